What follows belongs to an exercise in optimizing a design on an open flow for small area, a short achievable clock period and few clock cycles per item; a production flow would make more cautious choices. Where RTL was checked, it was by simulation tests only, not by an equivalence proof against the original. Order is by start time. A run may have started before the one above it ended, and the first run may already hold edits. Not every run is shown, and edits may drop behaviour that the tests do not exercise. Only the layout flow was run in run 3; the RTL was not checked for function there.

[config.mk]
export PLATFORM = sky130hd
export DESIGN_NAME = arcball_rotation_quaternion_unit
export DESIGN_NICKNAME = arcball_rotation_quaternion_unit
export VERILOG_FILES = /design/flow/design.v
export SDC_FILE = /design/flow/constraint.sdc
export NUM_CORES = 4
export LEC_CHECK = 0
export CAP_MARGIN = 20
export CORE_MARGIN = 2
export CORE_UTILIZATION = 40
export SLEW_MARGIN = 20
[constraint.sdc]
create_clock -name core_clock -period 12.5 [get_ports {clk}]
set_input_delay 2.5000 -clock core_clock [delete_from_list [all_inputs] [get_ports {clk}]]
set_output_delay 2.5000 -clock core_clock [all_outputs]
set_load 0.01 [all_outputs]
[design.v]
package arb_pkg;
  localparam int CFG_INDEX_W = 2;
  localparam int CFG_DATA_W  = 32;
  localparam int EPS_W       = 32;
  localparam logic [CFG_INDEX_W-1:0] REG_SCALE_X    = 2'd0;
  localparam logic [CFG_INDEX_W-1:0] REG_SCALE_Y    = 2'd1;
  localparam logic [CFG_INDEX_W-1:0] REG_EPSILON_SQ = 2'd2;
  localparam logic ACT_PRESS = 1'b0;
  localparam logic ACT_DRAG  = 1'b1;
  typedef enum logic [1:0] {
    MAC_HOLD,
    MAC_LOAD,
    MAC_ADD,
    MAC_SUB
  } mac_op_t;
  typedef enum logic {
    ITER_SQRT,
    ITER_DIV
  } iter_mode_t;
  typedef struct packed {
    logic       start;
    iter_mode_t mode;
  } iter_ctl_t;
endpackage
import arb_pkg::*;
module arb_mac #(
  parameter int MW = 27
) (
  input  logic                     clk,
  input  arb_pkg::mac_op_t         op,
  input  logic signed [MW-1:0]     a,
  input  logic signed [MW-1:0]     b,
  output logic signed [2*MW+1:0]   acc
);
  logic signed [2*MW-1:0] prod;
  logic signed [2*MW+1:0] prod_x;
  assign prod   = a * b;
  assign prod_x = {{2{prod[2*MW-1]}}, prod};
  always_ff @(posedge clk) begin
    case (op)
      MAC_LOAD: acc <= prod_x;
      MAC_ADD:  acc <= acc + prod_x;
      MAC_SUB:  acc <= acc - prod_x;
      default:  acc <= acc;
    endcase
  end
endmodule
import arb_pkg::*;
module arb_iter #(
  parameter int FRAC_BITS = 16
) (
  input  logic                       clk,
  input  logic                       rst,
  input  arb_pkg::iter_ctl_t         ctl,
  input  logic [2*FRAC_BITS+3:0]     radicand,
  input  logic [2*FRAC_BITS+1:0]     numer,
  input  logic [FRAC_BITS+1:0]       denom,
  output logic                       done,
  output logic [FRAC_BITS+1:0]       res
);
  localparam int QB    = FRAC_BITS + 2;
  localparam int RW    = FRAC_BITS + 5;
  localparam int SW    = 2*FRAC_BITS + 4;
  localparam int NW    = 2*FRAC_BITS + 2;
  localparam int CNT_W = $clog2(QB + 1);
  logic             busy;
  logic [CNT_W-1:0] cnt;
  arb_pkg::iter_mode_t mode_q;
  logic [RW-1:0]    rem;
  logic [SW-1:0]    src;
  logic [QB-1:0]    den_q;
  logic [RW-1:0]    cand;
  logic [RW-1:0]    sub;
  logic             ge;
  always_comb begin
    if (mode_q == ITER_SQRT) begin
      cand = {rem[RW-3:0], src[SW-1:SW-2]};
      sub  = {1'b0, res, 2'b01};
    end else begin
      cand = {rem[RW-2:0], src[SW-1]};
      sub  = {3'b000, den_q};
    end
    ge = (cand >= sub);
  end
  always_ff @(posedge clk) begin
    if (rst) begin
      busy <= 1'b0;
      done <= 1'b0;
      cnt  <= '0;
    end else begin
      done <= 1'b0;
      if (ctl.start) begin
        busy <= 1'b1;
        cnt  <= '0;
      end else if (busy) begin
        cnt <= cnt + 1'b1;
        if (cnt == CNT_W'(QB - 1)) begin
          busy <= 1'b0;
          done <= 1'b1;
        end
      end
    end
  end
  always_ff @(posedge clk) begin
    if (ctl.start) begin
      mode_q <= ctl.mode;
      res    <= '0;
      den_q  <= denom;
      if (ctl.mode == ITER_SQRT) begin
        rem <= '0;
        src <= radicand;
      end else begin
        rem <= {5'b00000, numer[NW-1:QB]};
        src <= {numer[QB-1:0], {(SW-QB){1'b0}}};
      end
    end else if (busy) begin
      rem <= ge ? (cand - sub) : cand;
      res <= {res[QB-2:0], ge};
      if (mode_q == ITER_SQRT) src <= src << 2;
      else                     src <= src << 1;
    end
  end
endmodule
import arb_pkg::*;
module arcball_rotation_quaternion_unit #(
  parameter int COORD_BITS = 12,
  parameter int FRAC_BITS  = 16
) (
  input  logic                   clk,
  input  logic                   rst,
  input  logic                   cfg_we,
  input  logic [CFG_INDEX_W-1:0] cfg_index,
  input  logic [CFG_DATA_W-1:0]  cfg_data,
  input  logic                   pointer_valid,
  output logic                   pointer_ready,
  input  logic                   pointer_action,
  input  logic [COORD_BITS-1:0]  pointer_x,
  input  logic [COORD_BITS-1:0]  pointer_y,
  output logic                   rotation_valid,
  input  logic                   rotation_ready,
  output logic [FRAC_BITS+1:0]   rot_x,
  output logic [FRAC_BITS+1:0]   rot_y,
  output logic [FRAC_BITS+1:0]   rot_z,
  output logic [FRAC_BITS+1:0]   rot_w
);
  localparam int F     = FRAC_BITS;
  localparam int OW    = F + 2;
  localparam int MXW   = F + 3;
  localparam int MW    = (COORD_BITS + 1 > F + 3) ? COORD_BITS + 1 : F + 3;
  localparam int ACC_W = 2*MW + 2;
  localparam int LW    = 2*F + 4;
  localparam int NW    = 2*F + 2;
  localparam int TWO_F = 2*F;
  localparam int CW    = ((TWO_F > 32) ? TWO_F : 32) + 4;
  localparam int SH_L  = (TWO_F < 32) ? 32 - TWO_F : 0;
  localparam int SH_R  = (TWO_F >= 32) ? TWO_F - 32 : 0;
  localparam logic signed [ACC_W-1:0] ONE_A   = ACC_W'(64'd1 << F);
  localparam logic signed [ACC_W-1:0] THREE_A = ACC_W'(64'd3 << F);
  localparam logic signed [MXW-1:0]   TWO_M   = MXW'(64'd2 << F);
  localparam logic [LW-1:0]           ONE2    = LW'(64'd1 << TWO_F);
  localparam logic [OW-1:0]           ONE_O   = OW'(64'd1 << F);
  typedef enum logic [11:0] {
    S_IDLE = 12'b000000000001,
    S_MAPX = 12'b000000000010,
    S_MAPY = 12'b000000000100,
    S_SQ0  = 12'b000000001000,
    S_SQ1  = 12'b000000010000,
    S_SQ2  = 12'b000000100000,
    S_ROOT = 12'b000001000000,
    S_DIVX = 12'b000010000000,
    S_DIVY = 12'b000100000000,
    S_VEC  = 12'b001000000000,
    S_PROD = 12'b010000000000,
    S_FIN  = 12'b100000000000
  } state_t;
  state_t state;
  logic [3:0] step;
  logic [F+1:0]  scale_x;
  logic [F+1:0]  scale_y;
  logic [EPS_W-1:0] epsilon_sq;
  logic                  action;
  logic [COORD_BITS-1:0] px;
  logic [COORD_BITS-1:0] py;
  logic signed [MXW-1:0] mx;
  logic signed [MXW-1:0] my;
  logic [LW-1:0]         len;
  logic                  outside;
  logic [OW-1:0]         rad;
  logic signed [OW-1:0]  vx, vy, vz;
  logic signed [OW-1:0]  sx, sy, sz;
  logic signed [OW-1:0]  cx, cy, cz, dw;
  logic                  ovalid;
  logic signed [OW-1:0]  ox, oy, oz, ow_r;
  arb_pkg::mac_op_t      mop;
  logic signed [MW-1:0]  ma, mb;
  logic signed [ACC_W-1:0] acc;
  arb_pkg::iter_ctl_t    ictl;
  logic [LW-1:0]         radicand;
  logic [NW-1:0]         numer;
  logic [OW-1:0]         denom;
  logic                  idone;
  logic [OW-1:0]         ires;
  logic signed [ACC_W-1:0] mx_diff, my_diff;
  logic signed [MXW-1:0]   mx_c, my_c;
  logic [OW-1:0]           rad_c;
  logic [OW-1:0]           abs_mx, abs_my;
  logic [OW-1:0]           q_c;
  logic signed [OW-1:0]    rnd;
  logic [CW-1:0]           lhs, rhs;
  logic                    degen;
  function automatic logic signed [MW-1:0] ext_v(input logic signed [OW-1:0] v);
    ext_v = {{(MW-OW){v[OW-1]}}, v};
  endfunction
  function automatic logic signed [OW-1:0] round_sat(input logic signed [ACC_W-1:0] v);
    logic [ACC_W-1:0] mag;
    logic [ACC_W-1:0] rr;
    logic [OW-1:0]    lim;
    mag = v[ACC_W-1] ? ACC_W'(-v) : ACC_W'(v);
    rr  = (mag + ACC_W'(64'd1 << (F - 1))) >> F;
    lim = (rr > ACC_W'(ONE_O)) ? ONE_O : rr[OW-1:0];
    round_sat = v[ACC_W-1] ? OW'(-lim) : lim;
  endfunction
  always_comb begin
    mx_diff = acc - ONE_A;
    my_diff = ONE_A - acc;
    mx_c    = (acc > THREE_A) ? TWO_M : mx_diff[MXW-1:0];
    my_c    = (acc > THREE_A) ? -TWO_M : my_diff[MXW-1:0];
    len     = acc[LW-1:0];
    rad_c   = (ires == '0) ? OW'(1) : ires;
    abs_mx  = mx[MXW-1] ? OW'(-mx) : OW'(mx);
    abs_my  = my[MXW-1] ? OW'(-my) : OW'(my);
    q_c     = (ires > ONE_O) ? ONE_O : ires;
    rnd     = round_sat(acc);
    lhs     = CW'(acc[2*F+1:0]) << SH_L;
    rhs     = CW'(epsilon_sq) << SH_R;
    degen   = (lhs <= rhs);
  end
  always_comb begin
    mop        = MAC_HOLD;
    ma         = '0;
    mb         = '0;
    ictl.start = 1'b0;
    ictl.mode  = ITER_SQRT;
    radicand   = (len > ONE2) ? len : ONE2 - len;
    denom      = (state == S_ROOT) ? rad_c : rad;
    numer      = (state == S_ROOT)
               ? ((NW'(abs_mx) << F) + NW'(rad_c >> 1))
               : ((NW'(abs_my) << F) + NW'(rad >> 1));
    case (state)
      S_MAPX: begin
        mop = MAC_LOAD;
        ma  = MW'({1'b0, px});
        mb  = MW'({1'b0, scale_x});
      end
      S_MAPY: begin
        mop = MAC_LOAD;
        ma  = MW'({1'b0, py});
        mb  = MW'({1'b0, scale_y});
      end
      S_SQ0: begin
        mop = MAC_LOAD;
        ma  = {{(MW-MXW){mx[MXW-1]}}, mx};
        mb  = {{(MW-MXW){mx[MXW-1]}}, mx};
      end
      S_SQ1: begin
        mop = MAC_ADD;
        ma  = {{(MW-MXW){my[MXW-1]}}, my};
        mb  = {{(MW-MXW){my[MXW-1]}}, my};
      end
      S_SQ2: begin
        ictl.start = 1'b1;
        ictl.mode  = ITER_SQRT;
      end
      S_ROOT: begin
        ictl.start = idone && outside;
        ictl.mode  = ITER_DIV;
      end
      S_DIVX: begin
        ictl.start = idone;
        ictl.mode  = ITER_DIV;
      end
      S_PROD: begin
        case (step)
          4'd0:  begin mop = MAC_LOAD; ma = ext_v(sy); mb = ext_v(vz); end
          4'd1:  begin mop = MAC_SUB;  ma = ext_v(sz); mb = ext_v(vy); end
          4'd2:  begin mop = MAC_LOAD; ma = ext_v(sz); mb = ext_v(vx); end
          4'd3:  begin mop = MAC_SUB;  ma = ext_v(sx); mb = ext_v(vz); end
          4'd4:  begin mop = MAC_LOAD; ma = ext_v(sx); mb = ext_v(vy); end
          4'd5:  begin mop = MAC_SUB;  ma = ext_v(sy); mb = ext_v(vx); end
          4'd6:  begin mop = MAC_LOAD; ma = ext_v(sx); mb = ext_v(vx); end
          4'd7:  begin mop = MAC_ADD;  ma = ext_v(sy); mb = ext_v(vy); end
          4'd8:  begin mop = MAC_ADD;  ma = ext_v(sz); mb = ext_v(vz); end
          4'd9:  begin mop = MAC_LOAD; ma = ext_v(cx); mb = ext_v(cx); end
          4'd10: begin mop = MAC_ADD;  ma = ext_v(cy); mb = ext_v(cy); end
          4'd11: begin mop = MAC_ADD;  ma = ext_v(cz); mb = ext_v(cz); end
          default: mop = MAC_HOLD;
        endcase
      end
      default: mop = MAC_HOLD;
    endcase
  end
  arb_mac #(.MW(MW)) u_mac (
    .clk (clk),
    .op  (mop),
    .a   (ma),
    .b   (mb),
    .acc (acc)
  );
  arb_iter #(.FRAC_BITS(F)) u_iter (
    .clk      (clk),
    .rst      (rst),
    .ctl      (ictl),
    .radicand (radicand),
    .numer    (numer),
    .denom    (denom),
    .done     (idone),
    .res      (ires)
  );
  assign pointer_ready  = (state == S_IDLE);
  assign rotation_valid = ovalid;
  assign rot_x = ox;
  assign rot_y = oy;
  assign rot_z = oz;
  assign rot_w = ow_r;
  always_ff @(posedge clk) begin
    if (rst) begin
      scale_x    <= (F+2)'(256);
      scale_y    <= (F+2)'(256);
      epsilon_sq <= EPS_W'(1);
      state      <= S_IDLE;
      step       <= '0;
      ovalid     <= 1'b0;
      sx         <= '0;
      sy         <= '0;
      sz         <= '0;
    end else begin
      if (cfg_we) begin
        case (cfg_index)
          REG_SCALE_X:    scale_x    <= cfg_data[F+1:0];
          REG_SCALE_Y:    scale_y    <= cfg_data[F+1:0];
          REG_EPSILON_SQ: epsilon_sq <= cfg_data[EPS_W-1:0];
          default: ;
        endcase
      end
      if (ovalid && rotation_ready) ovalid <= 1'b0;
      case (state)
        S_IDLE: if (pointer_valid) state <= S_MAPX;
        S_MAPX: state <= S_MAPY;
        S_MAPY: state <= S_SQ0;
        S_SQ0:  state <= S_SQ1;
        S_SQ1:  state <= S_SQ2;
        S_SQ2:  state <= S_ROOT;
        S_ROOT: if (idone) state <= outside ? S_DIVX : S_VEC;
        S_DIVX: if (idone) state <= S_DIVY;
        S_DIVY: if (idone) state <= S_VEC;
        S_VEC: begin
          step <= '0;
          if (action == ACT_PRESS) begin
            sx    <= vx;
            sy    <= vy;
            sz    <= vz;
            state <= S_IDLE;
          end else begin
            state <= S_PROD;
          end
        end
        S_PROD: begin
          step <= step + 1'b1;
          if (step == 4'd12) state <= S_FIN;
        end
        S_FIN: begin
          if (!ovalid || rotation_ready) begin
            ovalid <= 1'b1;
            state  <= S_IDLE;
          end
        end
        default: state <= S_IDLE;
      endcase
    end
  end
  always_ff @(posedge clk) begin
    case (state)
      S_IDLE: begin
        action <= pointer_action;
        px     <= pointer_x;
        py     <= pointer_y;
      end
      S_MAPY: mx <= mx_c;
      S_SQ0:  my <= my_c;
      S_SQ2:  outside <= (len > ONE2);
      S_ROOT: begin
        if (idone) begin
          rad <= rad_c;
          if (!outside) begin
            vx <= OW'(mx);
            vy <= OW'(my);
            vz <= ires;
          end
        end
      end
      S_DIVX: if (idone) vx <= mx[MXW-1] ? OW'(-q_c) : q_c;
      S_DIVY: begin
        if (idone) begin
          vy <= my[MXW-1] ? OW'(-q_c) : q_c;
          vz <= '0;
        end
      end
      S_PROD: begin
        case (step)
          4'd2:  cx <= rnd;
          4'd4:  cy <= rnd;
          4'd6:  cz <= rnd;
          4'd9:  dw <= rnd;
          4'd12: begin
            if (degen) begin
              cx <= '0;
              cy <= '0;
              cz <= '0;
              dw <= ONE_O;
            end
          end
          default: ;
        endcase
      end
      S_FIN: begin
        if (!ovalid || rotation_ready) begin
          ox   <= cx;
          oy   <= cy;
          oz   <= cz;
          ow_r <= dw;
        end
      end
      default: ;
    endcase
  end
endmodule
[run.sh]
#!/bin/bash
# synth_recipe.tcl (not shown) runs the flow's synth.tcl, then flattens the netlist and writes it again
# the make line also repeats each setting of config.mk as NAME=value (left out here)
make -C /OpenROAD-flow-scripts/flow DESIGN_CONFIG=/design/flow/config.mk WORK_HOME=/design/flow/orfs CLKGATE_MAP_FILE= SYNTH_SCRIPT=/design/flow/synth_recipe.tcl finish
==> results of run 1 <==
Yosys cell counts (92+ instances only):
cell type / instances
xnor2_1: 162
o21ai_0: 188
mux2i_1: 92
a21oi_1: 323
ha_1: 224
inv_1: 518
edfxtp_1: 395
xor2_1: 136
clkbuf_1: 252
nand2_1: 718
nand3_1: 103
dfxtp_1: 164
nor2_1: 382
fa_1: 372
sequential cells by signal, indices dropped and copies added, names as in the netlist, 19 cells and up:
| signal | flops |
|---|---|
| u_iter.src | 36 |
| mx | 19 |
| u_iter.rem | 20 |
| epsilon_sq | 32 |
| my | 19 |
| u_mac.acc | 40 |
repair_timing:
| item | 4_1_cts | 5_1_grt |
|---|---|---|
| endpoints found under the setup margin | 4 | 12 |
| hold buffers | 0 | 0 |
| pin swaps | 0 | 8 |
| gates resized for setup | 1 | 68 |
| setup buffers | 0 | 9 |
| endpoints found under the hold margin | 0 | 0 |
path summary, 6_finish.rpt:
path / endpoint / slack (ns)
worst max-delay path: u_mac.acc[39] / 0.56
worst min register to register: ow_r[1] / 0.42
worst min-delay path: ow_r[1] / 0.42
worst max register to register: u_mac.acc[39] / 0.56
layout make-up:
type | count | area, µm² | area share, %
flip-flops and latches | 559 | 15100 | 28.2
multi-input cells | 3666 | 28700 | 53.4
well taps | 1524 | 1910 | 3.56
clock inverters | 38 | 499 | 0.931
repair buffers | 418 | 3590 | 6.70
clock buffers | 88 | 1860 | 3.47
inverters | 521 | 1960 | 3.65
metrics by stage:
step	setup TNS (ns)	hold WS [ns]	setup WS, ns
after floorplan	0	0.400	0.375
final	0	0.417	0.563
after global placement	-0.556	0.402	-0.208
after detailed placement	-0.544	0.405	-0.224
after CTS	0	0.419	0.0371
after global routing	-0.0428	0.423	-0.0428
logic make-up after synthesis:
| logic type | after synthesis |
|---|---|
| DFF | 559 |
| muxes | 135 |
| AOI/OAI and AO/OA | 952 |
| adders and majority gates | 596 |
| and+or+nand+nor | 1683 |
| buffers and inverters | 805 |
| xor gates and xnor gates | 300 |
per-layer routing:
| layer | track usage (%) | routed length, µm | share of wire (%) |
|---|---|---|---|
| met2 | 42.7 | 73500 | 46 |
| met3 | 4.23 | 11800 | 7.4 |
| met4 | 11.3 | 7270 | 4.6 |
| met5 | 0 | 0 | 0 |
| met1 | 35.8 | 66000 | 42 |
==> run_results.csv, run 1 <==
group,metric,value,unit
worst_hold_path,whs_path_depth,0,
clock_network,ctsRootBufferMaster,"clkbuf_16",
final_layout,fillers,11200,
synthesis,ys_warn_count,3,
clock_network,clk_latency,0.65,ns
synthesis,synth_nets,5690,
timing,max_freq,83.8,MHz
clock_network,clk_pin_slew_worst_paths,0.06,ns
detailed_routing,drc,0,
final_layout,drive_gt1_share,10.9,%
synthesis,netlist_area,46500,µm²
timing,tightest_slew,1.20,ns
worst_hold_path,hold_path_class,"flop to flop",
detailed_routing,routedWlPerCell,23.3,µm
floorplan,die-area,119000,µm²
timing,setup_violations,0,
critical_path,crit_buf_inv,8,
timing,maxSlewViolCount,0,
critical_path,critical-path-top-delay-family,"adder cells",
timing,finClkSkew,0.0312,ns
global_routing,track_usage,26.6,%
critical_path,critical_path.slowest_cell,"fa_1",
critical_path,required,12.95,ns
place,port_buffers,137,
clock_network,cts_buffer_depth,3,
synthesis,synth-compound-area-share,13.2,%
place,place_area,50900,µm²
global_routing,grt_pass1_wl,237000,µm
timing,hold_viol_final,0,
critical_path,end_kind,"flop",
floorplan,io_pins,138,
worst_hold_path,hold_path_startpoint,"dw[1]",
final_layout,final_area,53600,µm²
synthesis,synth.top_cell.area_share,25.5,%
critical_path,reg2reg_from,"step[0]",
detailed_routing,wirelength,159000,µm
clock_network,cts_made_buffers,68,
global_routing,overflow,0,
global_routing,antenna_found_initial,2,
floorplan,die_h,345,µm
synthesis,synthTopCellsByArea,"edfxtp_1, fa_1, dfxtp_1, ha_1, nand2_1",
synthesis,avgSynthCellArea,9.24,µm²
final_layout,layout_commonest_cell,"nand2_1",
floorplan,row_count,125,
final_layout,final_core_util,46.3,%
critical_path,critPathLaunch,"step[0]",
clock_network,cts.sinks,559,
critical_path,r2r_cells,43,
floorplan,dieWidth,345,µm
synthesis,postSynth.asyncResetShare,0,%
final_layout,nets,5894,
detailed_routing,drt_iter0_drc,3611,
run_status,status,"timing/DRC/antenna clean",
place,place_hpwl,124000,µm
detailed_routing,dr.pass1.iters,7,
synthesis,synth_xor_area_share,5.69,%
critical_path,crit_cells,43,
clock_network,cts_tree,"done",
clock_network,htree_levels,3,
detailed_routing,via_per_inst,5.65,
synthesis,synth_comb_area_leader,"adder cells",
synthesis,synth-seq-area-share,32.6,%
job,cap_violations,0,
synthesis,synth-seq-cells,559,
place,gp_congestion,0.966,
synthesis,synth_ff_type,"edfxtp_1",
global_routing,grt_max_degree,81,
synthesis,synthSimpleGateAreaFrac,16.8,%
timing,maxSlewHeadroom,19.3,%
critical_path,critPathMaxStageDelay,0.60,ns
synthesis,ys_types,107,
synthesis,syn_inst,5030,
critical_path,cp_max_fo,17,
critical_path,worst_setup_path_start_kind,"flop",
floorplan,start_util,40.1,%
critical_path,cp_data_arrival_time,12.39,ns
synthesis,muxShareOfSynthArea,3.02,%
final_layout,layout_common_cells,"nand2_1, inv_1, edfxtp_1, nor2_1, fa_1",
synthesis,synth-edff-count,395,
floorplan,core_area,116000,µm²
global_routing,grt_pass1_vias,37100,
detailed_routing,antenna_left,0,
final_layout,diodes,0,
synthesis,synth-adder-area-share,22.1,%
final_layout,fin_cells,6814,
critical_path,worstSetupPathType,"flop to flop",
timing,period_share,95.5,%
synthesis,synth_area_leader_cell,"edfxtp_1",
timing,period_needed,11.94,ns
detailed_routing,num_vias,38500,
final_layout,area.growth.synth_to_final,15.4,%
place,dp.cells,6678,
Testbench counts, summed over its fixed seeds: cycles 136,962, items 2,880.
Power of run 1 is not shown: the default activity estimate is doubtful for this run.
==> run 2, diff against run 1 <==
==> design.v (replaced) <==
package arb_pkg;
  localparam int CFG_INDEX_W = 2;
  localparam int CFG_DATA_W  = 32;
  localparam int EPS_W       = 32;
  localparam logic [CFG_INDEX_W-1:0] REG_SCALE_X    = 2'd0;
  localparam logic [CFG_INDEX_W-1:0] REG_SCALE_Y    = 2'd1;
  localparam logic [CFG_INDEX_W-1:0] REG_EPSILON_SQ = 2'd2;
  localparam logic ACT_PRESS = 1'b0;
  localparam logic ACT_DRAG  = 1'b1;
  localparam logic [2:0] OP_NOP  = 3'd0;
  localparam logic [2:0] OP_MAPX = 3'd1;   
  localparam logic [2:0] OP_MAPY = 3'd2;   
  localparam logic [2:0] OP_LD   = 3'd3;   
  localparam logic [2:0] OP_AC   = 3'd4;   
endpackage
module arb_mul (
  input  logic [17:0] a,
  input  logic [17:0] b,
  output logic [35:0] s,
  output logic [35:0] c
);
  wire t0s = (a[0] & b[13]) ^ (a[1] & b[12]);
  wire t0c = (a[0] & b[13]) & (a[1] & b[12]);
  wire t1s = (a[0] & b[14]) ^ (a[1] & b[13]) ^ (a[2] & b[12]);
  wire t1c = ((a[0] & b[14]) & (a[1] & b[13])) | ((a[0] & b[14]) & (a[2] & b[12])) | ((a[1] & b[13]) & (a[2] & b[12]));
  wire t2s = (a[3] & b[11]) ^ (a[4] & b[10]);
  wire t2c = (a[3] & b[11]) & (a[4] & b[10]);
  wire t3s = (a[0] & b[15]) ^ (a[1] & b[14]) ^ (a[2] & b[13]);
  wire t3c = ((a[0] & b[15]) & (a[1] & b[14])) | ((a[0] & b[15]) & (a[2] & b[13])) | ((a[1] & b[14]) & (a[2] & b[13]));
  wire t4s = (a[3] & b[12]) ^ (a[4] & b[11]) ^ (a[5] & b[10]);
  wire t4c = ((a[3] & b[12]) & (a[4] & b[11])) | ((a[3] & b[12]) & (a[5] & b[10])) | ((a[4] & b[11]) & (a[5] & b[10]));
  wire t5s = (a[6] & b[9]) ^ (a[7] & b[8]);
  wire t5c = (a[6] & b[9]) & (a[7] & b[8]);
  wire t6s = (a[0] & b[16]) ^ (a[1] & b[15]) ^ (a[2] & b[14]);
  wire t6c = ((a[0] & b[16]) & (a[1] & b[15])) | ((a[0] & b[16]) & (a[2] & b[14])) | ((a[1] & b[15]) & (a[2] & b[14]));
  wire t7s = (a[3] & b[13]) ^ (a[4] & b[12]) ^ (a[5] & b[11]);
  wire t7c = ((a[3] & b[13]) & (a[4] & b[12])) | ((a[3] & b[13]) & (a[5] & b[11])) | ((a[4] & b[12]) & (a[5] & b[11]));
  wire t8s = (a[6] & b[10]) ^ (a[7] & b[9]) ^ (a[8] & b[8]);
  wire t8c = ((a[6] & b[10]) & (a[7] & b[9])) | ((a[6] & b[10]) & (a[8] & b[8])) | ((a[7] & b[9]) & (a[8] & b[8]));
  wire t9s = (a[9] & b[7]) ^ (a[10] & b[6]);
  wire t9c = (a[9] & b[7]) & (a[10] & b[6]);
  wire t10s = (a[0] & b[17]) ^ (a[1] & b[16]) ^ (a[2] & b[15]);
  wire t10c = ((a[0] & b[17]) & (a[1] & b[16])) | ((a[0] & b[17]) & (a[2] & b[15])) | ((a[1] & b[16]) & (a[2] & b[15]));
  wire t11s = (a[3] & b[14]) ^ (a[4] & b[13]) ^ (a[5] & b[12]);
  wire t11c = ((a[3] & b[14]) & (a[4] & b[13])) | ((a[3] & b[14]) & (a[5] & b[12])) | ((a[4] & b[13]) & (a[5] & b[12]));
  wire t12s = (a[6] & b[11]) ^ (a[7] & b[10]) ^ (a[8] & b[9]);
  wire t12c = ((a[6] & b[11]) & (a[7] & b[10])) | ((a[6] & b[11]) & (a[8] & b[9])) | ((a[7] & b[10]) & (a[8] & b[9]));
  wire t13s = (a[9] & b[8]) ^ (a[10] & b[7]) ^ (a[11] & b[6]);
  wire t13c = ((a[9] & b[8]) & (a[10] & b[7])) | ((a[9] & b[8]) & (a[11] & b[6])) | ((a[10] & b[7]) & (a[11] & b[6]));
  wire t14s = (a[12] & b[5]) ^ (a[13] & b[4]);
  wire t14c = (a[12] & b[5]) & (a[13] & b[4]);
  wire t15s = (a[1] & b[17]) ^ (a[2] & b[16]) ^ (a[3] & b[15]);
  wire t15c = ((a[1] & b[17]) & (a[2] & b[16])) | ((a[1] & b[17]) & (a[3] & b[15])) | ((a[2] & b[16]) & (a[3] & b[15]));
  wire t16s = (a[4] & b[14]) ^ (a[5] & b[13]) ^ (a[6] & b[12]);
  wire t16c = ((a[4] & b[14]) & (a[5] & b[13])) | ((a[4] & b[14]) & (a[6] & b[12])) | ((a[5] & b[13]) & (a[6] & b[12]));
  wire t17s = (a[7] & b[11]) ^ (a[8] & b[10]) ^ (a[9] & b[9]);
  wire t17c = ((a[7] & b[11]) & (a[8] & b[10])) | ((a[7] & b[11]) & (a[9] & b[9])) | ((a[8] & b[10]) & (a[9] & b[9]));
  wire t18s = (a[10] & b[8]) ^ (a[11] & b[7]) ^ (a[12] & b[6]);
  wire t18c = ((a[10] & b[8]) & (a[11] & b[7])) | ((a[10] & b[8]) & (a[12] & b[6])) | ((a[11] & b[7]) & (a[12] & b[6]));
  wire t19s = (a[13] & b[5]) ^ (a[14] & b[4]);
  wire t19c = (a[13] & b[5]) & (a[14] & b[4]);
  wire t20s = (a[2] & b[17]) ^ (a[3] & b[16]) ^ (a[4] & b[15]);
  wire t20c = ((a[2] & b[17]) & (a[3] & b[16])) | ((a[2] & b[17]) & (a[4] & b[15])) | ((a[3] & b[16]) & (a[4] & b[15]));
  wire t21s = (a[5] & b[14]) ^ (a[6] & b[13]) ^ (a[7] & b[12]);
  wire t21c = ((a[5] & b[14]) & (a[6] & b[13])) | ((a[5] & b[14]) & (a[7] & b[12])) | ((a[6] & b[13]) & (a[7] & b[12]));
  wire t22s = (a[8] & b[11]) ^ (a[9] & b[10]) ^ (a[10] & b[9]);
  wire t22c = ((a[8] & b[11]) & (a[9] & b[10])) | ((a[8] & b[11]) & (a[10] & b[9])) | ((a[9] & b[10]) & (a[10] & b[9]));
  wire t23s = (a[11] & b[8]) ^ (a[12] & b[7]) ^ (a[13] & b[6]);
  wire t23c = ((a[11] & b[8]) & (a[12] & b[7])) | ((a[11] & b[8]) & (a[13] & b[6])) | ((a[12] & b[7]) & (a[13] & b[6]));
  wire t24s = (a[3] & b[17]) ^ (a[4] & b[16]) ^ (a[5] & b[15]);
  wire t24c = ((a[3] & b[17]) & (a[4] & b[16])) | ((a[3] & b[17]) & (a[5] & b[15])) | ((a[4] & b[16]) & (a[5] & b[15]));
  wire t25s = (a[6] & b[14]) ^ (a[7] & b[13]) ^ (a[8] & b[12]);
  wire t25c = ((a[6] & b[14]) & (a[7] & b[13])) | ((a[6] & b[14]) & (a[8] & b[12])) | ((a[7] & b[13]) & (a[8] & b[12]));
  wire t26s = (a[9] & b[11]) ^ (a[10] & b[10]) ^ (a[11] & b[9]);
  wire t26c = ((a[9] & b[11]) & (a[10] & b[10])) | ((a[9] & b[11]) & (a[11] & b[9])) | ((a[10] & b[10]) & (a[11] & b[9]));
  wire t27s = (a[4] & b[17]) ^ (a[5] & b[16]) ^ (a[6] & b[15]);
  wire t27c = ((a[4] & b[17]) & (a[5] & b[16])) | ((a[4] & b[17]) & (a[6] & b[15])) | ((a[5] & b[16]) & (a[6] & b[15]));
  wire t28s = (a[7] & b[14]) ^ (a[8] & b[13]) ^ (a[9] & b[12]);
  wire t28c = ((a[7] & b[14]) & (a[8] & b[13])) | ((a[7] & b[14]) & (a[9] & b[12])) | ((a[8] & b[13]) & (a[9] & b[12]));
  wire t29s = (a[5] & b[17]) ^ (a[6] & b[16]) ^ (a[7] & b[15]);
  wire t29c = ((a[5] & b[17]) & (a[6] & b[16])) | ((a[5] & b[17]) & (a[7] & b[15])) | ((a[6] & b[16]) & (a[7] & b[15]));
  wire t30s = (a[0] & b[9]) ^ (a[1] & b[8]);
  wire t30c = (a[0] & b[9]) & (a[1] & b[8]);
  wire t31s = (a[0] & b[10]) ^ (a[1] & b[9]) ^ (a[2] & b[8]);
  wire t31c = ((a[0] & b[10]) & (a[1] & b[9])) | ((a[0] & b[10]) & (a[2] & b[8])) | ((a[1] & b[9]) & (a[2] & b[8]));
  wire t32s = (a[3] & b[7]) ^ (a[4] & b[6]);
  wire t32c = (a[3] & b[7]) & (a[4] & b[6]);
  wire t33s = (a[0] & b[11]) ^ (a[1] & b[10]) ^ (a[2] & b[9]);
  wire t33c = ((a[0] & b[11]) & (a[1] & b[10])) | ((a[0] & b[11]) & (a[2] & b[9])) | ((a[1] & b[10]) & (a[2] & b[9]));
  wire t34s = (a[3] & b[8]) ^ (a[4] & b[7]) ^ (a[5] & b[6]);
  wire t34c = ((a[3] & b[8]) & (a[4] & b[7])) | ((a[3] & b[8]) & (a[5] & b[6])) | ((a[4] & b[7]) & (a[5] & b[6]));
  wire t35s = (a[6] & b[5]) ^ (a[7] & b[4]);
  wire t35c = (a[6] & b[5]) & (a[7] & b[4]);
  wire t36s = (a[0] & b[12]) ^ (a[1] & b[11]) ^ (a[2] & b[10]);
  wire t36c = ((a[0] & b[12]) & (a[1] & b[11])) | ((a[0] & b[12]) & (a[2] & b[10])) | ((a[1] & b[11]) & (a[2] & b[10]));
  wire t37s = (a[3] & b[9]) ^ (a[4] & b[8]) ^ (a[5] & b[7]);
  wire t37c = ((a[3] & b[9]) & (a[4] & b[8])) | ((a[3] & b[9]) & (a[5] & b[7])) | ((a[4] & b[8]) & (a[5] & b[7]));
  wire t38s = (a[6] & b[6]) ^ (a[7] & b[5]) ^ (a[8] & b[4]);
  wire t38c = ((a[6] & b[6]) & (a[7] & b[5])) | ((a[6] & b[6]) & (a[8] & b[4])) | ((a[7] & b[5]) & (a[8] & b[4]));
  wire t39s = (a[9] & b[3]) ^ (a[10] & b[2]);
  wire t39c = (a[9] & b[3]) & (a[10] & b[2]);
  wire t40s = t0s ^ (a[2] & b[11]) ^ (a[3] & b[10]);
  wire t40c = (t0s & (a[2] & b[11])) | (t0s & (a[3] & b[10])) | ((a[2] & b[11]) & (a[3] & b[10]));
  wire t41s = (a[4] & b[9]) ^ (a[5] & b[8]) ^ (a[6] & b[7]);
  wire t41c = ((a[4] & b[9]) & (a[5] & b[8])) | ((a[4] & b[9]) & (a[6] & b[7])) | ((a[5] & b[8]) & (a[6] & b[7]));
  wire t42s = (a[7] & b[6]) ^ (a[8] & b[5]) ^ (a[9] & b[4]);
  wire t42c = ((a[7] & b[6]) & (a[8] & b[5])) | ((a[7] & b[6]) & (a[9] & b[4])) | ((a[8] & b[5]) & (a[9] & b[4]));
  wire t43s = (a[10] & b[3]) ^ (a[11] & b[2]) ^ (a[12] & b[1]);
  wire t43c = ((a[10] & b[3]) & (a[11] & b[2])) | ((a[10] & b[3]) & (a[12] & b[1])) | ((a[11] & b[2]) & (a[12] & b[1]));
  wire t44s = t0c ^ t1s ^ t2s;
  wire t44c = (t0c & t1s) | (t0c & t2s) | (t1s & t2s);
  wire t45s = (a[5] & b[9]) ^ (a[6] & b[8]) ^ (a[7] & b[7]);
  wire t45c = ((a[5] & b[9]) & (a[6] & b[8])) | ((a[5] & b[9]) & (a[7] & b[7])) | ((a[6] & b[8]) & (a[7] & b[7]));
  wire t46s = (a[8] & b[6]) ^ (a[9] & b[5]) ^ (a[10] & b[4]);
  wire t46c = ((a[8] & b[6]) & (a[9] & b[5])) | ((a[8] & b[6]) & (a[10] & b[4])) | ((a[9] & b[5]) & (a[10] & b[4]));
  wire t47s = (a[11] & b[3]) ^ (a[12] & b[2]) ^ (a[13] & b[1]);
  wire t47c = ((a[11] & b[3]) & (a[12] & b[2])) | ((a[11] & b[3]) & (a[13] & b[1])) | ((a[12] & b[2]) & (a[13] & b[1]));
  wire t48s = t1c ^ t2c ^ t3s;
  wire t48c = (t1c & t2c) | (t1c & t3s) | (t2c & t3s);
  wire t49s = t4s ^ t5s ^ (a[8] & b[7]);
  wire t49c = (t4s & t5s) | (t4s & (a[8] & b[7])) | (t5s & (a[8] & b[7]));
  wire t50s = (a[9] & b[6]) ^ (a[10] & b[5]) ^ (a[11] & b[4]);
  wire t50c = ((a[9] & b[6]) & (a[10] & b[5])) | ((a[9] & b[6]) & (a[11] & b[4])) | ((a[10] & b[5]) & (a[11] & b[4]));
  wire t51s = (a[12] & b[3]) ^ (a[13] & b[2]) ^ (a[14] & b[1]);
  wire t51c = ((a[12] & b[3]) & (a[13] & b[2])) | ((a[12] & b[3]) & (a[14] & b[1])) | ((a[13] & b[2]) & (a[14] & b[1]));
  wire t52s = t3c ^ t4c ^ t5c;
  wire t52c = (t3c & t4c) | (t3c & t5c) | (t4c & t5c);
  wire t53s = t6s ^ t7s ^ t8s;
  wire t53c = (t6s & t7s) | (t6s & t8s) | (t7s & t8s);
  wire t54s = t9s ^ (a[11] & b[5]) ^ (a[12] & b[4]);
  wire t54c = (t9s & (a[11] & b[5])) | (t9s & (a[12] & b[4])) | ((a[11] & b[5]) & (a[12] & b[4]));
  wire t55s = (a[13] & b[3]) ^ (a[14] & b[2]) ^ (a[15] & b[1]);
  wire t55c = ((a[13] & b[3]) & (a[14] & b[2])) | ((a[13] & b[3]) & (a[15] & b[1])) | ((a[14] & b[2]) & (a[15] & b[1]));
  wire t56s = t6c ^ t7c ^ t8c;
  wire t56c = (t6c & t7c) | (t6c & t8c) | (t7c & t8c);
  wire t57s = t9c ^ t10s ^ t11s;
  wire t57c = (t9c & t10s) | (t9c & t11s) | (t10s & t11s);
  wire t58s = t12s ^ t13s ^ t14s;
  wire t58c = (t12s & t13s) | (t12s & t14s) | (t13s & t14s);
  wire t59s = (a[14] & b[3]) ^ (a[15] & b[2]) ^ (a[16] & b[1]);
  wire t59c = ((a[14] & b[3]) & (a[15] & b[2])) | ((a[14] & b[3]) & (a[16] & b[1])) | ((a[15] & b[2]) & (a[16] & b[1]));
  wire t60s = t10c ^ t11c ^ t12c;
  wire t60c = (t10c & t11c) | (t10c & t12c) | (t11c & t12c);
  wire t61s = t13c ^ t14c ^ t15s;
  wire t61c = (t13c & t14c) | (t13c & t15s) | (t14c & t15s);
  wire t62s = t16s ^ t17s ^ t18s;
  wire t62c = (t16s & t17s) | (t16s & t18s) | (t17s & t18s);
  wire t63s = t19s ^ (a[15] & b[3]) ^ (a[16] & b[2]);
  wire t63c = (t19s & (a[15] & b[3])) | (t19s & (a[16] & b[2])) | ((a[15] & b[3]) & (a[16] & b[2]));
  wire t64s = t15c ^ t16c ^ t17c;
  wire t64c = (t15c & t16c) | (t15c & t17c) | (t16c & t17c);
  wire t65s = t18c ^ t19c ^ t20s;
  wire t65c = (t18c & t19c) | (t18c & t20s) | (t19c & t20s);
  wire t66s = t21s ^ t22s ^ t23s;
  wire t66c = (t21s & t22s) | (t21s & t23s) | (t22s & t23s);
  wire t67s = (a[14] & b[5]) ^ (a[15] & b[4]) ^ (a[16] & b[3]);
  wire t67c = ((a[14] & b[5]) & (a[15] & b[4])) | ((a[14] & b[5]) & (a[16] & b[3])) | ((a[15] & b[4]) & (a[16] & b[3]));
  wire t68s = t20c ^ t21c ^ t22c;
  wire t68c = (t20c & t21c) | (t20c & t22c) | (t21c & t22c);
  wire t69s = t23c ^ t24s ^ t25s;
  wire t69c = (t23c & t24s) | (t23c & t25s) | (t24s & t25s);
  wire t70s = t26s ^ (a[12] & b[8]) ^ (a[13] & b[7]);
  wire t70c = (t26s & (a[12] & b[8])) | (t26s & (a[13] & b[7])) | ((a[12] & b[8]) & (a[13] & b[7]));
  wire t71s = (a[14] & b[6]) ^ (a[15] & b[5]) ^ (a[16] & b[4]);
  wire t71c = ((a[14] & b[6]) & (a[15] & b[5])) | ((a[14] & b[6]) & (a[16] & b[4])) | ((a[15] & b[5]) & (a[16] & b[4]));
  wire t72s = t24c ^ t25c ^ t26c;
  wire t72c = (t24c & t25c) | (t24c & t26c) | (t25c & t26c);
  wire t73s = t27s ^ t28s ^ (a[10] & b[11]);
  wire t73c = (t27s & t28s) | (t27s & (a[10] & b[11])) | (t28s & (a[10] & b[11]));
  wire t74s = (a[11] & b[10]) ^ (a[12] & b[9]) ^ (a[13] & b[8]);
  wire t74c = ((a[11] & b[10]) & (a[12] & b[9])) | ((a[11] & b[10]) & (a[13] & b[8])) | ((a[12] & b[9]) & (a[13] & b[8]));
  wire t75s = (a[14] & b[7]) ^ (a[15] & b[6]) ^ (a[16] & b[5]);
  wire t75c = ((a[14] & b[7]) & (a[15] & b[6])) | ((a[14] & b[7]) & (a[16] & b[5])) | ((a[15] & b[6]) & (a[16] & b[5]));
  wire t76s = t27c ^ t28c ^ t29s;
  wire t76c = (t27c & t28c) | (t27c & t29s) | (t28c & t29s);
  wire t77s = (a[8] & b[14]) ^ (a[9] & b[13]) ^ (a[10] & b[12]);
  wire t77c = ((a[8] & b[14]) & (a[9] & b[13])) | ((a[8] & b[14]) & (a[10] & b[12])) | ((a[9] & b[13]) & (a[10] & b[12]));
  wire t78s = (a[11] & b[11]) ^ (a[12] & b[10]) ^ (a[13] & b[9]);
  wire t78c = ((a[11] & b[11]) & (a[12] & b[10])) | ((a[11] & b[11]) & (a[13] & b[9])) | ((a[12] & b[10]) & (a[13] & b[9]));
  wire t79s = (a[14] & b[8]) ^ (a[15] & b[7]) ^ (a[16] & b[6]);
  wire t79c = ((a[14] & b[8]) & (a[15] & b[7])) | ((a[14] & b[8]) & (a[16] & b[6])) | ((a[15] & b[7]) & (a[16] & b[6]));
  wire t80s = t29c ^ (a[6] & b[17]) ^ (a[7] & b[16]);
  wire t80c = (t29c & (a[6] & b[17])) | (t29c & (a[7] & b[16])) | ((a[6] & b[17]) & (a[7] & b[16]));
  wire t81s = (a[8] & b[15]) ^ (a[9] & b[14]) ^ (a[10] & b[13]);
  wire t81c = ((a[8] & b[15]) & (a[9] & b[14])) | ((a[8] & b[15]) & (a[10] & b[13])) | ((a[9] & b[14]) & (a[10] & b[13]));
  wire t82s = (a[11] & b[12]) ^ (a[12] & b[11]) ^ (a[13] & b[10]);
  wire t82c = ((a[11] & b[12]) & (a[12] & b[11])) | ((a[11] & b[12]) & (a[13] & b[10])) | ((a[12] & b[11]) & (a[13] & b[10]));
  wire t83s = (a[14] & b[9]) ^ (a[15] & b[8]) ^ (a[16] & b[7]);
  wire t83c = ((a[14] & b[9]) & (a[15] & b[8])) | ((a[14] & b[9]) & (a[16] & b[7])) | ((a[15] & b[8]) & (a[16] & b[7]));
  wire t84s = (a[7] & b[17]) ^ (a[8] & b[16]) ^ (a[9] & b[15]);
  wire t84c = ((a[7] & b[17]) & (a[8] & b[16])) | ((a[7] & b[17]) & (a[9] & b[15])) | ((a[8] & b[16]) & (a[9] & b[15]));
  wire t85s = (a[10] & b[14]) ^ (a[11] & b[13]) ^ (a[12] & b[12]);
  wire t85c = ((a[10] & b[14]) & (a[11] & b[13])) | ((a[10] & b[14]) & (a[12] & b[12])) | ((a[11] & b[13]) & (a[12] & b[12]));
  wire t86s = (a[13] & b[11]) ^ (a[14] & b[10]) ^ (a[15] & b[9]);
  wire t86c = ((a[13] & b[11]) & (a[14] & b[10])) | ((a[13] & b[11]) & (a[15] & b[9])) | ((a[14] & b[10]) & (a[15] & b[9]));
  wire t87s = (a[8] & b[17]) ^ (a[9] & b[16]) ^ (a[10] & b[15]);
  wire t87c = ((a[8] & b[17]) & (a[9] & b[16])) | ((a[8] & b[17]) & (a[10] & b[15])) | ((a[9] & b[16]) & (a[10] & b[15]));
  wire t88s = (a[11] & b[14]) ^ (a[12] & b[13]) ^ (a[13] & b[12]);
  wire t88c = ((a[11] & b[14]) & (a[12] & b[13])) | ((a[11] & b[14]) & (a[13] & b[12])) | ((a[12] & b[13]) & (a[13] & b[12]));
  wire t89s = (a[9] & b[17]) ^ (a[10] & b[16]) ^ (a[11] & b[15]);
  wire t89c = ((a[9] & b[17]) & (a[10] & b[16])) | ((a[9] & b[17]) & (a[11] & b[15])) | ((a[10] & b[16]) & (a[11] & b[15]));
  wire t90s = (a[0] & b[6]) ^ (a[1] & b[5]);
  wire t90c = (a[0] & b[6]) & (a[1] & b[5]);
  wire t91s = (a[0] & b[7]) ^ (a[1] & b[6]) ^ (a[2] & b[5]);
  wire t91c = ((a[0] & b[7]) & (a[1] & b[6])) | ((a[0] & b[7]) & (a[2] & b[5])) | ((a[1] & b[6]) & (a[2] & b[5]));
  wire t92s = (a[3] & b[4]) ^ (a[4] & b[3]);
  wire t92c = (a[3] & b[4]) & (a[4] & b[3]);
  wire t93s = (a[0] & b[8]) ^ (a[1] & b[7]) ^ (a[2] & b[6]);
  wire t93c = ((a[0] & b[8]) & (a[1] & b[7])) | ((a[0] & b[8]) & (a[2] & b[6])) | ((a[1] & b[7]) & (a[2] & b[6]));
  wire t94s = (a[3] & b[5]) ^ (a[4] & b[4]) ^ (a[5] & b[3]);
  wire t94c = ((a[3] & b[5]) & (a[4] & b[4])) | ((a[3] & b[5]) & (a[5] & b[3])) | ((a[4] & b[4]) & (a[5] & b[3]));
  wire t95s = (a[6] & b[2]) ^ (a[7] & b[1]);
  wire t95c = (a[6] & b[2]) & (a[7] & b[1]);
  wire t96s = t30s ^ (a[2] & b[7]) ^ (a[3] & b[6]);
  wire t96c = (t30s & (a[2] & b[7])) | (t30s & (a[3] & b[6])) | ((a[2] & b[7]) & (a[3] & b[6]));
  wire t97s = (a[4] & b[5]) ^ (a[5] & b[4]) ^ (a[6] & b[3]);
  wire t97c = ((a[4] & b[5]) & (a[5] & b[4])) | ((a[4] & b[5]) & (a[6] & b[3])) | ((a[5] & b[4]) & (a[6] & b[3]));
  wire t98s = (a[7] & b[2]) ^ (a[8] & b[1]) ^ (a[9] & b[0]);
  wire t98c = ((a[7] & b[2]) & (a[8] & b[1])) | ((a[7] & b[2]) & (a[9] & b[0])) | ((a[8] & b[1]) & (a[9] & b[0]));
  wire t99s = t30c ^ t31s ^ t32s;
  wire t99c = (t30c & t31s) | (t30c & t32s) | (t31s & t32s);
  wire t100s = (a[5] & b[5]) ^ (a[6] & b[4]) ^ (a[7] & b[3]);
  wire t100c = ((a[5] & b[5]) & (a[6] & b[4])) | ((a[5] & b[5]) & (a[7] & b[3])) | ((a[6] & b[4]) & (a[7] & b[3]));
  wire t101s = (a[8] & b[2]) ^ (a[9] & b[1]) ^ (a[10] & b[0]);
  wire t101c = ((a[8] & b[2]) & (a[9] & b[1])) | ((a[8] & b[2]) & (a[10] & b[0])) | ((a[9] & b[1]) & (a[10] & b[0]));
  wire t102s = t31c ^ t32c ^ t33s;
  wire t102c = (t31c & t32c) | (t31c & t33s) | (t32c & t33s);
  wire t103s = t34s ^ t35s ^ (a[8] & b[3]);
  wire t103c = (t34s & t35s) | (t34s & (a[8] & b[3])) | (t35s & (a[8] & b[3]));
  wire t104s = (a[9] & b[2]) ^ (a[10] & b[1]) ^ (a[11] & b[0]);
  wire t104c = ((a[9] & b[2]) & (a[10] & b[1])) | ((a[9] & b[2]) & (a[11] & b[0])) | ((a[10] & b[1]) & (a[11] & b[0]));
  wire t105s = t33c ^ t34c ^ t35c;
  wire t105c = (t33c & t34c) | (t33c & t35c) | (t34c & t35c);
  wire t106s = t36s ^ t37s ^ t38s;
  wire t106c = (t36s & t37s) | (t36s & t38s) | (t37s & t38s);
  wire t107s = t39s ^ (a[11] & b[1]) ^ (a[12] & b[0]);
  wire t107c = (t39s & (a[11] & b[1])) | (t39s & (a[12] & b[0])) | ((a[11] & b[1]) & (a[12] & b[0]));
  wire t108s = t36c ^ t37c ^ t38c;
  wire t108c = (t36c & t37c) | (t36c & t38c) | (t37c & t38c);
  wire t109s = t39c ^ t40s ^ t41s;
  wire t109c = (t39c & t40s) | (t39c & t41s) | (t40s & t41s);
  wire t110s = t42s ^ t43s ^ (a[13] & b[0]);
  wire t110c = (t42s & t43s) | (t42s & (a[13] & b[0])) | (t43s & (a[13] & b[0]));
  wire t111s = t40c ^ t41c ^ t42c;
  wire t111c = (t40c & t41c) | (t40c & t42c) | (t41c & t42c);
  wire t112s = t43c ^ t44s ^ t45s;
  wire t112c = (t43c & t44s) | (t43c & t45s) | (t44s & t45s);
  wire t113s = t46s ^ t47s ^ (a[14] & b[0]);
  wire t113c = (t46s & t47s) | (t46s & (a[14] & b[0])) | (t47s & (a[14] & b[0]));
  wire t114s = t44c ^ t45c ^ t46c;
  wire t114c = (t44c & t45c) | (t44c & t46c) | (t45c & t46c);
  wire t115s = t47c ^ t48s ^ t49s;
  wire t115c = (t47c & t48s) | (t47c & t49s) | (t48s & t49s);
  wire t116s = t50s ^ t51s ^ (a[15] & b[0]);
  wire t116c = (t50s & t51s) | (t50s & (a[15] & b[0])) | (t51s & (a[15] & b[0]));
  wire t117s = t48c ^ t49c ^ t50c;
  wire t117c = (t48c & t49c) | (t48c & t50c) | (t49c & t50c);
  wire t118s = t51c ^ t52s ^ t53s;
  wire t118c = (t51c & t52s) | (t51c & t53s) | (t52s & t53s);
  wire t119s = t54s ^ t55s ^ (a[16] & b[0]);
  wire t119c = (t54s & t55s) | (t54s & (a[16] & b[0])) | (t55s & (a[16] & b[0]));
  wire t120s = t52c ^ t53c ^ t54c;
  wire t120c = (t52c & t53c) | (t52c & t54c) | (t53c & t54c);
  wire t121s = t55c ^ t56s ^ t57s;
  wire t121c = (t55c & t56s) | (t55c & t57s) | (t56s & t57s);
  wire t122s = t58s ^ t59s ^ (a[17] & b[0]);
  wire t122c = (t58s & t59s) | (t58s & (a[17] & b[0])) | (t59s & (a[17] & b[0]));
  wire t123s = t56c ^ t57c ^ t58c;
  wire t123c = (t56c & t57c) | (t56c & t58c) | (t57c & t58c);
  wire t124s = t59c ^ t60s ^ t61s;
  wire t124c = (t59c & t60s) | (t59c & t61s) | (t60s & t61s);
  wire t125s = t62s ^ t63s ^ (a[17] & b[1]);
  wire t125c = (t62s & t63s) | (t62s & (a[17] & b[1])) | (t63s & (a[17] & b[1]));
  wire t126s = t60c ^ t61c ^ t62c;
  wire t126c = (t60c & t61c) | (t60c & t62c) | (t61c & t62c);
  wire t127s = t63c ^ t64s ^ t65s;
  wire t127c = (t63c & t64s) | (t63c & t65s) | (t64s & t65s);
  wire t128s = t66s ^ t67s ^ (a[17] & b[2]);
  wire t128c = (t66s & t67s) | (t66s & (a[17] & b[2])) | (t67s & (a[17] & b[2]));
  wire t129s = t64c ^ t65c ^ t66c;
  wire t129c = (t64c & t65c) | (t64c & t66c) | (t65c & t66c);
  wire t130s = t67c ^ t68s ^ t69s;
  wire t130c = (t67c & t68s) | (t67c & t69s) | (t68s & t69s);
  wire t131s = t70s ^ t71s ^ (a[17] & b[3]);
  wire t131c = (t70s & t71s) | (t70s & (a[17] & b[3])) | (t71s & (a[17] & b[3]));
  wire t132s = t68c ^ t69c ^ t70c;
  wire t132c = (t68c & t69c) | (t68c & t70c) | (t69c & t70c);
  wire t133s = t71c ^ t72s ^ t73s;
  wire t133c = (t71c & t72s) | (t71c & t73s) | (t72s & t73s);
  wire t134s = t74s ^ t75s ^ (a[17] & b[4]);
  wire t134c = (t74s & t75s) | (t74s & (a[17] & b[4])) | (t75s & (a[17] & b[4]));
  wire t135s = t72c ^ t73c ^ t74c;
  wire t135c = (t72c & t73c) | (t72c & t74c) | (t73c & t74c);
  wire t136s = t75c ^ t76s ^ t77s;
  wire t136c = (t75c & t76s) | (t75c & t77s) | (t76s & t77s);
  wire t137s = t78s ^ t79s ^ (a[17] & b[5]);
  wire t137c = (t78s & t79s) | (t78s & (a[17] & b[5])) | (t79s & (a[17] & b[5]));
  wire t138s = t76c ^ t77c ^ t78c;
  wire t138c = (t76c & t77c) | (t76c & t78c) | (t77c & t78c);
  wire t139s = t79c ^ t80s ^ t81s;
  wire t139c = (t79c & t80s) | (t79c & t81s) | (t80s & t81s);
  wire t140s = t82s ^ t83s ^ (a[17] & b[6]);
  wire t140c = (t82s & t83s) | (t82s & (a[17] & b[6])) | (t83s & (a[17] & b[6]));
  wire t141s = t80c ^ t81c ^ t82c;
  wire t141c = (t80c & t81c) | (t80c & t82c) | (t81c & t82c);
  wire t142s = t83c ^ t84s ^ t85s;
  wire t142c = (t83c & t84s) | (t83c & t85s) | (t84s & t85s);
  wire t143s = t86s ^ (a[16] & b[8]) ^ (a[17] & b[7]);
  wire t143c = (t86s & (a[16] & b[8])) | (t86s & (a[17] & b[7])) | ((a[16] & b[8]) & (a[17] & b[7]));
  wire t144s = t84c ^ t85c ^ t86c;
  wire t144c = (t84c & t85c) | (t84c & t86c) | (t85c & t86c);
  wire t145s = t87s ^ t88s ^ (a[14] & b[11]);
  wire t145c = (t87s & t88s) | (t87s & (a[14] & b[11])) | (t88s & (a[14] & b[11]));
  wire t146s = (a[15] & b[10]) ^ (a[16] & b[9]) ^ (a[17] & b[8]);
  wire t146c = ((a[15] & b[10]) & (a[16] & b[9])) | ((a[15] & b[10]) & (a[17] & b[8])) | ((a[16] & b[9]) & (a[17] & b[8]));
  wire t147s = t87c ^ t88c ^ t89s;
  wire t147c = (t87c & t88c) | (t87c & t89s) | (t88c & t89s);
  wire t148s = (a[12] & b[14]) ^ (a[13] & b[13]) ^ (a[14] & b[12]);
  wire t148c = ((a[12] & b[14]) & (a[13] & b[13])) | ((a[12] & b[14]) & (a[14] & b[12])) | ((a[13] & b[13]) & (a[14] & b[12]));
  wire t149s = (a[15] & b[11]) ^ (a[16] & b[10]) ^ (a[17] & b[9]);
  wire t149c = ((a[15] & b[11]) & (a[16] & b[10])) | ((a[15] & b[11]) & (a[17] & b[9])) | ((a[16] & b[10]) & (a[17] & b[9]));
  wire t150s = t89c ^ (a[10] & b[17]) ^ (a[11] & b[16]);
  wire t150c = (t89c & (a[10] & b[17])) | (t89c & (a[11] & b[16])) | ((a[10] & b[17]) & (a[11] & b[16]));
  wire t151s = (a[12] & b[15]) ^ (a[13] & b[14]) ^ (a[14] & b[13]);
  wire t151c = ((a[12] & b[15]) & (a[13] & b[14])) | ((a[12] & b[15]) & (a[14] & b[13])) | ((a[13] & b[14]) & (a[14] & b[13]));
  wire t152s = (a[15] & b[12]) ^ (a[16] & b[11]) ^ (a[17] & b[10]);
  wire t152c = ((a[15] & b[12]) & (a[16] & b[11])) | ((a[15] & b[12]) & (a[17] & b[10])) | ((a[16] & b[11]) & (a[17] & b[10]));
  wire t153s = (a[11] & b[17]) ^ (a[12] & b[16]) ^ (a[13] & b[15]);
  wire t153c = ((a[11] & b[17]) & (a[12] & b[16])) | ((a[11] & b[17]) & (a[13] & b[15])) | ((a[12] & b[16]) & (a[13] & b[15]));
  wire t154s = (a[14] & b[14]) ^ (a[15] & b[13]) ^ (a[16] & b[12]);
  wire t154c = ((a[14] & b[14]) & (a[15] & b[13])) | ((a[14] & b[14]) & (a[16] & b[12])) | ((a[15] & b[13]) & (a[16] & b[12]));
  wire t155s = (a[12] & b[17]) ^ (a[13] & b[16]) ^ (a[14] & b[15]);
  wire t155c = ((a[12] & b[17]) & (a[13] & b[16])) | ((a[12] & b[17]) & (a[14] & b[15])) | ((a[13] & b[16]) & (a[14] & b[15]));
  wire t156s = (a[0] & b[4]) ^ (a[1] & b[3]);
  wire t156c = (a[0] & b[4]) & (a[1] & b[3]);
  wire t157s = (a[0] & b[5]) ^ (a[1] & b[4]) ^ (a[2] & b[3]);
  wire t157c = ((a[0] & b[5]) & (a[1] & b[4])) | ((a[0] & b[5]) & (a[2] & b[3])) | ((a[1] & b[4]) & (a[2] & b[3]));
  wire t158s = (a[3] & b[2]) ^ (a[4] & b[1]);
  wire t158c = (a[3] & b[2]) & (a[4] & b[1]);
  wire t159s = t90s ^ (a[2] & b[4]) ^ (a[3] & b[3]);
  wire t159c = (t90s & (a[2] & b[4])) | (t90s & (a[3] & b[3])) | ((a[2] & b[4]) & (a[3] & b[3]));
  wire t160s = (a[4] & b[2]) ^ (a[5] & b[1]) ^ (a[6] & b[0]);
  wire t160c = ((a[4] & b[2]) & (a[5] & b[1])) | ((a[4] & b[2]) & (a[6] & b[0])) | ((a[5] & b[1]) & (a[6] & b[0]));
  wire t161s = t90c ^ t91s ^ t92s;
  wire t161c = (t90c & t91s) | (t90c & t92s) | (t91s & t92s);
  wire t162s = (a[5] & b[2]) ^ (a[6] & b[1]) ^ (a[7] & b[0]);
  wire t162c = ((a[5] & b[2]) & (a[6] & b[1])) | ((a[5] & b[2]) & (a[7] & b[0])) | ((a[6] & b[1]) & (a[7] & b[0]));
  wire t163s = t91c ^ t92c ^ t93s;
  wire t163c = (t91c & t92c) | (t91c & t93s) | (t92c & t93s);
  wire t164s = t94s ^ t95s ^ (a[8] & b[0]);
  wire t164c = (t94s & t95s) | (t94s & (a[8] & b[0])) | (t95s & (a[8] & b[0]));
  wire t165s = t93c ^ t94c ^ t95c;
  wire t165c = (t93c & t94c) | (t93c & t95c) | (t94c & t95c);
  wire t166s = t96s ^ t97s ^ t98s;
  wire t166c = (t96s & t97s) | (t96s & t98s) | (t97s & t98s);
  wire t167s = t96c ^ t97c ^ t98c;
  wire t167c = (t96c & t97c) | (t96c & t98c) | (t97c & t98c);
  wire t168s = t99s ^ t100s ^ t101s;
  wire t168c = (t99s & t100s) | (t99s & t101s) | (t100s & t101s);
  wire t169s = t99c ^ t100c ^ t101c;
  wire t169c = (t99c & t100c) | (t99c & t101c) | (t100c & t101c);
  wire t170s = t102s ^ t103s ^ t104s;
  wire t170c = (t102s & t103s) | (t102s & t104s) | (t103s & t104s);
  wire t171s = t102c ^ t103c ^ t104c;
  wire t171c = (t102c & t103c) | (t102c & t104c) | (t103c & t104c);
  wire t172s = t105s ^ t106s ^ t107s;
  wire t172c = (t105s & t106s) | (t105s & t107s) | (t106s & t107s);
  wire t173s = t105c ^ t106c ^ t107c;
  wire t173c = (t105c & t106c) | (t105c & t107c) | (t106c & t107c);
  wire t174s = t108s ^ t109s ^ t110s;
  wire t174c = (t108s & t109s) | (t108s & t110s) | (t109s & t110s);
  wire t175s = t108c ^ t109c ^ t110c;
  wire t175c = (t108c & t109c) | (t108c & t110c) | (t109c & t110c);
  wire t176s = t111s ^ t112s ^ t113s;
  wire t176c = (t111s & t112s) | (t111s & t113s) | (t112s & t113s);
  wire t177s = t111c ^ t112c ^ t113c;
  wire t177c = (t111c & t112c) | (t111c & t113c) | (t112c & t113c);
  wire t178s = t114s ^ t115s ^ t116s;
  wire t178c = (t114s & t115s) | (t114s & t116s) | (t115s & t116s);
  wire t179s = t114c ^ t115c ^ t116c;
  wire t179c = (t114c & t115c) | (t114c & t116c) | (t115c & t116c);
  wire t180s = t117s ^ t118s ^ t119s;
  wire t180c = (t117s & t118s) | (t117s & t119s) | (t118s & t119s);
  wire t181s = t117c ^ t118c ^ t119c;
  wire t181c = (t117c & t118c) | (t117c & t119c) | (t118c & t119c);
  wire t182s = t120s ^ t121s ^ t122s;
  wire t182c = (t120s & t121s) | (t120s & t122s) | (t121s & t122s);
  wire t183s = t120c ^ t121c ^ t122c;
  wire t183c = (t120c & t121c) | (t120c & t122c) | (t121c & t122c);
  wire t184s = t123s ^ t124s ^ t125s;
  wire t184c = (t123s & t124s) | (t123s & t125s) | (t124s & t125s);
  wire t185s = t123c ^ t124c ^ t125c;
  wire t185c = (t123c & t124c) | (t123c & t125c) | (t124c & t125c);
  wire t186s = t126s ^ t127s ^ t128s;
  wire t186c = (t126s & t127s) | (t126s & t128s) | (t127s & t128s);
  wire t187s = t126c ^ t127c ^ t128c;
  wire t187c = (t126c & t127c) | (t126c & t128c) | (t127c & t128c);
  wire t188s = t129s ^ t130s ^ t131s;
  wire t188c = (t129s & t130s) | (t129s & t131s) | (t130s & t131s);
  wire t189s = t129c ^ t130c ^ t131c;
  wire t189c = (t129c & t130c) | (t129c & t131c) | (t130c & t131c);
  wire t190s = t132s ^ t133s ^ t134s;
  wire t190c = (t132s & t133s) | (t132s & t134s) | (t133s & t134s);
  wire t191s = t132c ^ t133c ^ t134c;
  wire t191c = (t132c & t133c) | (t132c & t134c) | (t133c & t134c);
  wire t192s = t135s ^ t136s ^ t137s;
  wire t192c = (t135s & t136s) | (t135s & t137s) | (t136s & t137s);
  wire t193s = t135c ^ t136c ^ t137c;
  wire t193c = (t135c & t136c) | (t135c & t137c) | (t136c & t137c);
  wire t194s = t138s ^ t139s ^ t140s;
  wire t194c = (t138s & t139s) | (t138s & t140s) | (t139s & t140s);
  wire t195s = t138c ^ t139c ^ t140c;
  wire t195c = (t138c & t139c) | (t138c & t140c) | (t139c & t140c);
  wire t196s = t141s ^ t142s ^ t143s;
  wire t196c = (t141s & t142s) | (t141s & t143s) | (t142s & t143s);
  wire t197s = t141c ^ t142c ^ t143c;
  wire t197c = (t141c & t142c) | (t141c & t143c) | (t142c & t143c);
  wire t198s = t144s ^ t145s ^ t146s;
  wire t198c = (t144s & t145s) | (t144s & t146s) | (t145s & t146s);
  wire t199s = t144c ^ t145c ^ t146c;
  wire t199c = (t144c & t145c) | (t144c & t146c) | (t145c & t146c);
  wire t200s = t147s ^ t148s ^ t149s;
  wire t200c = (t147s & t148s) | (t147s & t149s) | (t148s & t149s);
  wire t201s = t147c ^ t148c ^ t149c;
  wire t201c = (t147c & t148c) | (t147c & t149c) | (t148c & t149c);
  wire t202s = t150s ^ t151s ^ t152s;
  wire t202c = (t150s & t151s) | (t150s & t152s) | (t151s & t152s);
  wire t203s = t150c ^ t151c ^ t152c;
  wire t203c = (t150c & t151c) | (t150c & t152c) | (t151c & t152c);
  wire t204s = t153s ^ t154s ^ (a[17] & b[11]);
  wire t204c = (t153s & t154s) | (t153s & (a[17] & b[11])) | (t154s & (a[17] & b[11]));
  wire t205s = t153c ^ t154c ^ t155s;
  wire t205c = (t153c & t154c) | (t153c & t155s) | (t154c & t155s);
  wire t206s = (a[15] & b[14]) ^ (a[16] & b[13]) ^ (a[17] & b[12]);
  wire t206c = ((a[15] & b[14]) & (a[16] & b[13])) | ((a[15] & b[14]) & (a[17] & b[12])) | ((a[16] & b[13]) & (a[17] & b[12]));
  wire t207s = t155c ^ (a[13] & b[17]) ^ (a[14] & b[16]);
  wire t207c = (t155c & (a[13] & b[17])) | (t155c & (a[14] & b[16])) | ((a[13] & b[17]) & (a[14] & b[16]));
  wire t208s = (a[15] & b[15]) ^ (a[16] & b[14]) ^ (a[17] & b[13]);
  wire t208c = ((a[15] & b[15]) & (a[16] & b[14])) | ((a[15] & b[15]) & (a[17] & b[13])) | ((a[16] & b[14]) & (a[17] & b[13]));
  wire t209s = (a[14] & b[17]) ^ (a[15] & b[16]) ^ (a[16] & b[15]);
  wire t209c = ((a[14] & b[17]) & (a[15] & b[16])) | ((a[14] & b[17]) & (a[16] & b[15])) | ((a[15] & b[16]) & (a[16] & b[15]));
  wire t210s = (a[0] & b[3]) ^ (a[1] & b[2]);
  wire t210c = (a[0] & b[3]) & (a[1] & b[2]);
  wire t211s = t156s ^ (a[2] & b[2]) ^ (a[3] & b[1]);
  wire t211c = (t156s & (a[2] & b[2])) | (t156s & (a[3] & b[1])) | ((a[2] & b[2]) & (a[3] & b[1]));
  wire t212s = t156c ^ t157s ^ t158s;
  wire t212c = (t156c & t157s) | (t156c & t158s) | (t157s & t158s);
  wire t213s = t157c ^ t158c ^ t159s;
  wire t213c = (t157c & t158c) | (t157c & t159s) | (t158c & t159s);
  wire t214s = t159c ^ t160c ^ t161s;
  wire t214c = (t159c & t160c) | (t159c & t161s) | (t160c & t161s);
  wire t215s = t161c ^ t162c ^ t163s;
  wire t215c = (t161c & t162c) | (t161c & t163s) | (t162c & t163s);
  wire t216s = t163c ^ t164c ^ t165s;
  wire t216c = (t163c & t164c) | (t163c & t165s) | (t164c & t165s);
  wire t217s = t165c ^ t166c ^ t167s;
  wire t217c = (t165c & t166c) | (t165c & t167s) | (t166c & t167s);
  wire t218s = t167c ^ t168c ^ t169s;
  wire t218c = (t167c & t168c) | (t167c & t169s) | (t168c & t169s);
  wire t219s = t169c ^ t170c ^ t171s;
  wire t219c = (t169c & t170c) | (t169c & t171s) | (t170c & t171s);
  wire t220s = t171c ^ t172c ^ t173s;
  wire t220c = (t171c & t172c) | (t171c & t173s) | (t172c & t173s);
  wire t221s = t173c ^ t174c ^ t175s;
  wire t221c = (t173c & t174c) | (t173c & t175s) | (t174c & t175s);
  wire t222s = t175c ^ t176c ^ t177s;
  wire t222c = (t175c & t176c) | (t175c & t177s) | (t176c & t177s);
  wire t223s = t177c ^ t178c ^ t179s;
  wire t223c = (t177c & t178c) | (t177c & t179s) | (t178c & t179s);
  wire t224s = t179c ^ t180c ^ t181s;
  wire t224c = (t179c & t180c) | (t179c & t181s) | (t180c & t181s);
  wire t225s = t181c ^ t182c ^ t183s;
  wire t225c = (t181c & t182c) | (t181c & t183s) | (t182c & t183s);
  wire t226s = t183c ^ t184c ^ t185s;
  wire t226c = (t183c & t184c) | (t183c & t185s) | (t184c & t185s);
  wire t227s = t185c ^ t186c ^ t187s;
  wire t227c = (t185c & t186c) | (t185c & t187s) | (t186c & t187s);
  wire t228s = t187c ^ t188c ^ t189s;
  wire t228c = (t187c & t188c) | (t187c & t189s) | (t188c & t189s);
  wire t229s = t189c ^ t190c ^ t191s;
  wire t229c = (t189c & t190c) | (t189c & t191s) | (t190c & t191s);
  wire t230s = t191c ^ t192c ^ t193s;
  wire t230c = (t191c & t192c) | (t191c & t193s) | (t192c & t193s);
  wire t231s = t193c ^ t194c ^ t195s;
  wire t231c = (t193c & t194c) | (t193c & t195s) | (t194c & t195s);
  wire t232s = t195c ^ t196c ^ t197s;
  wire t232c = (t195c & t196c) | (t195c & t197s) | (t196c & t197s);
  wire t233s = t197c ^ t198c ^ t199s;
  wire t233c = (t197c & t198c) | (t197c & t199s) | (t198c & t199s);
  wire t234s = t199c ^ t200c ^ t201s;
  wire t234c = (t199c & t200c) | (t199c & t201s) | (t200c & t201s);
  wire t235s = t201c ^ t202c ^ t203s;
  wire t235c = (t201c & t202c) | (t201c & t203s) | (t202c & t203s);
  wire t236s = t203c ^ t204c ^ t205s;
  wire t236c = (t203c & t204c) | (t203c & t205s) | (t204c & t205s);
  wire t237s = t205c ^ t206c ^ t207s;
  wire t237c = (t205c & t206c) | (t205c & t207s) | (t206c & t207s);
  wire t238s = t207c ^ t208c ^ t209s;
  wire t238c = (t207c & t208c) | (t207c & t209s) | (t208c & t209s);
  wire t239s = t209c ^ (a[15] & b[17]) ^ (a[16] & b[16]);
  wire t239c = (t209c & (a[15] & b[17])) | (t209c & (a[16] & b[16])) | ((a[15] & b[17]) & (a[16] & b[16]));
  wire t240s = (a[0] & b[2]) ^ (a[1] & b[1]);
  wire t240c = (a[0] & b[2]) & (a[1] & b[1]);
  wire t241s = t210s ^ (a[2] & b[1]) ^ (a[3] & b[0]);
  wire t241c = (t210s & (a[2] & b[1])) | (t210s & (a[3] & b[0])) | ((a[2] & b[1]) & (a[3] & b[0]));
  wire t242s = t210c ^ t211s ^ (a[4] & b[0]);
  wire t242c = (t210c & t211s) | (t210c & (a[4] & b[0])) | (t211s & (a[4] & b[0]));
  wire t243s = t211c ^ t212s ^ (a[5] & b[0]);
  wire t243c = (t211c & t212s) | (t211c & (a[5] & b[0])) | (t212s & (a[5] & b[0]));
  wire t244s = t212c ^ t213s ^ t160s;
  wire t244c = (t212c & t213s) | (t212c & t160s) | (t213s & t160s);
  wire t245s = t213c ^ t214s ^ t162s;
  wire t245c = (t213c & t214s) | (t213c & t162s) | (t214s & t162s);
  wire t246s = t214c ^ t215s ^ t164s;
  wire t246c = (t214c & t215s) | (t214c & t164s) | (t215s & t164s);
  wire t247s = t215c ^ t216s ^ t166s;
  wire t247c = (t215c & t216s) | (t215c & t166s) | (t216s & t166s);
  wire t248s = t216c ^ t217s ^ t168s;
  wire t248c = (t216c & t217s) | (t216c & t168s) | (t217s & t168s);
  wire t249s = t217c ^ t218s ^ t170s;
  wire t249c = (t217c & t218s) | (t217c & t170s) | (t218s & t170s);
  wire t250s = t218c ^ t219s ^ t172s;
  wire t250c = (t218c & t219s) | (t218c & t172s) | (t219s & t172s);
  wire t251s = t219c ^ t220s ^ t174s;
  wire t251c = (t219c & t220s) | (t219c & t174s) | (t220s & t174s);
  wire t252s = t220c ^ t221s ^ t176s;
  wire t252c = (t220c & t221s) | (t220c & t176s) | (t221s & t176s);
  wire t253s = t221c ^ t222s ^ t178s;
  wire t253c = (t221c & t222s) | (t221c & t178s) | (t222s & t178s);
  wire t254s = t222c ^ t223s ^ t180s;
  wire t254c = (t222c & t223s) | (t222c & t180s) | (t223s & t180s);
  wire t255s = t223c ^ t224s ^ t182s;
  wire t255c = (t223c & t224s) | (t223c & t182s) | (t224s & t182s);
  wire t256s = t224c ^ t225s ^ t184s;
  wire t256c = (t224c & t225s) | (t224c & t184s) | (t225s & t184s);
  wire t257s = t225c ^ t226s ^ t186s;
  wire t257c = (t225c & t226s) | (t225c & t186s) | (t226s & t186s);
  wire t258s = t226c ^ t227s ^ t188s;
  wire t258c = (t226c & t227s) | (t226c & t188s) | (t227s & t188s);
  wire t259s = t227c ^ t228s ^ t190s;
  wire t259c = (t227c & t228s) | (t227c & t190s) | (t228s & t190s);
  wire t260s = t228c ^ t229s ^ t192s;
  wire t260c = (t228c & t229s) | (t228c & t192s) | (t229s & t192s);
  wire t261s = t229c ^ t230s ^ t194s;
  wire t261c = (t229c & t230s) | (t229c & t194s) | (t230s & t194s);
  wire t262s = t230c ^ t231s ^ t196s;
  wire t262c = (t230c & t231s) | (t230c & t196s) | (t231s & t196s);
  wire t263s = t231c ^ t232s ^ t198s;
  wire t263c = (t231c & t232s) | (t231c & t198s) | (t232s & t198s);
  wire t264s = t232c ^ t233s ^ t200s;
  wire t264c = (t232c & t233s) | (t232c & t200s) | (t233s & t200s);
  wire t265s = t233c ^ t234s ^ t202s;
  wire t265c = (t233c & t234s) | (t233c & t202s) | (t234s & t202s);
  wire t266s = t234c ^ t235s ^ t204s;
  wire t266c = (t234c & t235s) | (t234c & t204s) | (t235s & t204s);
  wire t267s = t235c ^ t236s ^ t206s;
  wire t267c = (t235c & t236s) | (t235c & t206s) | (t236s & t206s);
  wire t268s = t236c ^ t237s ^ t208s;
  wire t268c = (t236c & t237s) | (t236c & t208s) | (t237s & t208s);
  wire t269s = t237c ^ t238s ^ (a[17] & b[14]);
  wire t269c = (t237c & t238s) | (t237c & (a[17] & b[14])) | (t238s & (a[17] & b[14]));
  wire t270s = t238c ^ t239s ^ (a[17] & b[15]);
  wire t270c = (t238c & t239s) | (t238c & (a[17] & b[15])) | (t239s & (a[17] & b[15]));
  wire t271s = t239c ^ (a[16] & b[17]) ^ (a[17] & b[16]);
  wire t271c = (t239c & (a[16] & b[17])) | (t239c & (a[17] & b[16])) | ((a[16] & b[17]) & (a[17] & b[16]));
  assign s[0] = (a[0] & b[0]);
  assign c[0] = 1'b0;
  assign s[1] = (a[0] & b[1]);
  assign c[1] = (a[1] & b[0]);
  assign s[2] = t240s;
  assign c[2] = (a[2] & b[0]);
  assign s[3] = t240c;
  assign c[3] = t241s;
  assign s[4] = t241c;
  assign c[4] = t242s;
  assign s[5] = t242c;
  assign c[5] = t243s;
  assign s[6] = t243c;
  assign c[6] = t244s;
  assign s[7] = t244c;
  assign c[7] = t245s;
  assign s[8] = t245c;
  assign c[8] = t246s;
  assign s[9] = t246c;
  assign c[9] = t247s;
  assign s[10] = t247c;
  assign c[10] = t248s;
  assign s[11] = t248c;
  assign c[11] = t249s;
  assign s[12] = t249c;
  assign c[12] = t250s;
  assign s[13] = t250c;
  assign c[13] = t251s;
  assign s[14] = t251c;
  assign c[14] = t252s;
  assign s[15] = t252c;
  assign c[15] = t253s;
  assign s[16] = t253c;
  assign c[16] = t254s;
  assign s[17] = t254c;
  assign c[17] = t255s;
  assign s[18] = t255c;
  assign c[18] = t256s;
  assign s[19] = t256c;
  assign c[19] = t257s;
  assign s[20] = t257c;
  assign c[20] = t258s;
  assign s[21] = t258c;
  assign c[21] = t259s;
  assign s[22] = t259c;
  assign c[22] = t260s;
  assign s[23] = t260c;
  assign c[23] = t261s;
  assign s[24] = t261c;
  assign c[24] = t262s;
  assign s[25] = t262c;
  assign c[25] = t263s;
  assign s[26] = t263c;
  assign c[26] = t264s;
  assign s[27] = t264c;
  assign c[27] = t265s;
  assign s[28] = t265c;
  assign c[28] = t266s;
  assign s[29] = t266c;
  assign c[29] = t267s;
  assign s[30] = t267c;
  assign c[30] = t268s;
  assign s[31] = t268c;
  assign c[31] = t269s;
  assign s[32] = t269c;
  assign c[32] = t270s;
  assign s[33] = t270c;
  assign c[33] = t271s;
  assign s[34] = t271c;
  assign c[34] = (a[17] & b[17]);
  assign s[35] = 1'b0;
  assign c[35] = 1'b0;
endmodule
module arb_iter #(
  parameter int K = 3
) (
  input  logic        div,
  input  logic [20:0] rem_i,
  input  logic [35:0] rad_i,
  input  logic [17:0] root_i,
  output logic [20:0] rem_o,
  output logic [35:0] rad_o,
  output logic [17:0] root_o
);
  always_comb begin
    logic [20:0] rem;
    logic [35:0] rad;
    logic [17:0] root;
    logic [20:0] cand, trial;
    logic [21:0] diff;
    logic        ge;
    rem  = rem_i;
    rad  = rad_i;
    root = root_i;
    for (int i = 0; i < K; i++) begin
      if (div) begin
        cand  = {2'b00, rem[17:0], rad[35]};
        trial = {3'b000, root};
      end else begin
        cand  = {rem[18:0], rad[35:34]};
        trial = {1'b0, root, 2'b01};
      end
      diff = {1'b0, cand} - {1'b0, trial};
      ge   = ~diff[21];
      rem  = ge ? diff[20:0] : cand;
      if (div) begin
        rad = {rad[34:0], ge};
      end else begin
        rad  = {rad[33:0], 2'b00};
        root = {root[16:0], ge};
      end
    end
    rem_o  = rem;
    rad_o  = rad;
    root_o = root;
  end
endmodule
import arb_pkg::*;
module arcball_rotation_quaternion_unit #(
  parameter int COORD_BITS = 12,
  parameter int FRAC_BITS  = 16
) (
  input  logic                   clk,
  input  logic                   rst,
  input  logic                   cfg_we,
  input  logic [CFG_INDEX_W-1:0] cfg_index,
  input  logic [CFG_DATA_W-1:0]  cfg_data,
  input  logic                   pointer_valid,
  output logic                   pointer_ready,
  input  logic                   pointer_action,
  input  logic [COORD_BITS-1:0]  pointer_x,
  input  logic [COORD_BITS-1:0]  pointer_y,
  output logic                   rotation_valid,
  input  logic                   rotation_ready,
  output logic [FRAC_BITS+1:0]   rot_x,
  output logic [FRAC_BITS+1:0]   rot_y,
  output logic [FRAC_BITS+1:0]   rot_z,
  output logic [FRAC_BITS+1:0]   rot_w
);
  localparam logic [17:0] ONE_O = 18'h10000;
  logic [17:0] scale_x, scale_y;
  logic [31:0] eps;
  logic        rq_v, rq_act;
  logic [11:0] rq_px, rq_py;
  logic [4:0]  cnt;
  logic        f_v, f_act, b_v, t_v;
  logic        eps_pend;
  logic [3:0]  ec;
  logic        ovalid;
  logic        bigf;
  logic        outside;
  logic        mx_s, my_s;
  logic [17:0] mx_m, my_m;
  logic        ex_s, ey_s, ax_s, ay_s;
  logic [16:0] ex_m, ey_m, ez_m, ax_m, ay_m, az_m;
  logic        it_div;
  logic [20:0] it_rem;
  logic [35:0] it_rad;
  logic [17:0] it_root;
  logic [20:0] nx_rem;
  logic [35:0] nx_rad;
  logic [17:0] nx_root;
  logic [17:0] opa, opb;
  logic [2:0]  iop;
  logic        ineg;
  logic [35:0] ms, mc;
  logic [35:0] s_q, c_q;
  logic [2:0]  op_q;
  logic        neg_q;
  logic [35:0] acc;
  logic [17:0] ox, oy, oz, ow;
  logic go0, hold2, adv;
  assign go0   = rq_v | b_v | t_v;
  assign hold2 = eps_pend | (b_v & ovalid & ~rotation_ready);
  assign adv   = (cnt == 5'd0) ? go0 : (cnt == 5'd2) ? ~hold2 : 1'b1;
  logic [2:0]  ei;         
  logic [1:0]  ej;         
  logic [17:0] ec_c;
  logic [16:0] ec_x;
  always_comb begin
    case (ec)
      4'd0, 4'd1, 4'd2: begin ei = 3'd0; end
      4'd3, 4'd4, 4'd5: begin ei = 3'd1; end
      default:          begin ei = 3'd2; end
    endcase
    case (ec)
      4'd0, 4'd3, 4'd6: ej = 2'd0;
      4'd1, 4'd4, 4'd7: ej = 2'd1;
      default:          ej = 2'd2;
    endcase
    ec_c = (ei == 3'd0) ? ox : (ei == 3'd1) ? oy : oz;
    ec_x = ec_c[17] ? ~ec_c[16:0] : ec_c[16:0];
  end
  always_comb begin
    opa  = '0;
    opb  = '0;
    iop  = OP_NOP;
    ineg = 1'b0;
    case (cnt)
      5'd0: if (rq_v) begin
        opa = {6'd0, rq_px}; opb = scale_x; iop = OP_MAPX;
      end
      5'd1: if (f_v) begin
        opa = {6'd0, rq_py}; opb = scale_y; iop = OP_MAPY;
      end
      5'd2: begin
        if (eps_pend) begin
          if (ec <= 4'd8) begin
            iop = (ec == 4'd0) ? OP_LD : OP_AC;
            case (ej)
              2'd0:    begin opa = {1'b0, ec_x}; opb = {1'b0, ec_x}; end
              2'd1:    begin opa = {1'b0, ec_x}; opb = {16'd0, ec_c[17], 1'b0}; end
              default: begin opa = {17'd0, ec_c[17]}; opb = 18'd1; end
            endcase
          end
        end else if (f_v && !hold2) begin
          opa = mx_m; opb = mx_m; iop = OP_LD;
        end
      end
      5'd3: if (f_v) begin
        opa = my_m; opb = my_m; iop = OP_AC;
      end
      5'd4: if (b_v) begin   
        opa = {1'b0, ay_m}; opb = {1'b0, ez_m}; iop = OP_LD; ineg = ay_s;
      end
      5'd5: if (b_v) begin
        opa = {1'b0, az_m}; opb = {1'b0, ey_m}; iop = OP_AC; ineg = ~ey_s;
      end
      5'd6: if (b_v) begin   
        opa = {1'b0, az_m}; opb = {1'b0, ex_m}; iop = OP_LD; ineg = ex_s;
      end
      5'd7: if (b_v) begin
        opa = {1'b0, ax_m}; opb = {1'b0, ez_m}; iop = OP_AC; ineg = ~ax_s;
      end
      5'd8: if (b_v) begin   
        opa = {1'b0, ax_m}; opb = {1'b0, ey_m}; iop = OP_LD; ineg = ax_s ^ ey_s;
      end
      5'd9: if (b_v) begin
        opa = {1'b0, ay_m}; opb = {1'b0, ex_m}; iop = OP_AC; ineg = ~(ay_s ^ ex_s);
      end
      5'd10: if (b_v) begin   
        opa = {1'b0, ax_m}; opb = {1'b0, ex_m}; iop = OP_LD; ineg = ax_s ^ ex_s;
      end
      5'd11: if (b_v) begin
        opa = {1'b0, ay_m}; opb = {1'b0, ey_m}; iop = OP_AC; ineg = ay_s ^ ey_s;
      end
      5'd12: if (b_v) begin
        opa = {1'b0, az_m}; opb = {1'b0, ez_m}; iop = OP_AC; ineg = 1'b0;
      end
      default: ;
    endcase
  end
  arb_mul u_mul (
    .a (opa),
    .b (opb),
    .s (ms),
    .c (mc)
  );
  always_ff @(posedge clk) begin
    s_q   <= ms;
    c_q   <= mc;
    neg_q <= ineg;
    if (rst) op_q <= OP_NOP;
    else     op_q <= iop;
  end
  logic [35:0] prod, base, res;
  always_comb begin
    prod = s_q + c_q;
    base = (op_q == OP_AC) ? acc : 36'd0;
    res  = neg_q ? (base - prod) : (base + prod);
  end
  logic        p_lt;
  logic [17:0] p_mag;
  always_comb begin
    logic        gt3;
    logic [17:0] m_lt, m_ge;
    p_lt  = (res[35:16] == 20'd0);
    m_lt  = 18'h10000 - {2'b00, res[15:0]};
    gt3   = (res[35:18] != 18'd0) || ((res[17:16] == 2'b11) && (res[15:0] != 16'd0));
    m_ge  = gt3 ? 18'h20000 : (res[17:0] - 18'h10000);
    p_mag = p_lt ? m_lt : m_ge;
  end
  logic [17:0] rnd;
  logic        rnd_big;
  logic [16:0] hi_mask;
  always_comb begin
    logic        sg, cy;
    logic [20:0] q;
    logic [16:0] x;
    sg = acc[35];
    cy = acc[15] & (~sg | (acc[14:0] != 15'd0));
    q  = {acc[35], acc[35:16]} + {20'd0, cy};
    if (!q[20] && (q > 21'h10000))      rnd = 18'h10000;
    else if (q[20] && (q < 21'h1F0000)) rnd = 18'h30000;
    else                                rnd = q[17:0];
    for (int i = 0; i < 17; i++) hi_mask[i] = ((eps >> (2 * i)) == 32'd0);
    x = rnd[17] ? ~rnd[16:0] : rnd[16:0];
    rnd_big = |(x & hi_mask);
  end
  arb_iter #(.K(3)) u_iter (
    .div    (it_div),
    .rem_i  (it_rem),
    .rad_i  (it_rad),
    .root_i (it_root),
    .rem_o  (nx_rem),
    .rad_o  (nx_rad),
    .root_o (nx_root)
  );
  logic        len_out;
  logic [35:0] len_rad;
  logic [33:0] numer;
  always_comb begin
    len_out = (acc[35:33] != 3'd0) || (acc[32] && (acc[31:0] != 32'd0));
    len_rad = len_out ? acc : ({4'd0, 32'd0} + 36'h1_0000_0000 - acc);
    numer   = {(((cnt == 5'd16) ? mx_m : my_m) + {17'd0, it_root[17]}), it_root[16:1]};
  end
  assign pointer_ready  = ~rq_v;
  assign rotation_valid = ovalid;
  assign rot_x = ox;
  assign rot_y = oy;
  assign rot_z = oz;
  assign rot_w = ow;
  always_ff @(posedge clk) begin
    if (rst) begin
      scale_x  <= 18'd256;
      scale_y  <= 18'd256;
      eps      <= 32'd1;
      rq_v     <= 1'b0;
      cnt      <= '0;
      f_v      <= 1'b0;
      b_v      <= 1'b0;
      t_v      <= 1'b0;
      eps_pend <= 1'b0;
      ec       <= '0;
      ovalid   <= 1'b0;
      ax_s     <= 1'b0;
      ay_s     <= 1'b0;
      ax_m     <= '0;
      ay_m     <= '0;
      az_m     <= '0;
    end else begin
      if (cfg_we) begin
        case (cfg_index)
          REG_SCALE_X:    scale_x <= cfg_data[17:0];
          REG_SCALE_Y:    scale_y <= cfg_data[17:0];
          REG_EPSILON_SQ: eps     <= cfg_data;
          default: ;
        endcase
      end
      if (pointer_valid && !rq_v) begin
        rq_v   <= 1'b1;
        rq_act <= pointer_action;
        rq_px  <= pointer_x;
        rq_py  <= pointer_y;
      end
      if (ovalid && rotation_ready) ovalid <= 1'b0;
      case (cnt)
        5'd0: if (go0) begin
          f_v   <= rq_v;
          f_act <= rq_act;
        end
        5'd1: begin
          if (f_v) rq_v <= 1'b0;
          if (t_v) begin
            t_v <= 1'b0;
            if (bigf) ovalid <= 1'b1;
            else      eps_pend <= 1'b1;
          end
        end
        5'd2: if (eps_pend) begin
          ec <= ec + 4'd1;
          if (ec == 4'd10) begin
            ec       <= '0;
            eps_pend <= 1'b0;
            ovalid   <= 1'b1;
          end
        end
        5'd12: begin
          if (f_v && !f_act) begin
            ax_s <= mx_s;
            ay_s <= my_s;
            ax_m <= mx_m[16:0];
            ay_m <= my_m[16:0];
            az_m <= outside ? 17'd0 : it_root[16:0];
          end
          b_v <= f_v & f_act;
          t_v <= b_v;
          f_v <= 1'b0;
        end
        default: ;
      endcase
      if (adv) begin
        case (cnt)
          5'd2:    cnt <= (f_v | b_v) ? 5'd3 : 5'd0;
          5'd11:   cnt <= (f_v && outside) ? 5'd16 : 5'd12;
          5'd12:   cnt <= 5'd0;
          5'd30:   cnt <= 5'd12;
          default: cnt <= cnt + 5'd1;
        endcase
      end
    end
  end
  always_ff @(posedge clk) begin
    case (op_q)
      OP_MAPX: begin mx_s <= p_lt; mx_m <= p_mag; end
      OP_MAPY: begin my_s <= ~p_lt; my_m <= p_mag; end
      OP_LD, OP_AC: acc <= res;
      default: ;
    endcase
    if (cnt == 5'd12 && f_v && f_act) begin
      ex_s <= mx_s;
      ey_s <= my_s;
      ex_m <= mx_m[16:0];
      ey_m <= my_m[16:0];
      ez_m <= outside ? 17'd0 : it_root[16:0];
    end
    case (cnt)
      5'd5: begin
        outside <= len_out;
        it_div  <= 1'b0;
        it_rem  <= '0;
        it_rad  <= len_rad;
        it_root <= '0;
      end
      5'd6, 5'd7, 5'd8, 5'd9, 5'd10, 5'd11,
      5'd17, 5'd18, 5'd19, 5'd20, 5'd21, 5'd22,
      5'd24, 5'd25, 5'd26, 5'd27, 5'd28, 5'd29: begin
        it_rem  <= nx_rem;
        it_rad  <= nx_rad;
        it_root <= nx_root;
      end
      5'd16, 5'd23: begin
        it_div <= 1'b1;
        it_rem <= {5'd0, numer[33:18]};
        it_rad <= {numer[17:0], 18'd0};
        if (cnt == 5'd23) mx_m <= it_rad[17:0];
      end
      5'd30: my_m <= it_rad[17:0];
      default: ;
    endcase
    if (b_v) begin
      case (cnt)
        5'd7:  begin ox <= rnd; bigf <= rnd_big; end
        5'd9:  begin oy <= rnd; bigf <= bigf | rnd_big; end
        5'd11: begin oz <= rnd; bigf <= bigf | rnd_big; end
        default: ;
      endcase
    end
    if (cnt == 5'd1 && t_v) ow <= rnd;
    if (cnt == 5'd2 && eps_pend && ec == 4'd10 && acc <= {4'd0, eps}) begin
      ox <= '0;
      oy <= '0;
      oz <= '0;
      ow <= ONE_O;
    end
  end
endmodule
==> run 2 against run 1 <==
Sequential cell count decreased by 49. Critical path depth decreased by 7. Count of clock-buffer cells in the layout decreased by 18. Worst setup slack improved by 1.5 ns. Utilization decreased by 1.2 points. Synthesized cell count decreased by 0.34%. Non-clock buffer count decreased by 188. Design area decreased by 13%. Critical path type unchanged. Register-to-register slack improved by 1.5 ns. Maximum frequency increased by 15%. Sequential share of layout area decreased by 1.9 points. Synthesized area decreased by 9.8%.
==> run_results.csv, run 2 <==
group,metric,value,unit
global_routing,track_usage,28.0,%
timing,tightest_slew,1.16,ns
critical_path,end_kind,"flop",
global_routing,grt_pass1_vias,36200,
clock_network,post_cts_buffers,0,
clock_network,cts_tree,"done",
synthesis,synth-seq-cells,510,
critical_path,worstSetupPathType,"flop to flop",
synthesis,yosysMostFrequentCell,"nand2_1",
synthesis,synth.top_cell.area_share,15.1,%
detailed_routing,via_per_inst,5.87,
final_layout,reg.largest.list,"acc: 36 flops, it_rad: 36 flops, s_q: 35 flops",
timing,setup-tns-final,0,ns
synthesis,synth_area_leader_cell,"edfxtp_1",
critical_path,critPathMaxStageDelay,0.68,ns
place,place_hpwl,116000,µm
detailed_routing,drc,0,
place,gp_congestion,0.979,
synthesis,ys_warn_count,2,
critical_path,cp_common_cell,"a21oi_1",
synthesis,synth_ff_type,"dfxtp_1",
detailed_routing,drt_iter0_drc,4047,
final_layout,layout_commonest_cell,"nand2_1",
run_status,status,"timing/DRC/antenna clean",
clock_network,cts_buffer_depth,3,
critical_path,cp_data_arrival_time,10.93,ns
floorplan,die_h,328,µm
detailed_routing,antenna_left,0,
synthesis,ys_types,102,
synthesis,avgSynthCellArea,8.36,µm²
worst_hold_path,hold_path_class,"flop to flop",
timing,setup_violations,0,
critical_path,worst_setup_path_start_kind,"flop",
final_layout,nets,5540,
synthesis,postSynth.asyncResetShare,0,%
global_routing,grt_max_degree,97,
clock_network,cts_resized,0,
detailed_routing,dr.pass1.iters,7,
floorplan,dieWidth,328,µm
timing,maxSlewHeadroom,21.7,%
floorplan,row_count,118,
final_layout,diodes,0,
floorplan,start_util,40.4,%
final_layout,drive_gt1_share,6.23,%
final_layout,area.growth.synth_to_final,11.7,%
clock_network,clk_latency,0.66,ns
timing,maxSlewViolCount,0,
timing,max_freq,96.1,MHz
critical_path,cp_max_fo,25,
clock_network,clk_pin_slew_worst_paths,0.06,ns
floorplan,die-area,107000,µm²
detailed_routing,num_vias,37900,
floorplan,core_area,104000,µm²
floorplan,io_pins,138,
synthesis,synth-edff-count,211,
synthesis,yosys-top-cells-count,"nand2_1, a21oi_1, nor2_1, inv_1, dfxtp_1",
synthesis,synth-seq-area-share,29.4,%
timing,hold_viol_final,0,
timing,finClkSkew,0.0284,ns
clock_network,ctsRootBufferMaster,"clkbuf_16",
synthesis,synth_nets,5528,
clock_network,htree_levels,2,
final_layout,layout_common_cells,"nand2_1, a21oi_1, nor2_1, inv_1, dfxtp_1",
timing,period_needed,10.41,ns
global_routing,grt_pass1_wl,229000,µm
detailed_routing,routedWlPerCell,23.8,µm
global_routing,antenna_found_initial,3,
timing,period_share,83.3,%
global_routing,overflow,0,
clock_network,holdBufCountCts,0,
synthesis,synthTopCellsByArea,"edfxtp_1, dfxtp_1, fa_1, nand2_1, a21oi_1",
critical_path,required,13.02,ns
detailed_routing,wirelength,153000,µm
clock_network,cts.sinks,510,
timing,rsz0062_at_grt,"no",
place,port_buffers,137,
critical_path,critical_path.slowest_cell,"edfxtp_1",
job,cap_violations,0,
clock_network,cts_made_buffers,58,
synthesis,syn_inst,5013,
synthesis,netlist_area,41900,µm²
run 2: critical path, delay by kind of cell, from the launching register on:
family          cells  cell delay (ns)
compound gates     16             4.78
xor+xnor            1             0.08
fa+ha+maj           3             1.03
buf+inv             3             0.97
flops               1             0.68
mux                 1             0.33
simple gates       12             2.38
run 2: kinds of logic after synthesis:
| kind of cell | synth area share, % |
|---|---|
| adders and majority gates | 18.1 |
| DFF | 29.4 |
| and+or+nand+nor | 19.9 |
| muxes | 2.88 |
| buffers and inverters | 6.50 |
| AOI/OAI and AO/OA | 18.3 |
| xor gates and xnor gates | 4.91 |
run 2: final cells by class:
class                      count  area (µm²)
fill                       10300       56800
multi-input combinational   3801       27000
sequential                   510       12300
timing repair buffer         230        2080
tap                         1380        1730
clock buffer                  70        1620
inverter                     424        1590
clock inverter                40         465
run 2: stage by stage:
step | util [%] | area (µm²) | setup WS [ns] | cells | hold slack, ns
6_report | 45.2 | 46800 | 2.09 | 6455 | 0.454
5_1_grt | 45.2 | 46800 | 1.35 | 6455 | 0.469
4_1_cts | 45.2 | 46800 | 2.14 | 6455 | 0.455
3_5_place_dp | 43.1 | 44700 | 2.23 | 6345 | 0.447
3_3_place_gp | 43.1 | 44700 | 2.21 | 6345 | 0.442
2_1_floorplan | - | 41900 | 1.96 | 5013 | 0.400
run 2: final timing paths:
path | startpoint | endpoint | slack (ns) | cells after the start
setup / recovery | it_div | it_rem[6] | 2.09 | 36
hold / removal | ow[12] | ow[12] | 0.45 | 2
setup reg to reg | it_div | it_rem[6] | 2.09 | 36
hold reg to reg | ow[12] | ow[12] | 0.45 | 2
run 2: layer usage:
metal	part of all wire [%]	track usage, %	vias up
met5	0	0	-
met4	4.7	12.1	0
met2	45	44.3	1761
met1	41	37.9	18500
met3	8.6	4.43	286
li1	-	-	17400
Testbench counts for the RTL of run 2, summed over its fixed seeds: cycles 49,081, items 2,880.
Power of run 2 is not shown: the default activity estimate is doubtful for this run.
==> run 3, diff against run 2 <==
--- a/design.v
+++ b/design.v
@@ -636,10 +636,9 @@
   assign s[35] = 1'b0;
   assign c[35] = 1'b0;
 endmodule
-module arb_iter #(
+module arb_sqrt #(
   parameter int K = 3
 ) (
-  input  logic        div,
   input  logic [20:0] rem_i,
   input  logic [35:0] rad_i,
   input  logic [17:0] root_i,
@@ -651,35 +650,49 @@
     logic [20:0] rem;
     logic [35:0] rad;
     logic [17:0] root;
-    logic [20:0] cand, trial;
+    logic [20:0] cand;
     logic [21:0] diff;
-    logic        ge;
     rem  = rem_i;
     rad  = rad_i;
     root = root_i;
     for (int i = 0; i < K; i++) begin
-      if (div) begin
-        cand  = {2'b00, rem[17:0], rad[35]};
-        trial = {3'b000, root};
-      end else begin
-        cand  = {rem[18:0], rad[35:34]};
-        trial = {1'b0, root, 2'b01};
-      end
-      diff = {1'b0, cand} - {1'b0, trial};
-      ge   = ~diff[21];
-      rem  = ge ? diff[20:0] : cand;
-      if (div) begin
-        rad = {rad[34:0], ge};
-      end else begin
-        rad  = {rad[33:0], 2'b00};
-        root = {root[16:0], ge};
-      end
+      cand = {rem[18:0], rad[35:34]};
+      diff = {1'b0, cand} - {2'b00, root, 2'b01};
+      rem  = diff[21] ? cand : diff[20:0];
+      root = {root[16:0], ~diff[21]};
+      rad  = {rad[33:0], 2'b00};
     end
     rem_o  = rem;
     rad_o  = rad;
     root_o = root;
   end
 endmodule
+module arb_div #(
+  parameter int K = 3
+) (
+  input  logic [17:0] den,
+  input  logic [17:0] rem_i,
+  input  logic [17:0] nq_i,
+  output logic [17:0] rem_o,
+  output logic [17:0] nq_o
+);
+  always_comb begin
+    logic [17:0] rem;
+    logic [17:0] nq;
+    logic [18:0] cand;
+    logic [19:0] diff;
+    rem = rem_i;
+    nq  = nq_i;
+    for (int i = 0; i < K; i++) begin
+      cand = {rem, nq[17]};
+      diff = {1'b0, cand} - {2'b00, den};
+      rem  = diff[19] ? cand[17:0] : diff[17:0];
+      nq   = {nq[16:0], ~diff[19]};
+    end
+    rem_o = rem;
+    nq_o  = nq;
+  end
+endmodule
 import arb_pkg::*;
 module arcball_rotation_quaternion_unit #(
   parameter int COORD_BITS = 12,
@@ -718,13 +731,14 @@
   logic [17:0] mx_m, my_m;
   logic        ex_s, ey_s, ax_s, ay_s;
   logic [16:0] ex_m, ey_m, ez_m, ax_m, ay_m, az_m;
-  logic        it_div;
   logic [20:0] it_rem;
   logic [35:0] it_rad;
   logic [17:0] it_root;
+  logic [17:0] dy_rem;
   logic [20:0] nx_rem;
   logic [35:0] nx_rad;
   logic [17:0] nx_root;
+  logic [17:0] nx_dxr, nx_dxq, nx_dyr, nx_dyq;
   logic [17:0] opa, opb;
   logic [2:0]  iop;
   logic        ineg;
@@ -778,7 +792,7 @@
               default: begin opa = {17'd0, ec_c[17]}; opb = 18'd1; end
             endcase
           end
-        end else if (f_v && !hold2) begin
+        end else if (f_v) begin
           opa = mx_m; opb = mx_m; iop = OP_LD;
         end
       end
@@ -828,11 +842,14 @@
     if (rst) op_q <= OP_NOP;
     else     op_q <= iop;
   end
-  logic [35:0] prod, base, res;
+  logic [35:0] base, bx, u, v, tsum, res;
   always_comb begin
-    prod = s_q + c_q;
     base = (op_q == OP_AC) ? acc : 36'd0;
-    res  = neg_q ? (base - prod) : (base + prod);
+    bx   = neg_q ? ~base : base;
+    u    = bx ^ s_q ^ c_q;
+    v    = (bx & s_q) | (bx & c_q) | (s_q & c_q);
+    tsum = u + {v[34:0], 1'b0};
+    res  = neg_q ? ~tsum : tsum;
   end
   logic        p_lt;
   logic [17:0] p_mag;
@@ -862,8 +879,7 @@
     x = rnd[17] ? ~rnd[16:0] : rnd[16:0];
     rnd_big = |(x & hi_mask);
   end
-  arb_iter #(.K(3)) u_iter (
-    .div    (it_div),
+  arb_sqrt #(.K(3)) u_sqrt (
     .rem_i  (it_rem),
     .rad_i  (it_rad),
     .root_i (it_root),
@@ -871,13 +887,28 @@
     .rad_o  (nx_rad),
     .root_o (nx_root)
   );
+  arb_div #(.K(3)) u_divx (
+    .den   (it_root),
+    .rem_i (it_rem[17:0]),
+    .nq_i  (it_rad[35:18]),
+    .rem_o (nx_dxr),
+    .nq_o  (nx_dxq)
+  );
+  arb_div #(.K(3)) u_divy (
+    .den   (it_root),
+    .rem_i (dy_rem),
+    .nq_i  (it_rad[17:0]),
+    .rem_o (nx_dyr),
+    .nq_o  (nx_dyq)
+  );
   logic        len_out;
   logic [35:0] len_rad;
-  logic [33:0] numer;
+  logic [33:0] numx, numy;
   always_comb begin
     len_out = (acc[35:33] != 3'd0) || (acc[32] && (acc[31:0] != 32'd0));
-    len_rad = len_out ? acc : ({4'd0, 32'd0} + 36'h1_0000_0000 - acc);
-    numer   = {(((cnt == 5'd16) ? mx_m : my_m) + {17'd0, it_root[17]}), it_root[16:1]};
+    len_rad = len_out ? acc : (36'h1_0000_0000 - acc);
+    numx    = {(mx_m + {17'd0, it_root[17]}), it_root[16:1]};
+    numy    = {(my_m + {17'd0, it_root[17]}), it_root[16:1]};
   end
   assign pointer_ready  = ~rq_v;
   assign rotation_valid = ovalid;
@@ -959,7 +990,7 @@
           5'd2:    cnt <= (f_v | b_v) ? 5'd3 : 5'd0;
           5'd11:   cnt <= (f_v && outside) ? 5'd16 : 5'd12;
           5'd12:   cnt <= 5'd0;
-          5'd30:   cnt <= 5'd12;
+          5'd22:   cnt <= 5'd12;
           default: cnt <= cnt + 5'd1;
         endcase
       end
@@ -982,25 +1013,29 @@
     case (cnt)
       5'd5: begin
         outside <= len_out;
-        it_div  <= 1'b0;
         it_rem  <= '0;
         it_rad  <= len_rad;
         it_root <= '0;
       end
-      5'd6, 5'd7, 5'd8, 5'd9, 5'd10, 5'd11,
-      5'd17, 5'd18, 5'd19, 5'd20, 5'd21, 5'd22,
-      5'd24, 5'd25, 5'd26, 5'd27, 5'd28, 5'd29: begin
+      5'd6, 5'd7, 5'd8, 5'd9, 5'd10, 5'd11: begin
         it_rem  <= nx_rem;
         it_rad  <= nx_rad;
         it_root <= nx_root;
       end
-      5'd16, 5'd23: begin
-        it_div <= 1'b1;
-        it_rem <= {5'd0, numer[33:18]};
-        it_rad <= {numer[17:0], 18'd0};
-        if (cnt == 5'd23) mx_m <= it_rad[17:0];
+      5'd16: begin
+        it_rem <= {5'd0, numx[33:18]};
+        dy_rem <= {2'd0, numy[33:18]};
+        it_rad <= {numx[17:0], numy[17:0]};
+      end
+      5'd17, 5'd18, 5'd19, 5'd20, 5'd21, 5'd22: begin
+        it_rem <= {3'd0, nx_dxr};
+        dy_rem <= nx_dyr;
+        it_rad <= {nx_dxq, nx_dyq};
+        if (cnt == 5'd22) begin
+          mx_m <= nx_dxq;
+          my_m <= nx_dyq;
+        end
       end
-      5'd30: my_m <= it_rad[17:0];
       default: ;
     endcase
     if (b_v) begin
--- a/config.mk
+++ b/config.mk
@@ -8,4 +8,5 @@
 export CAP_MARGIN = 20
 export CORE_MARGIN = 2
 export CORE_UTILIZATION = 40
+export SETUP_SLACK_MARGIN = 5
 export SLEW_MARGIN = 20
==> run 3 against run 2 <==
Still clean. Sequential cell count increased by 17. Hold slack improved by 0.00077 ns. Non-clock buffer count increased by 170. Worst setup slack improved by 2.8 ns. Critical path type unchanged. Critical endpoint is now dy_rem[6].
==> run_results.csv, run 3 <==
group,metric,value,unit
global_routing,overflow,0,
critical_path,rrSetupSlack,4.93,ns
timing,period_needed,7.57,ns
global_routing,track_usage,29.1,%
final_layout,nets,6267,
synthesis,synth-seq-cells,527,
synthesis,yosysMostFrequentCell,"nand2_1",
detailed_routing,routedWlPerCell,24.2,µm
floorplan,row_count,123,
synthesis,ys_warn_count,3,
floorplan,start_util,40.3,%
worst_hold_path,hold_path_startpoint,"ow[0]",
detailed_routing,drc,0,
critical_path,worst_setup_path_start_kind,"flop",
clock_network,cts.sinks,527,
synthesis,synth-seq-area-share,27.9,%
detailed_routing,num_vias,42000,
timing,rsz0062_at_grt,"yes",
final_layout,layout_common_cells,"nand2_1, inv_1, nor2_1, a21oi_1, dfxtp_1",
clock_network,holdBufCountCts,0,
critical_path,reg2reg_from,"it_rad[17]",
synthesis,syn_inst,5425,
timing,maxSlewHeadroom,8.26,%
clock_network,cts_buffer_depth,3,
final_layout,final_core_util,47.7,%
timing,finClkSkew,0.0404,ns
floorplan,io_pins,138,
synthesis,synth_nets,6049,
worst_hold_path,hold_path_class,"flop to flop",
synthesis,synth_ff_type,"dfxtp_1",
critical_path,critical_path.slowest_cell,"edfxtp_1",
detailed_routing,via_per_inst,5.84,
synthesis,netlist_area,45300,µm²
global_routing,grt_max_degree,75,
critical_path,critPathMaxStageDelay,0.50,ns
detailed_routing,wirelength,174000,µm
clock_network,clk_pin_slew_worst_paths,0.06,ns
global_routing,grt_pass1_vias,40500,
global_routing,antenna_found_initial,0,
critical_path,r2r_cells,33,
detailed_routing,antenna_left,0,
final_layout,layout_commonest_cell,"nand2_1",
timing,tightest_slew,1.36,ns
clock_network,cts_tree,"done",
timing,setup_violations,0,
clock_network,htree_levels,3,
final_layout,drive_gt1_share,12.6,%
critical_path,required,12.85,ns
critical_path,worstSetupPathType,"flop to flop",
timing,setup-tns-final,0,ns
worst_hold_path,min_delay_worst_endpoint,"ow[0]",
critical_path,cp_max_fo,7,
synthesis,synthTopCellsByArea,"dfxtp_1, edfxtp_1, fa_1, ha_1, nand2_1",
clock_network,cts_made_buffers,66,
critical_path,cp_common_cell,"a21o_1",
synthesis,postSynth.asyncResetShare,0,%
synthesis,avgSynthCellArea,8.35,µm²
worst_hold_path,whs_path_depth,2,
place,place_hpwl,129000,µm
place,port_buffers,137,
synthesis,synth_area_leader_cell,"dfxtp_1",
final_layout,fin_cells,7197,
global_routing,grt_pass1_wl,256000,µm
clock_network,clk_latency,0.66,ns
timing,hold_viol_final,0,
detailed_routing,dr.pass1.iters,10,
floorplan,die-area,116000,µm²
synthesis,yosys-top-cells-count,"nand2_1, inv_1, nor2_1, a21oi_1, dfxtp_1",
critical_path,cp_data_arrival_time,7.92,ns
timing,period_share,60.6,%
floorplan,die_h,341,µm
timing,maxSlewViolCount,0,
floorplan,dieWidth,341,µm
timing,max_freq,132,MHz
clock_network,ctsRootBufferMaster,"clkbuf_16",
floorplan,core_area,112000,µm²
final_layout,reg.largest.list,"acc: 36 flops, it_rad: 36 flops, s_q: 35 flops",
synthesis,synth-edff-count,210,
critical_path,critical-path-top-delay-family,"compound AO/OA/AOI/OAI gates",
detailed_routing,drt_iter0_drc,4928,
run_status,status,"timing/DRC/antenna clean",
critical_path,end_kind,"flop",
final_layout,area.growth.synth_to_final,18.2,%
job,cap_violations,0,
synthesis,ys_types,94,
critical_path,rr_endpoint,"dy_rem[6]",
place,gp_congestion,0.976,
synthesis,synth.top_cell.area_share,14.0,%
critical_path,crit_buf_inv,4,
place,dp.cells,6914,
run 3: per-layer routing:
metal	GRT usage, %	share of wire, %	up-vias
li1	-	-	19100
met1	37.5	40	20600
met2	47.2	46	1943
met3	4.30	8.0	440
met4	16.0	6.3	0
met5	0	0	-
run 3: kinds of logic (layout without fill, tap and decap cells):
family | after synthesis | count (layout) | share of synthesized area, %
simple gates | 1751 | 1758 | 17.2
xor+xnor | 342 | 342 | 6.61
fa+ha+maj | 560 | 560 | 20.4
other cells | 0 | 2 | 0
compound gates | 1336 | 1336 | 18.8
mux | 99 | 99 | 2.32
buf+inv | 810 | 1073 | 6.79
flops | 527 | 527 | 27.9
run 3: worst max-delay path by stage:
stage | slack (ns) | cells after the start | to | start
global route | 4.70 | 36 | it_rem[16] | it_root[1]
finish | 4.93 | 33 | dy_rem[6] | it_rad[17]
CTS | 4.89 | 35 | it_rad[0] | it_root[1]
floorplan | 5.02 | 38 | dy_rem[4] | it_root[1]
detailed placement | 3.08 | 29 | it_rem[15] | it_root[1]
global placement | 3.20 | 29 | it_rem[15] | it_root[1]
run 3: tightest hold or removal path: stages, from the launching register on:
cell and delay [ns]:
dfxtp_1 0.31, nand2_1 0.05, a21oi_1 0.05
run 3: metrics by stage:
step	cell area, µm²	setup slack [ns]	hold WS (ns)
2_1_floorplan	45400	5.02	0.400
3_3_place_gp	48500	3.20	0.439
3_5_place_dp	48600	3.08	0.440
4_1_cts	52100	4.89	0.453
5_1_grt	53500	4.70	0.470
6_report	53500	4.93	0.455
run 3: final cells by class:
type / count / area, µm²
antenna: 2 / 5.00
clock buffer: 90 / 1890
clock inverter: 30 / 270
fill: 10900 / 58800
inverter: 553 / 2090
multi-input combinational: 4095 / 31000
sequential: 527 / 12700
tap: 1500 / 1880
timing repair buffer: 400 / 3720
run 3: repair_timing:
action,CTS,global route
setup buffers,64,82
gates resized for setup,163,165
pin swaps,45,62
setup endpoints to repair,62,62
cloned,11,3
Power of run 3 is not shown: the default activity estimate is doubtful for this run.
==> run 4, diff against run 3 <==
--- a/design.v
+++ b/design.v
@@ -727,6 +727,8 @@
   logic        ovalid;
   logic        bigf;
   logic        outside;
+  logic        d_v, d_act, d_xs, d_ys;    
+  logic        b_out;                     
   logic        mx_s, my_s;
   logic [17:0] mx_m, my_m;
   logic        ex_s, ey_s, ax_s, ay_s;
@@ -749,7 +751,7 @@
   logic [35:0] acc;
   logic [17:0] ox, oy, oz, ow;
   logic go0, hold2, adv;
-  assign go0   = rq_v | b_v | t_v;
+  assign go0   = rq_v | b_v | t_v | d_v;
   assign hold2 = eps_pend | (b_v & ovalid & ~rotation_ready);
   assign adv   = (cnt == 5'd0) ? go0 : (cnt == 5'd2) ? ~hold2 : 1'b1;
   logic [2:0]  ei;         
@@ -799,32 +801,56 @@
       5'd3: if (f_v) begin
         opa = my_m; opb = my_m; iop = OP_AC;
       end
-      5'd4: if (b_v) begin   
+      5'd4: if (b_v && !b_out) begin   
         opa = {1'b0, ay_m}; opb = {1'b0, ez_m}; iop = OP_LD; ineg = ay_s;
       end
-      5'd5: if (b_v) begin
+      5'd5: if (b_v && !b_out) begin
         opa = {1'b0, az_m}; opb = {1'b0, ey_m}; iop = OP_AC; ineg = ~ey_s;
       end
-      5'd6: if (b_v) begin   
+      5'd6: if (b_v && !b_out) begin   
         opa = {1'b0, az_m}; opb = {1'b0, ex_m}; iop = OP_LD; ineg = ex_s;
       end
       5'd7: if (b_v) begin
-        opa = {1'b0, ax_m}; opb = {1'b0, ez_m}; iop = OP_AC; ineg = ~ax_s;
+        if (!b_out) begin
+          opa = {1'b0, ax_m}; opb = {1'b0, ez_m}; iop = OP_AC; ineg = ~ax_s;
+        end else begin      
+          opa = {1'b0, az_m}; opb = {1'b0, ey_m}; iop = OP_LD; ineg = ~ey_s;
+        end
       end
-      5'd8: if (b_v) begin   
-        opa = {1'b0, ax_m}; opb = {1'b0, ey_m}; iop = OP_LD; ineg = ax_s ^ ey_s;
+      5'd8: if (b_v) begin
+        if (!b_out) begin   
+          opa = {1'b0, ax_m}; opb = {1'b0, ey_m}; iop = OP_LD; ineg = ax_s ^ ey_s;
+        end else begin      
+          opa = {1'b0, az_m}; opb = {1'b0, ex_m}; iop = OP_LD; ineg = ex_s;
+        end
       end
       5'd9: if (b_v) begin
-        opa = {1'b0, ay_m}; opb = {1'b0, ex_m}; iop = OP_AC; ineg = ~(ay_s ^ ex_s);
+        if (!b_out) begin
+          opa = {1'b0, ay_m}; opb = {1'b0, ex_m}; iop = OP_AC; ineg = ~(ay_s ^ ex_s);
+        end else begin      
+          opa = {1'b0, ax_m}; opb = {1'b0, ey_m}; iop = OP_LD; ineg = ax_s ^ ey_s;
+        end
       end
-      5'd10: if (b_v) begin   
-        opa = {1'b0, ax_m}; opb = {1'b0, ex_m}; iop = OP_LD; ineg = ax_s ^ ex_s;
+      5'd10: if (b_v) begin
+        if (!b_out) begin   
+          opa = {1'b0, ax_m}; opb = {1'b0, ex_m}; iop = OP_LD; ineg = ax_s ^ ex_s;
+        end else begin
+          opa = {1'b0, ay_m}; opb = {1'b0, ex_m}; iop = OP_AC; ineg = ~(ay_s ^ ex_s);
+        end
       end
       5'd11: if (b_v) begin
-        opa = {1'b0, ay_m}; opb = {1'b0, ey_m}; iop = OP_AC; ineg = ay_s ^ ey_s;
+        if (!b_out) begin
+          opa = {1'b0, ay_m}; opb = {1'b0, ey_m}; iop = OP_AC; ineg = ay_s ^ ey_s;
+        end else begin      
+          opa = {1'b0, ax_m}; opb = {1'b0, ex_m}; iop = OP_LD; ineg = ax_s ^ ex_s;
+        end
       end
       5'd12: if (b_v) begin
-        opa = {1'b0, az_m}; opb = {1'b0, ez_m}; iop = OP_AC; ineg = 1'b0;
+        if (!b_out) begin
+          opa = {1'b0, az_m}; opb = {1'b0, ez_m}; iop = OP_AC; ineg = 1'b0;
+        end else begin
+          opa = {1'b0, ay_m}; opb = {1'b0, ey_m}; iop = OP_AC; ineg = ay_s ^ ey_s;
+        end
       end
       default: ;
     endcase
@@ -929,6 +955,7 @@
       eps_pend <= 1'b0;
       ec       <= '0;
       ovalid   <= 1'b0;
+      d_v      <= 1'b0;
       ax_s     <= 1'b0;
       ay_s     <= 1'b0;
       ax_m     <= '0;
@@ -971,26 +998,39 @@
             ovalid   <= 1'b1;
           end
         end
+        5'd5: if (d_v) begin
+          d_v <= 1'b0;
+          if (!d_act) begin
+            ax_s <= d_xs;
+            ay_s <= d_ys;
+            ax_m <= nx_dxq[16:0];
+            ay_m <= nx_dyq[16:0];
+            az_m <= '0;
+          end
+        end
         5'd12: begin
-          if (f_v && !f_act) begin
+          if (f_v && !f_act && !outside) begin
             ax_s <= mx_s;
             ay_s <= my_s;
             ax_m <= mx_m[16:0];
             ay_m <= my_m[16:0];
-            az_m <= outside ? 17'd0 : it_root[16:0];
+            az_m <= it_root[16:0];
           end
-          b_v <= f_v & f_act;
-          t_v <= b_v;
-          f_v <= 1'b0;
+          d_v   <= f_v & outside;
+          d_act <= f_act;
+          d_xs  <= mx_s;
+          d_ys  <= my_s;
+          b_v   <= f_v & f_act;
+          b_out <= outside;
+          t_v   <= b_v;
+          f_v   <= 1'b0;
         end
         default: ;
       endcase
       if (adv) begin
         case (cnt)
-          5'd2:    cnt <= (f_v | b_v) ? 5'd3 : 5'd0;
-          5'd11:   cnt <= (f_v && outside) ? 5'd16 : 5'd12;
+          5'd2:    cnt <= (f_v | b_v | d_v) ? 5'd3 : 5'd0;
           5'd12:   cnt <= 5'd0;
-          5'd22:   cnt <= 5'd12;
           default: cnt <= cnt + 5'd1;
         endcase
       end
@@ -1003,12 +1043,24 @@
       OP_LD, OP_AC: acc <= res;
       default: ;
     endcase
-    if (cnt == 5'd12 && f_v && f_act) begin
+    if (cnt == 5'd12 && f_v && f_act && !outside) begin
       ex_s <= mx_s;
       ey_s <= my_s;
       ex_m <= mx_m[16:0];
       ey_m <= my_m[16:0];
-      ez_m <= outside ? 17'd0 : it_root[16:0];
+      ez_m <= it_root[16:0];
+    end
+    if (cnt == 5'd5 && d_v && d_act) begin
+      ex_s <= d_xs;
+      ey_s <= d_ys;
+      ex_m <= nx_dxq[16:0];
+      ey_m <= nx_dyq[16:0];
+      ez_m <= '0;
+    end
+    if (d_v && adv && cnt <= 5'd5) begin
+      it_rem <= {3'd0, nx_dxr};
+      dy_rem <= nx_dyr;
+      it_rad <= {nx_dxq, nx_dyq};
     end
     case (cnt)
       5'd5: begin
@@ -1022,23 +1074,14 @@
         it_rad  <= nx_rad;
         it_root <= nx_root;
       end
-      5'd16: begin
+      5'd12: begin
         it_rem <= {5'd0, numx[33:18]};
         dy_rem <= {2'd0, numy[33:18]};
         it_rad <= {numx[17:0], numy[17:0]};
       end
-      5'd17, 5'd18, 5'd19, 5'd20, 5'd21, 5'd22: begin
-        it_rem <= {3'd0, nx_dxr};
-        dy_rem <= nx_dyr;
-        it_rad <= {nx_dxq, nx_dyq};
-        if (cnt == 5'd22) begin
-          mx_m <= nx_dxq;
-          my_m <= nx_dyq;
-        end
-      end
       default: ;
     endcase
-    if (b_v) begin
+    if (b_v && !b_out) begin
       case (cnt)
         5'd7:  begin ox <= rnd; bigf <= rnd_big; end
         5'd9:  begin oy <= rnd; bigf <= bigf | rnd_big; end
@@ -1046,6 +1089,14 @@
         default: ;
       endcase
     end
+    if (b_v && b_out) begin
+      case (cnt)
+        5'd9:  begin ox <= rnd; bigf <= rnd_big; end
+        5'd10: begin oy <= rnd; bigf <= bigf | rnd_big; end
+        5'd12: begin oz <= rnd; bigf <= bigf | rnd_big; end
+        default: ;
+      endcase
+    end
     if (cnt == 5'd1 && t_v) ow <= rnd;
     if (cnt == 5'd2 && eps_pend && ec == 4'd10 && acc <= {4'd0, eps}) begin
       ox <= '0;
==> run 4 against run 3 <==
Still clean. Sequential cell count grew 5. Worst setup slack worse by 0.32 ns. Clock skew decreased by 0.020 ns.
==> run_results.csv, run 4 <==
group,metric,value,unit
run_status,status,"timing/DRC/antenna clean",
final_layout,nets,6384,
final_layout,area.growth.synth_to_final,20.1,%
global_routing,track_usage,30.1,%
final_layout,reg.largest.list,"acc: 36 flops, it_rad: 36 flops, s_q: 35 flops",
final_layout,fin_cells,7329,
timing,max_freq,127,MHz
synthesis,synth_area_leader_cell,"edfxtp_1",
critical_path,critPathMaxStageDelay,0.43,ns
timing,maxSlewViolCount,0,
synthesis,synth-edff-count,230,
detailed_routing,drc,0,
detailed_routing,routedWlPerCell,25.2,µm
place,place_hpwl,131000,µm
critical_path,critical_path.slowest_cell,"a2111oi_4",
floorplan,die-area,118000,µm²
detailed_routing,antenna_left,0,
place,gp_congestion,0.988,
floorplan,row_count,124,
detailed_routing,via_per_inst,5.96,
synthesis,synth-seq-cells,532,
synthesis,yosys-top-cells-count,"nand2_1, nor2_1, inv_1, a21oi_1, dfxtp_1",
final_layout,layout_commonest_cell,"nor2_1",
worst_hold_path,whs_path_depth,0,
clock_network,cts_buffer_depth,3,
critical_path,reg2reg_from,"it_root[1]",
timing,tightest_slew,1.26,ns
global_routing,grt_pass1_wl,267000,µm
clock_network,clk_pin_slew_worst_paths,0.07,ns
critical_path,critPathLaunch,"it_root[1]",
final_layout,final_core_util,48.5,%
synthesis,postSynth.asyncResetShare,0,%
synthesis,ys_types,93,
timing,hold_viol_final,0,
detailed_routing,dr.pass1.iters,8,
critical_path,worst_setup_path_start_kind,"flop",
synthesis,ys_warn_count,3,
synthesis,netlist_area,46300,µm²
critical_path,cp_max_fo,7,
clock_network,cts_tree,"done",
clock_network,htree_levels,2,
global_routing,antenna_found_initial,17,
global_routing,grt_max_degree,87,
timing,rsz0062_at_grt,"yes",
floorplan,io_pins,138,
clock_network,cts_made_buffers,56,
synthesis,avgSynthCellArea,8.42,µm²
floorplan,start_util,40.4,%
synthesis,syn_inst,5495,
synthesis,yosysMostFrequentCell,"nand2_1",
job,cap_violations,0,
critical_path,end_kind,"flop",
critical_path,rrSetupSlack,4.61,ns
global_routing,grt_pass1_vias,41400,
floorplan,die_h,344,µm
synthesis,synth-seq-area-share,28.0,%
synthesis,synth.top_cell.area_share,14.9,%
timing,period_share,63.1,%
floorplan,core_area,115000,µm²
critical_path,required,12.88,ns
worst_hold_path,hold_path_startpoint,"rq_act",
synthesis,synthTopCellsByArea,"edfxtp_1, dfxtp_1, fa_1, ha_1, nand2_1",
timing,finClkSkew,0.0200,ns
final_layout,fillers,10800,
clock_network,holdBufCountCts,0,
final_layout,layout_common_cells,"nor2_1, nand2_1, inv_1, a21oi_1, dfxtp_1",
place,place_area,49900,µm²
clock_network,clk_latency,0.66,ns
timing,setup-tns-final,0,ns
floorplan,dieWidth,344,µm
critical_path,worstSetupPathType,"flop to flop",
synthesis,synth_ff_type,"dfxtp_1",
detailed_routing,wirelength,185000,µm
final_layout,drive_gt1_share,15.6,%
place,dp.cells,6987,
critical_path,cp_data_arrival_time,8.27,ns
detailed_routing,num_vias,43700,
clock_network,ctsRootBufferMaster,"clkbuf_16",
global_routing,overflow,0,
detailed_routing,drt_iter0_drc,5591,
synthesis,synth_nets,6119,
worst_hold_path,hold_path_class,"flop to flop",
critical_path,r2r_cells,44,
timing,period_needed,7.89,ns
final_layout,final_area,55600,µm²
clock_network,cts.sinks,532,
timing,maxSlewHeadroom,15.8,%
place,port_buffers,137,
timing,setup_violations,0,
[run 4: cell count changes after synthesis, moves of 41 or more]
cell     delta
a21oi_1    -71
mux2_2     +46
mux2i_1    +45
nand2_1   -121
nor2_1    +161
o21ai_0    -41
[run 4: kinds of logic after synthesis]
group           share of synthesized area, %
simple gates                            17.8
mux                                     4.33
buf+inv                                 6.74
flops                                   28.0
compound gates                          16.7
fa+ha+maj                               19.9
xor+xnor                                6.42
[run 4: cell type report]
class                   count  area, µm²  share of cell area [%]
inverters                 561       2150                    3.87
flip-flops and latches    532      13000                    23.3
well taps                1512       1890                    3.40
multi-input cells        4145      32300                    58.1
clock inverters            37        429                   0.772
clock buffers              68       1540                    2.77
diodes                     10       25.0                  0.0450
repair buffers            462       4300                    7.73
repair inverters            2       12.5                  0.0225
[run 4: routing by layer]
layer  vias up  part of all wire (%)  track usage [%]
li1      19400                     -                -
met1     21300                    40             40.3
met2      2471                    43             45.8
met3       541                    11             7.08
met4        12                   6.2             14.5
met5         -                 0.052                0
[run 4: worst max-delay path, delay by kind of cell (launching register included)]
kind / cells / cell delay (ns)
and+or+nand+nor: 6 / 0.67
DFF: 1 / 0.40
AOI/OAI and AO/OA: 24 / 4.06
adders and majority gates: 3 / 0.74
muxes: 2 / 0.53
buffers and inverters: 9 / 1.19
[run 4: timing repair]
item / CTS / global route
pin swaps: 85 / 80
endpoints found under the setup margin: 51 / 63
gates cloned: 17 / 1
resized for setup: 238 / 145
hold endpoints to repair: 0 / 0
setup buffers: 160 / 49
[run 4: worst paths after layout]
kind | endpoint
max | dy_rem[3]
min | f_act
max reg2reg | dy_rem[3]
min reg2reg | f_act
[run 4: stage by stage]
step	hold slack (ns)	setup slack [ns]
2_1_floorplan	0.400	4.78
3_3_place_gp	0.402	2.86
3_5_place_dp	0.408	2.71
4_1_cts	0.423	4.79
5_1_grt	0.430	4.29
6_report	0.421	4.61
Testbench counts for the RTL of run 4, summed over its fixed seeds: cycles 37,576, items 2,880.
Power of run 4 is not shown: the default activity estimate is doubtful for this run.
==> run 5, diff against run 4 <==
--- a/config.mk
+++ b/config.mk
@@ -7,6 +7,7 @@
 export LEC_CHECK = 0
 export CAP_MARGIN = 20
 export CORE_MARGIN = 2
-export CORE_UTILIZATION = 40
-export SETUP_SLACK_MARGIN = 5
+export CORE_UTILIZATION = 60
+export PLACE_DENSITY = 0.7
+export SETUP_SLACK_MARGIN = 4
 export SLEW_MARGIN = 20
==> run 5 against run 4 <==
Utilization increased by 20 points. Final cell count fell by 8.8%. Global-route usage up 13 points. Clock skew up 0.0093 ns. Count of clock-buffer cells in the layout increased by 16. Die area down 33%. Register-to-register slack got worse by 0.55 ns. Routed wire length is 6.7% lower. Maximum frequency down 6.5%. Synthesized area unchanged.
==> run_results.csv, run 5 <==
group,metric,value,unit
run_status,status,"timing/DRC/antenna clean",
synthesis,yosysMostFrequentCell,"nand2_1",
synthesis,synth-adder-area-share,19.9,%
floorplan,io_pins,138,
synthesis,synth_xor_area_share,6.42,%
timing,finClkSkew,0.0293,ns
timing,maxSlewHeadroom,22.4,%
timing,period_share,67.5,%
detailed_routing,drt_iter0_drc,5095,
global_routing,track_usage,42.7,%
critical_path,required,12.87,ns
synthesis,synth-compound-area-share,16.7,%
floorplan,core_area,76200,µm²
critical_path,worst_setup_path_start_kind,"flop",
final_layout,nets,6227,
critical_path,cp_common_cell,"o21ai_2",
global_routing,antenna_found_initial,5,
timing,max_freq,119,MHz
synthesis,ys_warn_count,3,
clock_network,cts_buffer_depth,3,
final_layout,layout_common_cells,"nand2_1, nor2_1, inv_1, a21oi_1, dfxtp_1",
final_layout,reg.largest.list,"acc: 36 flops, it_rad: 36 flops, s_q: 35 flops",
final_layout,area.growth.synth_to_final,12.9,%
clock_network,htree_levels,2,
clock_network,ctsRootBufferMaster,"clkbuf_16",
detailed_routing,dr.pass1.iters,11,
critical_path,cp_data_arrival_time,8.80,ns
timing,maxSlewViolCount,0,
critical_path,end_kind,"flop",
timing,hold_viol_final,0,
clock_network,cts.sinks,532,
detailed_routing,num_vias,42900,
synthesis,ys_types,93,
global_routing,overflow,0,
synthesis,synth_ff_type,"dfxtp_1",
synthesis,yosys-top-cells-count,"nand2_1, nor2_1, inv_1, a21oi_1, dfxtp_1",
timing,setup_violations,0,
detailed_routing,routed.top_layer,"met5",
place,port_buffers,137,
synthesis,synth.top_cell.area_share,14.9,%
synthesis,muxShareOfSynthArea,4.33,%
detailed_routing,wirelength,172000,µm
global_routing,grt_pass1_wl,253000,µm
final_layout,drive_gt1_share,10.5,%
detailed_routing,wl_met2,74700,µm
critical_path,worstSetupPathType,"flop to flop",
worst_hold_path,hold_path_class,"flop to flop",
detailed_routing,drc,0,
floorplan,dieWidth,282,µm
clock_network,clk_pin_slew_worst_paths,0.06,ns
final_layout,layout_commonest_cell,"nand2_1",
critical_path,critPathMaxStageDelay,0.56,ns
floorplan,start_util,60.7,%
synthesis,avgSynthCellArea,8.42,µm²
timing,rsz0062_at_grt,"yes",
synthesis,synthTopCellsByArea,"edfxtp_1, dfxtp_1, fa_1, ha_1, nand2_1",
synthesis,postSynth.asyncResetShare,0,%
floorplan,die_h,282,µm
global_routing,grt_max_degree,76,
timing,setup-tns-final,0,ns
floorplan,die-area,79400,µm²
synthesis,synth_nets,6119,
critical_path,cp_max_fo,16,
synthesis,synth_comb_area_leader,"adder cells",
synthesis,netlist_area,46300,µm²
detailed_routing,via_per_inst,6.42,
clock_network,clk_latency,0.67,ns
detailed_routing,drt-met1-wl,65100,µm
job,cap_violations,0,
clock_network,cts_tree,"done",
detailed_routing,dr_wl_met3,20300,µm
detailed_routing,antenna_left,0,
synthesis,synth-edff-count,230,
global_routing,grt_pass1_vias,41100,
timing,tightest_slew,1.15,ns
synthesis,synth-seq-cells,532,
critical_path,critical_path.slowest_cell,"a21oi_1",
detailed_routing,routedWlPerCell,25.8,µm
synthesis,synth-seq-area-share,28.0,%
floorplan,row_count,101,
clock_network,holdBufCountCts,0,
synthesis,synth_area_leader_cell,"edfxtp_1",
synthesis,synthSimpleGateAreaFrac,17.8,%
place,place_hpwl,127000,µm
timing,period_needed,8.44,ns
clock_network,cts_made_buffers,60,
place,gp_congestion,1.04,
synthesis,syn_inst,5495,
==> run 5: path summary, 6_finish.rpt <==
check / end / cells past startpoint / slack, ns / start
worst min register to register: f_act / 0 / 0.43 / rq_act
worst max-delay path: ex_m[0] / 35 / 4.06 / it_root[10]
worst max register to register: ex_m[0] / 35 / 4.06 / it_root[10]
worst min-delay path: f_act / 0 / 0.43 / rq_act
==> run 5: cell families after synthesis <==
family,count (synthesis)
multiplexers,189
AND/OR/NAND/NOR,1850
buffers and inverters,824
adder cells (fa/ha/maj),560
XOR/XNOR,339
AO/OA/AOI/OAI,1201
flip-flops,532
==> run 5: what timing repair did <==
item / 4_1_cts / 5_1_grt
pin swaps: 8 / 18
setup endpoints to repair: 44 / 44
setup buffers: 24 / 29
cloned: 2 / 2
resized for setup: 62 / 90
==> run 5: cell type report <==
cell class	instances	area, µm²
diodes	2	5.00
clock buffers	84	1780
clock inverters	26	353
fillers	6298	24000
inverters	561	2120
multi-input cells	4139	30900
flip-flops and latches	532	13000
well taps	1030	1290
repair buffers	308	2790
repair inverters	1	5.00
==> run 5: metrics by stage <==
stage / area, µm² / hold WS [ns] / cells / utilization (%) / worst slack [ns]
global placement: 49100 / 0.412 / 6512 / 64.4 / 2.42
CTS: 51600 / 0.432 / 6649 / 67.8 / 4.00
finish: 52200 / 0.431 / 6683 / 68.6 / 4.06
global route: 52200 / 0.437 / 6681 / 68.6 / 3.94
detailed placement: 49100 / 0.406 / 6513 / 64.4 / 2.20
floorplan: 46300 / 0.400 / 5495 / - / 3.95
==> run 5: per-layer routing <==
| layer | track usage, % | up-vias |
|---|---|---|
| li1 | - | 19100 |
| met1 | 54.7 | 20600 |
| met4 | 25.3 | 8 |
| met5 | 0.794 | - |
| met3 | 12.1 | 635 |
| met2 | 64.5 | 2634 |
==> run 5: critical path, delay by kind of cell, from the launching register on <==
family / cells / cell delay [ns]
mux: 1 / 0.41
flops: 1 / 0.44
buf+inv: 8 / 1.33
compound gates: 20 / 4.32
fa+ha+maj: 3 / 0.98
simple gates: 3 / 0.65
Power of run 5 is not shown: the default activity estimate is doubtful for this run.
==> run 6, diff against run 5 <==
--- a/design.v
+++ b/design.v
@@ -720,27 +720,28 @@
   logic [31:0] eps;
   logic        rq_v, rq_act;
   logic [11:0] rq_px, rq_py;
-  logic [4:0]  cnt;
-  logic        f_v, f_act, b_v, t_v;
+  logic [3:0]  cnt;
+  logic        m_v, m_act, s_v, s_act, d_v, d_act, d_out, b_v, b_out;
   logic        eps_pend;
   logic [3:0]  ec;
   logic        ovalid;
   logic        bigf;
   logic        outside;
-  logic        d_v, d_act, d_xs, d_ys;    
-  logic        b_out;                     
   logic        mx_s, my_s;
   logic [17:0] mx_m, my_m;
-  logic        ex_s, ey_s, ax_s, ay_s;
-  logic [16:0] ex_m, ey_m, ez_m, ax_m, ay_m, az_m;
+  logic        sx_s, sy_s;
+  logic [17:0] sx_m, sy_m;
   logic [20:0] it_rem;
   logic [35:0] it_rad;
   logic [17:0] it_root;
-  logic [17:0] dy_rem;
   logic [20:0] nx_rem;
   logic [35:0] nx_rad;
   logic [17:0] nx_root;
+  logic        d_xs, d_ys;
+  logic [17:0] dxr, dxq, dyr, dyq, dden;
   logic [17:0] nx_dxr, nx_dxq, nx_dyr, nx_dyq;
+  logic        ex_s, ey_s, ax_s, ay_s;
+  logic [16:0] ex_m, ey_m, ez_m, ax_m, ay_m, az_m;
   logic [17:0] opa, opb;
   logic [2:0]  iop;
   logic        ineg;
@@ -751,107 +752,159 @@
   logic [35:0] acc;
   logic [17:0] ox, oy, oz, ow;
   logic go0, hold2, adv;
-  assign go0   = rq_v | b_v | t_v | d_v;
+  assign go0   = rq_v | s_v | d_v | b_v | eps_pend;
   assign hold2 = eps_pend | (b_v & ovalid & ~rotation_ready);
-  assign adv   = (cnt == 5'd0) ? go0 : (cnt == 5'd2) ? ~hold2 : 1'b1;
-  logic [2:0]  ei;         
-  logic [1:0]  ej;         
-  logic [17:0] ec_c;
-  logic [16:0] ec_x;
+  assign adv   = (cnt == 4'd0) ? go0 : (cnt == 4'd2) ? ~hold2 : 1'b1;
+  logic [3:0] cnt_n, ec_n;
+  logic       eps_pend_n, b_out_n;
   always_comb begin
-    case (ec)
-      4'd0, 4'd1, 4'd2: begin ei = 3'd0; end
-      4'd3, 4'd4, 4'd5: begin ei = 3'd1; end
-      default:          begin ei = 3'd2; end
-    endcase
-    case (ec)
+    cnt_n = cnt;
+    if (adv) begin
+      case (cnt)
+        4'd2:    cnt_n = (m_v | s_v | d_v | b_v) ? 4'd3 : 4'd0;
+        4'd12:   cnt_n = 4'd0;
+        default: cnt_n = cnt + 4'd1;
+      endcase
+    end
+    ec_n       = ec;
+    eps_pend_n = eps_pend;
+    if (cnt == 4'd2 && eps_pend) begin
+      ec_n = ec + 4'd1;
+      if (ec == 4'd10) begin
+        ec_n       = '0;
+        eps_pend_n = 1'b0;
+      end
+    end
+    if (cnt == 4'd12 && b_v && !bigf) eps_pend_n = 1'b1;
+    b_out_n = (cnt == 4'd12) ? d_out : b_out;
+    if (rst) begin
+      cnt_n      = '0;
+      ec_n       = '0;
+      eps_pend_n = 1'b0;
+    end
+  end
+  localparam int A_PX = 0, A_PY = 1, A_MX = 2, A_MY = 3, A_AX = 4, A_AY = 5,
+                 A_AZ = 6, A_EC = 7, A_ES = 8;
+  localparam int B_SX = 0, B_SY = 1, B_MX = 2, B_MY = 3, B_EX = 4, B_EY = 5,
+                 B_EZ = 6, B_EC = 7, B_E2 = 8, B_ONE = 9;
+  logic [8:0]  sel_a, sel_a_n;
+  logic [9:0]  sel_b, sel_b_n;
+  logic [2:0]  ecs, ecs_n;    
+  always_comb begin
+    logic [1:0] ej;
+    sel_a_n = '0;
+    sel_b_n = '0;
+    case (ec_n)
       4'd0, 4'd3, 4'd6: ej = 2'd0;
       4'd1, 4'd4, 4'd7: ej = 2'd1;
       default:          ej = 2'd2;
     endcase
-    ec_c = (ei == 3'd0) ? ox : (ei == 3'd1) ? oy : oz;
+    case (ec_n)
+      4'd0, 4'd1, 4'd2: ecs_n = 3'b001;
+      4'd3, 4'd4, 4'd5: ecs_n = 3'b010;
+      default:          ecs_n = 3'b100;
+    endcase
+    case (cnt_n)
+      4'd0: begin sel_a_n[A_PX] = 1'b1; sel_b_n[B_SX] = 1'b1; end
+      4'd1: begin sel_a_n[A_PY] = 1'b1; sel_b_n[B_SY] = 1'b1; end
+      4'd2: begin
+        if (eps_pend_n) begin
+          case (ej)
+            2'd0:    begin sel_a_n[A_EC] = 1'b1; sel_b_n[B_EC] = 1'b1; end
+            2'd1:    begin sel_a_n[A_EC] = 1'b1; sel_b_n[B_E2] = 1'b1; end
+            default: begin sel_a_n[A_ES] = 1'b1; sel_b_n[B_ONE] = 1'b1; end
+          endcase
+        end else if (b_out_n) begin sel_a_n[A_AZ] = 1'b1; sel_b_n[B_EY] = 1'b1; end
+        else                  begin sel_a_n[A_AY] = 1'b1; sel_b_n[B_EZ] = 1'b1; end
+      end
+      4'd3: begin sel_a_n[A_AZ] = 1'b1; if (b_out_n) sel_b_n[B_EX] = 1'b1; else sel_b_n[B_EY] = 1'b1; end
+      4'd4: begin
+        if (b_out_n) begin sel_a_n[A_AX] = 1'b1; sel_b_n[B_EY] = 1'b1; end
+        else         begin sel_a_n[A_AZ] = 1'b1; sel_b_n[B_EX] = 1'b1; end
+      end
+      4'd5: begin
+        if (b_out_n) begin sel_a_n[A_AY] = 1'b1; sel_b_n[B_EX] = 1'b1; end
+        else         begin sel_a_n[A_AX] = 1'b1; sel_b_n[B_EZ] = 1'b1; end
+      end
+      4'd6: begin sel_a_n[A_AX] = 1'b1; if (b_out_n) sel_b_n[B_EX] = 1'b1; else sel_b_n[B_EY] = 1'b1; end
+      4'd7: begin sel_a_n[A_AY] = 1'b1; if (b_out_n) sel_b_n[B_EY] = 1'b1; else sel_b_n[B_EX] = 1'b1; end
+      4'd8:  begin sel_a_n[A_AX] = 1'b1; sel_b_n[B_EX] = 1'b1; end
+      4'd9:  begin sel_a_n[A_AY] = 1'b1; sel_b_n[B_EY] = 1'b1; end
+      4'd10: begin sel_a_n[A_AZ] = 1'b1; sel_b_n[B_EZ] = 1'b1; end
+      4'd11: begin sel_a_n[A_MX] = 1'b1; sel_b_n[B_MX] = 1'b1; end
+      4'd12: begin sel_a_n[A_MY] = 1'b1; sel_b_n[B_MY] = 1'b1; end
+      default: ;
+    endcase
+  end
+  always_ff @(posedge clk) begin
+    sel_a <= sel_a_n;
+    sel_b <= sel_b_n;
+    ecs   <= ecs_n;
+  end
+  logic [17:0] ec_c;
+  logic [16:0] ec_x;
+  always_comb begin
+    ec_c = ({18{ecs[0]}} & ox) | ({18{ecs[1]}} & oy) | ({18{ecs[2]}} & oz);
     ec_x = ec_c[17] ? ~ec_c[16:0] : ec_c[16:0];
+    opa  = ({18{sel_a[A_PX]}} & {6'd0, rq_px})
+         | ({18{sel_a[A_PY]}} & {6'd0, rq_py})
+         | ({18{sel_a[A_MX]}} & mx_m)
+         | ({18{sel_a[A_MY]}} & my_m)
+         | ({18{sel_a[A_AX]}} & {1'b0, ax_m})
+         | ({18{sel_a[A_AY]}} & {1'b0, ay_m})
+         | ({18{sel_a[A_AZ]}} & {1'b0, az_m})
+         | ({18{sel_a[A_EC]}} & {1'b0, ec_x})
+         | ({18{sel_a[A_ES]}} & {17'd0, ec_c[17]});
+    opb  = ({18{sel_b[B_SX]}} & scale_x)
+         | ({18{sel_b[B_SY]}} & scale_y)
+         | ({18{sel_b[B_MX]}} & mx_m)
+         | ({18{sel_b[B_MY]}} & my_m)
+         | ({18{sel_b[B_EX]}} & {1'b0, ex_m})
+         | ({18{sel_b[B_EY]}} & {1'b0, ey_m})
+         | ({18{sel_b[B_EZ]}} & {1'b0, ez_m})
+         | ({18{sel_b[B_EC]}} & {1'b0, ec_x})
+         | ({18{sel_b[B_E2]}} & {16'd0, ec_c[17], 1'b0})
+         | ({18{sel_b[B_ONE]}} & 18'd1);
   end
   always_comb begin
-    opa  = '0;
-    opb  = '0;
     iop  = OP_NOP;
     ineg = 1'b0;
     case (cnt)
-      5'd0: if (rq_v) begin
-        opa = {6'd0, rq_px}; opb = scale_x; iop = OP_MAPX;
-      end
-      5'd1: if (f_v) begin
-        opa = {6'd0, rq_py}; opb = scale_y; iop = OP_MAPY;
-      end
-      5'd2: begin
+      4'd0: if (rq_v) iop = OP_MAPX;
+      4'd1: if (m_v)  iop = OP_MAPY;
+      4'd2: begin
         if (eps_pend) begin
-          if (ec <= 4'd8) begin
-            iop = (ec == 4'd0) ? OP_LD : OP_AC;
-            case (ej)
-              2'd0:    begin opa = {1'b0, ec_x}; opb = {1'b0, ec_x}; end
-              2'd1:    begin opa = {1'b0, ec_x}; opb = {16'd0, ec_c[17], 1'b0}; end
-              default: begin opa = {17'd0, ec_c[17]}; opb = 18'd1; end
-            endcase
-          end
-        end else if (f_v) begin
-          opa = mx_m; opb = mx_m; iop = OP_LD;
-        end
-      end
-      5'd3: if (f_v) begin
-        opa = my_m; opb = my_m; iop = OP_AC;
-      end
-      5'd4: if (b_v && !b_out) begin   
-        opa = {1'b0, ay_m}; opb = {1'b0, ez_m}; iop = OP_LD; ineg = ay_s;
-      end
-      5'd5: if (b_v && !b_out) begin
-        opa = {1'b0, az_m}; opb = {1'b0, ey_m}; iop = OP_AC; ineg = ~ey_s;
-      end
-      5'd6: if (b_v && !b_out) begin   
-        opa = {1'b0, az_m}; opb = {1'b0, ex_m}; iop = OP_LD; ineg = ex_s;
-      end
-      5'd7: if (b_v) begin
-        if (!b_out) begin
-          opa = {1'b0, ax_m}; opb = {1'b0, ez_m}; iop = OP_AC; ineg = ~ax_s;
-        end else begin      
-          opa = {1'b0, az_m}; opb = {1'b0, ey_m}; iop = OP_LD; ineg = ~ey_s;
-        end
-      end
-      5'd8: if (b_v) begin
-        if (!b_out) begin   
-          opa = {1'b0, ax_m}; opb = {1'b0, ey_m}; iop = OP_LD; ineg = ax_s ^ ey_s;
-        end else begin      
-          opa = {1'b0, az_m}; opb = {1'b0, ex_m}; iop = OP_LD; ineg = ex_s;
-        end
-      end
-      5'd9: if (b_v) begin
-        if (!b_out) begin
-          opa = {1'b0, ay_m}; opb = {1'b0, ex_m}; iop = OP_AC; ineg = ~(ay_s ^ ex_s);
-        end else begin      
-          opa = {1'b0, ax_m}; opb = {1'b0, ey_m}; iop = OP_LD; ineg = ax_s ^ ey_s;
-        end
-      end
-      5'd10: if (b_v) begin
-        if (!b_out) begin   
-          opa = {1'b0, ax_m}; opb = {1'b0, ex_m}; iop = OP_LD; ineg = ax_s ^ ex_s;
-        end else begin
-          opa = {1'b0, ay_m}; opb = {1'b0, ex_m}; iop = OP_AC; ineg = ~(ay_s ^ ex_s);
-        end
-      end
-      5'd11: if (b_v) begin
-        if (!b_out) begin
-          opa = {1'b0, ay_m}; opb = {1'b0, ey_m}; iop = OP_AC; ineg = ay_s ^ ey_s;
-        end else begin      
-          opa = {1'b0, ax_m}; opb = {1'b0, ex_m}; iop = OP_LD; ineg = ax_s ^ ex_s;
-        end
-      end
-      5'd12: if (b_v) begin
-        if (!b_out) begin
-          opa = {1'b0, az_m}; opb = {1'b0, ez_m}; iop = OP_AC; ineg = 1'b0;
-        end else begin
-          opa = {1'b0, ay_m}; opb = {1'b0, ey_m}; iop = OP_AC; ineg = ay_s ^ ey_s;
-        end
-      end
+          if (ec <= 4'd8) iop = (ec == 4'd0) ? OP_LD : OP_AC;
+        end else if (b_v) begin
+          iop  = OP_LD;
+          ineg = b_out ? ~ey_s : ay_s;                
+        end
+      end
+      4'd3: if (b_v) begin
+        if (!b_out) begin iop = OP_AC; ineg = ~ey_s; end    
+        else        begin iop = OP_LD; ineg = ex_s;  end    
+      end
+      4'd4: if (b_v) begin
+        iop  = OP_LD;
+        ineg = b_out ? (ax_s ^ ey_s) : ex_s;         
+      end
+      4'd5: if (b_v) begin
+        iop  = OP_AC;
+        ineg = b_out ? ~(ay_s ^ ex_s) : ~ax_s;       
+      end
+      4'd6: if (b_v) begin
+        iop  = OP_LD;
+        ineg = b_out ? (ax_s ^ ex_s) : (ax_s ^ ey_s);  
+      end
+      4'd7: if (b_v) begin
+        iop  = OP_AC;
+        ineg = b_out ? (ay_s ^ ey_s) : ~(ay_s ^ ex_s);  
+      end
+      4'd8:  if (b_v && !b_out) begin iop = OP_LD; ineg = ax_s ^ ex_s; end   
+      4'd9:  if (b_v && !b_out) begin iop = OP_AC; ineg = ay_s ^ ey_s; end   
+      4'd10: if (b_v && !b_out) begin iop = OP_AC; ineg = 1'b0;        end   
+      4'd11: if (m_v) iop = OP_LD;
+      4'd12: if (m_v) iop = OP_AC;
       default: ;
     endcase
   end
@@ -905,7 +958,7 @@
     x = rnd[17] ? ~rnd[16:0] : rnd[16:0];
     rnd_big = |(x & hi_mask);
   end
-  arb_sqrt #(.K(3)) u_sqrt (
+  arb_sqrt #(.K(2)) u_sqrt (
     .rem_i  (it_rem),
     .rad_i  (it_rad),
     .root_i (it_root),
@@ -913,17 +966,17 @@
     .rad_o  (nx_rad),
     .root_o (nx_root)
   );
-  arb_div #(.K(3)) u_divx (
-    .den   (it_root),
-    .rem_i (it_rem[17:0]),
-    .nq_i  (it_rad[35:18]),
+  arb_div #(.K(2)) u_divx (
+    .den   (dden),
+    .rem_i (dxr),
+    .nq_i  (dxq),
     .rem_o (nx_dxr),
     .nq_o  (nx_dxq)
   );
-  arb_div #(.K(3)) u_divy (
-    .den   (it_root),
-    .rem_i (dy_rem),
-    .nq_i  (it_rad[17:0]),
+  arb_div #(.K(2)) u_divy (
+    .den   (dden),
+    .rem_i (dyr),
+    .nq_i  (dyq),
     .rem_o (nx_dyr),
     .nq_o  (nx_dyq)
   );
@@ -933,8 +986,8 @@
   always_comb begin
     len_out = (acc[35:33] != 3'd0) || (acc[32] && (acc[31:0] != 32'd0));
     len_rad = len_out ? acc : (36'h1_0000_0000 - acc);
-    numx    = {(mx_m + {17'd0, it_root[17]}), it_root[16:1]};
-    numy    = {(my_m + {17'd0, it_root[17]}), it_root[16:1]};
+    numx    = {(sx_m + {17'd0, it_root[17]}), it_root[16:1]};
+    numy    = {(sy_m + {17'd0, it_root[17]}), it_root[16:1]};
   end
   assign pointer_ready  = ~rq_v;
   assign rotation_valid = ovalid;
@@ -948,14 +1001,11 @@
       scale_y  <= 18'd256;
       eps      <= 32'd1;
       rq_v     <= 1'b0;
-      cnt      <= '0;
-      f_v      <= 1'b0;
+      m_v      <= 1'b0;
+      s_v      <= 1'b0;
+      d_v      <= 1'b0;
       b_v      <= 1'b0;
-      t_v      <= 1'b0;
-      eps_pend <= 1'b0;
-      ec       <= '0;
       ovalid   <= 1'b0;
-      d_v      <= 1'b0;
       ax_s     <= 1'b0;
       ay_s     <= 1'b0;
       ax_m     <= '0;
@@ -978,63 +1028,35 @@
       end
       if (ovalid && rotation_ready) ovalid <= 1'b0;
       case (cnt)
-        5'd0: if (go0) begin
-          f_v   <= rq_v;
-          f_act <= rq_act;
-        end
-        5'd1: begin
-          if (f_v) rq_v <= 1'b0;
-          if (t_v) begin
-            t_v <= 1'b0;
-            if (bigf) ovalid <= 1'b1;
-            else      eps_pend <= 1'b1;
-          end
-        end
-        5'd2: if (eps_pend) begin
-          ec <= ec + 4'd1;
-          if (ec == 4'd10) begin
-            ec       <= '0;
-            eps_pend <= 1'b0;
-            ovalid   <= 1'b1;
-          end
-        end
-        5'd5: if (d_v) begin
-          d_v <= 1'b0;
-          if (!d_act) begin
+        4'd0: if (go0) begin
+          m_v   <= rq_v;
+          m_act <= rq_act;
+        end
+        4'd1: if (m_v) rq_v <= 1'b0;
+        4'd2: if (eps_pend && ec == 4'd10) ovalid <= 1'b1;
+        4'd12: begin
+          if (b_v && bigf) ovalid <= 1'b1;
+          if (d_v && !d_act) begin
             ax_s <= d_xs;
             ay_s <= d_ys;
-            ax_m <= nx_dxq[16:0];
-            ay_m <= nx_dyq[16:0];
-            az_m <= '0;
+            ax_m <= dxq[16:0];
+            ay_m <= dyq[16:0];
+            az_m <= d_out ? 17'd0 : dden[16:0];
           end
-        end
-        5'd12: begin
-          if (f_v && !f_act && !outside) begin
-            ax_s <= mx_s;
-            ay_s <= my_s;
-            ax_m <= mx_m[16:0];
-            ay_m <= my_m[16:0];
-            az_m <= it_root[16:0];
-          end
-          d_v   <= f_v & outside;
-          d_act <= f_act;
-          d_xs  <= mx_s;
-          d_ys  <= my_s;
-          b_v   <= f_v & f_act;
-          b_out <= outside;
-          t_v   <= b_v;
-          f_v   <= 1'b0;
+          b_v   <= d_v & d_act;
+          d_v   <= s_v;
+          d_act <= s_act;
+          s_v   <= m_v;
+          s_act <= m_act;
+          m_v   <= 1'b0;
         end
         default: ;
       endcase
-      if (adv) begin
-        case (cnt)
-          5'd2:    cnt <= (f_v | b_v | d_v) ? 5'd3 : 5'd0;
-          5'd12:   cnt <= 5'd0;
-          default: cnt <= cnt + 5'd1;
-        endcase
-      end
     end
+    cnt      <= cnt_n;
+    ec       <= ec_n;
+    eps_pend <= eps_pend_n;
+    b_out    <= b_out_n;
   end
   always_ff @(posedge clk) begin
     case (op_q)
@@ -1043,62 +1065,67 @@
       OP_LD, OP_AC: acc <= res;
       default: ;
     endcase
-    if (cnt == 5'd12 && f_v && f_act && !outside) begin
-      ex_s <= mx_s;
-      ey_s <= my_s;
-      ex_m <= mx_m[16:0];
-      ey_m <= my_m[16:0];
-      ez_m <= it_root[16:0];
+    if (cnt == 4'd1) begin
+      outside <= len_out;
+      it_rem  <= '0;
+      it_rad  <= len_rad;
+      it_root <= '0;
     end
-    if (cnt == 5'd5 && d_v && d_act) begin
-      ex_s <= d_xs;
-      ey_s <= d_ys;
-      ex_m <= nx_dxq[16:0];
-      ey_m <= nx_dyq[16:0];
-      ez_m <= '0;
+    if (adv && cnt >= 4'd2 && cnt <= 4'd10) begin
+      it_rem  <= nx_rem;
+      it_rad  <= nx_rad;
+      it_root <= nx_root;
     end
-    if (d_v && adv && cnt <= 5'd5) begin
-      it_rem <= {3'd0, nx_dxr};
-      dy_rem <= nx_dyr;
-      it_rad <= {nx_dxq, nx_dyq};
+    if (d_v && d_out && adv && cnt <= 4'd8) begin
+      dxr <= nx_dxr;
+      dxq <= nx_dxq;
+      dyr <= nx_dyr;
+      dyq <= nx_dyq;
     end
-    case (cnt)
-      5'd5: begin
-        outside <= len_out;
-        it_rem  <= '0;
-        it_rad  <= len_rad;
-        it_root <= '0;
-      end
-      5'd6, 5'd7, 5'd8, 5'd9, 5'd10, 5'd11: begin
-        it_rem  <= nx_rem;
-        it_rad  <= nx_rad;
-        it_root <= nx_root;
-      end
-      5'd12: begin
-        it_rem <= {5'd0, numx[33:18]};
-        dy_rem <= {2'd0, numy[33:18]};
-        it_rad <= {numx[17:0], numy[17:0]};
+    if (cnt == 4'd12) begin
+      sx_s <= mx_s;
+      sx_m <= mx_m;
+      sy_s <= my_s;
+      sy_m <= my_m;
+      if (d_v && d_act) begin
+        ex_s <= d_xs;
+        ey_s <= d_ys;
+        ex_m <= dxq[16:0];
+        ey_m <= dyq[16:0];
+        ez_m <= d_out ? 17'd0 : dden[16:0];
+      end
+      d_xs  <= sx_s;
+      d_ys  <= sy_s;
+      d_out <= outside;
+      dden  <= it_root;
+      if (outside) begin
+        dxr <= {2'd0, numx[33:18]};
+        dxq <= numx[17:0];
+        dyr <= {2'd0, numy[33:18]};
+        dyq <= numy[17:0];
+      end else begin
+        dxq <= sx_m;
+        dyq <= sy_m;
       end
-      default: ;
-    endcase
+    end
     if (b_v && !b_out) begin
       case (cnt)
-        5'd7:  begin ox <= rnd; bigf <= rnd_big; end
-        5'd9:  begin oy <= rnd; bigf <= bigf | rnd_big; end
-        5'd11: begin oz <= rnd; bigf <= bigf | rnd_big; end
+        4'd5: begin ox <= rnd; bigf <= rnd_big; end
+        4'd7: begin oy <= rnd; bigf <= bigf | rnd_big; end
+        4'd9: begin oz <= rnd; bigf <= bigf | rnd_big; end
         default: ;
       endcase
     end
     if (b_v && b_out) begin
       case (cnt)
-        5'd9:  begin ox <= rnd; bigf <= rnd_big; end
-        5'd10: begin oy <= rnd; bigf <= bigf | rnd_big; end
-        5'd12: begin oz <= rnd; bigf <= bigf | rnd_big; end
+        4'd4: begin ox <= rnd; bigf <= rnd_big; end
+        4'd5: begin oy <= rnd; bigf <= bigf | rnd_big; end
+        4'd7: begin oz <= rnd; bigf <= bigf | rnd_big; end
         default: ;
       endcase
     end
-    if (cnt == 5'd1 && t_v) ow <= rnd;
-    if (cnt == 5'd2 && eps_pend && ec == 4'd10 && acc <= {4'd0, eps}) begin
+    if (cnt == 4'd12 && b_v) ow <= rnd;
+    if (cnt == 4'd2 && eps_pend && ec == 4'd10 && acc <= {4'd0, eps}) begin
       ox <= '0;
       oy <= '0;
       oz <= '0;
==> flow/run.sh (new file) <==
#!/bin/bash
set -euo pipefail
export SETUP_SLACK_MARGIN=6.5
bash standard.sh finish > run_standard.log 2>&1
==> standard.sh (new file) <==
#!/bin/bash
# synth_recipe.tcl (not shown) runs the flow's synth.tcl, then flattens the netlist and writes it again
# the make line also repeats each setting of config.mk as NAME=value (left out here)
make -C /OpenROAD-flow-scripts/flow DESIGN_CONFIG=/design/flow/config.mk WORK_HOME=/design/flow/orfs CLKGATE_MAP_FILE= SYNTH_SCRIPT=/design/flow/synth_recipe.tcl "${@:-finish}"
--- a/config.mk
+++ b/config.mk
@@ -7,7 +7,5 @@
 export LEC_CHECK = 0
 export CAP_MARGIN = 20
 export CORE_MARGIN = 2
-export CORE_UTILIZATION = 60
-export PLACE_DENSITY = 0.7
-export SETUP_SLACK_MARGIN = 4
+export CORE_UTILIZATION = 40
 export SLEW_MARGIN = 20
removed: run.sh
==> run 6 against run 5 <==
Sequential share of layout area is 6.8 points higher. Final cell count is 0.84% higher. Maximum frequency is 44% higher. Synthesized cell count is 7.3% lower. Die area is 48% higher. Global-route usage is 16 points lower. Count of clock-buffer cells in the layout is 21 higher. Utilization is 23 points lower. Non-clock buffer count is 59 lower. Critical path depth is 14 lower. Critical endpoint is now my_m[9].
==> run_results.csv, run 6 <==
group,metric,value,unit
clock_network,clk_pin_slew_worst_paths,0.06,ns
clock_network,cts.sinks,660,
critical_path,cp_data_arrival_time,6.35,ns
final_layout,area.growth.synth_to_final,13.3,%
detailed_routing,drt_iter0_drc,4395,
synthesis,netlist_area,45900,µm²
final_layout,fillers,11000,
clock_network,cts_tree,"done",
timing,hold_viol_final,0,
detailed_routing,dr.pass1.iters,10,
final_layout,drive_gt1_share,7.08,%
job,cap_violations,0,
clock_network,holdBufCountCts,0,
worst_hold_path,hold_path_class,"flop to flop",
floorplan,io_pins,138,
worst_hold_path,whs_path_depth,0,
critical_path,cp_max_fo,11,
place,place_hpwl,118000,µm
global_routing,overflow,0,
critical_path,worstSetupPathType,"flop to flop",
synthesis,synthSimpleGateAreaFrac,16.4,%
critical_path,worst_setup_path_start_kind,"flop",
global_routing,grt_max_degree,74,
synthesis,synth_nets,5661,
place,port_buffers,137,
synthesis,synth-seq-area-share,35.8,%
global_routing,grt_pass1_vias,36900,
floorplan,die_h,343,µm
floorplan,row_count,124,
synthesis,syn_inst,5094,
place,gp_congestion,0.956,
synthesis,synth-seq-cells,660,
clock_network,htree_levels,3,
detailed_routing,wirelength,158000,µm
clock_network,cts_buffer_depth,3,
clock_network,ctsRootBufferMaster,"clkbuf_16",
floorplan,start_util,40.2,%
detailed_routing,num_vias,38100,
timing,period_share,46.9,%
timing,rsz0062_at_grt,"yes",
synthesis,synth_area_leader_cell,"edfxtp_1",
synthesis,synth-adder-area-share,18.5,%
timing,finClkSkew,0.0341,ns
final_layout,layout_common_cells,"nand2_1, inv_1, nor2_1, dfxtp_1, a21oi_1",
synthesis,postSynth.asyncResetShare,0,%
timing,period_needed,5.86,ns
timing,setup-tns-final,0,ns
synthesis,synth_xor_area_share,5.79,%
clock_network,cts_made_buffers,78,
final_layout,multi_input_area,26600,µm²
timing,tightest_slew,1.14,ns
critical_path,r2r_cells,21,
floorplan,dieWidth,343,µm
synthesis,synth-edff-count,320,
synthesis,avgSynthCellArea,9.00,µm²
clock_network,clk_latency,0.67,ns
synthesis,synth.top_cell.area_share,20.9,%
critical_path,rrSetupSlack,6.64,ns
synthesis,synth_ff_type,"dfxtp_1",
floorplan,die-area,117000,µm²
final_layout,fin_cells,6739,
synthesis,yosys-top-cells-count,"nand2_1, inv_1, nor2_1, a21oi_1, dfxtp_1",
timing,max_freq,171,MHz
place,dp.cells,6566,
timing,setup_violations,0,
synthesis,yosysMostFrequentCell,"nand2_1",
synthesis,synth_comb_area_leader,"adder cells",
worst_hold_path,hold_path_startpoint,"rq_act",
synthesis,synthTopCellsByArea,"edfxtp_1, dfxtp_1, fa_1, ha_1, nand2_1",
final_layout,reg.largest.list,"acc: 36 flops, it_rad: 36 flops, s_q: 35 flops",
critical_path,end_kind,"flop",
final_layout,regArea,16400,µm²
synthesis,ys_warn_count,3,
synthesis,muxShareOfSynthArea,2.68,%
critical_path,required,12.99,ns
synthesis,synth-compound-area-share,14.0,%
final_layout,nets,5730,
detailed_routing,drc,0,
global_routing,track_usage,26.5,%
final_layout,layout_commonest_cell,"nand2_1",
timing,maxSlewViolCount,0,
detailed_routing,routedWlPerCell,23.4,µm
timing,maxSlewHeadroom,24.1,%
global_routing,antenna_found_initial,6,
floorplan,core_area,114000,µm²
critical_path,rr_endpoint,"my_m[9]",
run_status,status,"timing/DRC/antenna clean",
worst_hold_path,min_delay_worst_endpoint,"m_act",
critical_path,reg2reg_from,"op_q[2]",
detailed_routing,via_per_inst,5.65,
synthesis,ys_types,88,
final_layout,diodes,0,
detailed_routing,antenna_left,0,
global_routing,grt_pass1_wl,235000,µm
[run 6: per-stage QoR]
| stage | instance area (µm²) | utilization (%) | worst slack, ns | hold WS [ns] |
|---|---|---|---|---|
| after CTS | 51600 | 45.2 | 6.50 | 0.405 |
| after global placement | 48800 | 42.8 | 5.90 | 0.401 |
| after floorplan | 45900 | - | 6.58 | 0.400 |
| final | 52000 | 45.6 | 6.64 | 0.401 |
| after detailed placement | 48800 | 42.8 | 5.83 | 0.405 |
| after global routing | 52000 | 45.6 | 6.38 | 0.432 |
[run 6: cell type report]
class,instances,share of cell area [%]
clock buffer,105,4.17
sequential,660,31.6
tap,1512,3.64
multi-input combinational,3595,51.1
inverter,579,4.20
timing repair buffer,249,4.52
clock inverter,39,0.747
[run 6: how the worst max path moves through the flow]
stage                           to  slack (ns)     from  cells past startpoint
after floorplan             dyq[0]        6.58  dden[1]                     24
after global placement    mx_m[17]        5.90    neg_q                     18
after detailed placement  mx_m[17]        5.83    neg_q                     18
after CTS                  c_q[23]        6.50   ecs[1]                     14
after global routing        dyr[0]        6.38  dden[1]                     24
final                      my_m[9]        6.64  op_q[2]                     21
[run 6: routing by layer]
layer,part of all wire (%),routed length [µm],global-route usage (%),up-vias
li1,-,-,-,17400
met1,43,67200,36.4,18700
met2,44,70000,40.8,1716
met3,9.3,14700,5.90,285
met4,3.8,6040,9.69,2
met5,0.010,16,0,-
[run 6: repair_timing]
| action | CTS | global route |
|---|---|---|
| resized for setup | 29 | 39 |
| setup endpoints to repair | 113 | 94 |
| endpoints found under the hold margin | 0 | 0 |
| pin swaps | 8 | 5 |
| setup buffers | 6 | 14 |
| cloned | 0 | 2 |
[run 6: kinds of logic (layout without fill, tap and decap cells)]
family | after synthesis | in the layout
mux | 121 | 121
flops | 660 | 660
compound gates | 1007 | 1007
simple gates | 1661 | 1661
fa+ha+maj | 503 | 503
buf+inv | 839 | 972
xor+xnor | 303 | 303
[run 6: worst max-delay path: stages (launching register included)]
cell and delay [ns]:
dfxtp_1 0.38, nor3b_4 0.28, clkbuf_16 0.22, nand2_1 0.07, xnor2_1 0.15, fa_1 0.48, inv_1 0.04, ha_1 0.24
fa_2 0.42, a21o_1 0.19, a22oi_2 0.19, a21o_1 0.23, a21oi_1 0.15, o31a_1 0.31, xnor2_1 0.16, a2111o_1 0.30
or4b_1 0.55, a2111oi_4 0.28, buf_4 0.19, or4b_4 0.50, buf_12 0.18, nor2_2 0.16
Testbench counts for the RTL of run 6, summed over its fixed seeds: cycles 37,768, items 2,880.
Power of run 6 is not shown: the default activity estimate is doubtful for this run.
==> run 7, diff against run 6 <==
--- a/design.v
+++ b/design.v
@@ -752,18 +752,19 @@
   logic [35:0] acc;
   logic [17:0] ox, oy, oz, ow;
   logic go0, hold2, adv;
+  logic short, last;       
+  assign last = (cnt == 4'd12) | (short & (cnt == 4'd11));
   assign go0   = rq_v | s_v | d_v | b_v | eps_pend;
   assign hold2 = eps_pend | (b_v & ovalid & ~rotation_ready);
   assign adv   = (cnt == 4'd0) ? go0 : (cnt == 4'd2) ? ~hold2 : 1'b1;
   logic [3:0] cnt_n, ec_n;
-  logic       eps_pend_n, b_out_n;
+  logic       eps_pend_n, b_out_n, short_n;
   always_comb begin
     cnt_n = cnt;
     if (adv) begin
       case (cnt)
         4'd2:    cnt_n = (m_v | s_v | d_v | b_v) ? 4'd3 : 4'd0;
-        4'd12:   cnt_n = 4'd0;
-        default: cnt_n = cnt + 4'd1;
+        default: cnt_n = last ? 4'd0 : cnt + 4'd1;
       endcase
     end
     ec_n       = ec;
@@ -775,12 +776,14 @@
         eps_pend_n = 1'b0;
       end
     end
-    if (cnt == 4'd12 && b_v && !bigf) eps_pend_n = 1'b1;
-    b_out_n = (cnt == 4'd12) ? d_out : b_out;
+    if (last && b_v && !bigf) eps_pend_n = 1'b1;
+    b_out_n = last ? d_out : b_out;
+    short_n = last ? (~(d_v & d_act) | d_out) : short;
     if (rst) begin
       cnt_n      = '0;
       ec_n       = '0;
       eps_pend_n = 1'b0;
+      short_n    = 1'b1;
     end
   end
   localparam int A_PX = 0, A_PY = 1, A_MX = 2, A_MY = 3, A_AX = 4, A_AY = 5,
@@ -830,8 +833,14 @@
       4'd7: begin sel_a_n[A_AY] = 1'b1; if (b_out_n) sel_b_n[B_EY] = 1'b1; else sel_b_n[B_EX] = 1'b1; end
       4'd8:  begin sel_a_n[A_AX] = 1'b1; sel_b_n[B_EX] = 1'b1; end
       4'd9:  begin sel_a_n[A_AY] = 1'b1; sel_b_n[B_EY] = 1'b1; end
-      4'd10: begin sel_a_n[A_AZ] = 1'b1; sel_b_n[B_EZ] = 1'b1; end
-      4'd11: begin sel_a_n[A_MX] = 1'b1; sel_b_n[B_MX] = 1'b1; end
+      4'd10: begin
+        if (short_n) begin sel_a_n[A_MX] = 1'b1; sel_b_n[B_MX] = 1'b1; end
+        else         begin sel_a_n[A_AZ] = 1'b1; sel_b_n[B_EZ] = 1'b1; end
+      end
+      4'd11: begin
+        if (short_n) begin sel_a_n[A_MY] = 1'b1; sel_b_n[B_MY] = 1'b1; end
+        else         begin sel_a_n[A_MX] = 1'b1; sel_b_n[B_MX] = 1'b1; end
+      end
       4'd12: begin sel_a_n[A_MY] = 1'b1; sel_b_n[B_MY] = 1'b1; end
       default: ;
     endcase
@@ -839,6 +848,7 @@
   always_ff @(posedge clk) begin
     sel_a <= sel_a_n;
     sel_b <= sel_b_n;
+    short <= short_n;
     ecs   <= ecs_n;
   end
   logic [17:0] ec_c;
@@ -902,8 +912,11 @@
       end
       4'd8:  if (b_v && !b_out) begin iop = OP_LD; ineg = ax_s ^ ex_s; end   
       4'd9:  if (b_v && !b_out) begin iop = OP_AC; ineg = ay_s ^ ey_s; end   
-      4'd10: if (b_v && !b_out) begin iop = OP_AC; ineg = 1'b0;        end   
-      4'd11: if (m_v) iop = OP_LD;
+      4'd10: begin
+        if (short) begin if (m_v) iop = OP_LD; end                           
+        else if (b_v) begin iop = OP_AC; ineg = 1'b0; end                    
+      end
+      4'd11: if (m_v) iop = short ? OP_AC : OP_LD;
       4'd12: if (m_v) iop = OP_AC;
       default: ;
     endcase
@@ -1034,24 +1047,24 @@
         end
         4'd1: if (m_v) rq_v <= 1'b0;
         4'd2: if (eps_pend && ec == 4'd10) ovalid <= 1'b1;
-        4'd12: begin
-          if (b_v && bigf) ovalid <= 1'b1;
-          if (d_v && !d_act) begin
-            ax_s <= d_xs;
-            ay_s <= d_ys;
-            ax_m <= dxq[16:0];
-            ay_m <= dyq[16:0];
-            az_m <= d_out ? 17'd0 : dden[16:0];
-          end
-          b_v   <= d_v & d_act;
-          d_v   <= s_v;
-          d_act <= s_act;
-          s_v   <= m_v;
-          s_act <= m_act;
-          m_v   <= 1'b0;
-        end
         default: ;
       endcase
+      if (last) begin
+        if (b_v && bigf) ovalid <= 1'b1;
+        if (d_v && !d_act) begin
+          ax_s <= d_xs;
+          ay_s <= d_ys;
+          ax_m <= dxq[16:0];
+          ay_m <= dyq[16:0];
+          az_m <= d_out ? 17'd0 : dden[16:0];
+        end
+        b_v   <= d_v & d_act;
+        d_v   <= s_v;
+        d_act <= s_act;
+        s_v   <= m_v;
+        s_act <= m_act;
+        m_v   <= 1'b0;
+      end
     end
     cnt      <= cnt_n;
     ec       <= ec_n;
@@ -1082,7 +1095,7 @@
       dyr <= nx_dyr;
       dyq <= nx_dyq;
     end
-    if (cnt == 4'd12) begin
+    if (last) begin
       sx_s <= mx_s;
       sx_m <= mx_m;
       sy_s <= my_s;
@@ -1124,7 +1137,7 @@
         default: ;
       endcase
     end
-    if (cnt == 4'd12 && b_v) ow <= rnd;
+    if (last && b_v) ow <= rnd;
     if (cnt == 4'd2 && eps_pend && ec == 4'd10 && acc <= {4'd0, eps}) begin
       ox <= '0;
       oy <= '0;
==> flow/run.sh (replaced) <==
#!/bin/bash
set -euo pipefail
export SETUP_SLACK_MARGIN=7
bash standard.sh finish > run_standard.log 2>&1
==> run 7 against run 6 <==
Critical endpoint is now my_m[17]. Utilization is 2.5 points higher. First-iteration DRC count down 0.75%. Maximum frequency increased by 0.89%. Critical path depth fell by 1. Routed wire length up 4.0%. Still clean. Sequential cell count grew 1. Global-route usage increased by 0.65 points. Sequential share of layout area decreased by 1.6 points. Hold slack improved by 0.031 ns. Register-to-register slack better by 0.05 ns.
==> run_results.csv, run 7 <==
group,metric,value,unit
critical_path,crit_end,"my_m[17]",
final_layout,drive_gt1_share,13.3,%
synthesis,synth-seq-cells,661,
detailed_routing,dr_wl_met3,15400,µm
synthesis,syn_inst,5093,
critical_path,rr_endpoint,"my_m[17]",
synthesis,postSynth.asyncResetShare,0,%
timing,setup-tns-final,0,ns
global_routing,grt_max_degree,86,
synthesis,synth.top_cell.area_share,20.9,%
floorplan,die_h,343,µm
floorplan,row_count,124,
timing,period_needed,5.81,ns
final_layout,layout_common_cells,"nand2_1, inv_1, nor2_1, dfxtp_1, edfxtp_1",
worst_hold_path,whs_path_depth,0,
critical_path,cp_data_arrival_time,6.20,ns
clock_network,cts_tree,"done",
clock_network,holdBufCountCts,0,
global_routing,track_usage,27.1,%
detailed_routing,routedWlPerCell,23.9,µm
global_routing,grt_pass1_wl,240000,µm
final_layout,nets,5876,
detailed_routing,num_vias,39600,
timing,finClkSkew,0.0346,ns
detailed_routing,via_per_inst,5.74,
critical_path,reg2reg_from,"op_q[2]",
clock_network,htree_levels,3,
synthesis,netlist_area,46000,µm²
timing,tightest_slew,1.22,ns
place,gp_congestion,0.918,
detailed_routing,antenna_left,0,
run_status,status,"timing/DRC/antenna clean",
place,port_buffers,137,
floorplan,io_pins,138,
timing,setup_violations,0,
final_layout,final_core_util,48.0,%
final_layout,layout_commonest_cell,"nand2_1",
synthesis,yosysMostFrequentCell,"nand2_1",
critical_path,r2r_cells,20,
synthesis,synth-seq-area-share,35.7,%
detailed_routing,drt-met1-wl,69100,µm
synthesis,synth-edff-count,320,
floorplan,start_util,40.3,%
clock_network,cts.sinks,661,
final_layout,final_area,54800,µm²
clock_network,cts_made_buffers,76,
clock_network,ctsRootBufferMaster,"clkbuf_16",
floorplan,die-area,118000,µm²
critical_path,worstSetupPathType,"flop to flop",
timing,whs,0.431,ns
critical_path,rrSetupSlack,6.69,ns
detailed_routing,drc,0,
timing,hold_viol_final,0,
synthesis,synth_area_leader_cell,"edfxtp_1",
timing,period_share,46.5,%
clock_network,clk_latency,0.68,ns
worst_hold_path,hold_path_class,"flop to flop",
critical_path,worst_setup_path_start_kind,"flop",
detailed_routing,routed.top_layer,"met4",
synthesis,synth_nets,5660,
synthesis,synthTopCellsByArea,"edfxtp_1, dfxtp_1, fa_1, ha_1, nand2_1",
timing,maxSlewViolCount,0,
clock_network,cts_buffer_depth,3,
timing,max_freq,172,MHz
floorplan,core_area,114000,µm²
critical_path,end_kind,"flop",
synthesis,avgSynthCellArea,9.04,µm²
synthesis,ys_warn_count,3,
detailed_routing,wirelength,164000,µm
place,place_area,49000,µm²
detailed_routing,dr.pass1.iters,9,
synthesis,ys_types,97,
critical_path,cp_max_fo,5,
synthesis,yosys-top-cells-count,"nand2_1, inv_1, nor2_1, dfxtp_1, edfxtp_1",
synthesis,synth_ff_type,"dfxtp_1",
timing,maxSlewHeadroom,18.2,%
global_routing,overflow,0,
final_layout,reg.largest.list,"acc: 36 flops, it_rad: 36 flops, s_q: 35 flops",
clock_network,clk_pin_slew_worst_paths,0.06,ns
floorplan,dieWidth,343,µm
detailed_routing,drt_iter0_drc,4362,
job,cap_violations,0,
final_layout,area.growth.synth_to_final,19.1,%
place,place_hpwl,116000,µm
global_routing,grt_pass1_vias,37400,
critical_path,required,12.89,ns
global_routing,antenna_found_initial,1,
detailed_routing,wl_met2,72200,µm
timing,rsz0062_at_grt,"yes",
critical_path,critPathLaunch,"op_q[2]",
run 7: critical path, cell delays in order (launching register included):
cell,delay (ns)
dfxtp_2,0.36
nor3b_4,0.23
buf_12,0.15
buf_12,0.11
buf_16,0.12
nand2_4,0.05
xnor2_2,0.16
fa_1,0.52
inv_2,0.07
ha_4,0.25
a211oi_4,0.28
o21ai_2,0.12
a22o_4,0.26
a31oi_4,0.28
a31oi_4,0.17
a41o_1,0.33
a311o_1,0.38
a21oi_1,0.20
xnor2_1,0.34
or4_4,0.75
or3_1,0.36
run 7: layout make-up:
cell class	count	area (µm²)
clock buffer	111	2230
antenna	4	10.0
inverter	577	2230
sequential	661	16500
timing repair buffer	390	3730
clock inverter	31	372
multi-input combinational	3603	27900
tap	1512	1890
fill	10800	59400
run 7: repair_timing:
item / CTS / global route
setup endpoints to repair: 135 / 171
resized for setup: 179 / 199
setup buffers: 85 / 84
gates cloned: 9 / 5
pin swaps: 59 / 126
run 7: per-layer routing:
layer	vias to the layer above	global-route usage, %
met4	0	11.1
met1	19600	38.5
met3	337	4.12
met2	1919	41.3
met5	-	0
li1	17700	-
run 7: how the worst min path moves through the flow:
stage                     startpoint  endpoint  slack (ns)
final                           sx_s      d_xs        0.43
after global routing            sx_s      d_xs        0.44
after CTS                       sx_s      d_xs        0.43
after detailed placement        sx_s      d_xs        0.42
after global placement         m_act     s_act        0.40
after floorplan                s_act     d_act        0.40
run 7: cell families after synthesis:
kind of cell,share of synthesized area [%]
AO/OA/AOI/OAI,13.9
XOR/XNOR,5.84
buffers and inverters,6.88
adder cells (fa/ha/maj),18.5
AND/OR/NAND/NOR,16.2
multiplexers,2.99
flip-flops,35.7
run 7: through the flow:
step                      worst slack [ns]  instances
after floorplan                       7.00       5093
after global placement                5.89       6559
after detailed placement              5.82       6560
after CTS                             6.77       6796
after global routing                  6.59       6886
final                                 6.69       6889
Testbench counts for the RTL of run 7, summed over its fixed seeds: cycles 36,607, items 2,880.
Power of run 7 is not shown: the default activity estimate is doubtful for this run.
==> run 8, diff against run 7 <==
==> flow/run.sh (replaced) <==
#!/bin/bash
set -euo pipefail
export SETUP_SLACK_MARGIN=8
bash standard.sh finish > run_standard.log 2>&1
--- a/config.mk
+++ b/config.mk
@@ -8,4 +8,4 @@
 export CAP_MARGIN = 20
 export CORE_MARGIN = 2
 export CORE_UTILIZATION = 40
-export SLEW_MARGIN = 20
+export SLEW_MARGIN = 30
==> run 8 against run 7 <==
Synthesized area did not move. Count of clock-buffer cells in the layout rose by 2. Non-clock buffer count increased by 202. Final cell count grew 3.0%. Synthesized cell count unchanged. Clock skew is essentially flat. Die area is the same. Design area rose by 7.8%. Routed wire length up 3.4%. Via count is 1.9% higher. Utilization up 3.7 points. Maximum frequency up 3.3%.
==> run_results.csv, run 8 <==
group,metric,value,unit
floorplan,die_h,343,µm
global_routing,grt_max_degree,83,
final_layout,drive_gt1_share,23.1,%
critical_path,critPathMaxStageDelay,0.59,ns
detailed_routing,wirelength,170000,µm
critical_path,worstPathCellList,"nor3b_4, buf_6, buf_12, buf_12, buf_12, nand2_4, xnor2_2, fa_1, inv_2, ha_4, a21o_1, a21oi_2, o211ai_1, a221o_1, a21o_1, xnor2_2, or4_4, or3_1, or4_4, or4_4, or3_4",
final_layout,area.growth.synth_to_final,28.4,%
job,cap_violations,0,
clock_network,holdBufCountCts,0,
synthesis,yosys-top-cells-count,"nand2_1, inv_1, nor2_1, dfxtp_1, edfxtp_1",
place,gp_congestion,0.962,
clock_network,cts_made_buffers,78,
floorplan,dieWidth,343,µm
critical_path,reg2reg_from,"op_q[1]",
detailed_routing,dr.pass1.iters,6,
critical_path,r2r_cells,21,
synthesis,synth_nets,5660,
final_layout,final_core_util,51.8,%
timing,maxSlewViolCount,0,
synthesis,synth-edff-count,320,
worst_hold_path,hold_path_class,"flop to flop",
detailed_routing,drt_iter0_drc,3830,
clock_network,ctsRootBufferMaster,"clkbuf_16",
critical_path,worstSetupPathType,"flop to flop",
critical_path,crit_buf_inv,5,
global_routing,overflow,0,
clock_network,cts_buffer_depth,3,
clock_network,clk_latency,0.67,ns
timing,finClkSkew,0.0344,ns
synthesis,syn_inst,5093,
clock_network,clk_pin_slew_worst_paths,0.06,ns
timing,rsz0062_at_grt,"yes",
synthesis,avgSynthCellArea,9.04,µm²
timing,setup-tns-final,0,ns
synthesis,synth-seq-cells,661,
critical_path,rrSetupSlack,6.87,ns
timing,period_share,45.0,%
worst_hold_path,min_delay_worst_endpoint,"d_ys",
timing,max_freq,178,MHz
critical_path,critPathLaunch,"op_q[1]",
timing,maxSlewHeadroom,10.8,%
detailed_routing,drc,0,
floorplan,io_pins,138,
final_layout,reg.largest.list,"acc: 36 flops, it_rad: 36 flops, s_q: 35 flops",
critical_path,cp_data_arrival_time,6.04,ns
worst_hold_path,whs_path_depth,0,
clock_network,cts.sinks,661,
detailed_routing,routedWlPerCell,24.0,µm
synthesis,postSynth.asyncResetShare,0,%
synthesis,synth_area_leader_cell,"edfxtp_1",
critical_path,critical-path-top-delay-family,"simple AND/OR/NAND/NOR gates",
timing,hold_viol_final,0,
synthesis,netlist_area,46000,µm²
detailed_routing,via_per_inst,5.68,
clock_network,cts_tree,"done",
timing,setup_violations,0,
critical_path,worst_setup_path_start_kind,"flop",
critical_path,crit_cells,21,
detailed_routing,num_vias,40300,
clock_network,htree_levels,3,
floorplan,die-area,118000,µm²
final_layout,nets,6084,
critical_path,critical_path.slowest_cell,"or4_4",
critical_path,cp_max_fo,5,
final_layout,layout_commonest_cell,"nand2_1",
synthesis,ys_warn_count,3,
floorplan,row_count,124,
global_routing,track_usage,28.2,%
detailed_routing,antenna_left,0,
final_layout,layout_common_cells,"nand2_1, inv_1, nor2_1, dfxtp_1, buf_4",
place,port_buffers,137,
run_status,status,"timing/DRC/antenna clean",
critical_path,required,12.91,ns
global_routing,antenna_found_initial,10,
synthesis,synth.top_cell.area_share,20.9,%
synthesis,synth_ff_type,"dfxtp_1",
critical_path,rr_endpoint,"mx_m[17]",
global_routing,grt_pass1_vias,39100,
synthesis,synthTopCellsByArea,"edfxtp_1, dfxtp_1, fa_1, ha_1, nand2_1",
synthesis,synth-seq-area-share,35.7,%
place,place_hpwl,119000,µm
synthesis,ys_types,97,
critical_path,end_kind,"flop",
timing,period_needed,5.63,ns
worst_hold_path,hold_path_startpoint,"sy_s",
floorplan,core_area,114000,µm²
final_layout,fillers,10300,
synthesis,yosysMostFrequentCell,"nand2_1",
floorplan,start_util,40.3,%
global_routing,grt_pass1_wl,249000,µm
timing,tightest_slew,1.34,ns
==> run 8: cell types whose count changed in the layout (fill, tap and decap cells not counted), sizes merged <==
cell	before	now
a221o	9	8
clkinvlp	13	14
buf	250	453
clkbuf	114	113
bufbuf	1	3
clkinv	21	18
diode	4	1
inv	571	573
nand2	607	609
bufinv	3	6
==> run 8: metal layers <==
layer  GRT usage (%)  share of wire, %
met1            36.7                40
met2            44.6                45
met3            6.65               9.4
met4            12.6               5.1
met5               0             0.049
==> run 8: worst max path at each step <==
stage | slack (ns) | end
6_report | 6.87 | mx_m[17]
2_1_floorplan | 7.19 | my_s
3_3_place_gp | 6.13 | c_q[23]
3_5_place_dp | 6.33 | mx_m[17]
5_1_grt | 6.75 | mx_m[17]
4_1_cts | 6.88 | mx_m[17]
==> run 8: cells by family (layout without fill, tap and decap cells) <==
logic type	Yosys count	after routing	synth area share [%]
AO/OA/AOI/OAI	997	1000	13.9
flip-flops	661	661	35.7
buffers and inverters	835	1316	6.88
adder cells (fa/ha/maj)	503	503	18.5
other	0	1	0
XOR/XNOR	307	307	5.84
AND/OR/NAND/NOR	1654	1658	16.2
multiplexers	136	136	2.99
==> run 8: cell type report <==
class                   count  area [µm²]  share of cell area (%)
clock buffers             113        2240                    3.79
clock inverters            31         409                   0.692
repair inverters            3        35.0                  0.0593
inverters                 577        2240                    3.78
diodes                      1        2.50                 0.00423
repair buffers            592        5770                    9.76
flip-flops and latches    661       16500                    27.8
well taps                1512        1890                    3.20
multi-input cells        3604       30100                    50.9
==> run 8: repair_timing <==
action / in CTS / in global routing
pin swaps: 208 / 161
setup buffers: 270 / 101
cloned: 20 / 0
setup endpoints to repair: 238 / 290
gates resized for setup: 527 / 286
==> run 8: metrics by stage <==
| stage | worst slack [ns] | area, µm² | hold slack, ns | instances |
|---|---|---|---|---|
| after detailed placement | 6.33 | 49700 | 0.406 | 6558 |
| after floorplan | 7.19 | 47200 | 0.400 | 5093 |
| after CTS | 6.88 | 57100 | 0.420 | 6992 |
| after global routing | 6.75 | 59100 | 0.423 | 7093 |
| after global placement | 6.13 | 49700 | 0.400 | 6554 |
| final | 6.87 | 59100 | 0.423 | 7094 |
Power of run 8 is not shown: the default activity estimate is doubtful for this run.
==> run 9, diff against run 8 <==
--- a/design.v
+++ b/design.v
@@ -727,7 +727,7 @@
   logic        ovalid;
   logic        bigf;
   logic        outside;
-  logic        mx_s, my_s;
+  logic        mx_s, my_s, mx_lt, my_lt, mx_gt, my_gt;
   logic [17:0] mx_m, my_m;
   logic        sx_s, sy_s;
   logic [17:0] sx_m, sy_m;
@@ -943,24 +943,23 @@
     tsum = u + {v[34:0], 1'b0};
     res  = neg_q ? ~tsum : tsum;
   end
-  logic        p_lt;
-  logic [17:0] p_mag;
+  logic        p_lt, p_gt;
   always_comb begin
-    logic        gt3;
-    logic [17:0] m_lt, m_ge;
-    p_lt  = (res[35:16] == 20'd0);
-    m_lt  = 18'h10000 - {2'b00, res[15:0]};
-    gt3   = (res[35:18] != 18'd0) || ((res[17:16] == 2'b11) && (res[15:0] != 16'd0));
-    m_ge  = gt3 ? 18'h20000 : (res[17:0] - 18'h10000);
-    p_mag = p_lt ? m_lt : m_ge;
+    p_lt = (res[35:16] == 20'd0);
+    p_gt = (res[35:18] != 18'd0) || ((res[17:16] == 2'b11) && (res[15:0] != 16'd0));
   end
+  function automatic logic [17:0] map_mag(input logic [17:0] p, input logic lt, input logic gt);
+    if (lt)      map_mag = 18'h10000 - {2'b00, p[15:0]};
+    else if (gt) map_mag = 18'h20000;
+    else         map_mag = p - 18'h10000;
+  endfunction
   logic [17:0] rnd;
   logic        rnd_big;
   logic [16:0] hi_mask;
   always_comb begin
     logic        sg, cy;
     logic [20:0] q;
-    logic [16:0] x;
+    logic [19:0] xa;
     sg = acc[35];
     cy = acc[15] & (~sg | (acc[14:0] != 15'd0));
     q  = {acc[35], acc[35:16]} + {20'd0, cy};
@@ -968,8 +967,8 @@
     else if (q[20] && (q < 21'h1F0000)) rnd = 18'h30000;
     else                                rnd = q[17:0];
     for (int i = 0; i < 17; i++) hi_mask[i] = ((eps >> (2 * i)) == 32'd0);
-    x = rnd[17] ? ~rnd[16:0] : rnd[16:0];
-    rnd_big = |(x & hi_mask);
+    xa = acc[35] ? ~acc[35:16] : acc[35:16];
+    rnd_big = (|xa[19:16]) | (|(xa[15:0] & hi_mask[15:0]));
   end
   arb_sqrt #(.K(2)) u_sqrt (
     .rem_i  (it_rem),
@@ -1073,11 +1072,13 @@
   end
   always_ff @(posedge clk) begin
     case (op_q)
-      OP_MAPX: begin mx_s <= p_lt; mx_m <= p_mag; end
-      OP_MAPY: begin my_s <= ~p_lt; my_m <= p_mag; end
+      OP_MAPX: begin mx_s <= p_lt;  mx_lt <= p_lt; mx_gt <= p_gt; mx_m <= res[17:0]; end
+      OP_MAPY: begin my_s <= ~p_lt; my_lt <= p_lt; my_gt <= p_gt; my_m <= res[17:0]; end
       OP_LD, OP_AC: acc <= res;
       default: ;
     endcase
+    if (cnt == 4'd3) mx_m <= map_mag(mx_m, mx_lt, mx_gt);
+    if (cnt == 4'd4) my_m <= map_mag(my_m, my_lt, my_gt);
     if (cnt == 4'd1) begin
       outside <= len_out;
       it_rem  <= '0;
==> flow/run.sh (replaced) <==
#!/bin/bash
set -euo pipefail
export SETUP_SLACK_MARGIN=6
bash standard.sh finish > run_standard.log 2>&1
--- a/config.mk
+++ b/config.mk
@@ -8,4 +8,4 @@
 export CAP_MARGIN = 20
 export CORE_MARGIN = 2
 export CORE_UTILIZATION = 40
-export SLEW_MARGIN = 30
+export SLEW_MARGIN = 20
==> run 9 against run 8 <==
Still clean on timing, DRC and antenna. Via count decreased by 6.5%. First-iteration DRC count is 2.3% higher. Final cell count down 7.2%. Design area decreased by 13%. Highest routed layer unchanged.
==> run_results.csv, run 9 <==
group,metric,value,unit
clock_network,cts_tree,"done",
floorplan,dieWidth,343,µm
timing,period_needed,6.39,ns
final_layout,regArea,16500,µm²
detailed_routing,wirelength,153000,µm
floorplan,die-area,118000,µm²
timing,fin_ws,6.11,ns
critical_path,cp_data_arrival_time,6.89,ns
place,gp_congestion,0.929,
clock_network,cts_made_buffers,80,
clock_network,holdBufCountCts,0,
final_layout,multi_input_area,26500,µm²
final_layout,nets,5568,
detailed_routing,routedWlPerCell,23.2,µm
detailed_routing,num_vias,37700,
global_routing,overflow,0,
detailed_routing,dr.pass1.iters,7,
critical_path,critical_path.slowest_cell,"xor2_1",
global_routing,track_usage,25.6,%
floorplan,start_util,40.3,%
clock_network,htree_levels,3,
clock_network,cts_buffer_depth,3,
synthesis,synth_ff_type,"dfxtp_1",
job,cap_violations,0,
critical_path,worstPathCellList,"a222oi_1, xor2_1, nand2_1, nand4_1, nand2_1, fa_1, inv_1, fa_1, inv_1, fa_1, fa_1, fa_1, inv_1, fa_1",
synthesis,syn_inst,4972,
timing,finClkSkew,0.0540,ns
final_layout,layout_commonest_cell,"nand2_1",
synthesis,ys_types,100,
detailed_routing,via_per_inst,5.72,
timing,hold_viol_final,0,
synthesis,netlist_area,46100,µm²
final_layout,diodes,0,
synthesis,synth-seq-area-share,35.9,%
worst_hold_path,hold_path_class,"flop to flop",
critical_path,critPathMaxStageDelay,0.85,ns
detailed_routing,antenna_left,0,
synthesis,yosys-top-cells-count,"nand2_1, inv_1, nor2_1, dfxtp_1, edfxtp_1",
synthesis,yosysMostFrequentCell,"nand2_1",
detailed_routing,drt_iter0_drc,3919,
global_routing,grt_pass1_wl,229000,µm
final_layout,reg.largest.list,"acc: 36 flops, it_rad: 36 flops, s_q: 35 flops",
synthesis,avgSynthCellArea,9.27,µm²
final_layout,final_core_util,45.2,%
global_routing,grt_pass1_vias,36300,
synthesis,synth_area_leader_cell,"edfxtp_1",
synthesis,synth-edff-count,323,
synthesis,postSynth.asyncResetShare,0,%
synthesis,synthTopCellsByArea,"edfxtp_1, dfxtp_1, fa_1, ha_1, nand2_1",
run_status,status,"timing/DRC/antenna clean",
place,port_buffers,137,
place,place_ws,5.72,ns
floorplan,row_count,124,
clock_network,clk_pin_slew_worst_paths,0.06,ns
place,place_hpwl,116000,µm
critical_path,end_kind,"flop",
critical_path,required,13.01,ns
timing,tightest_slew,1.16,ns
floorplan,io_pins,138,
timing,maxSlewHeadroom,22.6,%
clock_network,clk_latency,0.68,ns
timing,whs,0.419,ns
timing,setup_violations,0,
critical_path,worst_setup_path_start_kind,"flop",
global_routing,grt_max_degree,87,
synthesis,synth.top_cell.area_share,21.0,%
timing,period_share,51.1,%
floorplan,die_h,343,µm
synthesis,synth-seq-cells,664,
timing,setup-tns-final,0,ns
final_layout,layout_common_cells,"nand2_1, inv_1, nor2_1, dfxtp_1, edfxtp_1",
timing,max_freq,157,MHz
final_layout,fillers,10900,
clock_network,post_cts_buffers,0,
timing,rsz0062_at_grt,"no",
final_layout,drive_gt1_share,6.16,%
floorplan,core_area,114000,µm²
critical_path,cp_common_cell,"fa_1",
clock_network,cts.sinks,664,
final_layout,area.growth.synth_to_final,12.1,%
clock_network,ctsRootBufferMaster,"clkbuf_16",
timing,maxSlewViolCount,0,
critical_path,worstSetupPathType,"flop to flop",
detailed_routing,drc,0,
critical_path,cp_max_fo,18,
global_routing,antenna_found_initial,2,
synthesis,ys_warn_count,3,
synthesis,synth_nets,5540,
## run 9: final timing paths
check / start / slack, ns / to / cells after the start
worst max-delay path: ecs[0] / 6.11 / c_q[21] / 14
worst min-delay path: sy_s / 0.42 / d_ys / 0
worst max register to register: ecs[0] / 6.11 / c_q[21] / 14
worst min register to register: sy_s / 0.42 / d_ys / 0
## run 9: timing repair
| item | CTS | global route |
|---|---|---|
| endpoints found under the setup margin | 19 | 21 |
| gates resized for setup | 2 | 5 |
| endpoints found under the hold margin | 0 | 0 |
## run 9: logic make-up (layout without fill, tap and decap cells)
| logic type | after synthesis | in the layout | share of synthesized area, % |
|---|---|---|---|
| simple gates | 1536 | 1536 | 15.0 |
| xor+xnor | 327 | 327 | 6.21 |
| buf+inv | 809 | 905 | 6.88 |
| fa+ha+maj | 504 | 504 | 18.5 |
| mux | 101 | 101 | 2.27 |
| compound gates | 1031 | 1031 | 15.4 |
| flops | 664 | 664 | 35.9 |
## run 9: layout make-up
type / count / area share [%]
clock inverter: 38 / 0.916
tap: 1512 / 3.66
clock buffer: 112 / 4.43
sequential: 664 / 32.0
multi-input combinational: 3499 / 51.4
timing repair buffer: 204 / 3.63
inverter: 551 / 4.01
## run 9: routing by layer
metal / wire length [µm] / share of wire [%] / vias up / track usage, %
met1: 67200 / 44 / 18500 / 36.5
li1: - / - / 17200 / -
met4: 4840 / 3.2 / 4 / 8.03
met5: 23 / 0.015 / - / 0
met3: 12800 / 8.4 / 267 / 4.15
met2: 67800 / 44 / 1625 / 39.8
## run 9: worst max-delay path, delay by kind of cell (launching register included)
| kind | cells | cell delay, ns |
|---|---|---|
| AOI/OAI and AO/OA | 1 | 0.83 |
| xor gates and xnor gates | 1 | 0.85 |
| adders and majority gates | 6 | 2.95 |
| buffers and inverters | 3 | 0.17 |
| DFF | 1 | 0.53 |
| and+or+nand+nor | 3 | 0.86 |
## run 9: metrics by stage
stage / area [µm²] / instances
final: 51700 / 6580
after global placement: 48900 / 6430
after floorplan: 46100 / 4972
after CTS: 51600 / 6580
after global routing: 51700 / 6580
after detailed placement: 48900 / 6430
Testbench counts for the RTL of run 9, summed over its fixed seeds: cycles 36,607, items 2,880.
Power of run 9 is not shown: the default activity estimate is doubtful for this run.
==> run 10, diff against run 9 <==
==> flow/run.sh (replaced) <==
#!/bin/bash
set -euo pipefail
export SETUP_SLACK_MARGIN=6.5
bash standard.sh finish > run_standard.log 2>&1
--- a/config.mk
+++ b/config.mk
@@ -7,5 +7,5 @@
 export LEC_CHECK = 0
 export CAP_MARGIN = 20
 export CORE_MARGIN = 2
-export CORE_UTILIZATION = 40
+export CORE_UTILIZATION = 55
 export SLEW_MARGIN = 20
==> run 10 against run 9 <==
Register-to-register slack better by 0.53 ns. Non-clock buffer count is 22 higher. Synthesized cell count stayed put. Final cell count is 6.3% lower. First-iteration DRC count is 16% higher. Design area is 0.16% lower. Sequential cell count stayed put. Critical path type unchanged. Via count is 0.40% higher. Still clean. Utilization is 17 points higher. Global-route usage is 9.6 points higher.
==> run_results.csv, run 10 <==
group,metric,value,unit
run_status,status,"timing/DRC/antenna clean",
global_routing,grt_max_degree,87,
detailed_routing,num_vias,37800,
detailed_routing,drt_iter0_drc,4553,
synthesis,syn_inst,4972,
critical_path,required,13.04,ns
clock_network,cts_buffer_depth,3,
critical_path,cp_data_arrival_time,6.39,ns
floorplan,die-area,86100,µm²
timing,period_needed,5.85,ns
clock_network,cts_tree,"done",
timing,setup_violations,0,
clock_network,clk_pin_slew_worst_paths,0.06,ns
synthesis,synth-seq-cells,664,
global_routing,track_usage,35.1,%
global_routing,overflow,0,
critical_path,critical-path-top-delay-family,"adder cells",
synthesis,ys_warn_count,3,
timing,maxSlewHeadroom,19.6,%
floorplan,start_util,55.3,%
place,port_buffers,137,
timing,period_share,46.8,%
final_layout,reg.largest.list,"acc: 36 flops, it_rad: 36 flops, s_q: 35 flops",
global_routing,grt_pass1_wl,227000,µm
clock_network,cts.sinks,664,
global_routing,antenna_found_initial,3,
synthesis,yosys-top-cells-count,"nand2_1, inv_1, nor2_1, dfxtp_1, edfxtp_1",
floorplan,dieWidth,293,µm
final_layout,fin_cells,6166,
final_layout,layout_commonest_cell,"nand2_1",
critical_path,worstSetupPathType,"flop to flop",
floorplan,core_area,83300,µm²
floorplan,io_pins,138,
synthesis,postSynth.asyncResetShare,0,%
critical_path,critPathMaxStageDelay,0.96,ns
critical_path,critical_path.slowest_cell,"a222oi_1",
synthesis,synth_ff_type,"dfxtp_1",
final_layout,nets,5588,
critical_path,cp_max_fo,18,
timing,maxSlewViolCount,0,
timing,setup-tns-final,0,ns
synthesis,synth-edff-count,323,
critical_path,worstPathCellList,"a222oi_1, xor2_4, nand2_1, nand4_1, nand2_1, fa_1, fa_1, inv_1, fa_1, inv_1, fa_1, fa_1, inv_1, fa_1",
detailed_routing,via_per_inst,6.13,
clock_network,holdBufCountCts,0,
floorplan,die_h,293,µm
timing,rsz0062_at_grt,"no",
critical_path,crit_buf_inv,3,
timing,finClkSkew,0.0356,ns
final_layout,final_area,51600,µm²
worst_hold_path,hold_path_class,"flop to flop",
detailed_routing,dr.pass1.iters,9,
critical_path,worst_setup_path_start_kind,"flop",
job,cap_violations,0,
synthesis,synth-seq-area-share,35.9,%
detailed_routing,drc,0,
detailed_routing,routedWlPerCell,24.7,µm
synthesis,ys_types,100,
critical_path,end_kind,"flop",
detailed_routing,antenna_left,0,
place,gp_congestion,0.928,
synthesis,yosysMostFrequentCell,"nand2_1",
place,place_hpwl,115000,µm
clock_network,clk_latency,0.66,ns
clock_network,htree_levels,3,
final_layout,layout_common_cells,"nand2_1, inv_1, nor2_1, dfxtp_1, edfxtp_1",
final_layout,drive_gt1_share,7.04,%
timing,hold_viol_final,0,
synthesis,synth_nets,5540,
global_routing,grt_pass1_vias,35900,
synthesis,synth_area_leader_cell,"edfxtp_1",
clock_network,cts_made_buffers,78,
synthesis,netlist_area,46100,µm²
floorplan,row_count,106,
detailed_routing,wirelength,153000,µm
clock_network,ctsRootBufferMaster,"clkbuf_16",
timing,max_freq,171,MHz
place,dp.cells,5994,
critical_path,cp_common_cell,"fa_1",
place,place_area,48300,µm²
synthesis,avgSynthCellArea,9.27,µm²
final_layout,diodes,0,
timing,tightest_slew,1.20,ns
final_layout,area.growth.synth_to_final,11.9,%
synthesis,synth.top_cell.area_share,21.0,%
synthesis,synthTopCellsByArea,"edfxtp_1, dfxtp_1, fa_1, ha_1, nand2_1",
==> run 10: cell counts after synthesis <==
No cell type changed its count.
==> run 10: logic make-up (layout without fill, tap and decap cells) <==
logic type      after synthesis  after routing  share of synthesized area [%]
compound gates             1031           1031                           15.4
xor+xnor                    327            327                           6.21
fa+ha+maj                   504            504                           18.5
buf+inv                     809            923                           6.88
flops                       664            664                           35.9
mux                         101            101                           2.27
simple gates               1536           1536                           15.0
==> run 10: layout make-up <==
type | count | area, µm²
fillers | 7295 | 31700
multi-input cells | 3499 | 26700
flip-flops and latches | 664 | 16500
clock buffers | 104 | 2170
repair buffers | 226 | 2160
inverters | 551 | 2070
well taps | 1080 | 1350
clock inverters | 42 | 604
==> run 10: final timing paths <==
check | startpoint | depth (start not counted) | end | slack [ns]
max reg2reg | ecs[0] | 14 | c_q[16] | 6.65
min reg2reg | rq_act | 0 | m_act | 0.42
max | ecs[0] | 14 | c_q[16] | 6.65
min | rq_act | 0 | m_act | 0.42
==> run 10: metal layers <==
layer | GRT usage [%] | vias to the layer above | wire length (µm)
met5 | 0 | - | 8
met4 | 11.9 | 2 | 5390
met3 | 6.48 | 276 | 15400
met2 | 53.6 | 1851 | 67100
met1 | 50.4 | 18400 | 64700
li1 | - | 17200 | -
==> run 10: repair_timing <==
action | CTS | global route
setup buffers | 0 | 24
endpoints found under the setup margin | 26 | 61
gates resized for setup | 9 | 30
pin swaps | 0 | 2
gates cloned | 0 | 0
==> run 10: worst register-to-register path, cell delays in order, from the launching register on <==
cell	delay [ns]
dfxtp_1	0.52
a222oi_1	0.96
xor2_4	0.29
nand2_1	0.18
nand4_1	0.51
nand2_1	0.28
fa_1	0.45
fa_1	0.55
inv_1	0.05
fa_1	0.47
inv_1	0.05
fa_1	0.42
fa_1	0.52
inv_1	0.05
fa_1	0.44
==> run 10: metrics by stage <==
stage | hold slack [ns] | worst slack (ns) | util (%)
detailed placement | 0.408 | 5.82 | 58.0
floorplan | 0.400 | 6.81 | -
global route | 0.446 | 6.44 | 61.9
CTS | 0.424 | 6.49 | 61.4
finish | 0.423 | 6.65 | 61.9
global placement | 0.404 | 5.92 | 58.0
Power of run 10 is not shown: the default activity estimate is doubtful for this run.
==> run 11, diff against run 10 <==
--- a/config.mk
+++ b/config.mk
@@ -7,5 +7,5 @@
 export LEC_CHECK = 0
 export CAP_MARGIN = 20
 export CORE_MARGIN = 2
-export CORE_UTILIZATION = 55
+export CORE_UTILIZATION = 65
 export SLEW_MARGIN = 20
==> run 11 against run 10 <==
Still clean. Hold slack gained 0.0073 ns. First-iteration DRC count grew 16%. Routed wire length shrank 4.2%.
==> run_results.csv, run 11 <==
group,metric,value,unit
timing,period_share,47.5,%
global_routing,grt_pass1_wl,222000,µm
floorplan,dieWidth,270,µm
critical_path,crit_buf_inv,4,
synthesis,synth-edff-count,323,
detailed_routing,wirelength,146000,µm
critical_path,critical_path.slowest_cell,"a222oi_1",
global_routing,use_met2,59.7,%
detailed_routing,drc,0,
synthesis,postSynth.asyncResetShare,0,%
critical_path,required,13.01,ns
final_layout,drive_gt1_share,7.11,%
floorplan,die_h,270,µm
final_layout,layout_commonest_cell,"nand2_1",
detailed_routing,drt_iter0_drc,5261,
synthesis,synth-seq-cells,664,
place,place_hpwl,109000,µm
timing,finClkSkew,0.0394,ns
job,cap_violations,0,
synthesis,avgSynthCellArea,9.27,µm²
floorplan,start_util,65.7,%
synthesis,synthTopCellsByArea,"edfxtp_1, dfxtp_1, fa_1, ha_1, nand2_1",
timing,hold_viol_final,0,
floorplan,die-area,73100,µm²
critical_path,rr_endpoint,"c_q[21]",
synthesis,ys_warn_count,3,
detailed_routing,dr.pass1.iters,9,
final_layout,fillers,5388,
clock_network,htree_levels,3,
floorplan,core_area,70100,µm²
synthesis,yosys-top-cells-count,"nand2_1, inv_1, nor2_1, dfxtp_1, edfxtp_1",
timing,tightest_slew,1.21,ns
critical_path,rrSetupSlack,6.56,ns
detailed_routing,routedWlPerCell,24.2,µm
detailed_routing,antenna_left,0,
critical_path,r2r_cells,15,
synthesis,synth_ff_type,"dfxtp_1",
synthesis,synth_nets,5540,
critical_path,critPathLaunch,"ecs[0]",
clock_network,cts.sinks,664,
timing,period_needed,5.94,ns
critical_path,cp_max_fo,18,
place,place_ws,5.79,ns
timing,fin_ws,6.56,ns
clock_network,clk_pin_slew_worst_paths,0.06,ns
synthesis,yosysMostFrequentCell,"nand2_1",
critical_path,worstSetupPathType,"flop to flop",
synthesis,synth_area_leader_cell,"edfxtp_1",
critical_path,reg2reg_from,"ecs[0]",
global_routing,gr-usage-met1,55.6,%
critical_path,cp_data_arrival_time,6.45,ns
floorplan,io_pins,138,
detailed_routing,via_per_inst,6.39,
timing,maxSlewViolCount,0,
final_layout,nets,5599,
timing,setup_violations,0,
worst_hold_path,hold_path_startpoint,"my_s",
global_routing,grt_use_met3,9.98,%
run_status,status,"timing/DRC/antenna clean",
clock_network,clk_latency,0.64,ns
worst_hold_path,min_delay_worst_endpoint,"sy_s",
timing,max_freq,168,MHz
synthesis,synth-seq-area-share,35.9,%
synthesis,synth.top_cell.area_share,21.0,%
worst_hold_path,hold_path_class,"flop to flop",
timing,maxSlewHeadroom,19.2,%
critical_path,worst_setup_path_start_kind,"flop",
global_routing,top_usage_layer,"met2",
clock_network,cts_tree,"done",
worst_hold_path,whs_path_depth,0,
synthesis,syn_inst,4972,
timing,rsz0062_at_grt,"yes",
final_layout,reg.largest.list,"acc: 36 flops, it_rad: 36 flops, s_q: 35 flops",
clock_network,cts_made_buffers,75,
synthesis,netlist_area,46100,µm²
detailed_routing,num_vias,38500,
final_layout,area.growth.synth_to_final,10.9,%
critical_path,critical-path-top-delay-family,"adder cells",
critical_path,worstPathCellList,"a222oi_1, xor2_2, nand2_1, and4_2, nor2_1, fa_1, inv_1, fa_1, inv_1, fa_1, inv_1, fa_1, fa_1, inv_1, fa_1",
global_routing,grt_pass1_vias,36700,
final_layout,layout_common_cells,"nand2_1, inv_1, nor2_1, dfxtp_1, edfxtp_1",
place,gp_congestion,0.947,
clock_network,cts_buffer_depth,3,
global_routing,grt_max_degree,80,
floorplan,row_count,97,
critical_path,end_kind,"flop",
synthesis,ys_types,100,
final_layout,multi_input_area,26600,µm²
timing,setup-tns-final,0,ns
critical_path,critPathMaxStageDelay,1.01,ns
global_routing,antenna_found_initial,4,
global_routing,overflow,0,
global_routing,track_usage,39.8,%
clock_network,holdBufCountCts,0,
clock_network,ctsRootBufferMaster,"clkbuf_16",
final_layout,regArea,16500,µm²
place,port_buffers,137,
critical_path,cp_common_cell,"fa_1",
-- run 11: cell counts after synthesis --
No cell type changed its count.
-- run 11: final cells by class --
cell class                      count  area share, %
Clock buffer                      103           4.08
Tap cell                          940           2.30
Sequential cell                   664           32.3
Antenna cell                        2        0.00979
Timing Repair Buffer              240           4.44
Clock inverter                     36          0.678
Multi-Input combinational cell   3499           52.1
Inverter                          551           4.06
-- run 11: layer usage --
metal	share of wire, %	up-vias
li1	-	17300
met4	4.5	2
met2	43	2298
met3	13	402
met5	0.0089	-
met1	39	18600
-- run 11: kinds of logic after synthesis --
family	synth area share (%)
and+or+nand+nor	15.0
AOI/OAI and AO/OA	15.4
buffers and inverters	6.88
DFF	35.9
adders and majority gates	18.5
xor gates and xnor gates	6.21
muxes	2.27
-- run 11: how the worst max path moves through the flow --
| stage | endpoint | slack, ns | cells past startpoint |
|---|---|---|---|
| after floorplan | it_rad[10] | 6.81 | 7 |
| after global placement | dyr[3] | 6.00 | 21 |
| after detailed placement | dyr[0] | 5.79 | 21 |
| after CTS | dxr[12] | 6.41 | 21 |
| after global routing | c_q[21] | 6.45 | 15 |
| final | c_q[21] | 6.56 | 15 |
-- run 11: what timing repair did --
action / CTS / global route
gates resized for setup: 10 / 29
setup buffers: 3 / 36
endpoints found under the setup margin: 38 / 65
pin swaps: 0 / 6
-- run 11: stage by stage --
step,area [µm²],hold slack [ns],instances,util (%)
final,51100,0.431,6035,72.9
after global routing,51100,0.439,6033,72.9
after CTS,50600,0.421,5997,72.2
after detailed placement,48100,0.407,5855,68.6
after global placement,48100,0.403,5855,68.6
after floorplan,46100,0.400,4972,-
Power of run 11 is not shown: the default activity estimate is doubtful for this run.
==> run 12, diff against run 11 <==
==> flow/run.sh (replaced) <==
#!/bin/bash
set -euo pipefail
export SETUP_SLACK_MARGIN=7
bash standard.sh finish > run_standard.log 2>&1
--- a/config.mk
+++ b/config.mk
@@ -7,5 +7,5 @@
 export LEC_CHECK = 0
 export CAP_MARGIN = 20
 export CORE_MARGIN = 2
-export CORE_UTILIZATION = 65
+export CORE_UTILIZATION = 55
 export SLEW_MARGIN = 20
==> run 12 against run 11 <==
Still clean. Final cell count grew 3.5%. Sequential share of layout area shrank 0.79 points. Synthesized area is the same. Synthesized cell count is the same. Non-clock buffer count grew 64. Utilization shrank 9.9 points. Critical path type unchanged.
==> run_results.csv, run 12 <==
group,metric,value,unit
run_status,status,"timing/DRC/antenna clean",
timing,setup_violations,0,
final_layout,layout_common_cells,"nand2_1, inv_1, nor2_1, dfxtp_1, edfxtp_1",
clock_network,cts_tree,"done",
clock_network,cts_made_buffers,76,
floorplan,die-area,86100,µm²
final_layout,fillers,7201,
floorplan,dieWidth,293,µm
critical_path,worst_setup_path_start_kind,"flop",
global_routing,grt_pass1_vias,36100,
critical_path,required,13.02,ns
detailed_routing,drt_iter0_drc,3769,
synthesis,ys_types,100,
detailed_routing,routedWlPerCell,24.6,µm
synthesis,syn_inst,4972,
timing,period_share,43.6,%
place,gp_congestion,0.944,
synthesis,synth_area_leader_cell,"edfxtp_1",
worst_hold_path,hold_path_class,"flop to flop",
synthesis,yosys-top-cells-count,"nand2_1, inv_1, nor2_1, dfxtp_1, edfxtp_1",
critical_path,cp_data_arrival_time,5.98,ns
floorplan,start_util,55.3,%
timing,finClkSkew,0.0361,ns
final_layout,regArea,16500,µm²
critical_path,critPathMaxStageDelay,0.89,ns
timing,setup-tns-final,0,ns
final_layout,layout_commonest_cell,"nand2_1",
critical_path,crit_buf_inv,5,
detailed_routing,via_per_inst,6.08,
synthesis,synth_ff_type,"dfxtp_1",
timing,period_needed,5.45,ns
critical_path,cp_max_fo,18,
critical_path,critical_path.slowest_cell,"a222oi_1",
clock_network,ctsRootBufferMaster,"clkbuf_16",
timing,tightest_slew,1.11,ns
synthesis,postSynth.asyncResetShare,0,%
timing,rsz0062_at_grt,"yes",
critical_path,cp_common_cell,"fa_1",
clock_network,cts.sinks,664,
synthesis,synth-seq-area-share,35.9,%
clock_network,cts_buffer_depth,3,
synthesis,synth_nets,5540,
clock_network,clk_pin_slew_worst_paths,0.06,ns
critical_path,worstPathCellList,"a222oi_1, xor2_2, buf_4, nand2_1, nand4_1, buf_6, nand2_1, fa_1, inv_1, fa_1, inv_1, fa_1, fa_1, fa_1, inv_1, fa_1",
synthesis,synth.top_cell.area_share,21.0,%
timing,hold_viol_final,0,
global_routing,track_usage,35.1,%
detailed_routing,antenna_left,0,
place,place_hpwl,114000,µm
detailed_routing,drc,0,
global_routing,antenna_found_initial,6,
floorplan,core_area,83300,µm²
final_layout,drive_gt1_share,9.11,%
job,cap_violations,0,
critical_path,critical-path-top-delay-family,"adder cells",
detailed_routing,wirelength,154000,µm
timing,maxSlewHeadroom,25.7,%
synthesis,yosysMostFrequentCell,"nand2_1",
floorplan,io_pins,138,
floorplan,die_h,293,µm
synthesis,ys_warn_count,3,
clock_network,clk_latency,0.67,ns
synthesis,synthTopCellsByArea,"edfxtp_1, dfxtp_1, fa_1, ha_1, nand2_1",
detailed_routing,num_vias,37900,
final_layout,area.growth.synth_to_final,13.8,%
synthesis,synth-seq-cells,664,
final_layout,nets,5664,
synthesis,netlist_area,46100,µm²
global_routing,grt_pass1_wl,227000,µm
timing,maxSlewViolCount,0,
place,port_buffers,137,
final_layout,multi_input_area,26900,µm²
critical_path,worstSetupPathType,"flop to flop",
timing,max_freq,183,MHz
global_routing,grt_max_degree,82,
synthesis,avgSynthCellArea,9.27,µm²
global_routing,overflow,0,
detailed_routing,dr.pass1.iters,8,
clock_network,htree_levels,3,
synthesis,synth-edff-count,323,
floorplan,row_count,106,
final_layout,reg.largest.list,"acc: 36 flops, it_rad: 36 flops, s_q: 35 flops",
critical_path,end_kind,"flop",
run 12: area by class of cell:
cell class	count	area share, %
Multi-Input combinational cell	3499	51.3
Sequential cell	664	31.5
Timing Repair Buffer	304	5.63
Clock buffer	104	4.02
Inverter	551	3.98
Tap cell	1080	2.58
Clock inverter	35	0.885
Antenna cell	7	0.0334
run 12: cells by family after synthesis:
kind of cell / synth area share, %
AOI/OAI and AO/OA: 15.4
xor gates and xnor gates: 6.21
adders and majority gates: 18.5
buffers and inverters: 6.88
DFF: 35.9
muxes: 2.27
and+or+nand+nor: 15.0
run 12: worst paths after layout:
| path | startpoint | endpoint | slack (ns) | depth (start not counted) |
|---|---|---|---|---|
| max | ecs[0] | c_q[20] | 7.05 | 16 |
| min reg2reg | m_act | s_act | 0.42 | 0 |
| max reg2reg | ecs[0] | c_q[20] | 7.05 | 16 |
| min | m_act | s_act | 0.42 | 0 |
run 12: per-layer routing:
layer / up-vias / track usage [%] / part of all wire (%)
li1: 17400 / - / -
met1: 18600 / 50.0 / 43
met2: 1695 / 52.7 / 44
met3: 231 / 8.00 / 10
met4: 2 / 11.7 / 3.1
met5: - / 0 / 0.015
run 12: what timing repair did:
item	in CTS	in global routing
endpoints found under the setup margin	73	151
hold buffers	0	0
resized for setup	60	80
gates cloned	0	5
setup buffers	24	70
pin swaps	12	27
run 12: metrics by stage:
step	utilization [%]	worst slack [ns]	hold slack, ns	std cells	instance area (µm²)
floorplan	-	7.04	0.400	4972	46100
global placement	58.0	5.90	0.413	5999	48300
detailed placement	58.0	5.88	0.408	5999	48300
CTS	61.7	6.99	0.425	6162	51400
global route	62.9	6.87	0.441	6237	52400
finish	63.0	7.05	0.423	6244	52400
Power of run 12 is not shown: the default activity estimate is doubtful for this run.
==> run 13, diff against run 12 <==
==> flow/run.sh (replaced) <==
#!/bin/bash
set -euo pipefail
export SETUP_SLACK_MARGIN=6.5
bash standard.sh finish > run_standard.log 2>&1
--- a/config.mk
+++ b/config.mk
@@ -8,4 +8,6 @@
 export CAP_MARGIN = 20
 export CORE_MARGIN = 2
 export CORE_UTILIZATION = 55
+export CTS_BUF_LIST = sky130_fd_sc_hd__clkbuf_4 sky130_fd_sc_hd__clkbuf_8
+export CTS_CLUSTER_SIZE = 16
 export SLEW_MARGIN = 20
==> run 13 against run 12 <==
Count of clock-buffer cells in the layout increased by 83. Clock skew increased by 0.0080 ns. Highest routed layer unchanged. Largest cell class unchanged. Routed wire length decreased by 0.30%. Utilization decreased by 1.1 points. Sequential share of layout area increased by 0.55 points. Critical endpoint is now c_q[19].
==> run_results.csv, run 13 <==
group,metric,value,unit
timing,period_share,47.0,%
detailed_routing,routedWlPerCell,24.5,µm
timing,rsz0062_at_grt,"yes",
critical_path,critPathLaunch,"ecs[0]",
global_routing,antenna_found_initial,6,
final_layout,layout_commonest_cell,"nand2_1",
critical_path,cp_max_fo,18,
critical_path,cp_data_arrival_time,6.51,ns
floorplan,die_h,293,µm
synthesis,ys_types,100,
detailed_routing,drc,0,
synthesis,synth-edff-count,323,
global_routing,grt_pass1_wl,228000,µm
clock_network,cts_made_buffers,113,
clock_network,cts.sinks,664,
floorplan,io_pins,138,
critical_path,end_kind,"flop",
clock_network,clk_pin_slew_worst_paths,0.07,ns
timing,tightest_slew,1.20,ns
timing,hold_viol_final,0,
timing,period_needed,5.88,ns
synthesis,synthTopCellsByArea,"edfxtp_1, dfxtp_1, fa_1, ha_1, nand2_1",
detailed_routing,via_per_inst,6.09,
clock_network,cts_buffer_depth,3,
final_layout,regArea,16500,µm²
floorplan,dieWidth,293,µm
critical_path,crit_end,"c_q[19]",
timing,setup_violations,0,
synthesis,synth_ff_type,"dfxtp_1",
synthesis,netlist_area,46100,µm²
floorplan,row_count,106,
critical_path,reg2reg_from,"ecs[0]",
critical_path,required,13.13,ns
synthesis,yosysMostFrequentCell,"nand2_1",
clock_network,ctsRootBufferMaster,"clkbuf_8",
synthesis,synth_nets,5540,
run_status,status,"timing/DRC/antenna clean",
critical_path,r2r_cells,15,
clock_network,holdBufCountCts,0,
synthesis,syn_inst,4972,
place,port_buffers,137,
clock_network,cts_tree,"done",
final_layout,layout_common_cells,"nand2_1, inv_1, nor2_1, dfxtp_1, edfxtp_1",
floorplan,core_area,83300,µm²
synthesis,synth.top_cell.area_share,21.0,%
clock_network,clk_latency,0.77,ns
timing,finClkSkew,0.0441,ns
timing,maxSlewHeadroom,20.2,%
final_layout,area.growth.synth_to_final,11.7,%
worst_hold_path,hold_path_startpoint,"m_act",
final_layout,multi_input_area,26700,µm²
timing,max_freq,170,MHz
synthesis,ys_warn_count,3,
final_layout,nets,5629,
detailed_routing,wirelength,153000,µm
synthesis,synth-seq-area-share,35.9,%
clock_network,htree_levels,3,
synthesis,yosys-top-cells-count,"nand2_1, inv_1, nor2_1, dfxtp_1, edfxtp_1",
critical_path,rr_endpoint,"c_q[19]",
final_layout,reg.largest.list,"acc: 36 flops, it_rad: 36 flops, s_q: 35 flops",
floorplan,start_util,55.3,%
global_routing,grt_pass1_vias,36300,
critical_path,worstSetupPathType,"flop to flop",
job,cap_violations,0,
global_routing,overflow,0,
timing,setup-tns-final,0,ns
synthesis,avgSynthCellArea,9.27,µm²
synthesis,synth-seq-cells,664,
synthesis,postSynth.asyncResetShare,0,%
timing,maxSlewViolCount,0,
synthesis,synth_area_leader_cell,"edfxtp_1",
critical_path,rrSetupSlack,6.62,ns
final_layout,drive_gt1_share,8.70,%
detailed_routing,antenna_left,0,
global_routing,grt_max_degree,87,
place,gp_congestion,0.928,
detailed_routing,dr.pass1.iters,7,
floorplan,die-area,86100,µm²
place,place_hpwl,115000,µm
global_routing,track_usage,35.3,%
detailed_routing,num_vias,38000,
critical_path,worst_setup_path_start_kind,"flop",
worst_hold_path,hold_path_class,"flop to flop",
detailed_routing,drt_iter0_drc,4371,
final_layout,fillers,7343,
==> run 13: cell counts after synthesis <==
No cell type changed its count.
==> run 13: routing by layer <==
| layer | share of wire, % | wire length, µm | global-route usage (%) |
|---|---|---|---|
| met1 | 43 | 65700 | 50.1 |
| met3 | 9.6 | 14700 | 7.25 |
| met2 | 44 | 67100 | 53.5 |
| met4 | 3.6 | 5580 | 12.6 |
| met5 | 0.0052 | 8 | 0 |
==> run 13: layout make-up <==
cell class	count	area share, %
tap	1080	2.62
clock buffer	187	4.52
clock inverter	27	0.617
timing repair buffer	232	4.26
multi-input combinational	3499	51.8
inverter	551	4.02
antenna	8	0.0389
sequential	664	32.1
==> run 13: worst min path at each step <==
stage / endpoint / slack (ns) / cells after the start
global placement: d_ys / 0.40 / 0
floorplan: d_act / 0.40 / 0
CTS: ex_s / 0.41 / 0
detailed placement: d_act / 0.41 / 0
finish: s_act / 0.42 / 0
global route: ex_s / 0.43 / 0
==> run 13: metrics by stage <==
stage	hold WS (ns)	setup WS, ns	std cells	instance area [µm²]	utilization [%]
5_1_grt	0.433	6.46	6242	51500	61.8
3_3_place_gp	0.404	5.92	5994	48300	58.0
3_5_place_dp	0.408	5.82	5994	48300	58.0
4_1_cts	0.412	6.50	6214	51100	61.3
2_1_floorplan	0.400	6.81	4972	46100	-
6_report	0.418	6.62	6248	51500	61.8
==> run 13: worst max-delay path, cell delays in order (launching register included) <==
cell	delay, ns
dfxtp_1	0.53
a222oi_1	0.48
buf_6	0.37
xor2_2	0.50
nand2_1	0.16
nand4_1	0.42
nand2_1	0.15
fa_1	0.56
inv_1	0.06
fa_1	0.54
inv_1	0.06
fa_1	0.50
fa_1	0.40
fa_1	0.51
inv_1	0.05
fa_1	0.44
==> run 13: logic make-up after synthesis <==
kind of cell / Yosys count / share of synthesized area (%)
XOR/XNOR: 327 / 6.21
buffers and inverters: 809 / 6.88
AND/OR/NAND/NOR: 1536 / 15.0
multiplexers: 101 / 2.27
AO/OA/AOI/OAI: 1031 / 15.4
flip-flops: 664 / 35.9
adder cells (fa/ha/maj): 504 / 18.5
==> run 13: timing repair <==
action / in CTS / in global routing
resized for setup: 11 / 28
gates cloned: 0 / 0
pin swaps: 0 / 2
setup endpoints to repair: 29 / 63
setup buffers: 6 / 24
Power of run 13 is not shown: the default activity estimate is doubtful for this run.
==> run 14, diff against run 13 <==
==> flow/run.sh (replaced) <==
#!/bin/bash
set -euo pipefail
export SETUP_SLACK_MARGIN=7.5
bash standard.sh finish > run_standard.log 2>&1
--- a/config.mk
+++ b/config.mk
@@ -8,6 +8,4 @@
 export CAP_MARGIN = 20
 export CORE_MARGIN = 2
 export CORE_UTILIZATION = 55
-export CTS_BUF_LIST = sky130_fd_sc_hd__clkbuf_4 sky130_fd_sc_hd__clkbuf_8
-export CTS_CLUSTER_SIZE = 16
 export SLEW_MARGIN = 20
==> run 14 against run 13 <==
Sequential cell count is the same. Non-clock buffer count grew 235. First-iteration DRC count shrank 6.8%. Hold slack gained 0.0036 ns. Synthesized cell count is the same. Register-to-register slack gained 0.37 ns. Die area is the same. Global-route usage grew 1.7 points. Critical path depth is the same. Design area grew 7.9%. Worst setup slack gained 0.37 ns. Sequential share of layout area shrank 2.3 points. Critical endpoint is now c_q[17].
==> run_results.csv, run 14 <==
group,metric,value,unit
run_status,status,"timing/DRC/antenna clean",
timing,maxSlewHeadroom,19.6,%
timing,max_freq,181,MHz
detailed_routing,dr.pass1.iters,8,
timing,period_share,44.1,%
floorplan,row_count,106,
place,port_buffers,137,
detailed_routing,antenna_left,0,
critical_path,crit_buf_inv,4,
final_layout,nets,5830,
timing,setup_violations,0,
synthesis,yosysMostFrequentCell,"nand2_1",
global_routing,antenna_found_initial,4,
global_routing,grt_max_degree,88,
place,place_ws,6.31,ns
timing,setup-tns-final,0,ns
synthesis,synth-seq-cells,664,
clock_network,holdBufCountCts,0,
detailed_routing,drt_iter0_drc,4072,
clock_network,cts_made_buffers,77,
critical_path,critical-path-top-delay-family,"adder cells",
clock_network,ctsRootBufferMaster,"clkbuf_16",
global_routing,track_usage,37.0,%
detailed_routing,drc,0,
synthesis,ys_warn_count,3,
synthesis,synth_ff_type,"dfxtp_1",
final_layout,layout_commonest_cell,"nand2_1",
floorplan,die-area,86100,µm²
detailed_routing,num_vias,39300,
final_layout,drive_gt1_share,17.9,%
timing,maxSlewViolCount,0,
critical_path,worstPathCellList,"a222oi_1, xor2_1, nand2_1, nand4_1, buf_4, nand2_2, fa_2, fa_1, inv_1, fa_2, inv_2, fa_2, fa_1, inv_1, fa_2",
synthesis,syn_inst,4972,
timing,period_needed,5.51,ns
final_layout,layout_common_cells,"nand2_1, inv_1, nor2_1, dfxtp_1, edfxtp_1",
floorplan,start_util,55.3,%
synthesis,synth-edff-count,323,
critical_path,critPathMaxStageDelay,1.04,ns
detailed_routing,routedWlPerCell,25.5,µm
critical_path,end_kind,"flop",
final_layout,regArea,16600,µm²
final_layout,reg.largest.list,"acc: 36 flops, it_rad: 36 flops, s_q: 35 flops",
synthesis,netlist_area,46100,µm²
timing,rsz0062_at_grt,"yes",
timing,hold_viol_final,0,
synthesis,synth_area_leader_cell,"edfxtp_1",
floorplan,dieWidth,293,µm
critical_path,cp_data_arrival_time,6.11,ns
clock_network,cts.sinks,664,
synthesis,synth-seq-area-share,35.9,%
synthesis,postSynth.asyncResetShare,0,%
worst_hold_path,hold_path_class,"flop to flop",
final_layout,multi_input_area,28500,µm²
place,place_hpwl,116000,µm
timing,finClkSkew,0.0268,ns
final_layout,fillers,6806,
synthesis,yosys-top-cells-count,"nand2_1, inv_1, nor2_1, dfxtp_1, edfxtp_1",
place,gp_congestion,0.948,
floorplan,io_pins,138,
floorplan,core_area,83300,µm²
final_layout,diodes,0,
detailed_routing,wirelength,163000,µm
final_layout,area.growth.synth_to_final,20.6,%
critical_path,worst_setup_path_start_kind,"flop",
critical_path,worstSetupPathType,"flop to flop",
clock_network,clk_pin_slew_worst_paths,0.06,ns
synthesis,synth.top_cell.area_share,21.0,%
clock_network,cts_tree,"done",
job,cap_violations,0,
clock_network,clk_latency,0.66,ns
global_routing,grt_pass1_wl,239000,µm
detailed_routing,via_per_inst,6.14,
floorplan,die_h,293,µm
clock_network,htree_levels,3,
global_routing,grt_pass1_vias,37600,
clock_network,cts_buffer_depth,3,
global_routing,overflow,0,
critical_path,cp_max_fo,6,
synthesis,synthTopCellsByArea,"edfxtp_1, dfxtp_1, fa_1, ha_1, nand2_1",
timing,tightest_slew,1.21,ns
synthesis,avgSynthCellArea,9.27,µm²
synthesis,synth_nets,5540,
timing,fin_ws,6.99,ns
critical_path,required,13.10,ns
critical_path,critical_path.slowest_cell,"a222oi_1",
synthesis,ys_types,100,
critical_path,cp_common_cell,"fa_2",
==> run 14: changes by cell type in the layout (fill, tap and decap cells not counted), moves of 32 or more <==
cell       change
buf_4        +153
clkbuf_8     -133
clkbuf_16     +79
fa_1          -68
fa_2          +68
inv_1         -57
buf_6         +52
inv_2         +47
ha_1          -44
clkbuf_4      -38
ha_4          +32
==> run 14: per-layer routing <==
metal | vias up | wire [µm] | part of all wire [%] | GRT usage, %
met5 | - | 29 | 0.018 | 0
met4 | 4 | 5840 | 3.6 | 12.8
met3 | 301 | 16100 | 9.9 | 7.34
met2 | 1922 | 72500 | 44 | 57.0
met1 | 19400 | 68700 | 42 | 52.2
li1 | 17700 | - | - | -
==> run 14: cell families (layout without fill, tap and decap cells) <==
group,Yosys count,after routing,synth area share [%]
mux,101,101,2.27
buf+inv,809,1160,6.88
xor+xnor,327,327,6.21
flops,664,664,35.9
fa+ha+maj,504,504,18.5
simple gates,1536,1537,15.0
compound gates,1031,1032,15.4
==> run 14: timing repair <==
item | in CTS | in global routing
setup buffers | 161 | 84
pin swaps | 113 | 120
gates resized for setup | 319 | 253
endpoints found under the setup margin | 265 | 233
hold endpoints to repair | 0 | 0
gates cloned | 8 | 4
==> run 14: path summary, 6_finish.rpt <==
path	startpoint	end	slack, ns	cells after the start
worst max-delay path	ecs[0]	c_q[17]	6.99	15
worst min-delay path	sx_s	d_xs	0.42	0
worst max register to register	ecs[0]	c_q[17]	6.99	15
worst min register to register	sx_s	d_xs	0.42	0
==> run 14: final cells by class <==
class / count / share of cell area [%]
clock inverter: 38 / 0.686
multi-input combinational: 3501 / 51.2
clock buffer: 104 / 3.92
timing repair buffer: 467 / 8.16
inverter: 551 / 3.80
sequential: 664 / 29.8
tap: 1080 / 2.43
==> run 14: worst reg2reg max path: stages, from the launching register on <==
cell and delay, ns:
dfxtp_4 0.38, a222oi_1 1.04, xor2_1 0.29, nand2_1 0.16, nand4_1 0.26, buf_4 0.28, nand2_2 0.07, fa_2 0.44
fa_1 0.49, inv_1 0.05, fa_2 0.52, inv_2 0.04, fa_2 0.38, fa_1 0.49, inv_1 0.06, fa_2 0.52
==> run 14: through the flow <==
stage          utilization [%]  hold WS [ns]  std cells  cell area, µm²
6_report                  66.7         0.421       6405           55600
5_1_grt                   66.7         0.424       6405           55600
4_1_cts                   64.6         0.418       6316           53800
3_5_place_dp              58.2         0.405       6005           48500
3_3_place_gp              58.2         0.402       6003           48500
2_1_floorplan                -         0.400       4972           46300
Power of run 14 is not shown: the default activity estimate is doubtful for this run.
==> run 15, diff against run 14 <==
==> flow/run.sh (replaced) <==
#!/bin/bash
set -euo pipefail
export SETUP_SLACK_MARGIN=7
bash standard.sh finish > run_standard.log 2>&1
--- a/config.mk
+++ b/config.mk
@@ -7,5 +7,5 @@
 export LEC_CHECK = 0
 export CAP_MARGIN = 20
 export CORE_MARGIN = 2
-export CORE_UTILIZATION = 55
+export CORE_UTILIZATION = 65
 export SLEW_MARGIN = 20
==> run 15 against run 14 <==
Maximum frequency fell by 1.5%. Hold slack improved by 0.0015 ns. Non-clock buffer count shrank 164. Via count shrank 0.74%. Utilization is 7.6 points higher. Critical path type unchanged. Still clean. Count of clock-buffer cells in the layout did not move.
==> run_results.csv, run 15 <==
group,metric,value,unit
synthesis,ys_types,100,
critical_path,reg2reg_from,"ecs[0]",
job,cap_violations,0,
detailed_routing,dr.pass1.iters,9,
synthesis,synth_area_leader_cell,"edfxtp_1",
floorplan,die_h,270,µm
floorplan,dieWidth,270,µm
floorplan,core_area,70100,µm²
synthesis,synth-seq-area-share,35.9,%
critical_path,cp_max_fo,9,
final_layout,layout_commonest_cell,"nand2_1",
synthesis,synth_ff_type,"dfxtp_1",
critical_path,required,13.01,ns
timing,setup-tns-final,0,ns
final_layout,nets,5662,
floorplan,start_util,65.7,%
floorplan,io_pins,138,
timing,setup_violations,0,
timing,tightest_slew,1.20,ns
synthesis,synth.top_cell.area_share,21.0,%
synthesis,syn_inst,4972,
detailed_routing,via_per_inst,6.40,
timing,max_freq,179,MHz
timing,period_needed,5.60,ns
synthesis,netlist_area,46100,µm²
synthesis,synth-seq-cells,664,
synthesis,yosysMostFrequentCell,"nand2_1",
place,port_buffers,137,
global_routing,grt_pass1_vias,37100,
timing,rsz0062_at_grt,"yes",
worst_hold_path,hold_path_startpoint,"rq_act",
final_layout,reg.largest.list,"acc: 36 flops, it_rad: 36 flops, s_q: 35 flops",
synthesis,avgSynthCellArea,9.27,µm²
timing,maxSlewViolCount,0,
clock_network,cts_tree,"done",
synthesis,synth-edff-count,323,
synthesis,synth_nets,5540,
final_layout,fillers,5258,
clock_network,cts.sinks,664,
clock_network,clk_pin_slew_worst_paths,0.06,ns
critical_path,rrSetupSlack,6.90,ns
critical_path,worstSetupPathType,"flop to flop",
final_layout,area.growth.synth_to_final,13.2,%
global_routing,antenna_found_initial,3,
clock_network,ctsRootBufferMaster,"clkbuf_16",
worst_hold_path,hold_path_class,"flop to flop",
clock_network,htree_levels,3,
critical_path,worst_setup_path_start_kind,"flop",
timing,maxSlewHeadroom,20.2,%
detailed_routing,antenna_left,0,
worst_hold_path,min_delay_worst_endpoint,"m_act",
detailed_routing,num_vias,39000,
clock_network,clk_latency,0.63,ns
final_layout,layout_common_cells,"nand2_1, inv_1, nor2_1, dfxtp_1, edfxtp_1",
timing,finClkSkew,0.0241,ns
critical_path,r2r_cells,16,
synthesis,ys_warn_count,3,
clock_network,cts_made_buffers,75,
detailed_routing,drt_iter0_drc,5411,
place,gp_congestion,0.977,
synthesis,postSynth.asyncResetShare,0,%
place,place_hpwl,109000,µm
detailed_routing,wirelength,149000,µm
detailed_routing,routedWlPerCell,24.4,µm
timing,period_share,44.8,%
worst_hold_path,whs_path_depth,0,
final_layout,drive_gt1_share,9.25,%
detailed_routing,drc,0,
critical_path,end_kind,"flop",
critical_path,critPathLaunch,"ecs[0]",
timing,hold_viol_final,0,
synthesis,yosys-top-cells-count,"nand2_1, inv_1, nor2_1, dfxtp_1, edfxtp_1",
global_routing,overflow,0,
critical_path,rr_endpoint,"c_q[20]",
clock_network,cts_buffer_depth,3,
global_routing,grt_max_degree,79,
floorplan,row_count,97,
global_routing,grt_pass1_wl,223000,µm
synthesis,synthTopCellsByArea,"edfxtp_1, dfxtp_1, fa_1, ha_1, nand2_1",
critical_path,cp_data_arrival_time,6.11,ns
run_status,status,"timing/DRC/antenna clean",
global_routing,track_usage,39.9,%
floorplan,die-area,73100,µm²
clock_network,holdBufCountCts,0,
## run 15: cell counts after synthesis
Identical to the previous run, type by type.
## run 15: kinds of logic after synthesis
| family | after synthesis | share of synthesized area [%] |
|---|---|---|
| XOR/XNOR | 327 | 6.21 |
| AND/OR/NAND/NOR | 1536 | 15.0 |
| buffers and inverters | 809 | 6.88 |
| flip-flops | 664 | 35.9 |
| multiplexers | 101 | 2.27 |
| AO/OA/AOI/OAI | 1031 | 15.4 |
| adder cells (fa/ha/maj) | 504 | 18.5 |
## run 15: through the flow
stage                     instances  setup WS, ns  hold WS [ns]  instance area [µm²]  util, %
after floorplan                4972          7.04         0.400                46100        -
after global placement         5851          6.16         0.403                48100     68.6
after detailed placement       5851          6.00         0.407                48100     68.6
after CTS                      6027          6.96         0.421                51200     73.0
after global routing           6095          6.79         0.432                52200     74.3
final                          6096          6.90         0.423                52200     74.3
## run 15: critical path, stage by stage (launching register included)
cell and delay (ns):
dfxtp_4 0.38, buf_2 0.17, a222oi_1 0.83, xor2_2 0.46, nand2_1 0.15, nand4_1 0.14
buf_4 0.24, nand2_1 0.10, fa_1 0.56, inv_1 0.05, fa_1 0.49, inv_1 0.06
fa_2 0.38, fa_1 0.48, fa_1 0.50, inv_1 0.06, fa_1 0.43
## run 15: layer usage
metal | global-route usage [%] | vias to the layer above | wire length (µm) | share of wire (%)
li1 | - | 17400 | - | -
met1 | 55.8 | 18800 | 58000 | 39
met2 | 60.1 | 2385 | 64500 | 43
met3 | 9.49 | 433 | 19200 | 13
met4 | 16.5 | 4 | 7130 | 4.8
met5 | 0 | - | 175 | 0.12
## run 15: how the worst max path moves through the flow
stage          endpoint  slack [ns]  cells after the start
5_1_grt         c_q[20]        6.79                     16
3_5_place_dp     dyr[3]        6.00                     21
2_1_floorplan   dyr[12]        7.04                     23
6_report        c_q[20]        6.90                     16
4_1_cts          dyr[3]        6.96                     21
3_3_place_gp     dyr[3]        6.16                     21
## run 15: final cells by class
type	instances	area (µm²)	area share, %
Sequential cell	664	16500	31.7
Clock inverter	34	290	0.557
Timing Repair Buffer	303	2910	5.58
Multi-Input combinational cell	3499	27000	51.7
Inverter	551	2090	4.01
Clock buffer	104	2160	4.15
Antenna cell	1	2.50	0.00480
Tap cell	940	1180	2.26
## run 15: timing repair
action / CTS / global route
resized for setup: 65 / 84
setup endpoints to repair: 68 / 150
pin swaps: 9 / 33
setup buffers: 38 / 63
cloned: 0 / 5
Power of run 15 is not shown: the default activity estimate is doubtful for this run.
==> run 16, diff against run 15 <==
--- a/config.mk
+++ b/config.mk
@@ -7,5 +7,5 @@
 export LEC_CHECK = 0
 export CAP_MARGIN = 20
 export CORE_MARGIN = 2
-export CORE_UTILIZATION = 65
+export CORE_UTILIZATION = 60
 export SLEW_MARGIN = 20
==> run 16 against run 15 <==
Still clean on timing, DRC and antenna. Via count is essentially flat. Design area up 0.88%. Maximum frequency about the same.
==> run_results.csv, run 16 <==
group,metric,value,unit
run_status,status,"timing/DRC/antenna clean",
synthesis,synth_xor_area_share,6.21,%
timing,rsz0062_at_grt,"yes",
synthesis,yosys-top-cells-count,"nand2_1, inv_1, nor2_1, dfxtp_1, edfxtp_1",
clock_network,clk_pin_slew_worst_paths,0.06,ns
final_layout,drive_gt1_share,10.0,%
place,dp.cells,5955,
timing,setup-tns-final,0,ns
timing,setup_violations,0,
final_layout,fin_cells,6213,
global_routing,grt_pass1_vias,36900,
timing,maxSlewViolCount,0,
floorplan,row_count,101,
place,gp_congestion,0.958,
detailed_routing,drc,0,
synthesis,ys_warn_count,3,
detailed_routing,drt_iter0_drc,4974,
synthesis,synth_area_leader_cell,"edfxtp_1",
clock_network,cts_tree,"done",
critical_path,cp_data_arrival_time,6.11,ns
clock_network,ctsRootBufferMaster,"clkbuf_16",
timing,period_needed,5.60,ns
synthesis,synth-edff-count,323,
worst_hold_path,hold_path_startpoint,"my_s",
global_routing,grt_pass1_wl,224000,µm
global_routing,grt_max_degree,80,
critical_path,worstSetupPathType,"flop to flop",
place,place_ws,5.87,ns
critical_path,worst_setup_path_start_kind,"flop",
place,port_buffers,137,
global_routing,antenna_found_initial,3,
floorplan,core_area,75900,µm²
floorplan,io_pins,138,
synthesis,ys_types,100,
detailed_routing,routedWlPerCell,24.6,µm
floorplan,die-area,79000,µm²
floorplan,dieWidth,281,µm
synthesis,netlist_area,46100,µm²
synthesis,postSynth.asyncResetShare,0,%
synthesis,synthTopCellsByArea,"edfxtp_1, dfxtp_1, fa_1, ha_1, nand2_1",
detailed_routing,dr.pass1.iters,9,
synthesis,muxShareOfSynthArea,2.27,%
timing,period_share,44.8,%
synthesis,synth.top_cell.area_share,21.0,%
synthesis,synth-seq-cells,664,
synthesis,synth_comb_area_leader,"adder cells",
detailed_routing,wirelength,153000,µm
critical_path,end_kind,"flop",
clock_network,htree_levels,3,
timing,hold_viol_final,0,
critical_path,critPathLaunch,"ecs[0]",
critical_path,reg2reg_from,"ecs[0]",
detailed_routing,num_vias,39000,
clock_network,cts_made_buffers,76,
clock_network,cts_buffer_depth,3,
floorplan,die_h,281,µm
global_routing,track_usage,37.8,%
floorplan,start_util,60.7,%
synthesis,synth-seq-area-share,35.9,%
synthesis,syn_inst,4972,
clock_network,clk_latency,0.64,ns
worst_hold_path,hold_path_class,"flop to flop",
timing,fin_ws,6.90,ns
job,cap_violations,0,
critical_path,required,13.01,ns
synthesis,avgSynthCellArea,9.27,µm²
place,place_hpwl,111000,µm
final_layout,reg.largest.list,"acc: 36 flops, it_rad: 36 flops, s_q: 35 flops",
timing,finClkSkew,0.0293,ns
synthesis,synth_ff_type,"dfxtp_1",
synthesis,synthSimpleGateAreaFrac,15.0,%
synthesis,synth-compound-area-share,15.4,%
clock_network,cts.sinks,664,
timing,max_freq,178,MHz
detailed_routing,antenna_left,0,
synthesis,yosysMostFrequentCell,"nand2_1",
timing,whs,0.423,ns
final_layout,area.growth.synth_to_final,14.2,%
critical_path,cp_max_fo,17,
final_layout,layout_common_cells,"nand2_1, inv_1, nor2_1, dfxtp_1, edfxtp_1",
final_layout,layout_commonest_cell,"nand2_1",
final_layout,nets,5685,
synthesis,synth-adder-area-share,18.5,%
global_routing,overflow,0,
timing,tightest_slew,1.19,ns
detailed_routing,via_per_inst,6.28,
synthesis,synth_nets,5540,
timing,maxSlewHeadroom,20.6,%
[run 16: cell counts after synthesis]
No cell type changed its count.
[run 16: worst max-delay path: stages (launching register included)]
cell,delay (ns)
dfxtp_1,0.31
buf_6,0.16
a222oi_1,1.03
xor2_4,0.39
nand2_1,0.12
nand4_1,0.30
nand2_1,0.13
fa_1,0.52
inv_1,0.05
fa_1,0.54
inv_1,0.07
fa_2,0.39
fa_2,0.55
fa_1,0.41
inv_1,0.09
fa_1,0.41
[run 16: per-stage QoR]
step                utilization (%)  area [µm²]
global route                   69.3       52600
finish                         69.3       52600
global placement               63.6       48300
CTS                            67.8       51500
detailed placement             63.6       48300
floorplan                         -       46100
[run 16: cells by family after synthesis]
family / count (synthesis)
adders and majority gates: 504
muxes: 101
DFF: 664
AOI/OAI and AO/OA: 1031
and+or+nand+nor: 1536
buffers and inverters: 809
xor gates and xnor gates: 327
[run 16: worst paths after layout]
kind	endpoint	cells after the start	slack (ns)
setup / recovery	c_q[20]	15	6.90
hold reg to reg	sy_s	0	0.42
hold / removal	sy_s	0	0.42
setup reg to reg	c_q[20]	15	6.90
[run 16: timing repair]
action / CTS / global route
hold buffers: 0 / 0
endpoints found under the setup margin: 71 / 153
gates cloned: 0 / 9
gates resized for setup: 65 / 100
setup buffers: 36 / 69
pin swaps: 17 / 48
[run 16: area by class of cell]
class | instances | area [µm²]
inverters | 551 | 2080
flip-flops and latches | 664 | 16500
fillers | 6110 | 23300
well taps | 1030 | 1290
clock buffers | 89 | 2030
multi-input cells | 3500 | 27100
repair buffers | 324 | 3150
diodes | 3 | 7.51
clock inverters | 52 | 462
[run 16: layer usage]
metal	vias to the layer above	track usage [%]	share of wire [%]
met2	2111	57.3	44
met5	-	0	0.0079
met1	19100	53.0	41
met3	411	6.65	11
li1	17400	-	-
met4	2	17.0	5.0
Power of run 16 is not shown: the default activity estimate is doubtful for this run.
==> run 17, diff against run 16 <==
--- a/config.mk
+++ b/config.mk
@@ -7,5 +7,6 @@
 export LEC_CHECK = 0
 export CAP_MARGIN = 20
 export CORE_MARGIN = 2
-export CORE_UTILIZATION = 60
+export CORE_UTILIZATION = 55
+export PLACE_DENSITY = 0.7
 export SLEW_MARGIN = 20
==> run 17 against run 16 <==
Register-to-register slack better by 0.09 ns. Critical path type unchanged. Critical path depth stayed put. Clock skew is 0.0017 ns lower. Maximum frequency is 1.6% higher. Still clean on timing, DRC and antenna. Count of clock-buffer cells in the layout is 23 higher. Synthesized cell count stayed put. Global-route usage is 3.3 points lower. Die area is 9.0% higher.
==> run_results.csv, run 17 <==
group,metric,value,unit
run_status,status,"timing/DRC/antenna clean",
critical_path,end_kind,"flop",
final_layout,multi_input_area,27100,µm²
floorplan,dieWidth,293,µm
place,port_buffers,137,
global_routing,grt_max_degree,90,
detailed_routing,antenna_left,0,
final_layout,fin_cells,6236,
clock_network,cts.sinks,664,
synthesis,muxShareOfSynthArea,2.27,%
floorplan,die_h,293,µm
synthesis,synth-compound-area-share,15.4,%
synthesis,synthSimpleGateAreaFrac,15.0,%
synthesis,synth.top_cell.area_share,21.0,%
synthesis,synth_ff_type,"dfxtp_1",
worst_hold_path,hold_path_class,"flop to flop",
timing,period_share,44.1,%
place,place_hpwl,112000,µm
synthesis,synth-seq-area-share,35.9,%
clock_network,clk_latency,0.64,ns
timing,hold_viol_final,0,
final_layout,area.growth.synth_to_final,14.2,%
timing,maxSlewViolCount,0,
clock_network,cts_made_buffers,78,
critical_path,cp_data_arrival_time,6.00,ns
synthesis,postSynth.asyncResetShare,0,%
clock_network,holdBufCountCts,0,
timing,max_freq,181,MHz
critical_path,critPathMaxStageDelay,0.88,ns
final_layout,drive_gt1_share,9.33,%
place,place_area,48300,µm²
synthesis,synth_comb_area_leader,"adder cells",
timing,period_needed,5.51,ns
synthesis,synth-edff-count,323,
critical_path,cp_common_cell,"fa_1",
clock_network,clk_pin_slew_worst_paths,0.06,ns
synthesis,synth_area_leader_cell,"edfxtp_1",
detailed_routing,via_per_inst,6.22,
global_routing,overflow,0,
detailed_routing,routedWlPerCell,24.3,µm
synthesis,synth_xor_area_share,6.21,%
critical_path,worstPathCellList,"a222oi_1, xor2_4, nand2_1, and4_2, nor2_1, fa_1, inv_1, fa_1, inv_1, fa_1, inv_1, fa_1, fa_1, inv_1, fa_1",
final_layout,nets,5666,
final_layout,diodes,0,
synthesis,yosysMostFrequentCell,"nand2_1",
clock_network,htree_levels,3,
detailed_routing,wirelength,152000,µm
critical_path,cp_max_fo,18,
place,gp_congestion,0.963,
place,dp.cells,5995,
global_routing,grt_pass1_vias,37100,
clock_network,cts_buffer_depth,3,
timing,finClkSkew,0.0276,ns
detailed_routing,drt_iter0_drc,4595,
synthesis,synth-seq-cells,664,
final_layout,reg.largest.list,"acc: 36 flops, it_rad: 36 flops, s_q: 35 flops",
global_routing,antenna_found_initial,3,
detailed_routing,drc,0,
detailed_routing,num_vias,38800,
critical_path,critical_path.slowest_cell,"a222oi_1",
final_layout,layout_commonest_cell,"nand2_1",
floorplan,die-area,86100,µm²
floorplan,io_pins,138,
final_layout,layout_common_cells,"nand2_1, inv_1, nor2_1, dfxtp_1, edfxtp_1",
timing,setup_violations,0,
critical_path,worstSetupPathType,"flop to flop",
global_routing,track_usage,34.5,%
synthesis,yosys-top-cells-count,"nand2_1, inv_1, nor2_1, dfxtp_1, edfxtp_1",
timing,setup-tns-final,0,ns
timing,whs,0.406,ns
synthesis,synth-adder-area-share,18.5,%
final_layout,final_area,52600,µm²
timing,maxSlewHeadroom,16.4,%
floorplan,start_util,55.3,%
timing,rsz0062_at_grt,"yes",
clock_network,ctsRootBufferMaster,"clkbuf_16",
synthesis,avgSynthCellArea,9.27,µm²
final_layout,regArea,16500,µm²
floorplan,row_count,106,
clock_network,cts_tree,"done",
synthesis,netlist_area,46100,µm²
detailed_routing,dr.pass1.iters,10,
global_routing,grt_pass1_wl,225000,µm
floorplan,core_area,83300,µm²
synthesis,syn_inst,4972,
timing,tightest_slew,1.25,ns
synthesis,synthTopCellsByArea,"edfxtp_1, dfxtp_1, fa_1, ha_1, nand2_1",
critical_path,required,12.98,ns
synthesis,synth_nets,5540,
critical_path,worst_setup_path_start_kind,"flop",
synthesis,ys_types,100,
job,cap_violations,0,
final_layout,fillers,6886,
synthesis,ys_warn_count,3,
run 17: per-stage QoR:
| stage | utilization, % | setup WS (ns) |
|---|---|---|
| 2_1_floorplan | - | 7.04 |
| 3_3_place_gp | 58.0 | 6.05 |
| 3_5_place_dp | 58.0 | 5.88 |
| 4_1_cts | 62.0 | 7.01 |
| 5_1_grt | 63.2 | 6.90 |
| 6_report | 63.2 | 6.99 |
run 17: worst paths after layout:
check                             from  endpoint  slack [ns]  cells after the start
worst max-delay path            ecs[0]   c_q[17]        6.99                     15
worst min-delay path              sx_s      d_xs        0.41                      0
worst min register to register    sx_s      d_xs        0.41                      0
worst max register to register  ecs[0]   c_q[17]        6.99                     15
run 17: cells by family after synthesis:
group | after synthesis
xor gates and xnor gates | 327
AOI/OAI and AO/OA | 1031
adders and majority gates | 504
and+or+nand+nor | 1536
buffers and inverters | 809
DFF | 664
muxes | 101
run 17: per-layer routing:
layer / vias to the layer above / track usage (%) / part of all wire [%]
met5: - / 0 / 0.0066
met4: 2 / 15.7 / 5.0
met3: 365 / 6.90 / 11
met2: 2034 / 52.4 / 44
met1: 19000 / 47.6 / 41
li1: 17400 / - / -
run 17: timing repair:
action | 4_1_cts | 5_1_grt
setup endpoints to repair | 77 | 148
pin swaps | 13 | 25
setup buffers | 40 | 56
gates resized for setup | 80 | 97
gates cloned | 2 | 5
run 17: worst max-delay path: cells and delay by family, from the launching register on:
kind	cells	cell delay, ns
buf+inv	4	0.21
flops	1	0.41
fa+ha+maj	6	2.85
simple gates	3	0.72
compound gates	1	0.88
xor+xnor	1	0.29
run 17: layout make-up:
| cell class | count | area share (%) |
|---|---|---|
| Clock buffer | 112 | 4.21 |
| Clock inverter | 26 | 0.525 |
| Inverter | 551 | 3.95 |
| Multi-Input combinational cell | 3500 | 51.6 |
| Sequential cell | 664 | 31.4 |
| Tap cell | 1080 | 2.57 |
| Timing Repair Buffer | 303 | 5.76 |
Power of run 17 is not shown: the default activity estimate is doubtful for this run.

-- separate check: timing with driven ports --
The flow's constraints put no driver on any port. The routed layouts listed below were extracted and timed again, unchanged, in two steps.
Step 1 sets driving cells, clkbuf_16 on the clock port and buf_2 on the other inputs (assumed; they add their load-dependent delay and slew).
Step 2 adds t to the input delays and takes it off the output delays; t is the mean of the earliest and latest rising clock arrival at the registers after step 1. Input paths then give back, and output paths get back, about the clock's delay inside the block.
Three values: ideal, step 1, step 2; two values: the first two.
run	shift t [ns]	setup slack, ns	hold WS [ns]	worst register clock-pin slew, ns	cell pins on the clock port's net
run 1	0.710	0.563 / 0.563 / 0.563	0.417 / 0.417 / 0.417	0.06 / 0.06	1
run 2	0.719	2.089 / 2.089 / 2.089	0.454 / 0.454 / 0.454	0.07 / 0.07	1
run 3	0.712	4.927 / 4.927 / 4.927	0.455 / 0.455 / 0.455	0.07 / 0.07	1
run 4	0.712	4.611 / 4.611 / 4.611	0.421 / 0.421 / 0.421	0.07 / 0.07	1
run 5	0.728	4.065 / 4.065 / 4.065	0.431 / 0.431 / 0.431	0.07 / 0.07	1
run 6	0.721	6.635 / 6.635 / 6.635	0.401 / 0.401 / 0.401	0.07 / 0.07	1
run 7	0.738	6.687 / 6.687 / 6.687	0.431 / 0.431 / 0.431	0.08 / 0.08	1
run 8	0.719	6.870 / 6.870 / 6.870	0.423 / 0.423 / 0.423	0.07 / 0.07	1
run 9	0.729	6.115 / 6.115 / 6.115	0.419 / 0.419 / 0.419	0.07 / 0.07	1
run 10	0.715	6.650 / 6.650 / 6.650	0.423 / 0.423 / 0.423	0.07 / 0.07	1
run 11	0.690	6.559 / 6.559 / 6.559	0.431 / 0.431 / 0.431	0.07 / 0.07	1
run 12	0.722	7.046 / 7.046 / 6.767	0.423 / 0.423 / 0.423	0.07 / 0.07	1
run 13	0.811	6.621 / 6.621 / 6.621	0.418 / 0.418 / 0.418	0.07 / 0.07	1
run 14	0.718	6.986 / 6.986 / 6.981	0.421 / 0.421 / 0.421	0.07 / 0.07	1
run 15	0.693	6.900 / 6.900 / 6.870	0.423 / 0.423 / 0.423	0.07 / 0.07	1
run 16	0.694	6.896 / 6.896 / 6.896	0.423 / 0.423 / 0.423	0.07 / 0.07	1
run 17	0.692	6.985 / 6.985 / 6.890	0.406 / 0.406 / 0.406	0.06 / 0.06	1
After both steps setup and hold are still met in every run listed. The setup slack of run 12, which loses most, moves by 0.000 ns with the drivers and by -0.279 ns with both steps.
